Context: an optimization exercise on an open-source flow, tuned for small area, a short achievable clock period and few clock cycles per item. The choices shown serve that exercise and are no tape-out recipe.
Where RTL was checked, it was by simulation tests only, not by an equivalence proof against the original.
The runs stand in the order in which they began. Some may have run side by side, so a run need not build on the results above it, and the first need not be the original design.
Not every run is shown, and edits may drop behaviour that the tests do not exercise.
Only the layout flow was run in runs 2 to 4; the RTL was not checked for function there.

==> design.v <==
package ptds_pkg;
  localparam int FREQ_W   = 32;
  localparam int CLOCK_W  = 32;
  localparam int VALUE_W  = 16;
  localparam int STATUS_W = 2;
  localparam int MULT_W   = 17;
  localparam int PROD_W   = FREQ_W + MULT_W;
  localparam logic [CLOCK_W-1:0]  CLOCK_RESET  = 32'd80000000;
  localparam logic [VALUE_W-1:0]  PERIOD_LIMIT = 16'hFFFF;
  localparam logic [MULT_W-1:0]   PSC_SPAN     = {1'b0, PERIOD_LIMIT} + MULT_W'(2);
  localparam logic [STATUS_W-1:0] STATUS_OK          = 2'd0;
  localparam logic [STATUS_W-1:0] STATUS_ZERO_FREQ   = 2'd1;
  localparam logic [STATUS_W-1:0] STATUS_ABOVE_CLOCK = 2'd2;
endpackage
module ptds_div #(
  parameter int DIVIDEND_W = ptds_pkg::CLOCK_W,
  parameter int DIVISOR_W  = ptds_pkg::PROD_W
) (
  input  logic                  clk,
  input  logic                  rst,
  input  logic                  start,
  input  logic [DIVIDEND_W-1:0] dividend,
  input  logic [DIVISOR_W-1:0]  divisor,
  output logic                  done,
  output logic [DIVIDEND_W-1:0] quotient
);
  localparam int CNT_W = (DIVIDEND_W > 1) ? $clog2(DIVIDEND_W) : 1;
  logic                  busy;
  logic [CNT_W-1:0]      cnt;
  logic [DIVISOR_W-1:0]  rem;
  logic [DIVIDEND_W-1:0] dq;
  logic [DIVISOR_W-1:0]  dvs;
  logic [DIVISOR_W:0]    trial;
  logic [DIVISOR_W+1:0]  diff;
  logic                  fits;
  logic [DIVISOR_W-1:0]  rem_next;
  logic                  last_bit;
  always_comb begin
    trial    = {rem, dq[DIVIDEND_W-1]};
    diff     = {1'b0, trial} - {2'b00, dvs};
    fits     = ~diff[DIVISOR_W+1];
    rem_next = fits ? diff[DIVISOR_W-1:0] : trial[DIVISOR_W-1:0];
  end
  assign last_bit = busy && (cnt == CNT_W'(DIVIDEND_W - 1));
  assign quotient = dq;
  always_ff @(posedge clk) begin
    if (rst) begin
      busy <= 1'b0;
      cnt  <= '0;
      done <= 1'b0;
    end else if (start) begin
      busy <= 1'b1;
      cnt  <= '0;
      done <= 1'b0;
    end else if (busy) begin
      cnt <= cnt + CNT_W'(1);
      if (last_bit) begin
        busy <= 1'b0;
        done <= 1'b1;
      end
    end else begin
      done <= 1'b0;
    end
  end
  always_ff @(posedge clk) begin
    if (start) begin
      rem <= '0;
      dq  <= dividend;
      dvs <= divisor;
    end else if (busy) begin
      rem <= rem_next;
      dq  <= {dq[DIVIDEND_W-2:0], fits};
    end
  end
endmodule
module pwm_timer_divisor_search (
  input  logic                           clk,
  input  logic                           rst,
  input  logic                           in_valid,
  output logic                           in_stall,
  input  logic [ptds_pkg::FREQ_W-1:0]    target_frequency,
  output logic                           out_valid,
  input  logic                           out_stall,
  output logic [ptds_pkg::VALUE_W-1:0]   prescaler_value,
  output logic [ptds_pkg::VALUE_W-1:0]   period_value,
  output logic [ptds_pkg::STATUS_W-1:0]  status_code,
  input  logic                           cfg_valid,
  output logic                           cfg_ready,
  input  logic [ptds_pkg::CLOCK_W-1:0]   cfg_data
);
  localparam int MCNT_W = $clog2(ptds_pkg::MULT_W);
  typedef enum logic [5:0] {
    ST_IDLE     = 6'b000001,
    ST_MUL      = 6'b000010,
    ST_DIV_GO   = 6'b000100,
    ST_DIV_WAIT = 6'b001000,
    ST_SETUP    = 6'b010000,
    ST_FINISH   = 6'b100000
  } state_t;
  state_t                          state;
  logic                            second_pass;
  logic [ptds_pkg::CLOCK_W-1:0]    timer_clock;
  logic [ptds_pkg::FREQ_W-1:0]     freq;
  logic [ptds_pkg::PROD_W-1:0]     mcand;
  logic [ptds_pkg::MULT_W-1:0]     mplier;
  logic [ptds_pkg::PROD_W-1:0]     acc;
  logic [MCNT_W-1:0]               mcnt;
  logic [ptds_pkg::VALUE_W-1:0]    psc;
  logic [ptds_pkg::VALUE_W-1:0]    per;
  logic [ptds_pkg::STATUS_W-1:0]   status;
  logic                            in_accept;
  logic                            out_free;
  logic                            div_start;
  logic                            div_done;
  logic [ptds_pkg::CLOCK_W-1:0]    div_quotient;
  assign in_stall  = (state != ST_IDLE);
  assign in_accept = in_valid && !in_stall;
  assign out_free  = !out_valid || !out_stall;
  assign cfg_ready = 1'b1;
  assign div_start = (state == ST_DIV_GO);
  ptds_div #(
    .DIVIDEND_W (ptds_pkg::CLOCK_W),
    .DIVISOR_W  (ptds_pkg::PROD_W)
  ) u_div (
    .clk      (clk),
    .rst      (rst),
    .start    (div_start),
    .dividend (timer_clock),
    .divisor  (acc),
    .done     (div_done),
    .quotient (div_quotient)
  );
  always_ff @(posedge clk) begin
    if (rst) begin
      timer_clock <= ptds_pkg::CLOCK_RESET;
    end else if (cfg_valid && cfg_ready) begin
      timer_clock <= cfg_data;
    end
  end
  always_ff @(posedge clk) begin
    if (rst) begin
      state       <= ST_IDLE;
      second_pass <= 1'b0;
    end else begin
      unique case (state)
        ST_IDLE: begin
          if (in_accept) begin
            second_pass <= 1'b0;
            if (target_frequency == '0 || target_frequency > timer_clock) begin
              state <= ST_FINISH;
            end else begin
              state <= ST_MUL;
            end
          end
        end
        ST_MUL: begin
          if (mcnt == MCNT_W'(ptds_pkg::MULT_W - 1)) begin
            state <= ST_DIV_GO;
          end
        end
        ST_DIV_GO: begin
          state <= ST_DIV_WAIT;
        end
        ST_DIV_WAIT: begin
          if (div_done) begin
            state <= second_pass ? ST_FINISH : ST_SETUP;
          end
        end
        ST_SETUP: begin
          second_pass <= 1'b1;
          state       <= ST_MUL;
        end
        ST_FINISH: begin
          if (out_free) begin
            state <= ST_IDLE;
          end
        end
        default: begin
          state <= ST_IDLE;
        end
      endcase
    end
  end
  always_ff @(posedge clk) begin
    case (state)
      ST_IDLE: begin
        freq   <= target_frequency;
        mcand  <= ptds_pkg::PROD_W'(target_frequency);
        mplier <= ptds_pkg::PSC_SPAN;
        acc    <= '0;
        mcnt   <= '0;
        psc    <= '0;
        per    <= '0;
        if (target_frequency == '0) begin
          status <= ptds_pkg::STATUS_ZERO_FREQ;
        end else if (target_frequency > timer_clock) begin
          status <= ptds_pkg::STATUS_ABOVE_CLOCK;
        end else begin
          status <= ptds_pkg::STATUS_OK;
        end
      end
      ST_MUL: begin
        if (mplier[0]) begin
          acc <= acc + mcand;
        end
        mcand  <= {mcand[ptds_pkg::PROD_W-2:0], 1'b0};
        mplier <= {1'b0, mplier[ptds_pkg::MULT_W-1:1]};
        mcnt   <= mcnt + MCNT_W'(1);
      end
      ST_DIV_WAIT: begin
        if (div_done && second_pass) begin
          per <= div_quotient[ptds_pkg::VALUE_W-1:0] - ptds_pkg::VALUE_W'(1);
        end
      end
      ST_SETUP: begin
        psc    <= div_quotient[ptds_pkg::VALUE_W-1:0];
        mplier <= {1'b0, div_quotient[ptds_pkg::VALUE_W-1:0]} + ptds_pkg::MULT_W'(1);
        mcand  <= ptds_pkg::PROD_W'(freq);
        acc    <= '0;
        mcnt   <= '0;
      end
      default: begin
      end
    endcase
  end
  always_ff @(posedge clk) begin
    if (rst) begin
      out_valid <= 1'b0;
    end else if (state == ST_FINISH && out_free) begin
      out_valid <= 1'b1;
    end else if (!out_stall) begin
      out_valid <= 1'b0;
    end
  end
  always_ff @(posedge clk) begin
    if (state == ST_FINISH && out_free) begin
      prescaler_value <= psc;
      period_value    <= per;
      status_code     <= status;
    end
  end
endmodule
==> run.sh <==
#!/bin/bash
# synth_recipe.tcl (not shown) runs the flow's synth.tcl, then flattens the netlist and writes it again
# the make line also repeats each setting of config.mk as NAME=value (left out here)
make -C /OpenROAD-flow-scripts/flow DESIGN_CONFIG=/design/flow/config.mk WORK_HOME=/design/flow/orfs CLKGATE_MAP_FILE= SYNTH_SCRIPT=/design/flow/synth_recipe.tcl finish
==> constraint.sdc <==
create_clock -name core_clock -period 5.0 [get_ports {clk}]
set_input_delay 1.0000 -clock core_clock [delete_from_list [all_inputs] [get_ports {clk}]]
set_output_delay 1.0000 -clock core_clock [all_outputs]
set_load 0.01 [all_outputs]
==> config.mk <==
export PLATFORM = sky130hd
export DESIGN_NAME = pwm_timer_divisor_search
export DESIGN_NICKNAME = pwm_timer_divisor_search
export VERILOG_FILES = /design/flow/design.v
export SDC_FILE = /design/flow/constraint.sdc
export NUM_CORES = 4
export LEC_CHECK = 0
export CAP_MARGIN = 20
export CORE_MARGIN = 2
export CORE_UTILIZATION = 40
export SLEW_MARGIN = 20
==> flow_summary.json, run 1 <==
{
  "status": "timing/DRC/antenna clean",
  "grt_pass1_wl_um": 87500,
  "cts_root_buffer": "clkbuf_16",
  "ff_latch_area_um2": 11000,
  "finClkSkew_ps": 39.7,
  "worstPathArrival_ps": 4340,
  "dp.final_hpwl_um": 40300,
  "netlist_top_cells_area": "edfxtp_1 (41%), dfxtp_1 (8.8%), ha_1 (7.7%)",
  "rsz0062_at_grt": "no",
  "cts_sinks": 397,
  "antenna_found_initial": 1,
  "initial_core_util_pct": 40.6,
  "dieArea_um2": 56700,
  "rr_endpoint": "u_div.rem[47]",
  "synth.top_cell.area_share_pct": 41.2,
  "die_y_um": 238,
  "ant_nets": 0,
  "crit_required_ps": 5510,
  "fin_tns_setup_ps": 0,
  "fin_crit_sh_pct": 76.5,
  "synth_cell_types": 86,
  "whs_ps": 413,
  "htree_levels": 2,
  "yosys.area.top_type": "edfxtp_1",
  "relSlewSlack_pct": 32.4,
  "min_from": "psc[10]",
  "clk_pin_slew_ps": 60,
  "setup_viol": 0,
  "syn-num-nets": 2356,
  "drt_iter0_markers": 1073,
  "port_buffers": 104,
  "crit_path_end_kind": "flop",
  "multi_input_area_um2": 10100,
  "cp-start-kind": "flop",
  "critPathSlowestCell": "and3_2",
  "first_pass_iters": 5,
  "slowest_delay_ps": 830,
  "crit_type": "reg2reg",
  "ff2ff_setup_slack_ps": 1170,
  "synth-seq-cells": 397,
  "synth.top_cells.by_count": "edfxtp_1 (301), nor2_1 (213), nand2_1 (209)",
  "min_to": "prescaler_value[10]",
  "wl_um": 55300,
  "vias": 16300,
  "fillCellCount": 5068,
  "final_util_pct": 46.5,
  "tritoncts": "done",
  "cap_viol_max_count": 0,
  "critPathMaxFanout": 46,
  "cts_buffers": 46,
  "fmax_mhz": 261,
  "ys.flop_type": "edfxtp_1",
  "wl_per_cell_um": 18.8,
  "dpl_cell_area_um2": 23500,
  "avgViaCountPerCell": 5.54,
  "async_flop_share_pct": 0,
  "timing.final.hold_violations": 0,
  "num_io_pins": 106,
  "ff2ff_path_depth": 13,
  "final_nets": 2417,
  "drc": 0,
  "slew_viol_final": 0,
  "synth_cells": 2150,
  "hold_path_depth": 0,
  "grt_max_degree": 86,
  "fp.dieW_um": 238,
  "ctsResizeCount": 0,
  "syn_area_per_cell_um2": 10.2,
  "crit_path_cell_trace": "inv_1 > ha_1 > a21oi_1 > a21boi_1 > o41ai_1 > o221ai_2 > o2111ai_1 > and3_2 > buf_4 > nand2_1 > o211ai_1 > o21ai_1 > o22ai_1",
  "grt_usage_pct": 19.4,
  "yosysMostFrequentCell": "edfxtp_1",
  "areaGrowthSynthToFinish_pct": 14.6,
  "grt_pass1_vias": 15900,
  "gr-total-overflow": 0,
  "yosysWarnings": 2,
  "seq_area_frac_synth_pct": 50.0,
  "cts_setup_buffers": 0,
  "tightestPinTransition_ps": 1010,
  "fin_area_um2": 25100,
  "synth_edf_count": 301,
  "reg2reg_from": "u_div.dvs[16]",
  "clock_latency_ps": 610,
  "hold_path_class": "reg2reg",
  "cts_hold_buf": 0,
  "rows": 85,
  "core_region_area_um2": 54000,
  "cts_buffer_depth": 3,
  "syn_area_um2": 21900,
  "gp_congestion": 0.918,
  "final_layout_size_suffix_gt1_share_pct": 6.09,
  "fin_crit_ps": 3830
}
## worst max-delay path, delay by kind of cell (launching register included)
| kind | cells | cell delay (ps) |
|---|---|---|
| AO/OA/AOI/OAI | 8 | 1700 |
| AND/OR/NAND/NOR | 2 | 910 |
| buffers and inverters | 2 | 420 |
| adder cells (fa/ha/maj) | 1 | 370 |
| flip-flops | 1 | 320 |
## cell families (layout without fill, tap and decap cells)
group           after synthesis  count (layout)  share of synthesized area, %
buf+inv                     225             323                          4.18
other cells                   1               2                        0.0171
fa+ha+maj                   137             137                          7.89
xor+xnor                    112             112                          4.48
flops                       397             397                          50.0
simple gates                665             665                          14.1
mux                          46              46                          2.11
compound gates              567             567                          17.2
## registers in the layout, summed over array words and instances, names as in the netlist
register and count:
period_value 16, mcand 49, u_div.busy 1, status 2, timer_clock 32, acc 49, u_div.dq 32, mplier 17
mcnt 5, psc 16, u_div.rem 49, second_pass 1, prescaler_value 16, state 6, u_div.cnt 5, u_div.dvs 49
per 16, u_div.done 1, out_valid 1, freq 32, status_code 2
## area by class of cell
type,instances,area share [%]
multi-input combinational,1528,40.1
sequential,397,43.6
clock buffer,65,5.14
tap,696,3.47
inverter,114,1.71
antenna,1,0.00996
clock inverter,20,1.08
timing repair buffer,124,4.87
## routing by layer
metal	wire, µm	vias up	part of all wire [%]	global-route usage (%)
met1	26000	7855	47	27.1
li1	-	7973	-	-
met5	0	-	0	0
met2	25500	416	46	31.6
met3	2640	74	4.8	2.63
met4	1210	0	2.2	5.17
## placed cells by master (no fill, tap or decap), drive strengths merged, types with 8 or more instances in the layout
cell           instances
a211oi                32
a21o                  78
a21oi                149
a22oi                 35
a31oi                 17
and2                  39
and3                  26
buf                   21
clkbuf                65
clkdlybuf4s50        103
clkinv                15
dfxtp                 96
edfxtp               301
ha                   135
inv                  114
mux2i                 45
nand2                209
nand2b                 9
nand3                 26
nand4                 39
nor2                 214
nor2b                 11
nor3                  36
nor4                  18
o211ai                22
o21a                  12
o21ai                134
o21bai                22
o41ai                  8
or3                    9
xnor2                 61
xor2                  51
## stage by stage
step                      setup WS [ps]  std cells
final                              1170       2945
after global routing                878       2945
after CTS                          1200       2943
after detailed placement           1220       2858
after global placement             1270       2858
after floorplan                     191       2150
## worst max path at each step
| stage | from | slack (ps) | cells after the start | to |
|---|---|---|---|---|
| 2_1_floorplan | state[3] | 190 | 7 | acc[0] |
| 3_3_place_gp | u_div.dvs[35] | 1270 | 12 | u_div.rem[47] |
| 3_5_place_dp | u_div.dvs[16] | 1220 | 12 | u_div.rem[47] |
| 4_1_cts | u_div.dvs[16] | 1200 | 13 | u_div.rem[47] |
| 5_1_grt | u_div.dvs[16] | 880 | 12 | u_div.rem[38] |
| 6_report | u_div.dvs[16] | 1170 | 13 | u_div.rem[47] |
Testbench counts, summed over its fixed seeds: cycles 107,576, items 1,024.
Power of run 1 is not shown: the default activity estimate is doubtful for this run.
==> run 2, diff against run 1 <==
==> design.v (replaced) <==
package ptds_pkg;
  localparam int FREQ_W   = 32;
  localparam int CLOCK_W  = 32;
  localparam int VALUE_W  = 16;
  localparam int STATUS_W = 2;
  localparam logic [CLOCK_W-1:0]  CLOCK_RESET  = 32'd80000000;
  localparam logic [STATUS_W-1:0] STATUS_OK          = 2'd0;
  localparam logic [STATUS_W-1:0] STATUS_ZERO_FREQ   = 2'd1;
  localparam logic [STATUS_W-1:0] STATUS_ABOVE_CLOCK = 2'd2;
endpackage
module pwm_timer_divisor_search (
  input  logic                           clk,
  input  logic                           rst,
  input  logic                           in_valid,
  output logic                           in_stall,
  input  logic [ptds_pkg::FREQ_W-1:0]    target_frequency,
  output logic                           out_valid,
  input  logic                           out_stall,
  output logic [ptds_pkg::VALUE_W-1:0]   prescaler_value,
  output logic [ptds_pkg::VALUE_W-1:0]   period_value,
  output logic [ptds_pkg::STATUS_W-1:0]  status_code,
  input  logic                           cfg_valid,
  output logic                           cfg_ready,
  input  logic [ptds_pkg::CLOCK_W-1:0]   cfg_data
);
  localparam int SKIP_K = 4;
  logic [31:0] timer_clock;
  logic [31:0] dvs;
  logic [31:0] rem;
  logic [31:0] quo;
  logic [5:0]  cnt;
  logic        busy;
  logic        first;
  logic        second;
  logic [1:0]  status;
  assign in_stall        = busy;
  assign cfg_ready       = 1'b1;
  assign prescaler_value = rem[31:16];
  assign period_value    = rem[15:0];
  assign status_code     = status;
  always_ff @(posedge clk) begin
    if (rst) begin
      timer_clock <= ptds_pkg::CLOCK_RESET;
    end else if (cfg_valid) begin
      timer_clock <= cfg_data;
    end
  end
  logic [31:0] r_src;
  logic [31:0] q_src;
  logic [32:0] trial;
  logic [33:0] diff;
  logic        fits;
  logic [31:0] dmask;
  logic        skip;
  logic        step;
  logic        last;
  always_comb begin
    r_src = first ? 32'd0 : rem;
    q_src = first ? timer_clock : quo;
    trial = {r_src, q_src[31]};
    diff  = {1'b0, trial} + {2'b11, ~dvs} + {33'd0, ~second};
    fits  = ~diff[33];
    for (int i = 31; i >= 0; i--) begin
      dmask[i] = (i == 31) ? dvs[31] : (dvs[i] | dmask[i+1]);
    end
    skip = dmask[SKIP_K] && ((r_src & ~(dmask >> (SKIP_K + 1))) == 32'd0)
           && (cnt <= 6'(32 - SKIP_K));
  end
  assign step = busy && !cnt[5] && !(first && out_valid);
  assign last = busy && cnt[5];
  logic [15:0] qa;
  logic [15:0] qb;
  logic [16:0] s17;
  logic        c_lt;
  logic [16:0] u17;
  logic [15:0] psc;
  logic        psc_zero;
  logic [1:0]  st_next;
  always_comb begin
    qa       = quo[31:16];
    qb       = quo[15:0];
    s17      = {1'b0, qa} + {1'b0, ~qb};
    c_lt     = s17[16];
    u17      = c_lt ? {1'b0, s17[15:0]} : (s17 + 17'd1);
    psc      = qa - {15'd0, c_lt};
    psc_zero = (psc == 16'd0);
    if (dvs == 32'd0)      st_next = ptds_pkg::STATUS_ZERO_FREQ;
    else if (quo == 32'd0) st_next = ptds_pkg::STATUS_ABOVE_CLOCK;
    else                   st_next = ptds_pkg::STATUS_OK;
  end
  always_ff @(posedge clk) begin
    if (rst) begin
      busy      <= 1'b0;
      out_valid <= 1'b0;
    end else begin
      if (out_valid && !out_stall) out_valid <= 1'b0;
      if (!busy) begin
        if (in_valid) busy <= 1'b1;
      end else if (last) begin
        if (second || st_next != ptds_pkg::STATUS_OK || psc_zero) begin
          busy      <= 1'b0;
          out_valid <= 1'b1;
        end
      end
    end
  end
  always_ff @(posedge clk) begin
    if (!busy) begin
      dvs    <= target_frequency;
      first  <= 1'b1;
      second <= 1'b0;
      cnt    <= 6'd0;
    end else if (step) begin
      first <= 1'b0;
      if (skip) begin
        rem <= {r_src[31-SKIP_K:0], q_src[31:32-SKIP_K]};
        quo <= {q_src[31-SKIP_K:0], {SKIP_K{second}}};
        cnt <= cnt + 6'(SKIP_K);
      end else begin
        rem <= fits ? diff[31:0] : trial[31:0];
        quo <= {q_src[30:0], fits ^ second};
        cnt <= cnt + 6'd1;
      end
    end else if (last) begin
      if (second) begin
        rem <= {dvs[15:0], quo[15:0]};
      end else if (st_next != ptds_pkg::STATUS_OK) begin
        status <= st_next;
        rem    <= 32'd0;
      end else if (psc_zero) begin
        status <= ptds_pkg::STATUS_OK;
        rem    <= {16'd0, ~u17[15:0]};
      end else begin
        status <= ptds_pkg::STATUS_OK;
        second <= 1'b1;
        dvs    <= {16'd0, psc};
        rem    <= 32'd0;
        quo    <= {u17, 15'd0};
        cnt    <= 6'd15;
      end
    end
  end
endmodule
==> run 2 against run 1 <==
  * Still clean on timing, DRC and antenna
  * Cell area decreased by 46%
  * Worst hold slack improved by 90 ps
  * First-iteration DRC count fell by 3.9%
  * Critical path type unchanged
  * Highest routed layer unchanged
==> flow_summary.json, run 2 <==
{
  "syn_area_per_cell_um2": 9.23,
  "num_io_pins": 106,
  "finClkSkew_ps": 14.0,
  "synth-xor-area-share_pct": 5.25,
  "wl_um": 38000,
  "grt_usage_pct": 26.3,
  "relSlewSlack_pct": 26.3,
  "synth-seq-cells": 140,
  "wl_per_cell_um": 22.7,
  "status": "timing/DRC/antenna clean",
  "synth_cell_types": 91,
  "yosysMostFrequentCell": "nor2_1",
  "fin_crit_sh_pct": 95.3,
  "clock_latency_ps": 440,
  "die_y_um": 170,
  "drc": 0,
  "grt_pass1_vias": 9600,
  "dieArea_um2": 28900,
  "cp-start-kind": "flop",
  "yosys.area.top_type": "edfxtp_1",
  "fillCellCount": 2537,
  "netlist_top_cells_area": "edfxtp_1 (27%), dfxtp_1 (7.6%), ha_1 (6.0%)",
  "async_flop_share_pct": 0,
  "cts_buffers": 17,
  "crit_path_end_kind": "flop",
  "fin_area_um2": 13600,
  "most-common-layout-cells": "nor2_1 (121), clkdlybuf4s50_1 (103), edfxtp_1 (98)",
  "vias": 10100,
  "antenna_found_initial": 0,
  "syn-num-nets": 1319,
  "diodes": 0,
  "fmax_mhz": 210,
  "cts_root_buffer": "clkbuf_16",
  "clk_pin_slew_ps": 60,
  "crit_required_ps": 5200,
  "gr-total-overflow": 0,
  "crit_type": "reg2reg",
  "setup_viol": 0,
  "dpl_cell_area_um2": 12700,
  "initial_core_util_pct": 40.8,
  "gp_congestion": 0.963,
  "synth.top_cells.by_count": "nor2_1 (123), edfxtp_1 (98), a21oi_1 (79)",
  "seq_area_frac_synth_pct": 34.3,
  "synth_mux_area_share_pct": 10.1,
  "core_region_area_um2": 27000,
  "rows": 60,
  "synth_cells": 1194,
  "drt_iter0_markers": 1031,
  "slew_viol_final": 0,
  "synthAdderAreaFrac_pct": 6.56,
  "grt_max_degree": 54,
  "hold_path_class": "reg2reg",
  "avgViaCountPerCell": 6.03,
  "syn_area_um2": 11000,
  "htree_levels": 4,
  "areaGrowthSynthToFinish_pct": 23.3,
  "final_layout_size_suffix_gt1_share_pct": 13.6,
  "synth_simple_gate_area_share_pct": 18.0,
  "instances_no_fill": 1676,
  "ff2ff_setup_slack_ps": 230,
  "ys.flop_type": "edfxtp_1",
  "cts_buffer_depth": 2,
  "cap_viol_max_count": 0,
  "fin_crit_ps": 4770,
  "tritoncts": "done",
  "final_nets": 1447,
  "whs_ps": 502,
  "synth_edf_count": 98,
  "yosysWarnings": 1,
  "synth_comb_area_leader": "compound AO/OA/AOI/OAI gates",
  "critPathMaxFanout": 8,
  "fp.dieW_um": 170,
  "tightestPinTransition_ps": 1100,
  "worstPathArrival_ps": 4960,
  "timing.final.hold_violations": 0,
  "grt_pass1_wl_um": 57600,
  "synth_compound_area_share_pct": 20.3,
  "cts_hold_buf": 0,
  "synth.top_cell.area_share_pct": 26.7,
  "port_buffers": 104,
  "first_pass_iters": 5,
  "dp.cells": 1630,
  "ant_nets": 0,
  "dp.final_hpwl_um": 29000,
  "final_common_cell": "nor2_1",
  "cts_sinks": 140
}
[run 2: cell types whose count changed after synthesis, moves of 31 or more]
| cell | delta |
|---|---|
| nand2_1 | -140 |
| nor2_1 | -90 |
| ha_1 | -82 |
| nor2b_1 | +52 |
| dfxtp_1 | -54 |
| inv_1 | -35 |
| and2_1 | -31 |
| a21oi_1 | -68 |
| edfxtp_1 | -203 |
| a21o_1 | -59 |
| o21ai_0 | -56 |
| clkbuf_1 | -43 |
[run 2: kinds of logic after synthesis]
group,after synthesis
buf+inv,143
xor+xnor,66
compound gates,326
flops,140
simple gates,385
fa+ha+maj,56
other cells,1
mux,77
[run 2: stage by stage]
step                      setup WS, ps  setup TNS [ps]  utilization [%]
after global placement           -9.94            -215             46.9
after CTS                         42.5               0             49.3
after floorplan                   25.5               0                -
after detailed placement          -105           -3270             46.9
after global routing             -1.44           -2.52             50.3
final                              233               0             50.3
[run 2: final timing paths]
check,endpoint,from,cells past startpoint
worst min-delay path,timer_clock[4],timer_clock[4],2
worst min register to register,timer_clock[4],timer_clock[4],2
worst max register to register,quo[24],quo[0],23
worst max-delay path,quo[24],quo[0],23
[run 2: cell type report]
type	count	area, µm²	share of cell area [%]
multi-input cells	912	6770	49.8
flip-flops and latches	140	3790	27.9
repair buffers	174	1660	12.2
clock buffers	20	447	3.29
well taps	341	427	3.14
inverters	77	293	2.15
clock inverters	12	209	1.54
[run 2: critical path, cell delays in order (launching register included)]
cell	delay [ps]
edfxtp_1	430
inv_2	100
ha_4	130
inv_2	40
fa_2	370
nor2b_2	140
o211ai_1	150
a211oi_2	300
o211ai_2	140
a31oi_2	190
nor2_2	80
inv_2	70
ha_4	130
or4b_4	490
buf_6	150
nor4b_4	260
o21bai_1	120
a221oi_2	260
nand4_2	140
buf_6	150
a31oi_4	170
clkinvlp_4	170
buf_12	170
clkbuf_16	160
[run 2: per-layer routing]
layer | global-route usage, % | vias up | share of wire [%]
li1 | - | 4718 | -
met1 | 36.8 | 4864 | 44
met2 | 42.7 | 452 | 46
met3 | 3.26 | 75 | 6.9
met4 | 8.06 | 0 | 3.0
met5 | 0 | - | 0
[run 2: repair_timing]
action,4_1_cts,5_1_grt
pin swaps,1,15
endpoints found under the setup margin,32,85
setup buffers,0,9
resized for setup,1,18
cloned,1,4
Power of run 2 is not shown: the default activity estimate is doubtful for this run.
==> run 3, diff against run 2 <==
==> design.v (replaced) <==
package ptds_pkg;
  localparam int FREQ_W   = 32;
  localparam int CLOCK_W  = 32;
  localparam int VALUE_W  = 16;
  localparam int STATUS_W = 2;
  localparam logic [CLOCK_W-1:0]  CLOCK_RESET  = 32'd80000000;
  localparam logic [STATUS_W-1:0] STATUS_OK          = 2'd0;
  localparam logic [STATUS_W-1:0] STATUS_ZERO_FREQ   = 2'd1;
  localparam logic [STATUS_W-1:0] STATUS_ABOVE_CLOCK = 2'd2;
endpackage
module pwm_timer_divisor_search (
  input  logic                           clk,
  input  logic                           rst,
  input  logic                           in_valid,
  output logic                           in_stall,
  input  logic [ptds_pkg::FREQ_W-1:0]    target_frequency,
  output logic                           out_valid,
  input  logic                           out_stall,
  output logic [ptds_pkg::VALUE_W-1:0]   prescaler_value,
  output logic [ptds_pkg::VALUE_W-1:0]   period_value,
  output logic [ptds_pkg::STATUS_W-1:0]  status_code,
  input  logic                           cfg_valid,
  output logic                           cfg_ready,
  input  logic [ptds_pkg::CLOCK_W-1:0]   cfg_data
);
  localparam int SKIP_A = 8;
  localparam int SKIP_B = 2;
  logic [31:0] timer_clock;
  logic [31:0] dvs;
  logic [31:0] rem;
  logic [31:0] quo;
  logic [5:0]  cnt;
  logic        busy;
  logic        second;
  logic        first;
  logic [1:0]  status;
  assign in_stall        = busy;
  assign cfg_ready       = 1'b1;
  assign prescaler_value = quo[31:16];
  assign period_value    = quo[15:0];
  assign status_code     = status;
  always_ff @(posedge clk) begin
    if (rst) begin
      timer_clock <= ptds_pkg::CLOCK_RESET;
    end else if (cfg_valid) begin
      timer_clock <= cfg_data;
    end
  end
  logic [31:0] q_src;
  logic [32:0] trial;
  logic [33:0] diff;
  logic        fits;
  logic [31:0] dmask;
  logic        skip_a;
  logic        skip_b;
  logic [5:0]  cnt_next;
  logic        step;
  logic        last;
  always_comb begin
    q_src = first ? timer_clock : quo;
    trial = {rem, q_src[31]};
    diff  = {1'b0, trial} + {2'b11, ~dvs} + {33'd0, ~second};
    fits  = ~diff[33];
    for (int i = 31; i >= 0; i--) begin
      dmask[i] = (i == 31) ? dvs[31] : (dvs[i] | dmask[i+1]);
    end
    skip_a = dmask[SKIP_A] && ((rem & ~(dmask >> (SKIP_A + 1))) == 32'd0)
             && (cnt <= 6'(32 - SKIP_A));
    skip_b = (SKIP_B != 0) && dmask[SKIP_B]
             && ((rem & ~(dmask >> (SKIP_B + 1))) == 32'd0)
             && (cnt <= 6'(32 - SKIP_B));
    cnt_next = cnt + (skip_a ? 6'(SKIP_A) : skip_b ? 6'(SKIP_B) : 6'd1);
  end
  assign step = busy && !cnt[5] && !(first && out_valid);
  assign last = busy && cnt[5];
  logic [15:0] qa;
  logic [15:0] qb;
  logic [16:0] s17;
  logic [16:0] d17;
  logic        c_lt;
  logic [16:0] u17;
  logic [15:0] psc;
  logic        psc_zero;
  logic [1:0]  st_next;
  always_comb begin
    qa       = quo[31:16];
    qb       = quo[15:0];
    s17      = {1'b0, qa} + {1'b0, ~qb};
    d17      = {1'b0, qa} - {1'b0, qb};
    c_lt     = s17[16];
    u17      = c_lt ? {1'b0, s17[15:0]} : {~d17[16], d17[15:0]};
    psc      = c_lt ? (qa - 16'd1) : qa;
    psc_zero = (qa == 16'd0) || (qa == 16'd1 && qb == 16'd0);
    if (dvs == 32'd0)      st_next = ptds_pkg::STATUS_ZERO_FREQ;
    else if (quo == 32'd0) st_next = ptds_pkg::STATUS_ABOVE_CLOCK;
    else                   st_next = ptds_pkg::STATUS_OK;
  end
  always_ff @(posedge clk) begin
    if (rst) begin
      busy      <= 1'b0;
      out_valid <= 1'b0;
    end else begin
      if (out_valid && !out_stall) out_valid <= 1'b0;
      if (!busy) begin
        if (in_valid) busy <= 1'b1;
      end else if (step) begin
        if (second && cnt_next[5]) begin
          busy      <= 1'b0;
          out_valid <= 1'b1;
        end
      end else if (last) begin
        if (st_next != ptds_pkg::STATUS_OK || psc_zero) begin
          busy      <= 1'b0;
          out_valid <= 1'b1;
        end
      end
    end
  end
  always_ff @(posedge clk) begin
    if (!busy) begin
      dvs    <= target_frequency;
      rem    <= 32'd0;
      first  <= 1'b1;
      second <= 1'b0;
      cnt    <= 6'd0;
    end else if (step) begin
      first <= 1'b0;
      if (skip_a) begin
        rem <= {rem[31-SKIP_A:0], q_src[31:32-SKIP_A]};
        quo <= {q_src[31-SKIP_A:0], {SKIP_A{second}}};
      end else if (skip_b) begin
        rem <= {rem[31-SKIP_B:0], q_src[31:32-SKIP_B]};
        quo <= {q_src[31-SKIP_B:0], {SKIP_B{second}}};
      end else begin
        rem <= fits ? diff[31:0] : trial[31:0];
        quo <= {q_src[30:0], fits ^ second};
      end
      cnt <= cnt_next;
    end else if (last) begin
      status <= st_next;
      if (st_next != ptds_pkg::STATUS_OK) begin
        quo <= 32'd0;
      end else if (psc_zero) begin
        quo <= {16'd0, ~u17[15:0]};
      end else begin
        second <= 1'b1;
        dvs    <= {16'd0, psc};
        rem    <= {31'd0, u17[16]};
        quo    <= {u17[15:0], psc};
        cnt    <= 6'd16;
      end
    end
  end
endmodule
--- a/config.mk
+++ b/config.mk
@@ -8,4 +8,5 @@
 export CAP_MARGIN = 20
 export CORE_MARGIN = 2
 export CORE_UTILIZATION = 40
+export SETUP_SLACK_MARGIN = 2.5
 export SLEW_MARGIN = 20
==> run 3 against run 2 <==
  * Wire length up 19%
  * Global-route usage up 5.0 points
  * Core utilization up 13 points
  * Critical path depth down 8
==> flow_summary.json, run 3 <==
{
  "status": "timing/DRC/antenna clean",
  "fin_area_um2": 16000,
  "worstPathArrival_ps": 3790,
  "top_layer": "met4",
  "synth.top_cells.by_count": "nor2_1 (135), a21oi_1 (106), nand2_1 (82)",
  "dpl_cell_area_um2": 11900,
  "synth_edf_count": 66,
  "dp.final_hpwl_um": 28200,
  "syn_area_per_cell_um2": 8.49,
  "grt_pass1_wl_um": 64300,
  "vias": 11700,
  "cts_sinks": 140,
  "cts_buffer_depth": 2,
  "avgViaCountPerCell": 6.44,
  "drt-met1-wl_um": 17700,
  "relSlewSlack_pct": 34.7,
  "most-common-layout-cells": "nor2_1 (115), buf_4 (110), clkdlybuf4s50_1 (81)",
  "ys.flop_type": "dfxtp_1",
  "initial_core_util_pct": 41.0,
  "fin_tns_setup_ps": 0,
  "synth-seq-cells": 140,
  "setup_viol": 0,
  "areaGrowthSynthToFinish_pct": 54.3,
  "fp.dieW_um": 165,
  "async_flop_share_pct": 0,
  "tritoncts": "done",
  "first_pass_iters": 10,
  "seq_area_frac_synth_pct": 33.3,
  "reg2reg_from": "quo[0]",
  "min_to": "timer_clock[3]",
  "rr_endpoint": "quo[30]",
  "ff2ff_path_depth": 15,
  "min_from": "timer_clock[3]",
  "ant_nets": 0,
  "fin_crit_sh_pct": 72.9,
  "cts_root_buffer": "clkbuf_16",
  "rsz0062_at_grt": "yes",
  "synth_cells": 1224,
  "critPathMaxFanout": 4,
  "cap_viol_max_count": 0,
  "yosysWarnings": 1,
  "clock_latency_ps": 430,
  "crit_type": "reg2reg",
  "wl_met3_um": 4450,
  "timing.final.hold_violations": 0,
  "drt_iter0_markers": 1559,
  "die_y_um": 165,
  "cts_buffers": 17,
  "fmax_mhz": 274,
  "htree_levels": 4,
  "rows": 58,
  "netlist_top_cells_area": "edfxtp_1 (19%), dfxtp_1 (14%), ha_1 (6.4%)",
  "wl_um": 45200,
  "port_buffers": 104,
  "gr-total-overflow": 0,
  "final_nets": 1606,
  "tightestPinTransition_ps": 979,
  "whs_ps": 496,
  "syn_area_um2": 10400,
  "gp_congestion": 0.953,
  "synth_cell_types": 80,
  "dieArea_um2": 27300,
  "grt_max_degree": 45,
  "yosysMostFrequentCell": "nor2_1",
  "ff2ff_setup_slack_ps": 1350,
  "synth.top_cell.area_share_pct": 19.1,
  "num_io_pins": 106,
  "grt_pass1_vias": 10700,
  "dr_wl_met2_um": 20200,
  "finClkSkew_ps": 13.7,
  "fin_crit_ps": 3650,
  "diodes": 0,
  "crit_required_ps": 5140,
  "crit_path_end_kind": "flop",
  "drc": 0,
  "slew_viol_final": 0,
  "hold_path_depth": 2,
  "yosys.area.top_type": "edfxtp_1",
  "grt_usage_pct": 31.4,
  "wl_per_cell_um": 24.8,
  "cp-start-kind": "flop",
  "syn-num-nets": 1351,
  "clk_pin_slew_ps": 60,
  "final_common_cell": "nor2_1",
  "final_layout_size_suffix_gt1_share_pct": 34.5,
  "antenna_found_initial": 0,
  "core_region_area_um2": 25300,
  "hold_path_class": "reg2reg"
}
## run 3: cell families (layout without fill, tap and decap cells)
kind of cell / count (synthesis) / count (layout) / synth area share [%]
mux: 61 / 61 / 6.08
simple gates: 358 / 359 / 16.6
buf+inv: 140 / 405 / 5.56
fa+ha+maj: 58 / 58 / 7.35
other cells: 1 / 1 / 0.0361
xor+xnor: 54 / 54 / 4.55
compound gates: 412 / 414 / 26.5
flops: 140 / 140 / 33.3
## run 3: through the flow
step	utilization, %	cells	worst slack (ps)
floorplan	-	1224	1650
global placement	47.1	1615	1160
detailed placement	47.1	1615	1110
CTS	59.0	1778	1660
global route	63.3	1822	1340
finish	63.3	1822	1350
## run 3: timing repair
item / 4_1_cts / 5_1_grt
hold buffers: 0 / 0
setup buffers: 115 / 44
pin swaps: 112 / 99
gates resized for setup: 281 / 154
cloned: 16 / 0
setup endpoints to repair: 150 / 143
## run 3: worst max-delay path by stage
stage               slack, ps     from  cells past startpoint   endpoint
floorplan                1650  quo[31]                     14    rem[28]
global placement         1160  dvs[28]                     13  out_valid
detailed placement       1110  rem[29]                     11       busy
CTS                      1660  quo[31]                     15    rem[28]
global route             1340   quo[0]                     15    quo[30]
finish                   1350   quo[0]                     15    quo[30]
## run 3: area by class of cell
class,count,area (µm²)
clock inverter,14,144
fill,1960,9290
tap,330,413
sequential,140,3470
clock buffer,18,429
timing repair inverter,3,25.0
inverter,73,324
multi-input combinational,947,8090
timing repair buffer,297,3130
## run 3: critical path: stages, from the launching register on
cell and delay, ps:
edfxtp_1 470, inv_2 120, ha_4 130, inv_2 40
fa_2 330, nand3b_1 200, a21oi_2 150, o21ai_1 110
o211ai_1 140, buf_4 210, mux2i_2 250, a311o_1 320
a31oi_1 150, a311oi_1 370, xnor2_1 220, o22ai_1 170
## run 3: metal layers
layer	vias up	track usage (%)
met3	225	5.14
met2	783	49.8
met1	5661	41.9
met4	0	14.3
met5	-	0
li1	5060	-
Power of run 3 is not shown: the default activity estimate is doubtful for this run.
==> run 4, diff against run 3 <==
--- a/config.mk
+++ b/config.mk
@@ -8,5 +8,4 @@
 export CAP_MARGIN = 20
 export CORE_MARGIN = 2
 export CORE_UTILIZATION = 40
-export SETUP_SLACK_MARGIN = 2.5
 export SLEW_MARGIN = 20
==> run 4 against run 3 <==
  * Worst hold slack gained 3.0 ps
  * Cell area shrank 23%
  * Sequential share of layout area grew 6.5 points
  * Still clean
  * Via count shrank 13%
  * First-iteration DRC count shrank 15%
  * Cell count shrank 9.5%
  * Core utilization shrank 15 points
  * Area after synthesis is the same
  * Setup slack lost 510 ps
  * Critical endpoint is now rem[28]
  * Wire length shrank 17%
==> flow_summary.json, run 4 <==
{
  "status": "timing/DRC/antenna clean",
  "wl_um": 37400,
  "initial_core_util_pct": 41.0,
  "tightestPinTransition_ps": 980,
  "setup_viol": 0,
  "grt_usage_pct": 27.6,
  "relSlewSlack_pct": 34.7,
  "dp.cells": 1615,
  "cp-start-kind": "flop",
  "synth-seq-cells": 140,
  "vias": 10100,
  "slew_viol_final": 0,
  "drt_iter0_markers": 1325,
  "met2_usage_pct": 43.9,
  "gr-total-overflow": 0,
  "async_flop_share_pct": 0,
  "clk_pin_slew_ps": 60,
  "critPathMaxFanout": 5,
  "cts_buffer_depth": 2,
  "seq_area_frac_synth_pct": 33.3,
  "synth.top_cells.by_count": "nor2_1 (135), a21oi_1 (106), nand2_1 (82)",
  "htree_levels": 4,
  "top_usage_layer": "met2",
  "grt_max_degree": 45,
  "crit_required_ps": 5320,
  "crit_path_end_kind": "flop",
  "wl_per_cell_um": 22.7,
  "ctsResizeCount": 0,
  "avgViaCountPerCell": 6.16,
  "synth_cells": 1224,
  "grt_pass1_vias": 9592,
  "ant_nets": 0,
  "num_io_pins": 106,
  "grt_pass1_wl_um": 57100,
  "fin_crit_sh_pct": 83.1,
  "hold_path_class": "reg2reg",
  "drc": 0,
  "cts_buffers": 17,
  "whs_ps": 499,
  "diodes": 0,
  "antenna_found_initial": 1,
  "fillCellCount": 2461,
  "synth_edf_count": 66,
  "final_nets": 1432,
  "synth.top_cell.area_share_pct": 19.1,
  "instances_no_fill": 1648,
  "port_buffers": 104,
  "dp.final_hpwl_um": 27800,
  "fmax_mhz": 241,
  "dieArea_um2": 27300,
  "cts_sinks": 140,
  "cts_hold_buf": 0,
  "netlist_top_cells_area": "edfxtp_1 (19%), dfxtp_1 (14%), ha_1 (6.4%)",
  "finClkSkew_ps": 12.4,
  "areaGrowthSynthToFinish_pct": 18.5,
  "final_layout_size_suffix_gt1_share_pct": 7.59,
  "final_common_cell": "nor2_1",
  "syn_area_per_cell_um2": 8.49,
  "worstPathArrival_ps": 4480,
  "synth_cell_types": 80,
  "fin_crit_ps": 4150,
  "ys.flop_type": "dfxtp_1",
  "most-common-layout-cells": "nor2_1 (135), a21oi_1 (105), clkdlybuf4s50_1 (103)",
  "fin_tns_setup_ps": 0,
  "rsz0062_at_grt": "no",
  "core_region_area_um2": 25300,
  "first_pass_iters": 9,
  "met1_usage_pct": 38.9,
  "cap_viol_max_count": 0,
  "yosysMostFrequentCell": "nor2_1",
  "yosys.area.top_type": "edfxtp_1",
  "met3_usage_pct": 4.07,
  "cts_setup_buffers": 0,
  "cts_root_buffer": "clkbuf_16",
  "fp.dieW_um": 165,
  "syn-num-nets": 1351,
  "rows": 58,
  "clock_latency_ps": 430,
  "crit_type": "reg2reg",
  "gp_congestion": 0.996,
  "tritoncts": "done",
  "syn_area_um2": 10400,
  "die_y_um": 165,
  "timing.final.hold_violations": 0,
  "yosysWarnings": 1
}
run 4: cell counts after synthesis:
No cell type changed its count.
run 4: kinds of logic (layout without fill, tap and decap cells):
kind of cell	count (synthesis)	after routing	share of synthesized area, %
DFF	140	140	33.3
xor gates and xnor gates	54	54	4.55
AOI/OAI and AO/OA	412	412	26.5
adders and majority gates	58	58	7.35
buffers and inverters	140	234	5.56
muxes	61	61	6.08
other	1	1	0.0361
and+or+nand+nor	358	358	16.6
run 4: path summary, 6_finish.rpt:
path                    from              end  slack (ps)  depth (start not counted)
max reg2reg          quo[31]          rem[28]         850                         15
min          timer_clock[14]  timer_clock[14]         500                          2
min reg2reg  timer_clock[14]  timer_clock[14]         500                          2
max                  quo[31]          rem[28]         850                         15
run 4: cell type report:
| type | instances | area (µm²) | area share [%] |
|---|---|---|---|
| Sequential cell | 140 | 3470 | 28.2 |
| Inverter | 73 | 274 | 2.23 |
| Tap cell | 330 | 413 | 3.35 |
| Clock inverter | 11 | 108 | 0.874 |
| Multi-Input combinational cell | 944 | 6370 | 51.7 |
| Clock buffer | 21 | 450 | 3.66 |
| Timing Repair Buffer | 129 | 1230 | 10.0 |
run 4: worst max-delay path, cell delays in order, from the launching register on:
cell	delay [ps]
edfxtp_1	370
buf_4	170
mux2_2	310
fa_1	420
inv_1	100
fa_1	180
nor2b_1	70
o2111ai_1	230
a21boi_1	180
o311ai_1	500
a21oi_1	190
o41ai_2	430
o21ai_0	280
a311o_1	410
a31oi_1	170
nor2_1	50
run 4: per-stage QoR:
step / area [µm²] / utilization, % / worst slack, ps
finish: 12300 / 48.6 / 846
global placement: 11700 / 46.3 / 989
CTS: 12300 / 48.5 / 872
global route: 12300 / 48.6 / 618
detailed placement: 11700 / 46.3 / 939
floorplan: 10400 / - / 1410
run 4: per-layer routing:
metal  wire [µm]  vias to the layer above
met3        2700                       63
met4         971                        0
li1            -                     4711
met1       16500                     4855
met5           0                        -
met2       17200                      517
Power of run 4 is not shown: the default activity estimate is doubtful for this run.
==> run 5, diff against run 4 <==
--- a/design.v
+++ b/design.v
@@ -8,6 +8,45 @@
   localparam logic [STATUS_W-1:0] STATUS_ZERO_FREQ   = 2'd1;
   localparam logic [STATUS_W-1:0] STATUS_ABOVE_CLOCK = 2'd2;
 endpackage
+module ptds_div #(
+  parameter int W = 33
+) (
+  input  logic [W-1:0] a,
+  input  logic [W-1:0] b,
+  input  logic         cin,
+  output logic [W-2:0] diff,
+  output logic         fits
+);
+  localparam int N = W + 1;
+  localparam int L = $clog2(N);
+  logic [N-1:0] g [0:L];
+  logic [N-1:0] p [0:L];
+  logic [W-1:0] hp;
+  always_comb begin
+    hp      = a ^ ~b;
+    g[0][0] = cin;
+    p[0][0] = 1'b0;
+    for (int i = 0; i < W; i++) begin
+      g[0][i+1] = a[i] & ~b[i];
+      p[0][i+1] = hp[i];
+    end
+    for (int l = 1; l <= L; l++) begin
+      for (int i = 0; i < N; i++) begin
+        if (i >= (1 << (l - 1))) begin
+          g[l][i] = g[l-1][i] | (p[l-1][i] & g[l-1][i - (1 << (l - 1))]);
+          p[l][i] = p[l-1][i] & p[l-1][i - (1 << (l - 1))];
+        end else begin
+          g[l][i] = g[l-1][i];
+          p[l][i] = p[l-1][i];
+        end
+      end
+    end
+    for (int i = 0; i < W - 1; i++) begin
+      diff[i] = hp[i] ^ g[L][i];
+    end
+    fits = g[L][W];
+  end
+endmodule
 module pwm_timer_divisor_search (
   input  logic                           clk,
   input  logic                           rst,
@@ -48,48 +87,98 @@
   end
   logic [31:0] q_src;
   logic [32:0] trial;
-  logic [33:0] diff;
+  logic        fits_first;
+  logic        qbit;
+  logic        rbit;
+  logic [31:0] diff;
   logic        fits;
   logic [31:0] dmask;
   logic        skip_a;
   logic        skip_b;
   logic [5:0]  cnt_next;
+  logic        cnt_end;
   logic        step;
   logic        last;
   always_comb begin
     q_src = first ? timer_clock : quo;
-    trial = {rem, q_src[31]};
-    diff  = {1'b0, trial} + {2'b11, ~dvs} + {33'd0, ~second};
-    fits  = ~diff[33];
-    for (int i = 31; i >= 0; i--) begin
-      dmask[i] = (i == 31) ? dvs[31] : (dvs[i] | dmask[i+1]);
+    trial = {rem, quo[31]};
+    fits_first = timer_clock[31] && (dvs == 32'd1);
+    dmask = dvs;
+    for (int sh = 1; sh < 32; sh = sh * 2) begin
+      dmask = dmask | (dmask >> sh);
     end
     skip_a = dmask[SKIP_A] && ((rem & ~(dmask >> (SKIP_A + 1))) == 32'd0)
              && (cnt <= 6'(32 - SKIP_A));
     skip_b = (SKIP_B != 0) && dmask[SKIP_B]
              && ((rem & ~(dmask >> (SKIP_B + 1))) == 32'd0)
              && (cnt <= 6'(32 - SKIP_B));
-    cnt_next = cnt + (skip_a ? 6'(SKIP_A) : skip_b ? 6'(SKIP_B) : 6'd1);
+    cnt_next = skip_a ? cnt + 6'(SKIP_A) : skip_b ? cnt + 6'(SKIP_B) : cnt + 6'd1;
+    cnt_end  = skip_a ? (cnt == 6'(32 - SKIP_A)) :
+               skip_b ? (cnt == 6'(32 - SKIP_B)) : (cnt == 6'd31);
+  end
+  ptds_div #(.W(33)) u_sub (
+    .a    (trial),
+    .b    ({1'b0, dvs}),
+    .cin  (1'b1),
+    .diff (diff),
+    .fits (fits)
+  );
+  always_comb begin
+    if (first) begin
+      qbit = fits_first;
+      rbit = timer_clock[31] && !fits_first;
+    end else begin
+      qbit = fits ^ second;
+      rbit = fits ? diff[0] : trial[0];
+    end
   end
   assign step = busy && !cnt[5] && !(first && out_valid);
   assign last = busy && cnt[5];
   logic [15:0] qa;
   logic [15:0] qb;
-  logic [16:0] s17;
-  logic [16:0] d17;
+  logic [15:0] mg [0:4];
+  logic [15:0] mp [0:4];
   logic        c_lt;
   logic [16:0] u17;
+  logic [15:0] a_z;
+  logic [15:0] a_o;
   logic [15:0] psc;
+  logic [16:0] psc1;
   logic        psc_zero;
   logic [1:0]  st_next;
   always_comb begin
-    qa       = quo[31:16];
-    qb       = quo[15:0];
-    s17      = {1'b0, qa} + {1'b0, ~qb};
-    d17      = {1'b0, qa} - {1'b0, qb};
-    c_lt     = s17[16];
-    u17      = c_lt ? {1'b0, s17[15:0]} : {~d17[16], d17[15:0]};
-    psc      = c_lt ? (qa - 16'd1) : qa;
+    qa = quo[31:16];
+    qb = quo[15:0];
+    mg[0] = qa & ~qb;
+    mp[0] = ~(qa ^ qb);
+    for (int l = 1; l <= 4; l++) begin
+      for (int i = 0; i < 16; i++) begin
+        if (i >= (1 << (l - 1))) begin
+          mg[l][i] = mg[l-1][i] | (mp[l-1][i] & mg[l-1][i - (1 << (l - 1))]);
+          mp[l][i] = mp[l-1][i] & mp[l-1][i - (1 << (l - 1))];
+        end else begin
+          mg[l][i] = mg[l-1][i];
+          mp[l][i] = mp[l-1][i];
+        end
+      end
+    end
+    c_lt = mg[4][15];
+    u17[0] = mp[0][0] ^ ~c_lt;
+    for (int i = 1; i < 16; i++) begin
+      u17[i] = mp[0][i] ^ (mg[4][i-1] | (mp[4][i-1] & ~c_lt));
+    end
+    u17[16] = mp[4][15];
+    a_z[0] = 1'b1;
+    a_o[0] = 1'b1;
+    for (int i = 1; i < 16; i++) begin
+      a_z[i] = a_z[i-1] & ~qa[i-1];
+      a_o[i] = a_o[i-1] & qa[i-1];
+    end
+    for (int i = 0; i < 16; i++) begin
+      psc[i]  = qa[i] ^ (c_lt & a_z[i]);
+      psc1[i] = qa[i] ^ (~c_lt & a_o[i]);
+    end
+    psc1[16] = ~c_lt & (&qa);
     psc_zero = (qa == 16'd0) || (qa == 16'd1 && qb == 16'd0);
     if (dvs == 32'd0)      st_next = ptds_pkg::STATUS_ZERO_FREQ;
     else if (quo == 32'd0) st_next = ptds_pkg::STATUS_ABOVE_CLOCK;
@@ -104,7 +193,7 @@
       if (!busy) begin
         if (in_valid) busy <= 1'b1;
       end else if (step) begin
-        if (second && cnt_next[5]) begin
+        if (second && cnt_end) begin
           busy      <= 1'b0;
           out_valid <= 1'b1;
         end
@@ -132,22 +221,22 @@
         rem <= {rem[31-SKIP_B:0], q_src[31:32-SKIP_B]};
         quo <= {q_src[31-SKIP_B:0], {SKIP_B{second}}};
       end else begin
-        rem <= fits ? diff[31:0] : trial[31:0];
-        quo <= {q_src[30:0], fits ^ second};
+        rem <= {fits ? diff[31:1] : trial[31:1], rbit};
+        quo <= {q_src[30:0], qbit};
       end
       cnt <= cnt_next;
     end else if (last) begin
       status <= st_next;
+      second <= 1'b1;
+      dvs    <= {15'd0, psc1};
+      rem    <= {31'd0, u17[16]};
+      cnt    <= 6'd16;
       if (st_next != ptds_pkg::STATUS_OK) begin
         quo <= 32'd0;
       end else if (psc_zero) begin
         quo <= {16'd0, ~u17[15:0]};
       end else begin
-        second <= 1'b1;
-        dvs    <= {16'd0, psc};
-        rem    <= {31'd0, u17[16]};
-        quo    <= {u17[15:0], psc};
-        cnt    <= 6'd16;
+        quo <= {u17[15:0], psc};
       end
     end
   end
--- a/config.mk
+++ b/config.mk
@@ -8,4 +8,6 @@
 export CAP_MARGIN = 20
 export CORE_MARGIN = 2
 export CORE_UTILIZATION = 40
+export SETUP_SLACK_MARGIN = 2.5
 export SLEW_MARGIN = 20
+export TNS_END_PERCENT = 0
==> run 5 against run 4 <==
  * Clock skew up 6.0 ps
  * Via count up 14%
  * Wire length up 14%
  * Synthesized cell count up 12%
  * Non-clock buffer count up 68
  * Register-to-register slack better by 1000 ps
  * First-iteration DRC count up 17%
  * Cell area up 18%
  * Die area up 9.4%
  * Critical path type unchanged
  * Highest routed layer unchanged
==> flow_summary.json, run 5 <==
{
  "tritoncts": "done",
  "initial_core_util_pct": 40.8,
  "synth_edf_count": 66,
  "synth.top_cells.by_count": "a21oi_1 (121), nand2_1 (116), nor2_1 (103)",
  "fmax_mhz": 321,
  "timing.final.hold_violations": 0,
  "cap_viol_max_count": 0,
  "fin_crit_sh_pct": 62.3,
  "most-common-layout-cells": "a21oi_1 (116), nand2_1 (115), clkdlybuf4s50_1 (103)",
  "yosysMostFrequentCell": "a21oi_1",
  "rsz0062_at_grt": "yes",
  "num_io_pins": 106,
  "critPathSlowestCell": "edfxtp_1",
  "cp-start-kind": "flop",
  "cts_buffer_depth": 2,
  "synth_cells": 1368,
  "core_region_area_um2": 27900,
  "cts_root_buffer": "clkbuf_16",
  "ff2ff_path_depth": 9,
  "grt_pass1_wl_um": 64900,
  "relSlewSlack_pct": 35.7,
  "yosysWarnings": 6,
  "synth.top_cell.area_share_pct": 17.4,
  "final_layout_size_suffix_gt1_share_pct": 17.3,
  "whs_ps": 507,
  "yosys.area.top_type": "edfxtp_1",
  "min_to": "timer_clock[7]",
  "rows": 61,
  "finClkSkew_ps": 18.4,
  "fin_crit_ps": 3120,
  "gp_congestion": 0.970,
  "clock_latency_ps": 440,
  "reg2reg_from": "quo[21]",
  "critPathMaxFanout": 20,
  "dp.cells": 1793,
  "antenna_found_initial": 1,
  "ant_nets": 0,
  "setup_viol": 0,
  "rr_endpoint": "quo[15]",
  "cts_buffers": 17,
  "status": "timing/DRC/antenna clean",
  "netlist_top_cells_area": "edfxtp_1 (17%), dfxtp_1 (13%), ha_1 (6.0%)",
  "ff2ff_setup_slack_ps": 1880,
  "synth-seq-cells": 140,
  "dieArea_um2": 29800,
  "hold_path_depth": 2,
  "fin_tns_setup_ps": 0,
  "dp.final_hpwl_um": 29700,
  "htree_levels": 4,
  "port_buffers": 104,
  "clk_pin_slew_ps": 80,
  "final_common_cell": "a21oi_1",
  "slew_viol_final": 0,
  "grt_pass1_vias": 10800,
  "worstPathArrival_ps": 3300,
  "syn_area_um2": 11400,
  "tightestPinTransition_ps": 964,
  "drt_iter0_markers": 1550,
  "vias": 11600,
  "seq_area_frac_synth_pct": 30.4,
  "async_flop_share_pct": 0,
  "grt_usage_pct": 27.6,
  "crit_path_cell_trace": "buf_4 > nor4_4 > nand3_2 > or2_1 > a211o_2 > nand2b_4 > nor3_1 > a211oi_1 > o21ai_1",
  "min_from": "timer_clock[7]",
  "grt_max_degree": 67,
  "crit_required_ps": 5180,
  "cts_sinks": 140,
  "hold_path_class": "reg2reg",
  "instances_no_fill": 1895,
  "crit_path_end_kind": "flop",
  "fp.dieW_um": 173,
  "final_nets": 1628,
  "areaGrowthSynthToFinish_pct": 27.7,
  "die_y_um": 173,
  "ys.flop_type": "dfxtp_1",
  "syn_area_per_cell_um2": 8.33,
  "wl_um": 42700,
  "synth_cell_types": 91,
  "drc": 0,
  "cts_hold_buf": 0,
  "slowest_delay_ps": 490,
  "crit_type": "reg2reg",
  "syn-num-nets": 1493,
  "wl_per_cell_um": 22.5,
  "final_util_pct": 52.1,
  "avgViaCountPerCell": 6.12,
  "gr-total-overflow": 0,
  "first_pass_iters": 6
}
-- run 5: what timing repair did --
| action | in CTS | in global routing |
|---|---|---|
| pin swaps | 23 | 10 |
| gates resized for setup | 71 | 35 |
| setup buffers | 54 | 13 |
| gates cloned | 1 | 1 |
| setup endpoints to repair | 142 | 130 |
-- run 5: worst max path at each step --
stage / startpoint / to / slack (ps)
floorplan: quo[31] / quo[16] / 2120
global placement: quo[20] / quo[15] / 860
detailed placement: quo[20] / quo[15] / 950
CTS: quo[31] / rem[30] / 1940
global route: quo[21] / quo[15] / 1810
finish: quo[21] / quo[15] / 1880
-- run 5: worst max-delay path: cells and delay by family (launching register included) --
kind | cells | cell delay, ps
flops | 1 | 490
simple gates | 5 | 1310
compound gates | 3 | 840
buf+inv | 1 | 210
-- run 5: final cells by class --
class,count,area (µm²)
Inverter,86,324
Sequential cell,140,3470
Tap cell,378,473
Antenna cell,1,2.50
Multi-Input combinational cell,1061,7850
Fill cell,2667,13400
Timing Repair Buffer,197,1820
Clock inverter,15,173
Clock buffer,17,425
-- run 5: cells by family (layout without fill, tap and decap cells) --
logic type,after synthesis,count (layout),share of synthesized area [%]
AND/OR/NAND/NOR,430,431,18.4
AO/OA/AOI/OAI,424,424,25.0
buffers and inverters,168,315,5.94
flip-flops,140,140,30.4
multiplexers,87,87,9.21
XOR/XNOR,62,62,4.77
adder cells (fa/ha/maj),56,56,6.22
other,1,2,0.0329
-- run 5: per-layer routing --
metal	track usage (%)	wire length (µm)	vias to the layer above
li1	-	-	5335
met1	40.6	19200	5526
met2	40.4	17800	628
met3	5.83	4240	116
met4	7.94	1410	0
met5	0	0	-
-- run 5: stage by stage --
step	worst slack [ps]	instance area, µm²
finish	1880	14500
global route	1810	14500
CTS	1940	14200
detailed placement	947	12800
global placement	864	12800
floorplan	2120	11400
Testbench counts for the RTL of run 5, summed over its fixed seeds: cycles 22,261, items 1,024.
Power of run 5 is not shown: the default activity estimate is doubtful for this run.
==> run 6, diff against run 5 <==
--- a/config.mk
+++ b/config.mk
@@ -7,7 +7,7 @@
 export LEC_CHECK = 0
 export CAP_MARGIN = 20
 export CORE_MARGIN = 2
-export CORE_UTILIZATION = 40
+export CORE_UTILIZATION = 60
 export SETUP_SLACK_MARGIN = 2.5
 export SLEW_MARGIN = 20
 export TNS_END_PERCENT = 0
==> run 6 against run 5 <==
  * Setup slack got worse by 96 ps
  * Critical path type unchanged
  * Non-clock buffer count grew 19
  * Register-to-register slack lost 96 ps
  * Critical endpoint is now quo[31]
  * Still clean on timing, DRC and antenna
  * Global-route usage is 12 points higher
==> flow_summary.json, run 6 <==
{
  "gp_congestion": 0.979,
  "synth-seq-cells": 140,
  "cts_root_buffer": "clkbuf_16",
  "synth.top_cells.by_count": "a21oi_1 (121), nand2_1 (116), nor2_1 (103)",
  "fin_tns_setup_ps": 0,
  "core_region_area_um2": 18600,
  "synth.top_cell.area_share_pct": 17.4,
  "final_layout_size_suffix_gt1_share_pct": 18.5,
  "grt_pass1_vias": 10900,
  "port_buffers": 104,
  "num_io_pins": 106,
  "critPathMaxFanout": 7,
  "grt_max_degree": 92,
  "cts_buffers": 17,
  "wl_um": 42100,
  "areaGrowthSynthToFinish_pct": 26.4,
  "dr_wl_met2_um": 17500,
  "initial_core_util_pct": 61.1,
  "slew_viol_final": 0,
  "seq_area_frac_synth_pct": 30.4,
  "cts_sinks": 140,
  "crit_path_end_kind": "flop",
  "grt_pass1_wl_um": 61300,
  "grt_usage_pct": 39.8,
  "synth_edf_count": 66,
  "yosysMostFrequentCell": "a21oi_1",
  "yosys.area.top_type": "edfxtp_1",
  "crit_type": "reg2reg",
  "syn-num-nets": 1493,
  "top_layer": "met5",
  "die_y_um": 142,
  "final_nets": 1649,
  "ys.flop_type": "dfxtp_1",
  "most-common-layout-cells": "a21oi_1 (114), nand2_1 (113), clkdlybuf4s50_1 (103)",
  "yosysWarnings": 6,
  "crit_required_ps": 5260,
  "diodes": 0,
  "antenna_found_initial": 0,
  "setup_viol": 0,
  "rsz0062_at_grt": "yes",
  "rows": 50,
  "async_flop_share_pct": 0,
  "cts_buffer_depth": 2,
  "syn_area_um2": 11400,
  "dp.final_hpwl_um": 28100,
  "ant_nets": 0,
  "avgViaCountPerCell": 6.93,
  "synth_cells": 1368,
  "netlist_top_cells_area": "edfxtp_1 (17%), dfxtp_1 (13%), ha_1 (6.0%)",
  "fp.dieW_um": 142,
  "hold_path_class": "reg2reg",
  "finClkSkew_ps": 14.5,
  "fillCellCount": 1356,
  "wl_per_cell_um": 23.8,
  "timing.final.hold_violations": 0,
  "clk_pin_slew_ps": 80,
  "drt_iter0_markers": 1998,
  "status": "timing/DRC/antenna clean",
  "fin_crit_sh_pct": 64.2,
  "vias": 12300,
  "tritoncts": "done",
  "tightestPinTransition_ps": 925,
  "dieArea_um2": 20100,
  "drt-met1-wl_um": 16500,
  "cts_hold_buf": 0,
  "syn_area_per_cell_um2": 8.33,
  "drc": 0,
  "htree_levels": 4,
  "final_common_cell": "a21oi_1",
  "worstPathArrival_ps": 3480,
  "relSlewSlack_pct": 38.3,
  "fmax_mhz": 311,
  "cp-start-kind": "flop",
  "fin_crit_ps": 3210,
  "first_pass_iters": 8,
  "cap_viol_max_count": 0,
  "gr-total-overflow": 0,
  "clock_latency_ps": 440,
  "synth_cell_types": 91,
  "wl_met3_um": 6290
}
run 6: through the flow:
step	util, %	setup slack (ps)	hold WS (ps)	cells	cell area, µm²
finish	77.2	1790	519	1771	14400
global route	77.2	1660	527	1771	14400
CTS	73.6	1840	518	1717	13700
detailed placement	67.3	1160	501	1640	12500
global placement	67.3	1150	486	1640	12500
floorplan	-	2120	454	1368	11400
run 6: layout make-up:
type                            count  area [µm²]  area share, %
Sequential cell                   140        3470           24.1
Timing Repair Buffer              216        1950           13.6
Clock inverter                     15         169           1.17
Tap cell                          234         293           2.03
Inverter                           86         327           2.27
Multi-Input combinational cell   1063        7760           53.9
Clock buffer                       17         425           2.95
run 6: cells by family after synthesis:
logic type | count (synthesis) | synth area share (%)
XOR/XNOR | 62 | 4.77
AO/OA/AOI/OAI | 424 | 25.0
multiplexers | 87 | 9.21
adder cells (fa/ha/maj) | 56 | 6.22
buffers and inverters | 168 | 5.94
AND/OR/NAND/NOR | 430 | 18.4
other | 1 | 0.0329
flip-flops | 140 | 30.4
run 6: worst max-delay path, stage by stage (launching register included):
cell and delay, ps:
edfxtp_1 560, ha_1 400, nand4_1 180, a2111oi_2 380
nand2b_1 170, a31o_2 340, o211ai_4 290, nand2_1 130
o32a_1 350, o211ai_1 230
run 6: routing by layer:
metal | GRT usage (%) | vias to the layer above
met2 | 56.9 | 995
met5 | 2.01 | -
met3 | 12.8 | 191
met4 | 12.9 | 2
li1 | - | 5376
met1 | 56.8 | 5711
run 6: timing repair:
item	in CTS	in global routing
gates resized for setup	46	59
pin swaps	13	24
endpoints found under the setup margin	141	144
gates cloned	2	2
setup buffers	43	52
run 6: path summary, 6_finish.rpt:
path	start	slack (ps)	to	depth (start not counted)
worst max-delay path	quo[16]	1790	quo[31]	9
worst min-delay path	timer_clock[9]	520	timer_clock[9]	2
worst max register to register	quo[16]	1790	quo[31]	9
worst min register to register	timer_clock[9]	520	timer_clock[9]	2
Power of run 6 is not shown: the default activity estimate is doubtful for this run.
==> run 7, diff against run 6 <==
--- a/config.mk
+++ b/config.mk
@@ -7,7 +7,7 @@
 export LEC_CHECK = 0
 export CAP_MARGIN = 20
 export CORE_MARGIN = 2
-export CORE_UTILIZATION = 60
-export SETUP_SLACK_MARGIN = 2.5
+export CORE_UTILIZATION = 40
+export SETUP_SLACK_MARGIN = 3.0
 export SLEW_MARGIN = 20
 export TNS_END_PERCENT = 0
==> run 7 against run 6 <==
  * Still clean
  * Via count shrank 5.5%
  * First-iteration DRC count shrank 22%
  * Sequential share of layout area shrank 0.23 points
  * Register-to-register slack gained 96 ps
  * Core utilization shrank 25 points
  * Global-route usage shrank 12 points
  * Cell area grew 0.99%
  * Critical path depth is the same
  * Clock skew grew 3.9 ps
  * Area after synthesis is the same
  * Setup slack gained 96 ps
  * Critical path type unchanged
  * Largest cell class unchanged
==> flow_summary.json, run 7 <==
{
  "instances_no_fill": 1895,
  "yosysWarnings": 6,
  "clock_latency_ps": 440,
  "grt_usage_pct": 27.6,
  "fin_tns_setup_ps": 0,
  "cts_sinks": 140,
  "antenna_found_initial": 1,
  "wl_per_cell_um": 22.5,
  "top_layer": "met4",
  "synth_cell_types": 91,
  "cts_root_buffer": "clkbuf_16",
  "areaGrowthSynthToFinish_pct": 27.7,
  "critPathSlowestCell": "edfxtp_1",
  "rsz0062_at_grt": "yes",
  "finClkSkew_ps": 18.4,
  "gp_congestion": 0.970,
  "cts_buffers": 17,
  "relSlewSlack_pct": 35.7,
  "dp.final_hpwl_um": 29700,
  "final_common_cell": "a21oi_1",
  "crit_path_cell_trace": "buf_4 > nor4_4 > nand3_2 > or2_1 > a211o_2 > nand2b_4 > nor3_1 > a211oi_1 > o21ai_1",
  "dp.cells": 1793,
  "slew_viol_final": 0,
  "final_nets": 1628,
  "core_region_area_um2": 27900,
  "ys.flop_type": "dfxtp_1",
  "num_io_pins": 106,
  "synth-seq-cells": 140,
  "synth.top_cell.area_share_pct": 17.4,
  "crit_path_end_kind": "flop",
  "cap_viol_max_count": 0,
  "syn-num-nets": 1493,
  "crit_type": "reg2reg",
  "vias": 11600,
  "tritoncts": "done",
  "status": "timing/DRC/antenna clean",
  "dieArea_um2": 29800,
  "ant_nets": 0,
  "final_layout_size_suffix_gt1_share_pct": 17.3,
  "syn_area_per_cell_um2": 8.33,
  "hold_path_class": "reg2reg",
  "syn_area_um2": 11400,
  "wl_um": 42700,
  "port_buffers": 104,
  "fmax_mhz": 321,
  "drt_iter0_markers": 1550,
  "netlist_top_cells_area": "edfxtp_1 (17%), dfxtp_1 (13%), ha_1 (6.0%)",
  "tightestPinTransition_ps": 964,
  "grt_pass1_vias": 10800,
  "dr_wl_met2_um": 17800,
  "yosys.area.top_type": "edfxtp_1",
  "drt-met1-wl_um": 19200,
  "seq_area_frac_synth_pct": 30.4,
  "initial_core_util_pct": 40.8,
  "die_y_um": 173,
  "grt_pass1_wl_um": 64900,
  "gr-total-overflow": 0,
  "clk_pin_slew_ps": 80,
  "setup_viol": 0,
  "fin_crit_ps": 3120,
  "cts_buffer_depth": 2,
  "critPathMaxFanout": 20,
  "fp.dieW_um": 173,
  "avgViaCountPerCell": 6.12,
  "drc": 0,
  "most-common-layout-cells": "a21oi_1 (116), nand2_1 (115), clkdlybuf4s50_1 (103)",
  "synth_cells": 1368,
  "synth.top_cells.by_count": "a21oi_1 (121), nand2_1 (116), nor2_1 (103)",
  "rows": 61,
  "htree_levels": 4,
  "async_flop_share_pct": 0,
  "timing.final.hold_violations": 0,
  "synth_edf_count": 66,
  "cp-start-kind": "flop",
  "wl_met3_um": 4240,
  "grt_max_degree": 67,
  "slowest_delay_ps": 490,
  "fin_crit_sh_pct": 62.3,
  "yosysMostFrequentCell": "a21oi_1",
  "fillCellCount": 2667,
  "worstPathArrival_ps": 3300,
  "crit_required_ps": 5180,
  "first_pass_iters": 6
}
==> run 7: cell types whose count changed in the layout (fill, tap and decap cells not counted), sizes merged <==
cell	before	now
diode	0	1
buf	112	93
nand2b	16	15
or2	10	9
==> run 7: cells by family (layout without fill, tap and decap cells) <==
family / after synthesis / count (layout) / share of synthesized area (%)
flip-flops: 140 / 140 / 30.4
other: 1 / 2 / 0.0329
buffers and inverters: 168 / 315 / 5.94
AO/OA/AOI/OAI: 424 / 424 / 25.0
AND/OR/NAND/NOR: 430 / 431 / 18.4
XOR/XNOR: 62 / 62 / 4.77
adder cells (fa/ha/maj): 56 / 56 / 6.22
multiplexers: 87 / 87 / 9.21
==> run 7: metal layers <==
metal	vias to the layer above	GRT usage, %
met1	5526	40.6
met4	0	7.94
met5	-	0
li1	5335	-
met2	628	40.4
met3	116	5.83
==> run 7: final timing paths <==
check                       from        endpoint  slack [ps]  cells past startpoint
setup / recovery         quo[21]         quo[15]        1880                      9
hold / removal    timer_clock[7]  timer_clock[7]         510                      2
setup reg to reg         quo[21]         quo[15]        1880                      9
hold reg to reg   timer_clock[7]  timer_clock[7]         510                      2
==> run 7: per-stage QoR <==
step                cell area (µm²)  utilization (%)  hold WS (ps)  setup slack [ps]
floorplan                     11400                -           454              2120
CTS                           14200             50.8           515              1940
detailed placement            12800             45.8           494               947
finish                        14500             52.1           507              1880
global route                  14500             52.1           538              1810
global placement              12800             45.8           478               864
==> run 7: cell type report <==
class                   count  area, µm²  share of cell area, %
diodes                      1       2.50                 0.0172
clock buffers              17        425                   2.93
clock inverters            15        173                   1.19
inverters                  86        324                   2.23
multi-input cells        1061       7850                   54.0
flip-flops and latches    140       3470                   23.9
well taps                 378        473                   3.25
repair buffers            197       1820                   12.5
==> run 7: critical path, delay by kind of cell, from the launching register on <==
family | cells | cell delay [ps]
flops | 1 | 490
compound gates | 3 | 840
simple gates | 5 | 1310
buf+inv | 1 | 210
==> run 7: repair_timing <==
action / 4_1_cts / 5_1_grt
hold buffers: 0 / 0
pin swaps: 23 / 10
setup endpoints to repair: 166 / 158
hold endpoints to repair: 0 / 0
setup buffers: 54 / 13
gates cloned: 1 / 1
gates resized for setup: 71 / 35
Power of run 7 is not shown: the default activity estimate is doubtful for this run.
==> run 8, diff against run 7 <==
--- a/design.v
+++ b/design.v
@@ -71,7 +71,7 @@
   logic [5:0]  cnt;
   logic        busy;
   logic        second;
-  logic        first;
+  logic        q_nz;
   logic [1:0]  status;
   assign in_stall        = busy;
   assign cfg_ready       = 1'b1;
@@ -85,11 +85,8 @@
       timer_clock <= cfg_data;
     end
   end
-  logic [31:0] q_src;
   logic [32:0] trial;
-  logic        fits_first;
-  logic        qbit;
-  logic        rbit;
+  logic        load_c;
   logic [31:0] diff;
   logic        fits;
   logic [31:0] dmask;
@@ -100,9 +97,7 @@
   logic        step;
   logic        last;
   always_comb begin
-    q_src = first ? timer_clock : quo;
     trial = {rem, quo[31]};
-    fits_first = timer_clock[31] && (dvs == 32'd1);
     dmask = dvs;
     for (int sh = 1; sh < 32; sh = sh * 2) begin
       dmask = dmask | (dmask >> sh);
@@ -123,16 +118,8 @@
     .diff (diff),
     .fits (fits)
   );
-  always_comb begin
-    if (first) begin
-      qbit = fits_first;
-      rbit = timer_clock[31] && !fits_first;
-    end else begin
-      qbit = fits ^ second;
-      rbit = fits ? diff[0] : trial[0];
-    end
-  end
-  assign step = busy && !cnt[5] && !(first && out_valid);
+  assign step = busy && !cnt[5] && !out_valid;
+  assign load_c = (!busy || out_valid) && !(out_valid && out_stall);
   assign last = busy && cnt[5];
   logic [15:0] qa;
   logic [15:0] qb;
@@ -181,7 +168,7 @@
     psc1[16] = ~c_lt & (&qa);
     psc_zero = (qa == 16'd0) || (qa == 16'd1 && qb == 16'd0);
     if (dvs == 32'd0)      st_next = ptds_pkg::STATUS_ZERO_FREQ;
-    else if (quo == 32'd0) st_next = ptds_pkg::STATUS_ABOVE_CLOCK;
+    else if (!q_nz)        st_next = ptds_pkg::STATUS_ABOVE_CLOCK;
     else                   st_next = ptds_pkg::STATUS_OK;
   end
   always_ff @(posedge clk) begin
@@ -209,20 +196,21 @@
     if (!busy) begin
       dvs    <= target_frequency;
       rem    <= 32'd0;
-      first  <= 1'b1;
       second <= 1'b0;
+      q_nz   <= 1'b0;
       cnt    <= 6'd0;
+      if (load_c) quo <= timer_clock;
     end else if (step) begin
-      first <= 1'b0;
       if (skip_a) begin
-        rem <= {rem[31-SKIP_A:0], q_src[31:32-SKIP_A]};
-        quo <= {q_src[31-SKIP_A:0], {SKIP_A{second}}};
+        rem <= {rem[31-SKIP_A:0], quo[31:32-SKIP_A]};
+        quo <= {quo[31-SKIP_A:0], {SKIP_A{second}}};
       end else if (skip_b) begin
-        rem <= {rem[31-SKIP_B:0], q_src[31:32-SKIP_B]};
-        quo <= {q_src[31-SKIP_B:0], {SKIP_B{second}}};
+        rem <= {rem[31-SKIP_B:0], quo[31:32-SKIP_B]};
+        quo <= {quo[31-SKIP_B:0], {SKIP_B{second}}};
       end else begin
-        rem <= {fits ? diff[31:1] : trial[31:1], rbit};
-        quo <= {q_src[30:0], qbit};
+        rem <= fits ? diff : trial[31:0];
+        quo <= {quo[30:0], fits ^ second};
+        q_nz <= q_nz | fits;
       end
       cnt <= cnt_next;
     end else if (last) begin
@@ -238,6 +226,8 @@
       end else begin
         quo <= {u17[15:0], psc};
       end
+    end else if (load_c) begin
+      quo <= timer_clock;
     end
   end
 endmodule
--- a/config.mk
+++ b/config.mk
@@ -8,6 +8,6 @@
 export CAP_MARGIN = 20
 export CORE_MARGIN = 2
 export CORE_UTILIZATION = 40
-export SETUP_SLACK_MARGIN = 3.0
+export SETUP_SLACK_MARGIN = 2.5
 export SLEW_MARGIN = 20
 export TNS_END_PERCENT = 0
==> run 8 against run 7 <==
  * Still clean
  * First-iteration DRC count fell by 5.2%
  * Non-clock buffer count rose by 7
  * Clock skew fell by 0.61 ps
  * Clock-buffer cell count did not move
  * Global-route usage rose by 2.3 points
  * Core utilization rose by 0.74 points
  * Setup slack got worse by 9.9 ps
  * Wire length rose by 9.1%
  * Worst hold slack got worse by 3.8 ps
  * Register-to-register slack barely moved
  * Critical path type unchanged
  * Critical endpoint is now quo[18]
  * Highest routed layer unchanged
==> flow_summary.json, run 8 <==
{
  "status": "timing/DRC/antenna clean",
  "critPathBufInv": 2,
  "synth_simple_gate_area_share_pct": 19.4,
  "synth-xor-area-share_pct": 4.09,
  "synth_cell_types": 78,
  "netlist_top_cells_area": "dfxtp_1 (19%), edfxtp_1 (9.0%), mux2i_1 (6.1%)",
  "cts_sinks": 140,
  "ff_latch_area_um2": 3210,
  "crit_required_ps": 5300,
  "slowest_delay_ps": 540,
  "gp_congestion": 1.00,
  "seq_area_frac_synth_pct": 27.7,
  "synth_comb_area_leader": "compound AO/OA/AOI/OAI gates",
  "yosysMostFrequentCell": "nor2_1",
  "ys.flop_type": "dfxtp_1",
  "final_util_pct": 52.8,
  "htree_levels": 4,
  "cts_buffer_depth": 2,
  "initial_core_util_pct": 40.8,
  "synth-seq-cells": 140,
  "worst-path-stages": 10,
  "port_buffers": 104,
  "cts_hold_buf": 0,
  "core_region_area_um2": 27900,
  "fin_tns_setup_ps": 0,
  "drc": 0,
  "rows": 61,
  "final_nets": 1693,
  "clk_pin_slew_ps": 70,
  "synth.top_cells.by_count": "nor2_1 (131), a21oi_1 (115), dfxtp_1 (106)",
  "antenna_found_initial": 0,
  "setup_viol": 0,
  "most-common-layout-cells": "nor2_1 (128), a21oi_1 (111), clkdlybuf4s50_1 (103)",
  "synth_cells": 1434,
  "critPathMaxFanout": 7,
  "die_y_um": 173,
  "wl_per_cell_um": 23.8,
  "synthAdderAreaFrac_pct": 6.23,
  "grt_max_degree": 92,
  "synth_mux_area_share_pct": 6.67,
  "wl_um": 46500,
  "fillCellCount": 2615,
  "fp.dieW_um": 173,
  "worstPathArrival_ps": 3420,
  "timing.final.hold_violations": 0,
  "final_layout_size_suffix_gt1_share_pct": 17.5,
  "syn_area_um2": 11400,
  "rsz0062_at_grt": "yes",
  "crit_family": "simple AND/OR/NAND/NOR gates",
  "drt_iter0_markers": 1470,
  "cp-start-kind": "flop",
  "dp.final_hpwl_um": 32100,
  "fmax_mhz": 320,
  "crit_type": "reg2reg",
  "yosysWarnings": 6,
  "critPathSlowestCell": "or4_1",
  "diodes": 0,
  "reg2reg_from": "dvs[23]",
  "hold_path_class": "reg2reg",
  "hold_path_depth": 2,
  "fin_crit_sh_pct": 62.5,
  "synth_edf_count": 34,
  "multi_input_area_um2": 8160,
  "crit_path_end_kind": "flop",
  "critPathLaunch": "dvs[23]",
  "cap_viol_max_count": 0,
  "grt_pass1_wl_um": 69500,
  "dieArea_um2": 29800,
  "tightestPinTransition_ps": 998,
  "async_flop_share_pct": 0,
  "final_common_cell": "nor2_1",
  "yosys.area.top_type": "dfxtp_1",
  "fin_crit_ps": 3130,
  "cts_buffers": 17,
  "grt_pass1_vias": 11600,
  "cts_root_buffer": "clkbuf_16",
  "clock_latency_ps": 440,
  "avgViaCountPerCell": 6.37,
  "ff2ff_path_depth": 10,
  "finClkSkew_ps": 17.8,
  "synth_compound_area_share_pct": 29.5,
  "areaGrowthSynthToFinish_pct": 29.5,
  "vias": 12500,
  "ant_nets": 0,
  "slew_viol_final": 0,
  "syn_area_per_cell_um2": 7.92,
  "gr-total-overflow": 0,
  "num_io_pins": 106,
  "tritoncts": "done",
  "min_from": "timer_clock[24]",
  "crit_path_cell_trace": "or4_1 > or4_4 > buf_6 > nor3_4 > o31a_1 > or3_4 > buf_12 > mux2_2 > a221oi_2 > a22oi_1",
  "synth.top_cell.area_share_pct": 18.7,
  "relSlewSlack_pct": 33.5,
  "grt_usage_pct": 29.8,
  "first_pass_iters": 6,
  "syn-num-nets": 1559
}
run 8: cell types whose count changed after synthesis, moves of 13 or more:
cell and delta:
mux4_2 -13, o21ai_0 +15, nand2_1 -21, a221oi_1 +29
dfxtp_1 +32, nor2_1 +28, edfxtp_1 -32
run 8: layout make-up:
class	count	area share, %
Tap cell	378	3.22
Inverter	83	2.12
Sequential cell	140	21.8
Timing Repair Buffer	204	13.5
Clock inverter	15	0.961
Multi-Input combinational cell	1122	55.5
Clock buffer	17	2.89
run 8: path summary, 6_finish.rpt:
kind,to,slack [ps]
setup / recovery,quo[18],1870
hold / removal,timer_clock[24],500
hold reg to reg,timer_clock[24],500
setup reg to reg,quo[18],1870
run 8: logic make-up after synthesis:
family / Yosys count
AOI/OAI and AO/OA: 492
and+or+nand+nor: 442
buffers and inverters: 175
DFF: 140
muxes: 75
adders and majority gates: 56
xor gates and xnor gates: 53
other: 1
run 8: what timing repair did:
| item | CTS | global route |
|---|---|---|
| gates cloned | 4 | 4 |
| endpoints found under the setup margin | 118 | 108 |
| resized for setup | 114 | 79 |
| pin swaps | 21 | 21 |
| setup buffers | 35 | 27 |
run 8: per-stage QoR:
step / cell area (µm²) / std cells / setup slack (ps) / hold WS [ps]
after global placement: 12800 / 1857 / 1200 / 473
after global routing: 14700 / 1959 / 1760 / 532
after detailed placement: 12800 / 1857 / 1230 / 485
final: 14700 / 1959 / 1870 / 503
after floorplan: 11400 / 1434 / 2090 / 460
after CTS: 14100 / 1928 / 1930 / 504
run 8: metal layers:
| layer | track usage [%] | vias to the layer above | routed length (µm) |
|---|---|---|---|
| met5 | 0 | - | 0 |
| met4 | 17.8 | 0 | 3080 |
| met3 | 5.11 | 201 | 4110 |
| met2 | 46.4 | 763 | 20300 |
| met1 | 38.8 | 5831 | 19000 |
| li1 | - | 5678 | - |
run 8: tightest hold or removal path, cell delays in order, from the launching register on:
cell and delay (ps):
dfxtp_1 330, mux2i_1 60, nor2_1 70
Testbench counts for the RTL of run 8, summed over its fixed seeds: cycles 22,261, items 1,024.
Power of run 8 is not shown: the default activity estimate is doubtful for this run.
==> run 9, diff against run 8 <==
--- a/design.v
+++ b/design.v
@@ -65,6 +65,8 @@
   localparam int SKIP_A = 8;
   localparam int SKIP_B = 2;
   logic [31:0] timer_clock;
+  logic [4:0]  clk_lz;
+  logic        clk_norm;
   logic [31:0] dvs;
   logic [31:0] rem;
   logic [31:0] quo;
@@ -78,11 +80,24 @@
   assign prescaler_value = quo[31:16];
   assign period_value    = quo[15:0];
   assign status_code     = status;
+  localparam logic [31:0] CLOCK_RESET_N  = ptds_pkg::CLOCK_RESET << 5;
+  localparam logic [4:0]  CLOCK_RESET_LZ = 5'd5;
   always_ff @(posedge clk) begin
     if (rst) begin
-      timer_clock <= ptds_pkg::CLOCK_RESET;
+      timer_clock <= CLOCK_RESET_N;
+      clk_lz      <= CLOCK_RESET_LZ;
+      clk_norm    <= 1'b0;
     end else if (cfg_valid) begin
       timer_clock <= cfg_data;
+      clk_lz      <= 5'd0;
+      clk_norm    <= 1'b1;
+    end else if (clk_norm) begin
+      if (timer_clock[31] || clk_lz == 5'd31) begin
+        clk_norm <= 1'b0;
+      end else begin
+        timer_clock <= {timer_clock[30:0], 1'b0};
+        clk_lz      <= clk_lz + 5'd1;
+      end
     end
   end
   logic [32:0] trial;
@@ -171,6 +186,11 @@
     else if (!q_nz)        st_next = ptds_pkg::STATUS_ABOVE_CLOCK;
     else                   st_next = ptds_pkg::STATUS_OK;
   end
+  logic done;
+  always_comb begin
+    done = (step && second && cnt_end)
+        || (last && (st_next != ptds_pkg::STATUS_OK || psc_zero));
+  end
   always_ff @(posedge clk) begin
     if (rst) begin
       busy      <= 1'b0;
@@ -179,16 +199,9 @@
       if (out_valid && !out_stall) out_valid <= 1'b0;
       if (!busy) begin
         if (in_valid) busy <= 1'b1;
-      end else if (step) begin
-        if (second && cnt_end) begin
-          busy      <= 1'b0;
-          out_valid <= 1'b1;
-        end
-      end else if (last) begin
-        if (st_next != ptds_pkg::STATUS_OK || psc_zero) begin
-          busy      <= 1'b0;
-          out_valid <= 1'b1;
-        end
+      end else if (done) begin
+        busy      <= 1'b0;
+        out_valid <= 1'b1;
       end
     end
   end
@@ -198,7 +211,7 @@
       rem    <= 32'd0;
       second <= 1'b0;
       q_nz   <= 1'b0;
-      cnt    <= 6'd0;
+      cnt    <= {1'b0, clk_lz};
       if (load_c) quo <= timer_clock;
     end else if (step) begin
       if (skip_a) begin
@@ -228,6 +241,7 @@
       end
     end else if (load_c) begin
       quo <= timer_clock;
+      cnt <= {1'b0, clk_lz};
     end
   end
 endmodule
--- a/config.mk
+++ b/config.mk
@@ -5,6 +5,7 @@
 export SDC_FILE = /design/flow/constraint.sdc
 export NUM_CORES = 4
 export LEC_CHECK = 0
+export ABC_AREA = 1
 export CAP_MARGIN = 20
 export CORE_MARGIN = 2
 export CORE_UTILIZATION = 40
==> run 9 against run 8 <==
  * Core utilization is 1.4 points higher
  * Setup slack better by 430 ps
  * Area after synthesis is 17% higher
  * Still clean
  * Critical path type unchanged
  * Wire length grew 36%
  * Flip-flop and latch count grew 6
  * Highest routed layer unchanged
  * Largest cell class unchanged
==> flow_summary.json, run 9 <==
{
  "antenna_found_initial": 0,
  "crit_path_cell_trace": "clkinvlp_4 > ha_4 > a21o_1 > a21boi_2 > inv_1 > nand2_1 > nand2_2 > nand2_4 > nand2_8 > inv_12 > buf_4 > nand3_1 > nand2_1 > o21ai_0 > o21ai_0",
  "syn_area_per_cell_um2": 5.98,
  "fmax_mhz": 371,
  "ys.flop_type": "dfxtp_1",
  "grt_max_degree": 54,
  "crit_required_ps": 5190,
  "cp-start-kind": "flop",
  "tightestPinTransition_ps": 742,
  "grt_pass1_wl_um": 95100,
  "crit_type": "reg2reg",
  "cts_hold_buf": 0,
  "gp_congestion": 0.958,
  "synth.top_cells.by_count": "nand2_1 (645), inv_1 (256), nand3_1 (234)",
  "drt-met1-wl_um": 24500,
  "synth_cell_types": 53,
  "drc": 0,
  "cts_root_buffer": "clkbuf_16",
  "netlist_top_cells_area": "nand2_1 (18%), dfxtp_1 (16%), edfxtp_1 (8.8%)",
  "timing.final.hold_violations": 0,
  "clk_pin_slew_ps": 70,
  "initial_core_util_pct": 40.8,
  "slowest_delay_ps": 410,
  "status": "timing/DRC/antenna clean",
  "dr_wl_met2_um": 29500,
  "avgViaCountPerCell": 5.86,
  "slew_viol_final": 0,
  "most-common-layout-cells": "nand2_1 (618), nand3_1 (223), inv_1 (221)",
  "synth.top_cell.area_share_pct": 18.2,
  "rsz0062_at_grt": "yes",
  "cts_sinks": 146,
  "synth-seq-cells": 146,
  "fin_crit_sh_pct": 53.9,
  "syn_area_um2": 13300,
  "cts_buffers": 17,
  "reg2reg_from": "quo[0]",
  "core_region_area_um2": 32700,
  "final_nets": 2529,
  "yosysMostFrequentCell": "nand2_1",
  "critPathBufInv": 4,
  "areaGrowthSynthToFinish_pct": 33.0,
  "async_flop_share_pct": 0,
  "critPathMaxFanout": 10,
  "diodes": 0,
  "hold_path_class": "reg2reg",
  "fp.dieW_um": 187,
  "yosysWarnings": 6,
  "hold_path_depth": 2,
  "critPathLaunch": "quo[0]",
  "crit_end": "dvs[2]",
  "fin_tns_setup_ps": 0,
  "ff_latch_area_um2": 3410,
  "synth_edf_count": 39,
  "fin_crit_ps": 2700,
  "first_pass_iters": 6,
  "synth_cells": 2228,
  "dp.final_hpwl_um": 43900,
  "worstPathArrival_ps": 2890,
  "critPathSlowestCell": "o21ai_0",
  "port_buffers": 104,
  "ant_nets": 0,
  "rr_endpoint": "dvs[2]",
  "die_y_um": 187,
  "wl_met3_um": 4980,
  "ff2ff_setup_slack_ps": 2300,
  "final_common_cell": "nand2_1",
  "dieArea_um2": 34800,
  "yosys.area.top_type": "nand2_1",
  "wl_per_cell_um": 22.2,
  "grt_usage_pct": 35.4,
  "wl_um": 63500,
  "gr-total-overflow": 0,
  "syn-num-nets": 2355,
  "setup_viol": 0,
  "cap_viol_max_count": 0,
  "finClkSkew_ps": 19.5,
  "fillCellCount": 3306,
  "top_layer": "met4",
  "grt_pass1_vias": 16100,
  "htree_levels": 4,
  "rows": 66,
  "clock_latency_ps": 460,
  "worst-path-stages": 15,
  "crit_path_end_kind": "flop",
  "ff2ff_path_depth": 15,
  "relSlewSlack_pct": 50.5,
  "final_layout_size_suffix_gt1_share_pct": 18.8,
  "multi_input_area_um2": 9840,
  "num_io_pins": 106,
  "seq_area_frac_synth_pct": 24.9,
  "cts_buffer_depth": 2,
  "drt_iter0_markers": 1887,
  "tritoncts": "done",
  "vias": 16700,
  "crit_family": "compound AO/OA/AOI/OAI gates"
}
-- run 9: worst min path at each step --
stage	from	to	slack, ps
3_5_place_dp	timer_clock[0]	timer_clock[0]	500
6_report	timer_clock[0]	timer_clock[0]	510
5_1_grt	timer_clock[15]	timer_clock[15]	520
4_1_cts	timer_clock[0]	timer_clock[0]	510
3_3_place_gp	timer_clock[14]	timer_clock[14]	500
2_1_floorplan	timer_clock[27]	timer_clock[27]	450
-- run 9: cells by family after synthesis --
family / Yosys count / synth area share, %
buffers and inverters: 355 / 10.9
AND/OR/NAND/NOR: 1214 / 39.4
XOR/XNOR: 26 / 1.71
adder cells (fa/ha/maj): 58 / 5.50
multiplexers: 2 / 0.150
flip-flops: 146 / 24.9
AO/OA/AOI/OAI: 426 / 17.5
other: 1 / 0.0281
-- run 9: per-stage QoR --
stage          setup slack (ps)  instances  instance area (µm²)  hold WS, ps  util, %
4_1_cts                    2410       2837                17300          512     53.0
6_report                   2300       2857                17700          510     54.2
2_1_floorplan              2480       2228                13500          446        -
5_1_grt                    2180       2857                17700          517     54.2
3_3_place_gp               1330       2702                14700          497     45.0
3_5_place_dp               1350       2702                14700          501     45.0
-- run 9: worst reg2reg max path, cell delays in order, from the launching register on --
cell        delay (ps)
dfxtp_4            370
clkinvlp_4         150
ha_4               200
a21o_1             210
a21boi_2           160
inv_1               50
nand2_1             60
nand2_2             80
nand2_4            110
nand2_8            100
inv_12              80
buf_4              180
nand3_1             90
nand2_1             70
o21ai_0            110
o21ai_0            410
-- run 9: routing by layer --
metal	up-vias	GRT usage (%)
li1	7777	-
met1	7772	42.3
met2	939	59.2
met3	257	5.64
met4	0	22.6
met5	-	0
-- run 9: what timing repair did --
action / CTS / global route
resized for setup: 280 / 61
setup buffers: 89 / 18
pin swaps: 59 / 33
endpoints found under the setup margin: 143 / 138
cloned: 14 / 2
-- run 9: area by class of cell --
| type | instances | share of cell area, % |
|---|---|---|
| Inverter | 268 | 6.10 |
| Clock buffer | 20 | 2.76 |
| Multi-Input combinational cell | 1737 | 55.5 |
| Sequential cell | 146 | 19.2 |
| Timing Repair inverter | 2 | 0.0706 |
| Clock inverter | 12 | 0.621 |
| Timing Repair Buffer | 230 | 12.6 |
| Tap cell | 442 | 3.12 |
Testbench counts for the RTL of run 9, summed over its fixed seeds: cycles 20,350, items 1,024.
Power of run 9 is not shown: the default activity estimate is doubtful for this run.
==> run 10, diff against run 9 <==
--- a/design.v
+++ b/design.v
@@ -135,7 +135,21 @@
   );
   assign step = busy && !cnt[5] && !out_valid;
   assign load_c = (!busy || out_valid) && !(out_valid && out_stall);
-  assign last = busy && cnt[5];
+  assign last = busy && cnt[5] && !out_valid;
+  logic       f_ge_a;
+  logic       f_ge_b;
+  logic       f_one;
+  logic       f_skip_a;
+  logic       f_skip_b;
+  logic       f_fits;
+  always_comb begin
+    f_ge_a   = |target_frequency[31:SKIP_A];
+    f_ge_b   = |target_frequency[31:SKIP_B];
+    f_one    = (target_frequency == 32'd1);
+    f_skip_a = f_ge_a && (clk_lz <= 5'(32 - SKIP_A));
+    f_skip_b = f_ge_b && (clk_lz <= 5'(32 - SKIP_B));
+    f_fits   = f_one && timer_clock[31];
+  end
   logic [15:0] qa;
   logic [15:0] qb;
   logic [15:0] mg [0:4];
@@ -208,11 +222,23 @@
   always_ff @(posedge clk) begin
     if (!busy) begin
       dvs    <= target_frequency;
-      rem    <= 32'd0;
       second <= 1'b0;
-      q_nz   <= 1'b0;
-      cnt    <= {1'b0, clk_lz};
-      if (load_c) quo <= timer_clock;
+      if (f_skip_a) begin
+        rem  <= {{(32 - SKIP_A){1'b0}}, timer_clock[31:32-SKIP_A]};
+        q_nz <= 1'b0;
+        cnt  <= {1'b0, clk_lz} + 6'(SKIP_A);
+        if (load_c) quo <= {timer_clock[31-SKIP_A:0], {SKIP_A{1'b0}}};
+      end else if (f_skip_b) begin
+        rem  <= {{(32 - SKIP_B){1'b0}}, timer_clock[31:32-SKIP_B]};
+        q_nz <= 1'b0;
+        cnt  <= {1'b0, clk_lz} + 6'(SKIP_B);
+        if (load_c) quo <= {timer_clock[31-SKIP_B:0], {SKIP_B{1'b0}}};
+      end else begin
+        rem  <= {31'd0, timer_clock[31] && !f_one};
+        q_nz <= f_fits;
+        cnt  <= {1'b0, clk_lz} + 6'd1;
+        if (load_c) quo <= {timer_clock[30:0], f_fits};
+      end
     end else if (step) begin
       if (skip_a) begin
         rem <= {rem[31-SKIP_A:0], quo[31:32-SKIP_A]};
@@ -240,8 +266,10 @@
         quo <= {u17[15:0], psc};
       end
     end else if (load_c) begin
-      quo <= timer_clock;
-      cnt <= {1'b0, clk_lz};
+      quo  <= timer_clock;
+      rem  <= 32'd0;
+      q_nz <= 1'b0;
+      cnt  <= {1'b0, clk_lz};
     end
   end
 endmodule
==> run 10 against run 9 <==
  * Cell area increased by 10%
  * Sequential share of layout area is 1.2 points higher
  * Still clean
  * Clock skew about the same
  * Worst hold slack got worse by 40 ps
  * Critical path type unchanged
==> flow_summary.json, run 10 <==
{
  "crit_type": "reg2reg",
  "syn_area_um2": 14200,
  "initial_core_util_pct": 40.9,
  "rr_endpoint": "quo[10]",
  "fin_crit_ps": 2860,
  "relSlewSlack_pct": 51.3,
  "hold_path_class": "reg2reg",
  "tightestPinTransition_ps": 727,
  "antenna_found_initial": 0,
  "syn_area_per_cell_um2": 6.39,
  "cts_root_buffer": "clkbuf_16",
  "async_flop_share_pct": 0,
  "synth.top_cell.area_share_pct": 22.2,
  "setup_viol": 0,
  "final_layout_size_suffix_gt1_share_pct": 19.7,
  "cpMostUsedCell": "nand4_1",
  "final_nets": 2620,
  "drc": 0,
  "wl_per_cell_um": 22.9,
  "ant_nets": 0,
  "grt_pass1_vias": 16500,
  "diodes": 0,
  "worstPathArrival_ps": 3060,
  "gr-total-overflow": 0,
  "rsz0062_at_grt": "yes",
  "dp.final_hpwl_um": 45900,
  "netlist_top_cells_area": "edfxtp_1 (22%), nand2_1 (15%), inv_1 (7.2%)",
  "reg2reg_from": "quo[27]",
  "cts_buffer_depth": 2,
  "yosysMostFrequentCell": "nand2_1",
  "cap_viol_max_count": 0,
  "ff2ff_setup_slack_ps": 2140,
  "slowest_delay_ps": 550,
  "cts_buffers": 17,
  "yosys.area.top_type": "edfxtp_1",
  "dieArea_um2": 37000,
  "fp.dieW_um": 192,
  "final_common_cell": "nand2_1",
  "avgViaCountPerCell": 5.93,
  "htree_levels": 4,
  "finClkSkew_ps": 19.9,
  "min_from": "timer_clock[30]",
  "grt_max_degree": 51,
  "die_y_um": 192,
  "vias": 17600,
  "critPathSlowestCell": "edfxtp_1",
  "rows": 68,
  "ff2ff_path_depth": 14,
  "areaGrowthSynthToFinish_pct": 37.4,
  "min_to": "timer_clock[30]",
  "clock_latency_ps": 460,
  "synth.top_cells.by_count": "nand2_1 (565), inv_1 (274), nor2_1 (225)",
  "cp-start-kind": "flop",
  "seq_area_frac_synth_pct": 28.0,
  "synth_edf_count": 105,
  "drt_iter0_markers": 2107,
  "crit_required_ps": 5200,
  "synth-seq-cells": 146,
  "synth_cells": 2222,
  "grt_pass1_wl_um": 97600,
  "critPathMaxFanout": 8,
  "fin_tns_setup_ps": 0,
  "yosysWarnings": 6,
  "ys.flop_type": "edfxtp_1",
  "gp_congestion": 0.969,
  "num_io_pins": 106,
  "core_region_area_um2": 34700,
  "fin_crit_sh_pct": 57.1,
  "slew_viol_final": 0,
  "tritoncts": "done",
  "timing.final.hold_violations": 0,
  "clk_pin_slew_ps": 80,
  "syn-num-nets": 2352,
  "synth_cell_types": 53,
  "first_pass_iters": 8,
  "port_buffers": 104,
  "crit_path_cell_trace": "buf_4 > buf_6 > clkinv_1 > nand4_1 > inv_1 > nand4_1 > a21oi_4 > buf_12 > nor2_4 > buf_4 > nand3_1 > o21ai_0 > o21ai_1 > nand4_1",
  "cts_sinks": 146,
  "hold_path_depth": 2,
  "most-common-layout-cells": "nand2_1 (551), inv_1 (247), nor2_1 (190)",
  "wl_um": 67700,
  "fmax_mhz": 350,
  "crit_path_end_kind": "flop",
  "grt_usage_pct": 35.2,
  "status": "timing/DRC/antenna clean"
}
[run 10: cell count changes in the layout (fill, tap and decap cells not counted), sizes merged, moves of 46 or more]
cell    change
nand3      -95
buf        +86
nand2      -83
dfxtp      -66
edfxtp     +66
nand4      +46
[run 10: final cells by class]
class	count	area [µm²]
clock inverter	15	186
multi-input combinational	1706	9870
timing repair buffer	325	3290
tap	455	569
inverter	289	1150
clock buffer	17	425
sequential	146	3980
timing repair inverter	5	35.0
fill	3367	15200
[run 10: per-layer routing]
layer / up-vias / track usage (%) / share of wire, %
met1: 8071 / 41.6 / 37
li1: 8082 / - / -
met2: 1083 / 58.2 / 46
met3: 319 / 5.36 / 8.3
met4: 0 / 25.1 / 8.4
met5: - / 0 / 0
[run 10: critical path, delay by kind of cell, from the launching register on]
kind,cells,cell delay (ps)
AO/OA/AOI/OAI,3,510
flip-flops,1,550
buffers and inverters,6,910
AND/OR/NAND/NOR,5,600
[run 10: repair_timing]
action / CTS / global route
cloned: 12 / 8
pin swaps: 36 / 63
hold buffers: 0 / 0
setup buffers: 102 / 75
endpoints found under the setup margin: 191 / 193
gates resized for setup: 173 / 165
[run 10: worst max path at each step]
stage / startpoint / end / depth (start not counted)
2_1_floorplan: quo[9] / quo[16] / 13
3_3_place_gp: target_frequency[16] / quo[14] / 11
3_5_place_dp: target_frequency[16] / cnt[2] / 11
4_1_cts: dvs[26] / rem[2] / 13
5_1_grt: dvs[29] / quo[0] / 15
6_report: quo[27] / quo[10] / 14
[run 10: cells by family after synthesis]
| family | share of synthesized area [%] |
|---|---|
| simple gates | 33.5 |
| compound gates | 20.0 |
| buf+inv | 10.6 |
| flops | 28.0 |
| fa+ha+maj | 5.43 |
| xor+xnor | 2.41 |
| other cells | 0.0264 |
[run 10: per-stage QoR]
step | hold slack (ps) | setup slack, ps | instance area (µm²) | util [%] | instances
after floorplan | 445 | 2390 | 14400 | - | 2222
after global placement | 457 | 1120 | 15800 | 45.4 | 2729
after detailed placement | 461 | 1080 | 15800 | 45.4 | 2729
after CTS | 472 | 2270 | 18000 | 51.9 | 2875
after global routing | 490 | 2060 | 19500 | 56.2 | 2958
final | 470 | 2140 | 19500 | 56.2 | 2958
Testbench counts for the RTL of run 10, summed over its fixed seeds: cycles 19,326, items 1,024.
Power of run 10 is not shown: the default activity estimate is doubtful for this run.
==> run 11, diff against run 10 <==
--- a/design.v
+++ b/design.v
@@ -135,21 +135,7 @@
   );
   assign step = busy && !cnt[5] && !out_valid;
   assign load_c = (!busy || out_valid) && !(out_valid && out_stall);
-  assign last = busy && cnt[5] && !out_valid;
-  logic       f_ge_a;
-  logic       f_ge_b;
-  logic       f_one;
-  logic       f_skip_a;
-  logic       f_skip_b;
-  logic       f_fits;
-  always_comb begin
-    f_ge_a   = |target_frequency[31:SKIP_A];
-    f_ge_b   = |target_frequency[31:SKIP_B];
-    f_one    = (target_frequency == 32'd1);
-    f_skip_a = f_ge_a && (clk_lz <= 5'(32 - SKIP_A));
-    f_skip_b = f_ge_b && (clk_lz <= 5'(32 - SKIP_B));
-    f_fits   = f_one && timer_clock[31];
-  end
+  assign last = busy && cnt[5];
   logic [15:0] qa;
   logic [15:0] qb;
   logic [15:0] mg [0:4];
@@ -222,23 +208,11 @@
   always_ff @(posedge clk) begin
     if (!busy) begin
       dvs    <= target_frequency;
+      rem    <= 32'd0;
       second <= 1'b0;
-      if (f_skip_a) begin
-        rem  <= {{(32 - SKIP_A){1'b0}}, timer_clock[31:32-SKIP_A]};
-        q_nz <= 1'b0;
-        cnt  <= {1'b0, clk_lz} + 6'(SKIP_A);
-        if (load_c) quo <= {timer_clock[31-SKIP_A:0], {SKIP_A{1'b0}}};
-      end else if (f_skip_b) begin
-        rem  <= {{(32 - SKIP_B){1'b0}}, timer_clock[31:32-SKIP_B]};
-        q_nz <= 1'b0;
-        cnt  <= {1'b0, clk_lz} + 6'(SKIP_B);
-        if (load_c) quo <= {timer_clock[31-SKIP_B:0], {SKIP_B{1'b0}}};
-      end else begin
-        rem  <= {31'd0, timer_clock[31] && !f_one};
-        q_nz <= f_fits;
-        cnt  <= {1'b0, clk_lz} + 6'd1;
-        if (load_c) quo <= {timer_clock[30:0], f_fits};
-      end
+      q_nz   <= 1'b0;
+      cnt    <= {1'b0, clk_lz};
+      if (load_c) quo <= timer_clock;
     end else if (step) begin
       if (skip_a) begin
         rem <= {rem[31-SKIP_A:0], quo[31:32-SKIP_A]};
@@ -266,10 +240,8 @@
         quo <= {u17[15:0], psc};
       end
     end else if (load_c) begin
-      quo  <= timer_clock;
-      rem  <= 32'd0;
-      q_nz <= 1'b0;
-      cnt  <= {1'b0, clk_lz};
+      quo <= timer_clock;
+      cnt <= {1'b0, clk_lz};
     end
   end
 endmodule
--- a/config.mk
+++ b/config.mk
@@ -5,7 +5,6 @@
 export SDC_FILE = /design/flow/constraint.sdc
 export NUM_CORES = 4
 export LEC_CHECK = 0
-export ABC_AREA = 1
 export CAP_MARGIN = 20
 export CORE_MARGIN = 2
 export CORE_UTILIZATION = 40
==> run 11 against run 10 <==
  * Largest cell class unchanged
  * Cell area fell by 25%
  * Wire length is 35% lower
  * Maximum frequency decreased by 8.3%
  * Global-route usage is 6.9 points lower
  * First-iteration DRC count fell by 30%
  * Highest routed layer unchanged
  * Non-clock buffer count down 146
  * Synthesized cell count decreased by 33%
  * Die area fell by 17%
  * Clock skew grew 0.65 ps
  * Clock-buffer cell count stayed put
  * Sequential share of layout area up 2.7 points
==> flow_summary.json, run 11 <==
{
  "synth_cells": 1487,
  "rsz0062_at_grt": "yes",
  "synth.top_cell.area_share_pct": 18.3,
  "setup_viol": 0,
  "fin_tns_setup_ps": 0,
  "syn_area_per_cell_um2": 7.87,
  "synth-seq-cells": 146,
  "htree_levels": 4,
  "cts_buffers": 17,
  "gp_congestion": 0.974,
  "drt_iter0_markers": 1474,
  "relSlewSlack_pct": 37.1,
  "whs_ps": 489,
  "ff2ff_setup_slack_ps": 1880,
  "cts_sinks": 146,
  "async_flop_share_pct": 0,
  "gr-total-overflow": 0,
  "slowest_delay_ps": 540,
  "timing.final.hold_violations": 0,
  "wl_um": 43800,
  "slew_viol_final": 0,
  "cp-start-kind": "flop",
  "clock_latency_ps": 450,
  "syn-num-nets": 1614,
  "ant_nets": 0,
  "dp.cells": 1906,
  "crit_type": "reg2reg",
  "core_region_area_um2": 28800,
  "reg2reg_from": "quo[1]",
  "avgViaCountPerCell": 6.19,
  "dieArea_um2": 30600,
  "diodes": 0,
  "synth_edf_count": 39,
  "worstPathArrival_ps": 3430,
  "instances_no_fill": 1986,
  "clk_pin_slew_ps": 80,
  "drc": 0,
  "netlist_top_cells_area": "dfxtp_1 (18%), edfxtp_1 (10%), ha_1 (6.1%)",
  "cts_buffer_depth": 2,
  "areaGrowthSynthToFinish_pct": 25.5,
  "rr_endpoint": "quo[16]",
  "yosysWarnings": 6,
  "crit_path_cell_trace": "inv_4 > ha_4 > a21o_1 > a31o_2 > a221o_1 > a21oi_4 > buf_12 > nand2_4 > fa_2 > o22ai_1 > a21oi_1 > o21ai_0",
  "first_pass_iters": 7,
  "grt_max_degree": 64,
  "finClkSkew_ps": 20.6,
  "fin_crit_ps": 3120,
  "tightestPinTransition_ps": 943,
  "grt_usage_pct": 28.3,
  "synth_cell_types": 84,
  "min_to": "q_nz",
  "seq_area_frac_synth_pct": 28.3,
  "vias": 12300,
  "critPathSlowestCell": "fa_2",
  "initial_core_util_pct": 40.6,
  "final_layout_size_suffix_gt1_share_pct": 16.8,
  "grt_pass1_wl_um": 67900,
  "tritoncts": "done",
  "fp.dieW_um": 175,
  "final_nets": 1716,
  "antenna_found_initial": 0,
  "fin_crit_sh_pct": 62.3,
  "synth.top_cells.by_count": "nor2_1 (173), a21oi_1 (140), nand2_1 (126)",
  "wl_per_cell_um": 22.1,
  "hold_path_class": "reg2reg",
  "most-common-layout-cells": "nor2_1 (168), a21oi_1 (136), nand2_1 (123)",
  "final_util_pct": 51.0,
  "fmax_mhz": 321,
  "critPathMaxFanout": 8,
  "critPathBufInv": 2,
  "die_y_um": 175,
  "crit_required_ps": 5320,
  "yosys.area.top_type": "dfxtp_1",
  "yosysMostFrequentCell": "nor2_1",
  "num_io_pins": 106,
  "cts_root_buffer": "clkbuf_16",
  "grt_pass1_vias": 11700,
  "ff2ff_path_depth": 12,
  "rows": 62,
  "hold_path_depth": 2,
  "status": "timing/DRC/antenna clean",
  "port_buffers": 104,
  "crit_path_end_kind": "flop",
  "syn_area_um2": 11700,
  "crit_family": "compound AO/OA/AOI/OAI gates",
  "min_from": "q_nz",
  "ys.flop_type": "dfxtp_1",
  "dp.final_hpwl_um": 30700,
  "final_common_cell": "nor2_1",
  "cap_viol_max_count": 0,
  "cts_hold_buf": 0
}
run 11: changes by cell type after synthesis, sizes merged, moves of 70 or more:
| cell | before | now |
|---|---|---|
| nand2 | 572 | 126 |
| inv | 284 | 77 |
| o21ai | 213 | 72 |
| nand3 | 148 | 24 |
| mux2i | 0 | 70 |
| nand4 | 85 | 15 |
run 11: cell type report:
type / count / area [µm²]
sequential: 146 / 3390
fill: 2774 / 14100
timing repair buffer: 179 / 1710
multi-input combinational: 1166 / 8180
clock buffer: 17 / 425
inverter: 79 / 304
clock inverter: 15 / 185
tap: 384 / 480
run 11: per-layer routing:
metal  part of all wire (%)  routed length [µm]  global-route usage [%]
met1                     41               18000                    36.5
met2                     46               20300                    45.8
met3                    7.5                3270                    3.96
met4                    5.2                2280                    15.1
met5                      0                   0                       0
run 11: kinds of logic (layout without fill, tap and decap cells):
family,count (synthesis),in the layout,share of synthesized area [%]
other cells,1,1,0.0321
fa+ha+maj,58,58,6.27
flops,146,146,28.3
mux,85,85,7.43
simple gates,493,493,20.2
xor+xnor,70,70,5.24
compound gates,459,459,26.4
buf+inv,175,290,6.12
run 11: how the worst max path moves through the flow:
stage | startpoint | endpoint | slack [ps] | cells past startpoint
4_1_cts | dvs[1] | rem[1] | 2010 | 14
6_report | quo[1] | quo[16] | 1880 | 12
5_1_grt | dvs[25] | rem[30] | 1790 | 13
3_5_place_dp | quo[31] | rem[30] | 1090 | 11
3_3_place_gp | quo[31] | rem[12] | 1100 | 12
2_1_floorplan | quo[3] | quo[1] | 2240 | 14
run 11: timing repair:
action                     CTS  global route
setup endpoints to repair  143           143
setup buffers               37             9
cloned                       2             0
gates resized for setup    110            24
pin swaps                   21            10
run 11: worst register-to-register path: stages, from the launching register on:
cell and delay, ps:
dfxtp_4 390, inv_4 60, ha_4 230, a21o_1 190, a31o_2 230, a221o_1 420
a21oi_4 270, buf_12 170, nand2_4 60, fa_2 540, o22ai_1 110, a21oi_1 200
o21ai_0 110
run 11: per-stage QoR:
| step | instance area (µm²) | worst slack [ps] |
|---|---|---|
| after global placement | 13200 | 1100 |
| after detailed placement | 13200 | 1090 |
| after floorplan | 11900 | 2240 |
| after CTS | 14500 | 2010 |
| after global routing | 14700 | 1790 |
| final | 14700 | 1880 |
Testbench counts for the RTL of run 11, summed over its fixed seeds: cycles 20,350, items 1,024.
Power of run 11 is not shown: the default activity estimate is doubtful for this run.
==> run 12, diff against run 11 <==
--- a/design.v
+++ b/design.v
@@ -104,7 +104,6 @@
   logic        load_c;
   logic [31:0] diff;
   logic        fits;
-  logic [31:0] dmask;
   logic        skip_a;
   logic        skip_b;
   logic [5:0]  cnt_next;
@@ -113,19 +112,30 @@
   logic        last;
   always_comb begin
     trial = {rem, quo[31]};
-    dmask = dvs;
-    for (int sh = 1; sh < 32; sh = sh * 2) begin
-      dmask = dmask | (dmask >> sh);
-    end
-    skip_a = dmask[SKIP_A] && ((rem & ~(dmask >> (SKIP_A + 1))) == 32'd0)
-             && (cnt <= 6'(32 - SKIP_A));
-    skip_b = (SKIP_B != 0) && dmask[SKIP_B]
-             && ((rem & ~(dmask >> (SKIP_B + 1))) == 32'd0)
-             && (cnt <= 6'(32 - SKIP_B));
+    skip_a = !ge_a && (cnt <= 6'(32 - SKIP_A));
+    skip_b = !ge_b && (cnt <= 6'(32 - SKIP_B));
     cnt_next = skip_a ? cnt + 6'(SKIP_A) : skip_b ? cnt + 6'(SKIP_B) : cnt + 6'd1;
     cnt_end  = skip_a ? (cnt == 6'(32 - SKIP_A)) :
                skip_b ? (cnt == 6'(32 - SKIP_B)) : (cnt == 6'd31);
   end
+  logic        ge_a;
+  logic        ge_b;
+  logic [31:0] unused_a;
+  logic [31:0] unused_b;
+  ptds_div #(.W(33)) u_cmp_a (
+    .a    ({1'b0, rem}),
+    .b    ({1'b0, dvs >> SKIP_A}),
+    .cin  (1'b1),
+    .diff (unused_a),
+    .fits (ge_a)
+  );
+  ptds_div #(.W(33)) u_cmp_b (
+    .a    ({1'b0, rem}),
+    .b    ({1'b0, dvs >> SKIP_B}),
+    .cin  (1'b1),
+    .diff (unused_b),
+    .fits (ge_b)
+  );
   ptds_div #(.W(33)) u_sub (
     .a    (trial),
     .b    ({1'b0, dvs}),
==> run 12 against run 11 <==
  * Sequential share of layout area down 1.4 points
  * Setup slack better by 94 ps
  * Synthesized cell count increased by 3.5%
  * Core utilization up 1.7 points
  * Largest cell class unchanged
==> flow_summary.json, run 12 <==
{
  "gp_congestion": 1.00,
  "status": "timing/DRC/antenna clean",
  "synth.top_cells.by_count": "nor2_1 (174), a21oi_1 (153), nand2_1 (149)",
  "clock_latency_ps": 450,
  "ys.flop_type": "dfxtp_1",
  "fmax_mhz": 331,
  "wl_um": 47600,
  "timing.final.hold_violations": 0,
  "fin_crit_sh_pct": 60.4,
  "grt_pass1_wl_um": 71300,
  "synth_cells": 1539,
  "drc": 0,
  "final_nets": 1854,
  "yosysWarnings": 6,
  "crit_type": "reg2reg",
  "rows": 63,
  "port_buffers": 104,
  "cts_root_buffer": "clkbuf_16",
  "crit_required_ps": 5160,
  "yosys.area.top_type": "dfxtp_1",
  "syn_area_um2": 12100,
  "multi_input_area_um2": 8960,
  "hold_path_class": "reg2reg",
  "ff_latch_area_um2": 3390,
  "syn-num-nets": 1718,
  "critPathMaxFanout": 6,
  "diodes": 0,
  "initial_core_util_pct": 40.8,
  "ant_nets": 0,
  "seq_area_frac_synth_pct": 27.3,
  "critPathBufInv": 3,
  "dieArea_um2": 31700,
  "clk_pin_slew_ps": 70,
  "cap_viol_max_count": 0,
  "yosysMostFrequentCell": "nor2_1",
  "setup_viol": 0,
  "cp-start-kind": "flop",
  "grt_pass1_vias": 12100,
  "gr-total-overflow": 0,
  "tritoncts": "done",
  "fin_area_um2": 15600,
  "rsz0062_at_grt": "yes",
  "fin_crit_ps": 3020,
  "final_common_cell": "nor2_1",
  "fin_tns_setup_ps": 0,
  "synth.top_cell.area_share_pct": 17.7,
  "crit_path_cell_trace": "inv_1 > ha_4 > nand4_1 > o211ai_1 > a21oi_4 > buf_12 > o2111ai_4 > nor2_4 > nand4_1 > nor2_4 > buf_4 > nand2_1 > xor2_1 > a21oi_1",
  "worstPathArrival_ps": 3180,
  "crit_path_end_kind": "flop",
  "first_pass_iters": 8,
  "areaGrowthSynthToFinish_pct": 29.1,
  "antenna_found_initial": 0,
  "dpl_cell_area_um2": 13600,
  "tightestPinTransition_ps": 885,
  "slew_viol_final": 0,
  "crit_family": "compound AO/OA/AOI/OAI gates",
  "cts_buffer_depth": 2,
  "drt_iter0_markers": 1438,
  "most-common-layout-cells": "nor2_1 (166), a21oi_1 (141), nand2_1 (139)",
  "htree_levels": 4,
  "vias": 12900,
  "cts_hold_buf": 0,
  "async_flop_share_pct": 0,
  "fillCellCount": 2753,
  "num_io_pins": 106,
  "slowest_delay_ps": 460,
  "finClkSkew_ps": 15.8,
  "synth_cell_types": 80,
  "wl_per_cell_um": 22.9,
  "die_y_um": 178,
  "dp.final_hpwl_um": 33900,
  "synth_edf_count": 39,
  "relSlewSlack_pct": 41.0,
  "grt_max_degree": 65,
  "core_region_area_um2": 29700,
  "grt_usage_pct": 29.6,
  "cts_buffers": 17,
  "netlist_top_cells_area": "dfxtp_1 (18%), ha_1 (11%), edfxtp_1 (9.7%)",
  "avgViaCountPerCell": 6.20,
  "syn_area_per_cell_um2": 7.88,
  "critPathSlowestCell": "dfxtp_2",
  "fp.dieW_um": 178,
  "synth-seq-cells": 146,
  "cts_sinks": 146,
  "final_layout_size_suffix_gt1_share_pct": 19.7
}
[run 12: cell count changes in the layout (fill, tap and decap cells not counted), moves of 12 or more]
cell and change:
a211oi_1 -22, buf_4 +27, ha_1 +42, ha_4 +12, inv_1 -16, inv_2 +13
mux2i_1 -15, nand2_1 +16
[run 12: kinds of logic (layout without fill, tap and decap cells)]
| group | after synthesis | in the layout | synth area share (%) |
|---|---|---|---|
| compound gates | 479 | 479 | 26.1 |
| xor+xnor | 66 | 66 | 4.77 |
| fa+ha+maj | 110 | 110 | 11.4 |
| buf+inv | 164 | 313 | 5.42 |
| flops | 146 | 146 | 27.3 |
| mux | 67 | 67 | 5.66 |
| other cells | 1 | 1 | 0.0309 |
| simple gates | 506 | 506 | 19.3 |
[run 12: timing repair]
item,4_1_cts,5_1_grt
endpoints found under the setup margin,148,144
gates cloned,2,0
gates resized for setup,92,104
setup buffers,43,25
pin swaps,28,28
[run 12: final timing paths]
kind	slack, ps	to	cells past startpoint	startpoint
max	1980	dvs[12]	14	quo[5]
max reg2reg	1980	dvs[12]	14	quo[5]
min reg2reg	550	q_nz	1	q_nz
min	550	q_nz	1	q_nz
[run 12: layer usage]
| layer | global-route usage, % | vias up | part of all wire (%) |
|---|---|---|---|
| li1 | - | 5952 | - |
| met1 | 37.0 | 6083 | 40 |
| met2 | 47.8 | 658 | 46 |
| met3 | 4.58 | 186 | 7.2 |
| met4 | 18.2 | 0 | 6.8 |
| met5 | 0 | - | 0 |
[run 12: area by class of cell]
class	instances	area share (%)
repair buffers	207	12.3
inverters	74	1.84
clock inverters	13	0.880
flip-flops and latches	146	21.7
clock buffers	19	2.97
multi-input cells	1229	57.3
well taps	390	3.12
[run 12: metrics by stage]
| step | std cells | utilization, % | worst slack [ps] | hold slack [ps] |
|---|---|---|---|---|
| after floorplan | 1539 | - | 2280 | 457 |
| after global placement | 1976 | 45.9 | 1290 | 527 |
| after detailed placement | 1976 | 45.9 | 1200 | 524 |
| after CTS | 2053 | 50.5 | 1990 | 544 |
| after global routing | 2078 | 52.7 | 1890 | 554 |
| final | 2078 | 52.7 | 1980 | 552 |
Testbench counts for the RTL of run 12, summed over its fixed seeds: cycles 19,501, items 1,024.
Power of run 12 is not shown: the default activity estimate is doubtful for this run.
==> run 13, diff against run 12 <==
==> design.v: back to that of run 10 <==
==> run 13 against run 12 <==
  * Global-route usage increased by 1.2 points
  * Synthesized cell count increased by 0.19%
  * Critical endpoint is now quo[7]
  * Maximum frequency decreased by 9.9%
  * Area after synthesis increased by 3.3%
  * Via count increased by 4.6%
  * Wire length increased by 9.4%
  * Sequential share of layout area increased by 3.3 points
  * Clock skew decreased by 4.0 ps
  * Cell count increased by 1.4%
  * Cell area increased by 1.7%
  * Worst hold slack improved by 30 ps
  * Core utilization decreased by 0.77 points
==> flow_summary.json, run 13 <==
{
  "num_io_pins": 106,
  "synthAdderAreaFrac_pct": 6.16,
  "synth-xor-area-share_pct": 4.90,
  "status": "timing/DRC/antenna clean",
  "grt_pass1_vias": 12300,
  "final_layout_size_suffix_gt1_share_pct": 16.0,
  "top_usage_layer": "met2",
  "dieArea_um2": 32700,
  "slew_viol_final": 0,
  "final_common_cell": "a21oi_1",
  "multi_input_area_um2": 8460,
  "syn-num-nets": 1672,
  "fillCellCount": 2867,
  "synth_comb_area_leader": "compound AO/OA/AOI/OAI gates",
  "grt_usage_pct": 30.7,
  "ant_nets": 0,
  "yosysMostFrequentCell": "a21oi_1",
  "wl_per_cell_um": 24.7,
  "synth.top_cells.by_count": "a21oi_1 (169), nor2_1 (165), nand2_1 (151)",
  "synth_cell_types": 87,
  "grt_max_degree": 64,
  "port_buffers": 104,
  "cp-start-kind": "flop",
  "clk_pin_slew_ps": 70,
  "instances_no_fill": 2107,
  "cts_buffer_depth": 2,
  "yosys.area.top_type": "edfxtp_1",
  "cts_sinks": 146,
  "rsz0062_at_grt": "yes",
  "timing.final.hold_violations": 0,
  "synth_cells": 1542,
  "initial_core_util_pct": 40.8,
  "synth_compound_area_share_pct": 25.9,
  "clock_latency_ps": 450,
  "htree_levels": 4,
  "drc": 0,
  "dp.cells": 1987,
  "core_region_area_um2": 30700,
  "async_flop_share_pct": 0,
  "fin_area_um2": 15900,
  "ys.flop_type": "edfxtp_1",
  "drt_iter0_markers": 2087,
  "cts_root_buffer": "clkbuf_16",
  "syn_area_per_cell_um2": 8.12,
  "areaGrowthSynthToFinish_pct": 27.1,
  "setup_viol": 0,
  "synth_simple_gate_area_share_pct": 20.1,
  "seq_area_frac_synth_pct": 31.7,
  "met1_usage_pct": 43.7,
  "fmax_mhz": 298,
  "netlist_top_cells_area": "edfxtp_1 (25%), a21oi_1 (6.8%), dfxtp_1 (6.6%)",
  "crit_type": "reg2reg",
  "met3_usage_pct": 8.04,
  "grt_pass1_wl_um": 77200,
  "critPathMaxFanout": 28,
  "worstPathArrival_ps": 3650,
  "synth-seq-cells": 146,
  "hold_path_class": "reg2reg",
  "synth_edf_count": 105,
  "first_pass_iters": 10,
  "die_y_um": 181,
  "dp.final_hpwl_um": 36600,
  "met2_usage_pct": 45.4,
  "finClkSkew_ps": 11.8,
  "antenna_found_initial": 1,
  "dpl_cell_area_um2": 14000,
  "wl_um": 52100,
  "vias": 13500,
  "fin_crit_ps": 3350,
  "synth.top_cell.area_share_pct": 25.2,
  "yosysWarnings": 6,
  "most-common-layout-cells": "a21oi_1 (166), nor2_1 (160), nand2_1 (150)",
  "diodes": 0,
  "avgViaCountPerCell": 6.39,
  "tightestPinTransition_ps": 758,
  "ff_latch_area_um2": 3980,
  "cts_buffers": 17,
  "relSlewSlack_pct": 49.4,
  "fin_tns_setup_ps": 0,
  "fp.dieW_um": 181,
  "cts_hold_buf": 0,
  "gp_congestion": 1.00,
  "tritoncts": "done",
  "synth_mux_area_share_pct": 5.54,
  "final_nets": 1828,
  "crit_path_end_kind": "flop",
  "gr-total-overflow": 0,
  "rows": 64,
  "crit_required_ps": 5300,
  "fin_crit_sh_pct": 67.0,
  "syn_area_um2": 12500,
  "cap_viol_max_count": 0
}
## run 13: changes by cell type in the layout (fill, tap and decap cells not counted), sizes merged, moves of 8 or more
cell           change
dlymetal6s2s       +9
buf               +28
a22oi              +9
o21bai             +9
dfxtp             -66
o21ai             -10
nor2               -8
a211oi             +9
clkdlybuf4s50      -9
ha                -49
edfxtp            +66
nor2b             +11
a21oi             +13
## run 13: worst paths after layout
path	from	end	slack, ps	cells after the start
setup / recovery	cnt[5]	quo[7]	1650	8
hold / removal	second	second	580	2
setup reg to reg	cnt[5]	quo[7]	1650	8
hold reg to reg	second	second	580	2
## run 13: cells by family (layout without fill, tap and decap cells)
group / after synthesis / in the layout
other: 1 / 1
muxes: 68 / 68
DFF: 146 / 146
and+or+nand+nor: 524 / 527
buffers and inverters: 175 / 341
adders and majority gates: 61 / 61
AOI/OAI and AO/OA: 497 / 497
xor gates and xnor gates: 70 / 70
## run 13: routing by layer
layer / wire length, µm / part of all wire [%]
met5: 0 / 0
met4: 1750 / 3.4
met2: 22200 / 43
met3: 6110 / 12
met1: 22000 / 42
## run 13: area by class of cell
class,instances,share of cell area [%]
repair buffers,234,13.4
clock inverters,14,0.889
well taps,396,3.11
flip-flops and latches,146,25.0
clock buffers,18,2.70
inverters,75,1.77
multi-input cells,1224,53.2
## run 13: what timing repair did
action | CTS | global route
pin swaps | 15 | 27
endpoints found under the setup margin | 172 | 177
resized for setup | 55 | 63
setup buffers | 51 | 34
gates cloned | 2 | 1
## run 13: metrics by stage
step           worst slack, ps  hold WS (ps)  utilization (%)
6_report                  1650           581             51.9
5_1_grt                   1580           596             51.9
4_1_cts                   1710           578             50.0
3_5_place_dp               506           566             45.8
3_3_place_gp               526           558             45.8
2_1_floorplan             1850           509                -
## run 13: worst max-delay path: stages, from the launching register on
cell	delay, ps
edfxtp_1	460
or4_1	640
or4_4	620
nor4_4	350
buf_6	320
nand2_1	250
nand2_1	290
a221oi_1	80
a21oi_1	180
Testbench counts for the RTL of run 13, summed over its fixed seeds: cycles 19,326, items 1,024.
Power of run 13 is not shown: the default activity estimate is doubtful for this run.
==> run 14, diff against run 13 <==
==> design.v: back to that of run 12 <==
--- a/config.mk
+++ b/config.mk
@@ -8,6 +8,7 @@
 export CAP_MARGIN = 20
 export CORE_MARGIN = 2
 export CORE_UTILIZATION = 40
+export PLACE_DENSITY = 0.75
 export SETUP_SLACK_MARGIN = 2.5
 export SLEW_MARGIN = 20
 export TNS_END_PERCENT = 0
==> run 14 against run 13 <==
  * Still clean on timing, DRC and antenna
  * First-iteration DRC count is 21% lower
  * Flip-flop and latch count unchanged
  * Area after synthesis decreased by 3.2%
  * Cell count is 2.7% lower
  * Cell area shrank 3.7%
  * Clock-buffer cell count did not move
  * Critical path depth increased by 4
==> flow_summary.json, run 14 <==
{
  "htree_levels": 4,
  "grt_max_degree": 66,
  "wl_per_cell_um": 22.6,
  "dp.final_hpwl_um": 32600,
  "worstPathArrival_ps": 3420,
  "yosysMostFrequentCell": "nor2_1",
  "drc": 0,
  "setup_viol": 0,
  "initial_core_util_pct": 40.8,
  "syn-num-nets": 1718,
  "synth.top_cell.area_share_pct": 17.7,
  "synth_edf_count": 39,
  "synth_cells": 1539,
  "status": "timing/DRC/antenna clean",
  "cts_buffer_depth": 2,
  "ant_nets": 0,
  "port_buffers": 104,
  "core_region_area_um2": 29700,
  "whs_ps": 580,
  "cp-start-kind": "flop",
  "syn_area_per_cell_um2": 7.88,
  "ys.flop_type": "dfxtp_1",
  "seq_area_frac_synth_pct": 27.3,
  "fin_area_um2": 15300,
  "rsz0062_at_grt": "yes",
  "relSlewSlack_pct": 30.5,
  "crit_path_end_kind": "flop",
  "dieArea_um2": 31700,
  "critPathMaxFanout": 7,
  "tightestPinTransition_ps": 1030,
  "timing.final.hold_violations": 0,
  "cts_sinks": 146,
  "areaGrowthSynthToFinish_pct": 26.4,
  "syn_area_um2": 12100,
  "most-common-layout-cells": "nor2_1 (163), a21oi_1 (147), nand2_1 (137)",
  "crit_type": "reg2reg",
  "critPathBufInv": 1,
  "fp.dieW_um": 178,
  "drt_iter0_markers": 1656,
  "dpl_cell_area_um2": 13600,
  "async_flop_share_pct": 0,
  "synth.top_cells.by_count": "nor2_1 (174), a21oi_1 (153), nand2_1 (149)",
  "fmax_mhz": 322,
  "slowest_delay_ps": 420,
  "fin_tns_setup_ps": 0,
  "fin_crit_sh_pct": 62.2,
  "clock_latency_ps": 450,
  "critPathSlowestCell": "edfxtp_1",
  "slew_viol_final": 0,
  "fin_crit_ps": 3110,
  "num_io_pins": 106,
  "yosysWarnings": 6,
  "clk_pin_slew_ps": 70,
  "gp_congestion": 0.991,
  "final_nets": 1826,
  "yosys.area.top_type": "dfxtp_1",
  "die_y_um": 178,
  "grt_usage_pct": 28.3,
  "synth-seq-cells": 146,
  "netlist_top_cells_area": "dfxtp_1 (18%), ha_1 (11%), edfxtp_1 (9.7%)",
  "synth_cell_types": 80,
  "crit_required_ps": 5310,
  "antenna_found_initial": 0,
  "crit_path_cell_trace": "inv_2 > ha_2 > a2111oi_2 > o21ai_1 > a31oi_1 > nor2_1 > a21o_4 > o211a_1 > o21a_1 > or3_1 > a31oi_1 > o21ai_1",
  "wl_um": 46400,
  "grt_pass1_vias": 12300,
  "cts_buffers": 17,
  "grt_pass1_wl_um": 69400,
  "cap_viol_max_count": 0,
  "final_layout_size_suffix_gt1_share_pct": 16.6,
  "hold_path_class": "reg2reg",
  "final_util_pct": 51.6,
  "finClkSkew_ps": 12.8,
  "final_common_cell": "nor2_1",
  "tritoncts": "done",
  "rows": 63,
  "crit_family": "compound AO/OA/AOI/OAI gates",
  "cts_root_buffer": "clkbuf_16",
  "vias": 13100,
  "avgViaCountPerCell": 6.37,
  "diodes": 0,
  "first_pass_iters": 9,
  "gr-total-overflow": 0
}
==> run 14: per-stage QoR <==
stage                     setup slack [ps]  cells
final                                 1890   2050
after CTS                             1970   2040
after detailed placement              1240   1969
after floorplan                       2280   1539
after global placement                 869   1969
after global routing                  1790   2050
==> run 14: routing by layer <==
metal	part of all wire [%]	vias to the layer above	wire length [µm]	global-route usage (%)
li1	-	5901	-	-
met1	38	6082	17800	35.4
met2	46	862	21400	46.7
met3	9.8	220	4540	5.18
met4	5.7	0	2660	14.4
met5	0	-	0	0
==> run 14: path summary, 6_finish.rpt <==
check                             start  slack, ps  cells past startpoint  endpoint
worst max register to register  dvs[14]       1890                     12   rem[28]
worst max-delay path            dvs[14]       1890                     12   rem[28]
worst min register to register     q_nz        580                      1      q_nz
worst min-delay path               q_nz        580                      1      q_nz
==> run 14: logic make-up (layout without fill, tap and decap cells) <==
kind of cell	after synthesis	count (layout)	synth area share (%)
and+or+nand+nor	506	506	19.3
AOI/OAI and AO/OA	479	481	26.1
buffers and inverters	164	283	5.42
DFF	146	146	27.3
adders and majority gates	110	110	11.4
muxes	67	67	5.66
xor gates and xnor gates	66	66	4.77
other	1	1	0.0309
==> run 14: worst register-to-register path, stage by stage, from the launching register on <==
cell and delay (ps):
edfxtp_1 420, inv_2 130, ha_2 330, a2111oi_2 410, o21ai_1 120, a31oi_1 280
nor2_1 80, a21o_4 220, o211a_1 230, o21a_1 180, or3_1 330, a31oi_1 180
o21ai_1 80
==> run 14: repair_timing <==
item | in CTS | in global routing
endpoints found under the setup margin | 152 | 144
hold buffers | 0 | 0
cloned | 2 | 1
gates resized for setup | 93 | 74
setup buffers | 37 | 9
pin swaps | 25 | 21
==> run 14: final cells by class <==
| class | instances | area [µm²] |
|---|---|---|
| flip-flops and latches | 146 | 3380 |
| multi-input cells | 1231 | 8900 |
| fillers | 2760 | 14400 |
| clock buffers | 18 | 439 |
| repair buffers | 177 | 1700 |
| inverters | 74 | 285 |
| clock inverters | 14 | 119 |
| well taps | 390 | 488 |
Testbench counts for the RTL of run 14, summed over its fixed seeds: cycles 19,501, items 1,024.
Power of run 14 is not shown: the default activity estimate is doubtful for this run.
==> run 15, diff against run 14 <==
--- a/config.mk
+++ b/config.mk
@@ -7,8 +7,7 @@
 export LEC_CHECK = 0
 export CAP_MARGIN = 20
 export CORE_MARGIN = 2
-export CORE_UTILIZATION = 40
-export PLACE_DENSITY = 0.75
+export CORE_UTILIZATION = 45
 export SETUP_SLACK_MARGIN = 2.5
 export SLEW_MARGIN = 20
-export TNS_END_PERCENT = 0
+export TNS_END_PERCENT = 5
==> run 15 against run 14 <==
  * Cell area grew 2.8%
  * Maximum frequency is essentially flat
  * Synthesized cell count is the same
  * Register-to-register slack is essentially flat
  * Flip-flop and latch count is the same
  * Via count shrank 3.0%
  * Clock-buffer cell count is the same
  * Wire length shrank 1.9%
  * Critical path depth grew 1
  * First-iteration DRC count shrank 7.2%
  * Cell count shrank 1.1%
  * Largest cell class unchanged
==> flow_summary.json, run 15 <==
{
  "status": "timing/DRC/antenna clean",
  "min_from": "q_nz",
  "drt_iter0_markers": 1537,
  "crit_type": "reg2reg",
  "synth_cell_types": 80,
  "dp.final_hpwl_um": 32000,
  "finClkSkew_ps": 15.5,
  "yosysWarnings": 6,
  "most-common-layout-cells": "nor2_1 (167), a21oi_1 (143), nand2_1 (139)",
  "pre_cts_slack_ps": 1020,
  "syn_area_per_cell_um2": 7.88,
  "rows": 60,
  "rsz0062_at_grt": "yes",
  "netlist_top_cells_area": "dfxtp_1 (18%), ha_1 (11%), edfxtp_1 (9.7%)",
  "hold_path_depth": 1,
  "reg2reg_from": "dvs[7]",
  "die_y_um": 168,
  "ff2ff_path_depth": 13,
  "final_nets": 1851,
  "cts_buffers": 17,
  "finalWorstSetupSlack_ps": 1890,
  "seq_area_frac_synth_pct": 27.3,
  "htree_levels": 4,
  "fillCellCount": 2412,
  "crit_required_ps": 5320,
  "synth-seq-cells": 146,
  "min_to": "q_nz",
  "fin_tns_setup_ps": 0,
  "grt_usage_pct": 31.4,
  "synth.top_cell.area_share_pct": 17.7,
  "tritoncts": "done",
  "core_region_area_um2": 26700,
  "port_buffers": 104,
  "cp-start-kind": "flop",
  "antenna_found_initial": 2,
  "areaGrowthSynthToFinish_pct": 29.9,
  "cap_viol_max_count": 0,
  "critPathSlowestCell": "edfxtp_1",
  "fin_area_um2": 15700,
  "synth.top_cells.by_count": "nor2_1 (174), a21oi_1 (153), nand2_1 (149)",
  "setup_viol": 0,
  "final_common_cell": "nor2_1",
  "final_layout_size_suffix_gt1_share_pct": 19.7,
  "num_io_pins": 106,
  "relSlewSlack_pct": 38.5,
  "async_flop_share_pct": 0,
  "ant_nets": 0,
  "timing.final.hold_violations": 0,
  "slowest_delay_ps": 390,
  "fin_crit_ps": 3110,
  "grt_pass1_vias": 12000,
  "wl_um": 45500,
  "gp_congestion": 0.973,
  "fin_crit_sh_pct": 62.2,
  "fp.dieW_um": 168,
  "multi_input_area_um2": 9000,
  "drc": 0,
  "avgViaCountPerCell": 6.25,
  "synth_edf_count": 39,
  "slew_viol_final": 0,
  "grt_pass1_wl_um": 69200,
  "clock_latency_ps": 440,
  "first_pass_iters": 8,
  "ys.flop_type": "dfxtp_1",
  "hold_path_class": "reg2reg",
  "vias": 12700,
  "cts_root_buffer": "clkbuf_16",
  "synth_cells": 1539,
  "cts_buffer_depth": 2,
  "ff2ff_setup_slack_ps": 1890,
  "worstPathArrival_ps": 3430,
  "yosys.area.top_type": "dfxtp_1",
  "ff_latch_area_um2": 3420,
  "critPathMaxFanout": 24,
  "rr_endpoint": "quo[11]",
  "gr-total-overflow": 0,
  "tightestPinTransition_ps": 923,
  "syn_area_um2": 12100,
  "fmax_mhz": 322,
  "grt_max_degree": 67,
  "syn-num-nets": 1718,
  "dpl_cell_area_um2": 13600,
  "clk_pin_slew_ps": 70,
  "cts_sinks": 146,
  "dieArea_um2": 28300,
  "crit_path_end_kind": "flop",
  "initial_core_util_pct": 45.4,
  "wl_per_cell_um": 22.4,
  "crit_path_cell_trace": "inv_1 > ha_1 > a211oi_1 > o211ai_1 > a41oi_2 > o211a_1 > o211ai_1 > buf_4 > buf_12 > bufbuf_16 > a211oi_1 > a21oi_1 > o221a_2",
  "yosysMostFrequentCell": "nor2_1"
}
-- run 15: layer usage --
metal  wire, µm  GRT usage, %  up-vias  share of wire [%]
li1           -             -     5944                  -
met2      20700          51.2      635                 45
met1      18600          40.1     5946                 41
met5          0             0        -                  0
met3       3480          4.94      153                7.6
met4       2730          17.2        0                6.0
-- run 15: timing repair --
| action | CTS | global route |
|---|---|---|
| hold buffers | 0 | 0 |
| resized for setup | 108 | 92 |
| setup buffers | 36 | 35 |
| cloned | 3 | 1 |
| setup endpoints to repair | 110 | 113 |
| pin swaps | 21 | 34 |
-- run 15: logic make-up (layout without fill, tap and decap cells) --
group                    Yosys count  count (layout)  share of synthesized area, %
AO/OA/AOI/OAI                    479             480                          26.1
multiplexers                      67              67                          5.66
other                              1               2                        0.0309
buffers and inverters            164             309                          5.42
adder cells (fa/ha/maj)          110             110                          11.4
XOR/XNOR                          66              66                          4.77
AND/OR/NAND/NOR                  506             506                          19.3
flip-flops                       146             146                          27.3
-- run 15: layout make-up --
class / instances / area share, %
clock inverters: 14 / 1.12
multi-input cells: 1230 / 57.1
clock buffers: 18 / 2.86
well taps: 341 / 2.71
repair buffers: 203 / 12.5
diodes: 1 / 0.0159
flip-flops and latches: 146 / 21.8
inverters: 74 / 1.86
-- run 15: how the worst max path moves through the flow --
stage | cells after the start | start | end | slack (ps)
floorplan | 11 | dvs[0] | rem[28] | 2280
global placement | 12 | rem[0] | rem[16] | 1030
detailed placement | 12 | rem[0] | rem[16] | 1020
CTS | 11 | dvs[0] | rem[28] | 1960
global route | 13 | dvs[7] | quo[11] | 1790
finish | 13 | dvs[7] | quo[11] | 1890
-- run 15: per-stage QoR --
stage,util [%],cells,hold WS (ps)
finish,58.9,2027,545
global route,58.9,2026,575
CTS,56.5,1990,539
detailed placement,51.0,1919,522
global placement,51.0,1919,519
floorplan,-,1539,457
-- run 15: critical path, delay by kind of cell, from the launching register on --
family / cells / cell delay [ps]
AO/OA/AOI/OAI: 8 / 1580
adder cells (fa/ha/maj): 1 / 290
buffers and inverters: 4 / 740
flip-flops: 1 / 390
Power of run 15 is not shown: the default activity estimate is doubtful for this run.
==> run 16, diff against run 15 <==
--- a/design.v
+++ b/design.v
@@ -74,6 +74,8 @@
   logic        busy;
   logic        second;
   logic        q_nz;
+  logic        q_hi;
+  logic        f_zero;
   logic [1:0]  status;
   assign in_stall        = busy;
   assign cfg_ready       = 1'b1;
@@ -191,8 +193,8 @@
       psc1[i] = qa[i] ^ (~c_lt & a_o[i]);
     end
     psc1[16] = ~c_lt & (&qa);
-    psc_zero = (qa == 16'd0) || (qa == 16'd1 && qb == 16'd0);
-    if (dvs == 32'd0)      st_next = ptds_pkg::STATUS_ZERO_FREQ;
+    psc_zero = !q_hi;
+    if (f_zero)            st_next = ptds_pkg::STATUS_ZERO_FREQ;
     else if (!q_nz)        st_next = ptds_pkg::STATUS_ABOVE_CLOCK;
     else                   st_next = ptds_pkg::STATUS_OK;
   end
@@ -218,9 +220,11 @@
   always_ff @(posedge clk) begin
     if (!busy) begin
       dvs    <= target_frequency;
+      f_zero <= (target_frequency == 32'd0);
       rem    <= 32'd0;
       second <= 1'b0;
       q_nz   <= 1'b0;
+      q_hi   <= 1'b0;
       cnt    <= {1'b0, clk_lz};
       if (load_c) quo <= timer_clock;
     end else if (step) begin
@@ -234,6 +238,7 @@
         rem <= fits ? diff : trial[31:0];
         quo <= {quo[30:0], fits ^ second};
         q_nz <= q_nz | fits;
+        q_hi <= q_hi | (fits && cnt <= 6'd15);
       end
       cnt <= cnt_next;
     end else if (last) begin
--- a/config.mk
+++ b/config.mk
@@ -7,7 +7,7 @@
 export LEC_CHECK = 0
 export CAP_MARGIN = 20
 export CORE_MARGIN = 2
-export CORE_UTILIZATION = 45
+export CORE_UTILIZATION = 40
 export SETUP_SLACK_MARGIN = 2.5
 export SLEW_MARGIN = 20
-export TNS_END_PERCENT = 5
+export TNS_END_PERCENT = 0
==> run 16 against run 15 <==
  * Maximum frequency grew 3.1%
  * Cell area shrank 1.7%
  * Core utilization shrank 8.1 points
  * Via count grew 0.24%
  * Register-to-register slack gained 90 ps
  * Clock skew shrank 3.8 ps
  * Synthesized cell count grew 0.97%
  * Still clean
==> flow_summary.json, run 16 <==
{
  "status": "timing/DRC/antenna clean",
  "cts_buffers": 17,
  "ant_nets": 0,
  "synth.top_cell.area_share_pct": 17.6,
  "clock_latency_ps": 440,
  "first_pass_iters": 7,
  "dr_wl_met2_um": 21800,
  "ff2ff_path_depth": 10,
  "netlist_top_cells_area": "dfxtp_1 (18%), ha_1 (11%), edfxtp_1 (9.8%)",
  "final_common_cell": "nand2_1",
  "vias": 12700,
  "wl_per_cell_um": 22.5,
  "avgViaCountPerCell": 6.15,
  "fin_crit_sh_pct": 60.3,
  "setup_viol": 0,
  "initial_core_util_pct": 40.4,
  "final_util_pct": 50.8,
  "wl_um": 46500,
  "grt_usage_pct": 28.9,
  "crit_path_end_kind": "flop",
  "tritoncts": "done",
  "grt_pass1_vias": 12300,
  "syn_area_per_cell_um2": 7.91,
  "antenna_found_initial": 0,
  "fp.dieW_um": 179,
  "cts_root_buffer": "clkbuf_16",
  "cp-start-kind": "flop",
  "tightestPinTransition_ps": 976,
  "synth_edf_count": 40,
  "rsz0062_at_grt": "yes",
  "ff2ff_setup_slack_ps": 1990,
  "fin_tns_setup_ps": 0,
  "wl_met3_um": 3330,
  "rows": 64,
  "seq_area_frac_synth_pct": 27.4,
  "fin_crit_ps": 3010,
  "cts_sinks": 148,
  "crit_end": "rem[12]",
  "cts_buffer_depth": 2,
  "drt-met1-wl_um": 19000,
  "diodes": 0,
  "critPathLaunch": "rem[14]",
  "most-common-layout-cells": "nand2_1 (149), nor2_1 (140), a21oi_1 (133)",
  "ys.flop_type": "dfxtp_1",
  "num_io_pins": 106,
  "drt_iter0_markers": 1276,
  "htree_levels": 4,
  "reg2reg_from": "rem[14]",
  "cts_hold_buf": 0,
  "yosysWarnings": 6,
  "drc": 0,
  "synth-seq-cells": 148,
  "syn-num-nets": 1733,
  "synth_cell_types": 81,
  "fmax_mhz": 332,
  "port_buffers": 104,
  "crit_type": "reg2reg",
  "yosysMostFrequentCell": "nand2_1",
  "cap_viol_max_count": 0,
  "hold_path_class": "reg2reg",
  "yosys.area.top_type": "dfxtp_1",
  "synth.top_cells.by_count": "nand2_1 (151), a21oi_1 (142), nor2_1 (142)",
  "die_y_um": 179,
  "async_flop_share_pct": 0,
  "finClkSkew_ps": 11.7,
  "synth_cells": 1554,
  "areaGrowthSynthToFinish_pct": 25.9,
  "worstPathArrival_ps": 3340,
  "timing.final.hold_violations": 0,
  "core_region_area_um2": 30400,
  "grt_max_degree": 64,
  "final_nets": 1835,
  "dieArea_um2": 32100,
  "critPathMaxFanout": 7,
  "gr-total-overflow": 0,
  "rr_endpoint": "rem[12]",
  "syn_area_um2": 12300,
  "dp.final_hpwl_um": 32300,
  "clk_pin_slew_ps": 70,
  "final_layout_size_suffix_gt1_share_pct": 16.7,
  "relSlewSlack_pct": 34.9,
  "grt_pass1_wl_um": 71100,
  "crit_required_ps": 5330,
  "gp_congestion": 0.920,
  "pre_cts_slack_ps": 951,
  "fillCellCount": 2904,
  "whs_ps": 509,
  "slew_viol_final": 0,
  "top_layer": "met4",
  "finalWorstSetupSlack_ps": 1990
}
run 16: cell count changes in the layout (fill, tap and decap cells not counted), moves of 11 or more:
cell	delta
a211o_1	+11
a21o_1	+12
a222oi_1	-12
buf_4	-22
dfxtp_4	-11
inv_1	+16
mux2i_1	-14
nor2_1	-27
nor3_1	+11
o221ai_1	-22
run 16: final cells by class:
type                            instances  area [µm²]  share of cell area [%]
Multi-Input combinational cell       1235        8960                    57.9
Sequential cell                       148        3440                    22.3
Timing Repair Buffer                  173        1660                    10.7
Tap cell                              396         495                    3.20
Clock buffer                           18         450                    2.91
Inverter                               81         310                    2.01
Clock inverter                         14         154                   0.995
run 16: worst min-delay path by stage:
stage	start	to	slack (ps)	depth (start not counted)
3_3_place_gp	f_zero	status[0]	490	0
5_1_grt	f_zero	status[0]	540	0
2_1_floorplan	f_zero	status[0]	450	0
3_5_place_dp	f_zero	status[0]	480	0
4_1_cts	f_zero	status[0]	510	0
6_report	f_zero	status[0]	510	0
run 16: critical path, stage by stage (launching register included):
cell and delay (ps):
dfxtp_1 420, ha_4 340, and2_4 180, and3_1 190, nand4_1 260, a211o_4 440
a31oi_4 200, a31oi_4 200, buf_12 210, a211o_1 250, a22o_1 180
run 16: what timing repair did:
| item | 4_1_cts | 5_1_grt |
|---|---|---|
| resized for setup | 106 | 52 |
| endpoints found under the setup margin | 114 | 115 |
| pin swaps | 21 | 18 |
| cloned | 7 | 0 |
| setup buffers | 31 | 9 |
run 16: routing by layer:
| metal | vias up | GRT usage, % |
|---|---|---|
| li1 | 5949 | - |
| met1 | 5990 | 36.9 |
| met2 | 630 | 47.7 |
| met3 | 140 | 4.43 |
| met4 | 0 | 14.0 |
| met5 | - | 0 |
run 16: cells by family (layout without fill, tap and decap cells):
logic type | count (synthesis) | in the layout | share of synthesized area [%]
compound gates | 500 | 503 | 27.1
xor+xnor | 67 | 67 | 4.77
fa+ha+maj | 110 | 110 | 11.3
buf+inv | 176 | 286 | 5.75
flops | 148 | 148 | 27.4
mux | 51 | 51 | 4.26
other cells | 1 | 1 | 0.0305
simple gates | 501 | 503 | 19.4
run 16: through the flow:
stage	instance area, µm²	instances
CTS	15200	2056
finish	15500	2065
floorplan	12400	1554
detailed placement	13800	1986
global route	15500	2065
global placement	13800	1986
Testbench counts for the RTL of run 16, summed over its fixed seeds: cycles 19,501, items 1,024.
Power of run 16 is not shown: the default activity estimate is doubtful for this run.

[port drivers added, routing unchanged]
The flow's constraints put no driver on any port. The routed layouts listed below were extracted and timed again, unchanged, in two steps.
Step 1 sets driving cells, clkbuf_16 on the clock port and buf_2 on the other inputs (assumed; they add their load-dependent delay and slew).
Step 2 moves the port delays by t, midway between the first and last clock arrival at a register: inputs arrive t later, outputs are due t later. That takes back most of the time a late clock gives input paths.
a / b / c = no drivers / after step 1 / after step 2; a / b = the first two.
| run | t, ns | slack for setup (ns) | hold WS [ns] | worst setup path at the end | clock arrival spread, ns |
|---|---|---|---|---|---|
| run 1 | 0.637 | 1.174 / 1.174 / 1.174 | 0.413 / 0.413 / 0.413 | register to register | 0.039 / 0.039 |
| run 2 | 0.480 | 0.233 / 0.233 / 0.233 | 0.502 / 0.502 / 0.502 | register to register | 0.014 / 0.014 |
| run 3 | 0.476 | 1.353 / 1.353 / 1.353 | 0.496 / 0.496 / 0.496 | register to register | 0.013 / 0.014 |
| run 4 | 0.472 | 0.846 / 0.846 / 0.846 | 0.499 / 0.499 / 0.499 | register to register | 0.012 / 0.013 |
| run 5 | 0.480 | 1.884 / 1.884 / 1.884 | 0.507 / 0.507 / 0.507 | register to register | 0.018 / 0.018 |
| run 6 | 0.480 | 1.788 / 1.788 / 1.788 | 0.519 / 0.519 / 0.519 | register to register | 0.015 / 0.014 |
| run 7 | 0.480 | 1.884 / 1.884 / 1.884 | 0.507 / 0.507 / 0.507 | register to register | 0.018 / 0.018 |
| run 8 | 0.483 | 1.874 / 1.874 / 1.513 | 0.503 / 0.503 / 0.503 | input to register | 0.018 / 0.018 |
| run 9 | 0.498 | 2.304 / 2.304 / 2.010 | 0.510 / 0.510 / 0.510 | input to register | 0.019 / 0.019 |
| run 10 | 0.506 | 2.144 / 2.120 / 1.703 | 0.470 / 0.470 / 0.470 | input to register | 0.020 / 0.020 |
| run 11 | 0.491 | 1.885 / 1.885 / 1.486 | 0.489 / 0.489 / 0.489 | input to register | 0.021 / 0.021 |
| run 12 | 0.487 | 1.979 / 1.979 / 1.561 | 0.552 / 0.552 / 0.552 | input to register | 0.016 / 0.016 |
| run 13 | 0.502 | 1.648 / 1.648 / 1.204 | 0.581 / 0.581 / 0.581 | input to register | 0.012 / 0.012 |
| run 14 | 0.490 | 1.891 / 1.848 / 1.891 | 0.580 / 0.580 / 0.580 | register to register | 0.013 / 0.013 |
| run 15 | 0.481 | 1.892 / 1.892 / 1.530 | 0.545 / 0.545 / 0.545 | input to register | 0.016 / 0.017 |
| run 16 | 0.487 | 1.985 / 1.985 / 1.607 | 0.509 / 0.509 / 0.509 | input to register | 0.011 / 0.012 |
After both steps setup and hold are still met in every run listed. For run 13, which loses most, drivers alone change the setup slack by 0.000 ns; drivers and shift together by -0.444 ns.
